Context: an optimization exercise on an open-source flow, tuned for small area and a short achievable clock period. The choices shown serve that exercise and are no tape-out recipe.
RTL that was checked went through simulation tests only; none was proved equivalent to the original.
Order is by start time. A run may have started before the one above it ended, and the first run may already hold edits.
The series may have gaps, and a smaller design here may also do less where the tests do not look.
No functional check of the RTL was part of runs 3, 4, 7, 13 and 17.
Power and IR drop assume default switching activity.

## flow/design.v

```verilog
`default_nettype none
module pic16_core (
   input  logic        clk,
   input  logic        arst_n,
   input  logic [13:0] op_code,
   input  logic [4:0]  port_a_data_in,
   input  logic [7:0]  port_b_data_in,
   output logic [12:0] pc_out,
   output logic        nop_out,
   output logic        z,
   output logic [4:0]  port_a_tris,
   output logic [4:0]  port_a_data_out,
   output logic [7:0]  port_b_tris,
   output logic [7:0]  port_b_data_out
);
   localparam int RAM_LO = 12;      
   localparam int RAM_N  = 68;      
   logic [1:0]  ph;                 
   logic        rst_q;              
   logic [13:0] ir;
   logic [7:0]  t_q;                
   logic        cn_q;               
   logic        dcn_q;              
   logic [7:0]  w_q;
   logic        c_q, dc_q, rp0_q;
   logic        hold_q;             
   logic [2:0]  sp_q;
   logic [12:0] stack_q [8];
   logic [7:0]  ram_q [RAM_N];
   wire q1 = (ph == 2'd0);
   wire q2 = (ph == 2'd1);
   wire q4 = (ph == 2'd3);
   wire ex = nop_out;
   always_ff @(posedge clk or negedge arst_n) begin
      if (!arst_n) begin
         ph    <= 2'd0;
         rst_q <= 1'b1;
      end else begin
         ph    <= ph + 2'd1;
         rst_q <= 1'b0;
      end
   end
   always_ff @(posedge clk) begin
      if (q1) ir <= op_code;
   end
   wire [1:0] cls = ir[13:12];
   wire [3:0] sub = ir[11:8];
   wire [6:0] fa  = ir[6:0];
   wire       d   = ir[7];
   wire is_byte = (cls == 2'b00);
   wire is_bit  = (cls == 2'b01);
   wire is_jmp  = (cls == 2'b10);
   wire is_lit  = (cls == 2'b11);
   wire to_file = (is_byte & d) | (is_bit & ~ir[11]);
   wire to_w    = (is_byte & ~d & (sub != 4'd0)) | (is_lit & (sub != 4'b1011));
   wire sub_op  = (is_byte & (sub == 4'b0010)) | (is_lit & (sub[3:1] == 3'b110));
   wire addsub  = (is_byte & ((sub == 4'b0010) | (sub == 4'b0111))) | (is_lit & (sub[3:2] == 2'b11));
   wire rot     = is_byte & (sub[3:1] == 3'b110);
   wire fz      = addsub
                | (is_byte & ((sub == 4'd1) | (sub == 4'd3) | (sub == 4'd4) | (sub == 4'd5) |
                              (sub == 4'd6) | (sub == 4'd8) | (sub == 4'd9) | (sub == 4'd10)))
                | (is_lit & ((sub == 4'd8) | (sub == 4'd9) | (sub == 4'd10)));
   wire skip_z  = (is_byte & ((sub == 4'b1011) | (sub == 4'b1111))) | (is_bit & (ir[11:10] == 2'b10));
   wire skip_nz = is_bit & (ir[11:10] == 2'b11);
   wire is_ret  = (ir == 14'h0008) | (is_lit & (sub[3:2] == 2'b01));
   wire is_call = is_jmp & ~ir[11];
   wire branch  = is_jmp | is_ret;
   wire sel_status = (fa == 7'h03);
   wire sel_a      = (fa == 7'h05);
   wire sel_b      = (fa == 7'h06);
   logic [7:0] rd;
   always_comb begin
      rd = '0;
      for (int i = 0; i < RAM_N; i++)
         rd = rd | (ram_q[i] & {8{fa == 7'(RAM_LO + i)}});
      if (sel_status) rd = {2'b00, rp0_q, 2'b00, z, dc_q, c_q};
      if (sel_a) rd = rp0_q ? {3'b000, port_a_tris}
                            : {3'b000, (port_a_data_in & port_a_tris) | (port_a_data_out & ~port_a_tris)};
      if (sel_b) rd = rp0_q ? port_b_tris
                            : (port_b_data_in & port_b_tris) | (port_b_data_out & ~port_b_tris);
      if (is_lit) rd = ir[7:0];
   end
   logic [7:0] y;
   logic       ci;
   always_comb begin
      if (is_byte & ((sub == 4'b0011) | (sub == 4'b1011))) begin         
         y  = 8'hFF;
         ci = 1'b0;
      end else if (is_byte & ((sub == 4'b1010) | (sub == 4'b1111))) begin  
         y  = 8'h00;
         ci = 1'b1;
      end else begin
         y  = sub_op ? ~w_q : w_q;
         ci = sub_op;
      end
   end
   wire [8:0] sum  = {1'b0, t_q} + {1'b0, y} + {8'd0, ci};
   wire [7:0] mask = 8'd1 << ir[9:7];
   logic [7:0] alu;
   always_comb begin
      alu = '0;
      case (cls)
         2'b00: case (sub)
            4'd0:  alu = w_q;                                
            4'd1:  alu = '0;                                 
            4'd4:  alu = w_q | t_q;
            4'd5:  alu = w_q & t_q;
            4'd6:  alu = w_q ^ t_q;
            4'd8:  alu = t_q;
            4'd9:  alu = ~t_q;
            4'd12: alu = {c_q, t_q[7:1]};                    
            4'd13: alu = {t_q[6:0], c_q};                    
            4'd14: alu = {t_q[3:0], t_q[7:4]};
            default: alu = sum[7:0];                         
         endcase
         2'b01: case (ir[11:10])
            2'b00:   alu = t_q & ~mask;
            2'b01:   alu = t_q | mask;
            default: alu = t_q & mask;                       
         endcase
         2'b11: case (sub)
            4'd8:    alu = w_q | t_q;
            4'd9:    alu = w_q & t_q;
            4'd10:   alu = w_q ^ t_q;
            4'd12, 4'd13, 4'd14, 4'd15: alu = sum[7:0];
            default: alu = t_q;                              
         endcase
         default: ;
      endcase
   end
   wire c_new  = addsub ? sum[8] : (sub[0] ? t_q[7] : t_q[0]);
   wire dc_new = t_q[4] ^ y[4] ^ sum[4];
   always_ff @(posedge clk) begin
      t_q   <= q2 ? rd : alu;
      cn_q  <= c_new;
      dcn_q <= dc_new;
   end
   wire       zr   = (t_q == 8'd0);
   wire       wr   = q4 & ex;
   wire       wr_f = wr & to_file;
   wire [7:0] wd   = t_q & {8{~rst_q}};       
   for (genvar i = 0; i < RAM_N; i++) begin : g_ram
      always_ff @(posedge clk) begin
         if ((wr_f & (fa == 7'(RAM_LO + i))) | rst_q) ram_q[i] <= wd;
      end
   end
   always_ff @(posedge clk) begin
      if ((wr & to_w) | rst_q) w_q <= wd;
   end
   always_ff @(posedge clk or negedge arst_n) begin
      if (!arst_n) begin
         c_q             <= 1'b0;
         dc_q            <= 1'b0;
         z               <= 1'b0;
         rp0_q           <= 1'b0;
         port_a_data_out <= '0;
         port_b_data_out <= '0;
         port_a_tris     <= '1;
         port_b_tris     <= '1;
      end else if (wr) begin
         if (to_file & sel_status) begin
            c_q   <= t_q[0];
            dc_q  <= t_q[1];
            z     <= t_q[2];
            rp0_q <= t_q[5];
         end
         if (addsub | rot) c_q  <= cn_q;           
         if (addsub)       dc_q <= dcn_q;
         if (fz)           z    <= zr;
         if (to_file & sel_a & ~rp0_q) port_a_data_out <= t_q[4:0];
         if (to_file & sel_a &  rp0_q) port_a_tris     <= t_q[4:0];
         if (to_file & sel_b & ~rp0_q) port_b_data_out <= t_q;
         if (to_file & sel_b &  rp0_q) port_b_tris     <= t_q;
      end
   end
   wire [12:0] pc_inc = pc_out + 13'd1;
   wire [2:0]  sp_m1  = sp_q - 3'd1;
   always_ff @(posedge clk or negedge arst_n) begin
      if (!arst_n) begin
         pc_out  <= '0;
         sp_q    <= '0;
         nop_out <= 1'b1;
         hold_q  <= 1'b0;
      end else if (q4) begin
         if (!ex) begin
            if (!hold_q) pc_out <= pc_inc;
            nop_out <= 1'b1;
            hold_q  <= 1'b0;
         end else begin
            if (is_jmp)      pc_out <= {2'b00, ir[10:0]};
            else if (is_ret) pc_out <= stack_q[sp_m1];
            else             pc_out <= pc_inc;
            if (is_call)     sp_q <= sp_q + 3'd1;
            else if (is_ret) sp_q <= sp_m1;
            nop_out <= ~(branch | (skip_z & zr) | (skip_nz & ~zr));
            hold_q  <= branch;
         end
      end
   end
   for (genvar i = 0; i < 8; i++) begin : g_stack
      always_ff @(posedge clk) begin
         if (wr & is_call & (sp_q == 3'(i))) stack_q[i] <= pc_inc;
      end
   end
endmodule
`default_nettype wire
```

## flow/run.sh

```bash
#!/bin/bash
# synth_recipe.tcl (not shown) runs the flow's synth.tcl, then flattens the netlist and writes it again
# the make line also repeats each setting of config.mk as NAME=value (left out here)
make -C /OpenROAD-flow-scripts/flow DESIGN_CONFIG=/design/flow/config.mk WORK_HOME=/design/flow/orfs CLKGATE_MAP_FILE= SYNTH_SCRIPT=/design/flow/synth_recipe.tcl finish
```

## flow/config.mk

```make
export PLATFORM = sky130hd
export DESIGN_NAME = pic16_core
export DESIGN_NICKNAME = pic16_core
export VERILOG_FILES = /design/flow/design.v
export SDC_FILE = /design/flow/constraint.sdc
export NUM_CORES = 4
export LEC_CHECK = 0
export CAP_MARGIN = 20
export CORE_MARGIN = 2
export CORE_UTILIZATION = 40
export SLEW_MARGIN = 20
```

## flow/constraint.sdc

```tcl
create_clock -name core_clock -period 10.0 [get_ports {clk}]
set_input_delay 2.0000 -clock core_clock [delete_from_list [all_inputs] [get_ports {clk}]]
set_output_delay 2.0000 -clock core_clock [all_outputs]
set_load 0.01 [all_outputs]
```

==> run notes, run 1 <==
Outcome -> complete, no violations
Antenna violations before repair -> 2
Worst slew pin tran -> 1160 ps
Hold_buf cts -> 0
Post-synth EDFFs -> 678
Final Cycle Share -> 0.451
Clk buf depth -> 3
Cells after Synth -> 2196
F_max -> 222 MHz
Port buffer count -> 69
Lkg Pwr -> 12.4 nW
Synthesis Warnings -> 3
Commonest cells in the netlist -> 678 x edfxtp_1, 157 x a22oi_1, 117 x clkbuf_1, 117 x nand2_1, 103 x o21ai_0
Die span in y -> 282 µm
Fin Clk Skew -> 33.3 ps
Vias/cell -> 6.42
Count leader, synth -> edfxtp_1
Post-CTS sizing -> 0
DR WL/cell -> 32.5 µm
Top post-synthesis cells by area -> edfxtp_1 66%, a22oi_1 3.8%, dfrtp_1 2.9%
Startpoint types -> register
Reg-to-Reg Start -> ir[9]$_DFFE_PN_
All-Layer GR Usage -> 0.269
# H-tree levels -> 3
Setup TNS -> 0 ps
Tot Pwr -> 6.94 mW
Starting Density -> 0.402
Relative slew slack -> 0.229
Slowest stage delay, CP -> 620 ps
Final hold viol count -> 0
Clock tree from TritonCTS -> done
RSZ-0062 raised after global routing -> no
Clock-pin slew on the worst setup and hold paths -> 60 ps
MaxCap Viol Count -> 0
Hold Crit Depth -> 1
Hold Crit Endpoint -> ph[0]$_DFF_PN0_
Crit Path Category -> reg -> reg
Synthesized net count -> 2262
Fin crit period -> 4510 ps
Yosys cell types -> 83
Netlist Area Pre-Place -> 0.0310 mm²
Post-route DRC -> 0
CTS buffer count -> 79
Worst EP required -> 10360 ps
Detailed Route WL -> 108 mm
Cell taking the most area after synthesis -> edfxtp_1
Yosys reg bits -> 731
VDD IR max -> 0.000149 V
Top FF cell, synth -> edfxtp_1
Reg-to-reg critical path endpoint -> t_q[4]$_DFFE_PP_
Top Family by Delay on Critical Path -> compound AO/OA/AOI/OAI gates
Post-CTS Repair Setup Buffers -> 0
Sequential share of the synthesized area -> 0.700
Critical path peak fanout -> 44
Critical Path AT -> 4870 ps
I/O Pins -> 70
Vias in the first global route -> 20400
Area growth syn-to-layout -> 15.1%
Share of the synthesized area in the top cell type -> 0.657
Vias -> 21400
Post-detailed-route count of antenna-violating nets -> 0
GP Congestion -> 0.915
R2R Setup Slk -> 5490 ps
Die outline area -> 0.0797 mm²
CP endpoint kind -> register
Die width -> 282 µm
Largest net degree at the start of global routing -> 78
Setup-failing EPs final -> 0
Final Max Tran Viols -> 0
Clock sink count -> 731
Clk Latency, worst-skew pair -> 640 ps
Slowest cell on crit path -> nor2b_1
Share of cells above drive strength 1 -> 0.110
Crit-path cells -> buf_4, nor2b_1, nand2_1, o22ai_2, xnor2_1, o21a_1, fa_1, inv_1, fa_1, a21o_1, a21o_1, xor2_1, o21ai_0, o21ai_0, a32o_1
Layout net count -> 2299
Clock root cell -> clkbuf_16
R2R cell count -> 15
Detailed Routing Iterations Pass 1 -> 8
HP Start -> ph[0]$_DFF_PN0_
Mean Syn Cell Area -> 14.1 µm²
Row cnt -> 102
CP bufs+invs -> 2
PD cells -> 194 mW/mm²
Overflow after GRT -> 0
# diodes -> 0
Min-Delay Path Class -> reg -> reg
First-pass GRT wire length -> 153 mm
Ys async rst share -> 0.0698
DRT iter0 DRCs -> 3095
HPWL after detailed placement -> 65.5 mm
Core Region -> 0.0771 mm²
-- cells by family after synthesis --
| family | synth area share |
|---|---|
| xor+xnor | 0.00989 |
| simple gates | 0.0755 |
| flops | 0.700 |
| compound gates | 0.162 |
| buf+inv | 0.0275 |
| fa+ha+maj | 0.0154 |
| other cells | 0.000121 |
| mux | 0.00977 |
-- sequential cells by signal, indices dropped and copies added, names as in the netlist --
signal,cells
c_q,1
cn_q,1
dc_q,1
dcn_q,1
hold_q,1
ir,14
nop_out,1
pc_out,13
ph,2
port_a_data_out,5
port_a_tris,5
port_b_data_out,8
port_b_tris,8
ram_q,544
rp0_q,1
rst_q,1
sp_q,3
stack_q,104
t_q,8
w_q,8
z,1
-- where the power goes --
part / total (mW) / switching, mW / internal, mW
sequential: 3.51 / 0.0495 / 3.46
combinational: 0.375 / 0.277 / 0.0989
clock: 3.06 / 1.24 / 1.82
-- how the worst max path moves through the flow --
stage,from,end,slack (ps),depth (start not counted)
final,ir[9]$_DFFE_PN_,t_q[4]$_DFFE_PP_,5490,15
after global routing,ir[9]$_DFFE_PN_,t_q[1]$_DFFE_PP_,5140,14
after CTS,ir[9]$_DFFE_PN_,t_q[1]$_DFFE_PP_,5540,14
after detailed placement,port_a_data_in[0],t_q[0]$_DFFE_PP_,5310,8
after global placement,ir[9]$_DFFE_PN_,t_q[1]$_DFFE_PP_,5150,14
after floorplan,ir[10]$_DFFE_PN_,t_q[1]$_DFFE_PP_,6170,15
-- metal layers --
metal / share of wire / vias to the layer above / global-route usage
met2: 0.46 / 1330 / 0.420
li1: - / 8922 / -
met5: 0.00024 / - / 0
met3: 0.095 / 285 / 0.0524
met4: 0.046 / 4 / 0.117
met1: 0.40 / 10900 / 0.368
-- layout make-up --
cell class	instances	area (µm²)
timing repair buffer	129	1140
multi-input combinational	1252	8700
clock buffer	99	2100
inverter	40	150
clock inverter	45	592
tap	1040	1300
sequential	731	21700
fill	6795	41400
-- through the flow --
step                hold slack (ps)  cells  worst slack (ps)  utilization  cell area, µm²
floorplan                       448   2196              6170            -           31000
detailed placement              499   3192              5310        0.428           33000
global route                    549   3336              5140        0.463           35700
CTS                             514   3336              5540        0.463           35700
finish                          509   3336              5490        0.463           35700
global placement                461   3192              5150        0.428           33000
-- placed cells by master, fill, tap and decap left out, types with 39 or more instances in the layout --
master / n
edfxtp_1: 678
a22oi_1: 157
nand2_1: 117
o21ai_0: 102
clkbuf_16: 81
a21oi_1: 74
nor2_1: 73
a21o_1: 69
clkdlybuf4s50_1: 68
buf_4: 60
nand3_1: 58
a32oi_1: 39
==> inputs of run 2 (changes only) <==
==> flow/flow/run.sh (new file) <==
#!/bin/bash
# Standard layout, with timing repair aiming 7 ns below the 10 ns clock period.
set -euo pipefail
bash standard.sh SETUP_SLACK_MARGIN=7 finish > standard_make.log 2>&1
==> flow/standard.sh (new file) <==
#!/bin/bash
# synth_recipe.tcl (not shown) runs the flow's synth.tcl, then flattens the netlist and writes it again
# the make line also repeats each setting of config.mk as NAME=value (left out here)
make -C /OpenROAD-flow-scripts/flow DESIGN_CONFIG=/design/flow/config.mk WORK_HOME=/design/flow/orfs CLKGATE_MAP_FILE= SYNTH_SCRIPT=/design/flow/synth_recipe.tcl "${@:-finish}"
removed: flow/run.sh
==> run 2 against run 1 <==
  * Largest power group unchanged
  * Largest cell class unchanged
  * Critical endpoint is now t_q[7]$_DFFE_PP_
  * Critical path depth increased by 3
  * Still clean
  * Total power decreased by 1.5%
  * Highest routed layer unchanged
  * Sequential share of layout area decreased by 2.4 points
==> run notes, run 2 <==
Top flop regs -> ram_q: 544 flops, stack_q: 104 flops, ir: 14 flops
Sequential share of the synthesized area -> 0.700 (unchanged)
Top reg by flops -> ram_q
GP Congestion -> 0.900 (-1.6%)
Clock tree from TritonCTS -> done
Final Max Tran Viols -> 0 (unchanged)
Share of the synthesized area in the top cell type -> 0.657 (unchanged)
Top FF cell, synth -> edfxtp_1
DR WL/cell -> 32.4 µm (-0.39%)
DRT iter0 DRCs -> 3209 (+3.7%)
Vias in the first global route -> 21100 (+3.3%)
Most common cell after layout, fill and taps aside -> edfxtp_1
Fin Clk Skew -> 34.2 ps (+0.884 ps)
Starting Density -> 0.402 (unchanged)
Clock sink count -> 731 (unchanged)
Synthesized net count -> 2262 (unchanged)
Worst EP required -> 10380 ps (+20 ps)
CTS buffer count -> 79 (unchanged)
Setup-failing EPs final -> 0 (unchanged)
Detailed Route WL -> 111 mm (+2.7%)
Post-synth EDFFs -> 678 (unchanged)
CP endpoint kind -> register
Netlist Area Pre-Place -> 0.0310 mm² (unchanged)
Mean Syn Cell Area -> 14.1 µm² (unchanged)
Crit-path cells -> buf_12, or2_4, nor2_4, nand2_2, o22ai_4, buf_12, buf_4, buf_6, xnor2_2, o21ai_2, ha_1, nor2b_4, o2111ai_2, a31oi_2, xor2_1, o221ai_1, a211oi_1, or3_1
Die span in y -> 282 µm (unchanged)
# H-tree levels -> 3 (unchanged)
Post-route DRC -> 0 (unchanged)
HPWL after detailed placement -> 65.0 mm (-0.73%)
Cells after Synth -> 2196 (unchanged)
Vias/cell -> 6.40 (-0.34%)
I/O Pins -> 70 (unchanged)
Post-detailed-route count of antenna-violating nets -> 0 (unchanged)
Synthesis Warnings -> 3 (unchanged)
Row cnt -> 102 (unchanged)
Yosys cell types -> 83 (unchanged)
Clk Latency, worst-skew pair -> 640 ps (about the same)
Fin crit period -> 3550 ps (-959 ps)
Core Region -> 0.0771 mm² (unchanged)
Final Cycle Share -> 0.355 (-0.0959)
Share of cells above drive strength 1 -> 0.218 (+0.107)
Relative slew slack -> 0.310 (+0.0809)
Top Family by Delay on Critical Path -> compound AO/OA/AOI/OAI gates
Die width -> 282 µm (unchanged)
Antenna violations before repair -> 1 (-1)
Outcome -> complete, no violations
Crit Path Category -> reg -> reg
Cell taking the most area after synthesis -> edfxtp_1
Area growth syn-to-layout -> 19.9%
Clock root cell -> clkbuf_16
Final hold viol count -> 0 (unchanged)
Vias -> 22000 (+2.8%)
Overflow after GRT -> 0 (unchanged)
RSZ-0062 raised after global routing -> yes
Critical Path AT -> 3930 ps (-940 ps)
Max reg flops -> 544 (unchanged)
Hold_ws -> 496 ps (-13.0 ps)
Min-Delay Path Class -> reg -> reg
# diodes -> 0 (unchanged)
First-pass GRT wire length -> 157 mm (+2.5%)
MaxCap Viol Count -> 0 (unchanged)
Hold_buf cts -> 0 (unchanged)
Ys async rst share -> 0.0698 (unchanged)
Final Util -> 0.482 (+0.0190)
Most frequent cells in the layout -> 678 x edfxtp_1, 154 x a22oi_1, 134 x buf_4
Yosys reg bits -> 731 (unchanged)
Final Instance Area -> 0.0371 mm² (+4.1%)
Slowest stage delay, CP -> 430 ps (-190 ps)
Port buffer count -> 69 (unchanged)
Top post-synthesis cells by area -> edfxtp_1 66%, a22oi_1 3.8%, dfrtp_1 2.9%
PD cells -> 184 mW/mm² (-5.3%)
Setup TNS -> 0 ps (unchanged)
Clock-pin slew on the worst setup and hold paths -> 60 ps (about the same)
Worst slew pin tran -> 1020 ps (-135 ps)
F_max -> 282 MHz (+27%)
Slowest cell on crit path -> edfxtp_1
Count leader, synth -> edfxtp_1
Critical path peak fanout -> 6 (-86%)
Lkg Pwr -> 13.1 nW (+6.0%)
Post-DP Area -> 0.0331 mm² (+0.22%)
Detailed Routing Iterations Pass 1 -> 6 (-2)
Commonest cells in the netlist -> 678 x edfxtp_1, 157 x a22oi_1, 117 x clkbuf_1, 117 x nand2_1, 103 x o21ai_0
Clk buf depth -> 3 (unchanged)
CP bufs+invs -> 4 (+2)
Die outline area -> 0.0797 mm² (unchanged)
VDD IR max -> 0.000129 V (-13%)
Startpoint types -> register
Largest net degree at the start of global routing -> 78 (unchanged)
Layout net count -> 2405 (+4.6%)
CP most frequent cell -> buf_12
All-Layer GR Usage -> 0.276 (+0.00686)
run 2: worst paths after layout:
check	startpoint	end	slack [ps]	depth (start not counted)
setup / recovery	ir[13]$_DFFE_PN_	t_q[7]$_DFFE_PP_	6450	18
max in group asynchronous	arst_n	port_b_data_out[6]$_DFFE_PN0P_	7920	2
hold / removal	ph[0]$_DFF_PN0_	ph[0]$_DFF_PN0_	500	1
setup reg to reg	ir[13]$_DFFE_PN_	t_q[7]$_DFFE_PP_	6450	18
hold reg to reg	ph[0]$_DFF_PN0_	ph[0]$_DFF_PN0_	500	1
min in group asynchronous	arst_n	pc_out[9]$_DFFE_PN0P_	1480	2
run 2: worst register-to-register path, stage by stage (launching register included):
cell	delay (ps)
edfxtp_1	430
buf_12	170
or2_4	240
nor2_4	90
nand2_2	70
o22ai_4	120
buf_12	150
buf_4	110
buf_6	90
xnor2_2	100
o21ai_2	80
ha_1	310
nor2b_4	160
o2111ai_2	140
a31oi_2	250
xor2_1	180
o221ai_1	220
a211oi_1	90
or3_1	300
run 2: stage by stage:
step           total power [mW]  std cells  setup slack [ps]
5_1_grt                    7.00       3440              6290
3_5_place_dp               3.94       3200              5570
4_1_cts                    6.84       3418              6420
6_report                   6.84       3440              6450
2_1_floorplan              3.75       2196              6640
3_3_place_gp               3.93       3200              5150
run 2: cell type report:
class	instances	area, µm²
fillers	6699	39900
repair buffers	235	2220
clock buffers	95	2090
flip-flops and latches	731	21700
well taps	1040	1300
clock inverters	47	449
multi-input cells	1252	9230
inverters	40	150
run 2: power breakdown:
part	internal (mW)	switching, mW	leakage (nW)	total [mW]
Sequential	3.46	0.0485	7.45	3.51
Combinational	0.136	0.299	4.44	0.435
Clock	1.66	1.24	1.24	2.90
run 2: cells by family (layout without fill, tap and decap cells):
| kind of cell | after synthesis | after routing | synth area share |
|---|---|---|---|
| flops | 731 | 731 | 0.700 |
| compound gates | 696 | 696 | 0.162 |
| simple gates | 455 | 455 | 0.0755 |
| buf+inv | 213 | 417 | 0.0275 |
| fa+ha+maj | 37 | 37 | 0.0154 |
| xor+xnor | 35 | 35 | 0.00989 |
| mux | 28 | 28 | 0.00977 |
| other cells | 1 | 1 | 0.000121 |
run 2: repair_timing:
action                     4_1_cts  5_1_grt
setup buffers                   72       21
gates cloned                     4        1
pin swaps                       41       25
resized for setup              347       56
setup endpoints to repair      662      435
run 2: layer usage:
layer,up-vias,wire (µm),global-route usage
met5,-,13,0.00427
met4,2,5620,0.132
met3,287,10700,0.0565
met2,1398,52000,0.439
met1,11200,43000,0.363
li1,9134,-,-
==> inputs of run 3 (changes only) <==
==> flow/design.v (replaced) <==
`default_nettype none
module pic16_core (
   input  logic        clk,
   input  logic        arst_n,
   input  logic [13:0] op_code,
   input  logic [4:0]  port_a_data_in,
   input  logic [7:0]  port_b_data_in,
   output logic [12:0] pc_out,
   output logic        nop_out,
   output logic        z,
   output logic [4:0]  port_a_tris,
   output logic [4:0]  port_a_data_out,
   output logic [7:0]  port_b_tris,
   output logic [7:0]  port_b_data_out
);
   localparam int RAM_LO = 12;      
   localparam int RAM_N  = 68;      
   logic [1:0]  ph;                 
   logic        rst_q;              
   logic [13:0] ir;
   logic [7:0]  t_q;                
   logic        cn_q;               
   logic        dcn_q;              
   logic [7:0]  w_q;
   logic        c_q, dc_q, rp0_q;
   logic        hold_q;             
   logic [2:0]  sp_q;
   logic [12:0] stack_q [8];
   logic [7:0]  ram_q [RAM_N];
   wire q1 = (ph == 2'd0);
   wire q2 = (ph == 2'd1);
   wire q4 = (ph == 2'd3);
   wire ex = nop_out;                
   always_ff @(posedge clk or negedge arst_n) begin
      if (!arst_n) begin
         ph    <= 2'd0;
         rst_q <= 1'b1;
      end else begin
         ph    <= ph + 2'd1;
         rst_q <= 1'b0;
      end
   end
   always_ff @(posedge clk) begin
      if (q1) ir <= op_code;
   end
   wire [1:0] cls = ir[13:12];
   wire [3:0] sub = ir[11:8];
   wire [6:0] fa  = ir[6:0];
   wire       d   = ir[7];
   wire is_byte = (cls == 2'b00);
   wire is_bit  = (cls == 2'b01);
   wire is_jmp  = (cls == 2'b10);
   wire is_lit  = (cls == 2'b11);
   wire to_file = (is_byte & d) | (is_bit & ~ir[11]);
   wire to_w    = (is_byte & ~d & (sub != 4'd0)) | (is_lit & (sub != 4'b1011));
   wire sub_op  = (is_byte & (sub == 4'b0010)) | (is_lit & (sub[3:1] == 3'b110));
   wire addsub  = (is_byte & ((sub == 4'b0010) | (sub == 4'b0111))) | (is_lit & (sub[3:2] == 2'b11));
   wire rot     = is_byte & (sub[3:1] == 3'b110);
   wire fz      = addsub
                | (is_byte & ((sub == 4'd1) | (sub == 4'd3) | (sub == 4'd4) | (sub == 4'd5) |
                              (sub == 4'd6) | (sub == 4'd8) | (sub == 4'd9) | (sub == 4'd10)))
                | (is_lit & ((sub == 4'd8) | (sub == 4'd9) | (sub == 4'd10)));
   wire skip_z  = (is_byte & ((sub == 4'b1011) | (sub == 4'b1111))) | (is_bit & (ir[11:10] == 2'b10));
   wire skip_nz = is_bit & (ir[11:10] == 2'b11);
   wire is_ret  = (ir == 14'h0008) | (is_lit & (sub[3:2] == 2'b01));
   wire is_call = is_jmp & ~ir[11];
   wire branch  = is_jmp | is_ret;
   wire sel_status = (fa == 7'h03);
   wire sel_a      = (fa == 7'h05);
   wire sel_b      = (fa == 7'h06);
   logic [7:0] rd;
   always_comb begin
      rd = '0;
      for (int i = 0; i < RAM_N; i++)
         rd = rd | (ram_q[i] & {8{fa == 7'(RAM_LO + i)}});
      if (sel_status) rd = {2'b00, rp0_q, 2'b00, z, dc_q, c_q};
      if (sel_a) rd = rp0_q ? {3'b000, port_a_tris}
                            : {3'b000, (port_a_data_in & port_a_tris) | (port_a_data_out & ~port_a_tris)};
      if (sel_b) rd = rp0_q ? port_b_tris
                            : (port_b_data_in & port_b_tris) | (port_b_data_out & ~port_b_tris);
      if (is_lit) rd = ir[7:0];
   end
   logic [3:0] lut_q;        
   logic       smask_q;      
   logic       ssum_q;       
   logic [1:0] perm_q;       
   logic       yw_q;         
   logic       yinv_q;       
   logic       ci_q;         
   logic       rl_q;         
   logic [3:0] lut_d;
   logic [1:0] perm_d;
   always_comb begin
      lut_d  = 4'b1100;                                      
      perm_d = 2'd0;
      case (cls)
         2'b00: case (sub)
            4'd0:  lut_d = 4'b1010;                          
            4'd1:  lut_d = 4'b0000;                          
            4'd4:  lut_d = 4'b1110;                          
            4'd5:  lut_d = 4'b1000;                          
            4'd6:  lut_d = 4'b0110;                          
            4'd9:  lut_d = 4'b0011;                          
            4'd12: perm_d = 2'd1;                            
            4'd13: perm_d = 2'd2;                            
            4'd14: perm_d = 2'd3;                            
            default: ;
         endcase
         2'b01: case (ir[11:10])
            2'b00:   lut_d = 4'b0100;                        
            2'b01:   lut_d = 4'b1110;                        
            default: lut_d = 4'b1000;                        
         endcase
         2'b11: case (sub)
            4'd8:    lut_d = 4'b1110;
            4'd9:    lut_d = 4'b1000;
            4'd10:   lut_d = 4'b0110;
            default: ;
         endcase
         default: ;
      endcase
   end
   wire dec_op = is_byte & ((sub == 4'b0011) | (sub == 4'b1011));
   wire inc_op = is_byte & ((sub == 4'b1010) | (sub == 4'b1111));
   always_ff @(posedge clk) begin
      lut_q   <= lut_d;
      perm_q  <= perm_d;
      smask_q <= is_bit;
      ssum_q  <= addsub | dec_op | inc_op;
      yw_q    <= ~(dec_op | inc_op);
      yinv_q  <= sub_op | dec_op;
      ci_q    <= sub_op | inc_op;
      rl_q    <= sub[0];
   end
   wire [7:0] mask = 8'd1 << ir[9:7];
   wire [7:0] y    = ({8{yw_q}} & w_q) ^ {8{yinv_q}};
   wire [8:0] sum  = {1'b0, t_q} + {1'b0, y} + {8'd0, ci_q};
   wire [7:0] s_op = smask_q ? mask : w_q;
   logic [7:0] tp;
   always_comb begin
      case (perm_q)
         2'd1:    tp = {c_q, t_q[7:1]};
         2'd2:    tp = {t_q[6:0], c_q};
         2'd3:    tp = {t_q[3:0], t_q[7:4]};
         default: tp = t_q;
      endcase
   end
   logic [7:0] alu;
   always_comb begin
      for (int i = 0; i < 8; i++) alu[i] = lut_q[{tp[i], s_op[i]}];
      if (ssum_q) alu = sum[7:0];
   end
   wire c_new  = ssum_q ? sum[8] : (rl_q ? t_q[7] : t_q[0]);
   wire dc_new = t_q[4] ^ y[4] ^ sum[4];
   always_ff @(posedge clk) begin
      t_q   <= q2 ? rd : alu;
      cn_q  <= c_new;
      dcn_q <= dc_new;
   end
   wire q3 = (ph == 2'd2);
   logic wf_q, ww_q, fc_q, fdc_q, fz_q;
   logic jmp_q, ret_q, call_q, inc_q, br_q, skz_q, sknz_q;
   always_ff @(posedge clk) begin
      wf_q   <= q3 & ex & to_file;
      ww_q   <= q3 & ex & to_w;
      fc_q   <= q3 & ex & (addsub | rot);
      fdc_q  <= q3 & ex & addsub;
      fz_q   <= q3 & ex & fz;
      jmp_q  <= q3 & ex & is_jmp;
      ret_q  <= q3 & ex & is_ret;
      call_q <= q3 & ex & is_call;
      inc_q  <= q3 & (ex ? ~branch : ~hold_q);
      br_q   <= q3 & ex & branch;
      skz_q  <= q3 & ex & skip_z;
      sknz_q <= q3 & ex & skip_nz;
   end
   wire       zr = (t_q == 8'd0);
   wire [7:0] wd = t_q & {8{~rst_q}};         
   for (genvar i = 0; i < RAM_N; i++) begin : g_ram
      always_ff @(posedge clk) begin
         if ((wf_q & (fa == 7'(RAM_LO + i))) | rst_q) ram_q[i] <= wd;
      end
   end
   always_ff @(posedge clk) begin
      if (ww_q | rst_q) w_q <= wd;
   end
   logic [4:0] ntris_a_q;
   logic [7:0] ntris_b_q;
   assign port_a_tris = ~ntris_a_q;
   assign port_b_tris = ~ntris_b_q;
   always_ff @(posedge clk or negedge arst_n) begin
      if (!arst_n) begin
         c_q             <= 1'b0;
         dc_q            <= 1'b0;
         z               <= 1'b0;
         rp0_q           <= 1'b0;
         port_a_data_out <= '0;
         port_b_data_out <= '0;
         ntris_a_q       <= '0;
         ntris_b_q       <= '0;
      end else begin
         if (wf_q & sel_status) begin
            c_q   <= t_q[0];
            dc_q  <= t_q[1];
            z     <= t_q[2];
            rp0_q <= t_q[5];
         end
         if (fc_q)  c_q  <= cn_q;                  
         if (fdc_q) dc_q <= dcn_q;
         if (fz_q)  z    <= zr;
         if (wf_q & sel_a & ~rp0_q) port_a_data_out <= t_q[4:0];
         if (wf_q & sel_a &  rp0_q) ntris_a_q       <= ~t_q[4:0];
         if (wf_q & sel_b & ~rp0_q) port_b_data_out <= t_q;
         if (wf_q & sel_b &  rp0_q) ntris_b_q       <= ~t_q;
      end
   end
   logic       sq_q;                           
   wire [12:0] pc_inc = pc_out + 13'd1;
   wire [2:0]  sp_m1  = sp_q - 3'd1;
   assign nop_out = ~sq_q;
   always_ff @(posedge clk or negedge arst_n) begin
      if (!arst_n) begin
         pc_out <= '0;
         sp_q   <= '0;
         sq_q   <= 1'b0;
         hold_q <= 1'b0;
      end else begin
         if (jmp_q)      pc_out <= {2'b00, ir[10:0]};
         else if (ret_q) pc_out <= stack_q[sp_m1];
         else if (inc_q) pc_out <= pc_inc;
         if (call_q)     sp_q <= sp_q + 3'd1;
         else if (ret_q) sp_q <= sp_m1;
         if (q4) begin
            sq_q   <= br_q | (skz_q & zr) | (sknz_q & ~zr);
            hold_q <= br_q;
         end
      end
   end
   for (genvar i = 0; i < 8; i++) begin : g_stack
      always_ff @(posedge clk) begin
         if (call_q & ~rst_q & (sp_q == 3'(i))) stack_q[i] <= pc_inc;
      end
   end
endmodule
`default_nettype wire
==> run 3 against run 2 <==
  * Critical path type is now reg -> out
  * Sequential power is 12% higher
  * Critical endpoint is now port_a_tris[3]
  * Clock power hardly changed
  * Combinational power rose by 31%
  * First-iteration DRC count rose by 4.5%
  * Critical path depth is 16 lower
  * Routed wire length shrank 5.6%
  * Total power is 8.5% higher
  * Clock-buffer cell count grew 9
  * Die area rose by 0.42%
  * Worst hold slack worse by 69 ps
  * Sequential share of layout area grew 2.5 points
==> run notes, run 3 <==
Outcome -> complete, no violations
Clk Latency, worst-skew pair -> 650 ps (about the same)
PD cells -> 203 mW/mm² (+10%)
Top flop regs -> ram_q: 544 flops, stack_q: 104 flops, ir: 14 flops
VDD IR max -> 0.000122 V (-5.6%)
Top FF cell, synth -> edfxtp_1
Ys async rst share -> 0.0670 (-0.00275)
Netlist Area Pre-Place -> 0.0311 mm² (+0.43%)
Non-filler cells, final -> 3310 (-3.8%)
Hold_ws -> 427 ps (-68.7 ps)
R2R Setup Slk -> 6970 ps (+520 ps)
Reg-to-Reg Start -> ir[5]$_DFFE_PN_
Gr busiest metal -> met2
Final hold viol count -> 0 (unchanged)
# H-tree levels -> 3 (unchanged)
Final Cycle Share -> 0.328 (-0.0267)
DR WL/cell -> 31.8 µm (-1.9%)
Crit. Startpoint -> ntris_a_q[3]$_DFFE_PN0P_
Post-synth EDFFs -> 670 (-1.2%)
CTS buffer count -> 78 (-1.3%)
Fin crit period -> 3280 ps (-267 ps)
Final Max Tran Viols -> 0 (unchanged)
Met2 Track Usage GR -> 0.393 (-0.0463)
Most frequent cells in the layout -> 670 x edfxtp_1, 132 x a22oi_1, 104 x buf_4
Critical path peak fanout -> 2 (-4)
Hold_buf cts -> 0 (unchanged)
Core Region -> 0.0772 mm² (+0.17%)
Share of the synthesized area in the top cell type -> 0.646 (-0.0105)
Dpl cells -> 3086 (-3.6%)
Post-detailed-route count of antenna-violating nets -> 0 (unchanged)
Fin Clk Skew -> 64.6 ps (+30.5 ps)
Overflow after GRT -> 0 (unchanged)
Critical Path AT -> 1280 ps (-2650 ps)
Largest net degree at the start of global routing -> 79 (+1.3%)
Yosys reg bits -> 761 (+4.1%)
Post-DP Area -> 0.0330 mm² (-0.11%)
I/O Pins -> 70 (unchanged)
Cells after Synth -> 2083 (-5.1%)
Synthesized net count -> 2138 (-5.5%)
Port buffer count -> 69 (unchanged)
Row cnt -> 102 (unchanged)
Place WS -> 6150 ps (+580 ps)
Detailed Routing Iterations Pass 1 -> 6 (unchanged)
Sequential share of the synthesized area -> 0.713 (+0.0132)
Cell taking the most area after synthesis -> edfxtp_1
Share of cells above drive strength 1 -> 0.205 (-0.0127)
Tot Pwr -> 7.42 mW (+8.5%)
Max reg flops -> 544 (unchanged)
Met1 usage in global routing -> 0.346 (-0.0169)
Post-route DRC -> 0 (unchanged)
Vias in the first global route -> 20300 (-4.0%)
# diodes -> 0 (unchanged)
Antenna violations before repair -> 0 (-1)
Area growth syn-to-layout -> 17.2%
GP Congestion -> 0.996 (+11%)
Top reg by flops -> ram_q
Mean Syn Cell Area -> 14.9 µm² (+5.9%)
All-Layer GR Usage -> 0.256 (-0.0207)
Detailed Route WL -> 105 mm (-5.6%)
Final Util -> 0.473 (-0.00930)
Setup TNS -> 0 ps (unchanged)
Synthesis Warnings -> 3 (unchanged)
Die width -> 283 µm (+0.21%)
F_max -> 305 MHz (+8.1%)
Vias/cell -> 6.34 (-0.85%)
MaxCap Viol Count -> 0 (unchanged)
Setup-failing EPs final -> 0 (unchanged)
Worst slew pin tran -> 1140 ps (+118 ps)
Yosys cell types -> 83 (unchanged)
Startpoint types -> register
GR Util met3 -> 0.0643 (+0.00775)
Worst EP required -> 8000 ps (-2380 ps)
Lkg Pwr -> 12.9 nW (-2.0%)
Clock tree from TritonCTS -> done
Starting Density -> 0.403 (+0.00105)
Die outline area -> 0.0801 mm² (+0.42%)
Count leader, synth -> edfxtp_1
Clock-pin slew on the worst setup and hold paths -> 60 ps (about the same)
Min-Delay Path Class -> reg -> reg
Relative slew slack -> 0.240 (-0.0700)
CP endpoint kind -> output port
First-pass GRT wire length -> 149 mm (-5.1%)
HPWL after detailed placement -> 63.8 mm (-1.8%)
RSZ-0062 raised after global routing -> yes
Most common cell after layout, fill and taps aside -> edfxtp_1
Die span in y -> 283 µm (+0.21%)
Commonest cells in the netlist -> 670 x edfxtp_1, 132 x a22oi_1, 92 x nand2_1, 83 x clkbuf_1, 79 x nand3_1
Clk buf depth -> 3 (unchanged)
Clock sink count -> 761 (+4.1%)
Vias -> 21000 (-4.6%)
Crit Path Category -> reg -> out
Top post-synthesis cells by area -> edfxtp_1 65%, dfrtp_1 4.0%, a22oi_1 3.2%
PnR worst setup slack -> 6720 ps (+267 ps)
Final Instance Area -> 0.0365 mm² (-1.8%)
Clock root cell -> clkbuf_16
DRT iter0 DRCs -> 3352 (+4.5%)
Layout net count -> 2263 (-5.9%)
-- run 3: changes by cell type in the layout (fill, tap and decap cells not counted), sizes merged, moves of 20 or more --
cell,before,now
a22oi,158,132
mux2,18,49
dfxtp,2,40
nor2,81,61
buf,204,171
nand2,117,92
nand3,58,79
o21ai,106,60
-- run 3: what timing repair did --
action / CTS / global route
gates cloned: 0 / 0
endpoints found under the hold margin: 0 / 0
pin swaps: 12 / 19
endpoints found under the setup margin: 283 / 131
setup buffers: 68 / 14
resized for setup: 240 / 78
-- run 3: per-layer routing --
metal | share of wire | up-vias
li1 | - | 8621
met1 | 0.38 | 10600
met2 | 0.45 | 1506
met3 | 0.12 | 261
met4 | 0.044 | 0
met5 | 0 | -
-- run 3: cells by family (layout without fill, tap and decap cells) --
kind of cell             Yosys count  in the layout  synth area share
flip-flops                       761            761             0.713
multiplexers                      77             77            0.0304
AND/OR/NAND/NOR                  415            415            0.0731
AO/OA/AOI/OAI                    570            570             0.134
other                              1              1          0.000120
XOR/XNOR                          42             42            0.0121
adder cells (fa/ha/maj)           27             27            0.0113
buffers and inverters            190            377            0.0255
-- run 3: cell type report --
cell class | instances | area [µm²]
clock buffer | 104 | 2110
tap | 1040 | 1300
fill | 6629 | 40700
multi-input combinational | 1132 | 8570
timing repair buffer | 198 | 1730
inverter | 37 | 139
sequential | 761 | 22200
clock inverter | 38 | 417
-- run 3: worst paths after layout --
kind	cells after the start	end
min reg2reg	1	perm_q[0]$_SDFF_PN0_
max reg2reg	5	ram_q[9][1]$_DFFE_PP_
min in group asynchronous	2	sp_q[0]$_DFFE_PN0P_
max	2	port_a_tris[3]
min	1	perm_q[0]$_SDFF_PN0_
max in group asynchronous	2	ntris_b_q[6]$_DFFE_PN0P_
-- run 3: power by group --
group,internal (mW),total (mW),switching (mW)
registers,3.81,3.94,0.135
logic,0.166,0.568,0.401
clock network,1.66,2.91,1.25
total,5.63,7.42,1.79
-- run 3: worst max-delay path, stage by stage (launching register included) --
cell and delay (ps):
dfrtp_1 420, inv_2 110, buf_6 110
==> inputs of run 4 (changes only) <==
==> flow/flow/run.sh (replaced) <==
#!/bin/bash
# Standard layout, with timing repair aiming 7 ns below the 10 ns clock period.
set -euo pipefail
bash standard.sh SETUP_SLACK_MARGIN=7 CORE_UTILIZATION=60 finish > standard_make.log 2>&1
==> run 4 against run 3 <==
  * Still clean
  * Sequential power barely moved
  * Synthesized area did not move
  * Routed wire length fell by 4.6%
  * Largest power group unchanged
  * Highest routed layer is now met5
==> run notes, run 4 <==
Outcome -> complete, no violations
Top FF cell, synth -> edfxtp_1
Reg power frac -> 0.528 (-0.003)
Clock power share -> 0.397 (+0.005)
Clock sink count -> 761 (unchanged)
Critical path peak fanout -> 4 (+2)
Final Cycle Share -> 0.323 (-0.00518)
Hold_ws -> 428 ps (+0.550 ps)
Critical Path AT -> 1230 ps (-50 ps)
Final hold viol count -> 0 (unchanged)
PD cells -> 208 mW/mm² (+2.5%)
Vias in the first global route -> 20000 (-1.2%)
Layout net count -> 2243 (-0.88%)
Final Max Tran Viols -> 0 (unchanged)
Row cnt -> 83 (-19%)
Share of cells above drive strength 1 -> 0.189 (-0.0154)
Crit. Startpoint -> ntris_a_q[2]$_DFFE_PN0P_
Worst EP required -> 8000 ps (about the same)
Post-detailed-route count of antenna-violating nets -> 0 (unchanged)
Yosys cell types -> 83 (unchanged)
P_int -> 5.71 mW (+1.5%)
Final Util -> 0.699 (+0.226)
Die span in y -> 232 µm (-18%)
Top flop regs -> ram_q: 544 flops, stack_q: 104 flops, ir: 14 flops
F_max -> 309 MHz (+1.6%)
CTS buffer count -> 78 (unchanged)
Starting Density -> 0.607 (+0.204)
Worst slew pin tran -> 1100 ps (-43.9 ps)
Top reg by flops -> ram_q
GP Congestion -> 0.966 (-3.0%)
Place WS -> 6160 ps (+16.3 ps)
Lkg Pwr -> 12.7 nW (-0.95%)
Post-synth EDFFs -> 670 (unchanged)
Clk buf depth -> 3 (unchanged)
# H-tree levels -> 3 (unchanged)
Commonest cells in the netlist -> 670 x edfxtp_1, 132 x a22oi_1, 92 x nand2_1, 83 x clkbuf_1, 79 x nand3_1
Largest net degree at the start of global routing -> 79 (unchanged)
Die outline area -> 0.0537 mm² (-33%)
Most common cell after layout, fill and taps aside -> edfxtp_1
Relative slew slack -> 0.269 (+0.0293)
Mean Syn Cell Area -> 14.9 µm² (unchanged)
Top post-synthesis cells by area -> edfxtp_1 65%, dfrtp_1 4.0%, a22oi_1 3.2%
HPWL after detailed placement -> 60.2 mm (-5.6%)
R2R Setup Slk -> 6870 ps (-100 ps)
R2R cell count -> 9 (+4)
Ys async rst share -> 0.0670 (unchanged)
Cell taking the most area after synthesis -> edfxtp_1
Reg-to-Reg Start -> ir[5]$_DFFE_PN_
VDD IR max -> 0.000179 V (+46%)
Fin Clk Skew -> 27.4 ps (-37.2 ps)
Combinational Power Share -> 0.075 (-0.002)
Switch share -> 0.235 (-0.00628)
Fin crit period -> 3230 ps (-51.8 ps)
Startpoint types -> register
Overflow after GRT -> 0 (unchanged)
Setup-failing EPs final -> 0 (unchanged)
Port buffer count -> 69 (unchanged)
Synthesis Warnings -> 3 (unchanged)
Die width -> 232 µm (-18%)
Vias/cell -> 7.16 (+13%)
CP endpoint kind -> output port
RSZ-0062 raised after global routing -> yes
Yosys reg bits -> 761 (unchanged)
Area growth syn-to-layout -> 15.1%
Fill cells -> 3504 (-47%)
Worst Setup EP -> port_a_tris[2]
MaxCap Viol Count -> 0 (unchanged)
PnR worst setup slack -> 6770 ps (+51.8 ps)
Post-route DRC -> 0 (unchanged)
Min-Delay Path Class -> reg -> reg
Netlist Area Pre-Place -> 0.0311 mm² (unchanged)
Clk Latency, worst-skew pair -> 640 ps (about the same)
Count leader, synth -> edfxtp_1
Vias -> 21000 (-0.043%)
Sw power -> 1.75 mW (-2.0%)
Reg-to-reg critical path endpoint -> t_q[1]$_DFF_P_
DRT iter0 DRCs -> 3619 (+8.0%)
Most frequent cells in the layout -> 670 x edfxtp_1, 131 x a22oi_1, 99 x buf_4
Crit-path cells -> inv_1, buf_2
Antenna violations before repair -> 3 (+3)
Sequential share of the synthesized area -> 0.713 (unchanged)
First-pass GRT wire length -> 142 mm (-4.4%)
Cells after Synth -> 2083 (unchanged)
Synthesized net count -> 2138 (unchanged)
Clock root cell -> clkbuf_16
All-Layer GR Usage -> 0.373 (+0.118)
Slowest cell on crit path -> dfrtp_1
Detailed Route WL -> 100 mm (-4.6%)
Share of the synthesized area in the top cell type -> 0.646 (unchanged)
Max reg flops -> 544 (unchanged)
Hold_buf cts -> 0 (unchanged)
Core Region -> 0.0513 mm² (-34%)
DR WL/cell -> 34.3 µm (+7.8%)
Slowest stage delay, CP -> 410 ps (about the same)
Crit Path Category -> reg -> out
Clock-pin slew on the worst setup and hold paths -> 60 ps (about the same)
I/O Pins -> 70 (unchanged)
Setup TNS -> 0 ps (unchanged)
Clock tree from TritonCTS -> done
Detailed Routing Iterations Pass 1 -> 7 (+1)
[run 4: changes by cell type in the layout (fill, tap and decap cells not counted), moves of 5 or more]
cell,previous run,this run
buf_6,48,27
clkinv_1,9,15
a21o_1,51,56
buf_4,104,99
a21o_2,10,5
[run 4: kinds of logic after synthesis]
family | count (synthesis) | synth area share
other cells | 1 | 0.000120
compound gates | 570 | 0.134
fa+ha+maj | 27 | 0.0113
mux | 77 | 0.0304
xor+xnor | 42 | 0.0121
simple gates | 415 | 0.0731
flops | 761 | 0.713
buf+inv | 190 | 0.0255
[run 4: critical path, delay by kind of cell, from the launching register on]
family	cells	cell delay (ps)
flip-flops	1	410
buffers and inverters	2	190
[run 4: through the flow]
step	area (µm²)	power, mW	instances
after floorplan	31100	4.24	2083
after global placement	32500	4.50	2723
after detailed placement	32500	4.52	2723
after CTS	35500	7.44	2912
after global routing	35800	7.64	2929
final	35800	7.47	2930
[run 4: how the worst min path moves through the flow]
stage	to	cells past startpoint
6_report	perm_q[1]$_SDFF_PN0_	1
3_5_place_dp	perm_q[1]$_SDFF_PN0_	1
3_3_place_gp	c_q$_DFFE_PN0P_	2
4_1_cts	perm_q[1]$_SDFF_PN0_	1
5_1_grt	perm_q[1]$_SDFF_PN0_	1
2_1_floorplan	rl_q$_DFF_P_	0
[run 4: routing by layer]
| metal | global-route usage | vias to the layer above | wire, µm |
|---|---|---|---|
| li1 | - | 8599 | - |
| met1 | 0.505 | 10500 | 36700 |
| met2 | 0.569 | 1567 | 46000 |
| met3 | 0.0824 | 278 | 11800 |
| met4 | 0.202 | 4 | 5930 |
| met5 | 0 | - | 31 |
[run 4: timing repair]
action | 4_1_cts | 5_1_grt
endpoints found under the setup margin | 99 | 112
pin swaps | 19 | 21
endpoints found under the hold margin | 0 | 0
cloned | 0 | 2
gates resized for setup | 230 | 57
setup buffers | 48 | 15
[run 4: layout make-up]
cell class / count / area (µm²) / area share
Sequential cell: 761 / 22200 / 0.620
Multi-Input combinational cell: 1134 / 8560 / 0.239
Clock buffer: 99 / 2090 / 0.0584
Timing Repair Buffer: 176 / 1500 / 0.0420
Tap cell: 680 / 851 / 0.0237
Clock inverter: 42 / 475 / 0.0133
Inverter: 37 / 139 / 0.00388
Antenna cell: 1 / 2.50 / 0.0000698
[run 4: power by group through the flow]
stage	registers, mW	logic, mW	clock network, mW
2_1_floorplan	3.93	0.306	0
3_3_place_gp	3.99	0.508	0
3_5_place_dp	4.00	0.519	0
4_1_cts	3.93	0.533	2.97
5_1_grt	3.96	0.583	3.10
6_report	3.94	0.558	2.97
==> inputs of run 5 (changes only) <==
--- a/flow/design.v
+++ b/flow/design.v
@@ -28,5 +28,4 @@
    logic [12:0] stack_q [8];
    logic [7:0]  ram_q [RAM_N];
-   wire q1 = (ph == 2'd0);
    wire q2 = (ph == 2'd1);
    wire q4 = (ph == 2'd3);
@@ -42,5 +41,5 @@
    end
    always_ff @(posedge clk) begin
-      if (q1) ir <= op_code;
+      ir <= op_code;
    end
    wire [1:0] cls = ir[13:12];
==> run 5 against run 4 <==
  * Synthesized cell count is 2.0% higher
  * Non-clock buffer count is 30 higher
  * Still clean on timing, DRC and antenna
  * Critical endpoint is now port_a_tris[1]
  * Worst hold slack better by 6.6 ps
  * Critical path type unchanged
  * Highest routed layer unchanged
  * Largest cell class unchanged
  * Final area up 0.78%
==> run notes, run 5 <==
Outcome -> complete, no violations
Compound-gate portion of the synthesized area -> 0.138 (+0.00358)
Area growth syn-to-layout -> 16.6%
First-pass GRT wire length -> 144 mm (+1.1%)
Mean Syn Cell Area -> 14.6 µm² (-2.5%)
Starting Density -> 0.605 (-0.00178)
Main combinational cell family by area after synthesis -> compound AO/OA/AOI/OAI gates
Share of the synthesized area in the top cell type -> 0.636 (-0.0104)
CP endpoint kind -> output port
Setup TNS -> 0 ps (unchanged)
RSZ-0062 raised after global routing -> yes
Fill cells -> 3427 (-2.2%)
Clock-pin slew on the worst setup and hold paths -> 60 ps (about the same)
Met1 usage in global routing -> 0.524 (+0.0187)
Startpoint types -> register
Clk buf depth -> 3 (unchanged)
Post-synth EDFFs -> 656 (-2.1%)
Most common cell after layout, fill and taps aside -> edfxtp_1
Reg-to-Reg Start -> ir[2]$_DFF_P_
Sequential share of the synthesized area -> 0.712 (-0.000981)
Die span in y -> 231 µm (-0.24%)
Simple-Gate Fraction of Synth Area -> 0.0754 (+0.00230)
Port buffer count -> 69 (unchanged)
HPWL after detailed placement -> 60.7 mm (+0.75%)
Hold_ws -> 434 ps (+6.61 ps)
Post-route DRC -> 0 (unchanged)
GP Congestion -> 0.973 (+0.77%)
Clock sink count -> 761 (unchanged)
Crit. Startpoint -> ntris_a_q[1]$_DFFE_PN0P_
All-Layer GR Usage -> 0.383 (+0.00980)
Lkg Pwr -> 13.0 nW (+2.0%)
Antenna violations before repair -> 2 (-1)
Ys async rst share -> 0.0670 (unchanged)
PD cells -> 241 mW/mm² (+16%)
DRT iter0 DRCs -> 3275 (-9.5%)
GR Util met3 -> 0.0883 (+0.00594)
CTS buffer count -> 78 (unchanged)
Clock tree from TritonCTS -> done
I/O Pins -> 70 (unchanged)
Yosys cell types -> 85 (+2.4%)
Met2 Track Usage GR -> 0.576 (+0.00652)
Cell taking the most area after synthesis -> edfxtp_1
Critical Path AT -> 1200 ps (-30 ps)
Setup-failing EPs final -> 0 (unchanged)
Top reg by flops -> ram_q
Vias in the first global route -> 19800 (-1.3%)
Synthesis Warnings -> 3 (unchanged)
Top flop regs -> ram_q: 544 flops, stack_q: 104 flops, ir: 14 flops
Final Cycle Share -> 0.320 (-0.00277)
Die width -> 231 µm (-0.24%)
Die outline area -> 0.0534 mm² (-0.49%)
Post-synthesis mux area share -> 0.0228 (-0.00753)
Max reg flops -> 544 (unchanged)
Slowest cell on crit path -> dfrtp_1
F_max -> 312 MHz (+0.86%)
Yosys reg bits -> 761 (unchanged)
DR WL/cell -> 34.4 µm (+0.36%)
Vias -> 21300 (+1.6%)
Worst EP required -> 8000 ps (about the same)
Netlist Area Pre-Place -> 0.0310 mm² (-0.49%)
Crit Path Category -> reg -> out
Gr busiest metal -> met2
Synthesized net count -> 2179 (+1.9%)
Xor/xnor share of the synthesized area -> 0.0116 (-0.000465)
Final Max Tran Viols -> 0 (unchanged)
Final hold viol count -> 0 (unchanged)
Crit-path cells -> inv_1, buf_2
Relative slew slack -> 0.273 (+0.00409)
Count leader, synth -> edfxtp_1
Min-Delay Path Class -> reg -> reg
Adder-Cell Fraction of Synth Area -> 0.0106 (-0.000671)
Vias/cell -> 7.12 (-0.54%)
Largest net degree at the start of global routing -> 79 (unchanged)
# diodes -> 0 (-1)
Layout net count -> 2307 (+2.9%)
R2R Setup Slk -> 6980 ps (+110 ps)
Top Family by Delay on Critical Path -> flip-flops
Top post-synthesis cells by area -> edfxtp_1 64%, dfrtp_1 4.0%, dfxtp_1 3.5%
Commonest cells in the netlist -> 656 x edfxtp_1, 137 x a22oi_1, 127 x nand2_1, 97 x clkbuf_1, 78 x o21ai_0
Row cnt -> 83 (unchanged)
Top FF cell, synth -> edfxtp_1
Detailed Routing Iterations Pass 1 -> 8 (+1)
Slowest stage delay, CP -> 410 ps (about the same)
Fin crit period -> 3200 ps (-27.7 ps)
Clock root cell -> clkbuf_16
MaxCap Viol Count -> 0 (unchanged)
Fin Clk Skew -> 33.1 ps (+5.62 ps)
Core Region -> 0.0512 mm² (-0.20%)
Hold_buf cts -> 0 (unchanged)
Post-detailed-route count of antenna-violating nets -> 0 (unchanged)
# H-tree levels -> 3 (unchanged)
VDD IR max -> 0.000204 V (+14%)
CP bufs+invs -> 2 (unchanged)
Critical path peak fanout -> 2 (-2)
Cells after Synth -> 2125 (+2.0%)
Overflow after GRT -> 0 (unchanged)
Worst slew pin tran -> 1090 ps (-6.14 ps)
Most frequent cells in the layout -> 656 x edfxtp_1, 136 x a22oi_1, 125 x nand2_1
Clk Latency, worst-skew pair -> 640 ps (about the same)
Detailed Route WL -> 103 mm (+2.5%)
Share of cells above drive strength 1 -> 0.192 (+0.00211)
run 5: cell types whose count changed in the layout (fill, tap and decap cells not counted), moves of 9 or more:
cell | before | now
buf_2 | 19 | 28
mux2i_1 | 19 | 29
nor2_1 | 58 | 72
mux2_2 | 49 | 21
a31o_2 | 18 | 6
o21ai_0 | 56 | 75
dfxtp_1 | 38 | 49
inv_1 | 28 | 41
edfxtp_1 | 670 | 656
nand2_1 | 91 | 125
and3_1 | 26 | 11
a21oi_1 | 60 | 45
nand3_1 | 79 | 69
run 5: final timing paths:
path                                     endpoint  depth (start not counted)
min in group asynchronous  pc_out[12]$_DFFE_PN0P_                          2
min                              lut_q[0]$_DFF_P_                          1
max reg2reg                ram_q[49][4]$_DFFE_PP_                          4
max in group asynchronous   pc_out[6]$_DFFE_PN0P_                          2
max                                port_a_tris[1]                          2
min reg2reg                      lut_q[0]$_DFF_P_                          1
run 5: kinds of logic after synthesis:
logic type	Yosys count
muxes	58
adders and majority gates	25
DFF	761
buffers and inverters	204
AOI/OAI and AO/OA	585
xor gates and xnor gates	41
other	1
and+or+nand+nor	450
run 5: layout make-up:
| type | count | area (µm²) | area share |
|---|---|---|---|
| Clock inverter | 49 | 493 | 0.0136 |
| Clock buffer | 91 | 2030 | 0.0563 |
| Inverter | 45 | 169 | 0.00468 |
| Timing Repair Buffer | 206 | 1900 | 0.0527 |
| Multi-Input combinational cell | 1161 | 8580 | 0.238 |
| Sequential cell | 761 | 22100 | 0.612 |
| Tap cell | 680 | 851 | 0.0236 |
run 5: stage by stage:
stage           util  cell area, µm²  instances  worst slack, ps  total power, mW
2_1_floorplan      -           31000       2125             6530             5.10
3_3_place_gp   0.633           32400       2770             5860             5.68
3_5_place_dp   0.633           32400       2770             5760             5.72
4_1_cts        0.697           35700       2966             6770             8.66
5_1_grt        0.705           36100       2993             6750             8.96
6_report       0.705           36100       2993             6800             8.71
run 5: power breakdown:
group	switching [mW]	total [mW]	internal, mW
clock network	1.23	2.92	1.69
registers	0.238	4.31	4.07
logic	0.974	1.48	0.506
run 5: routing by layer:
metal,vias up,wire length [µm]
li1,8709,-
met1,10600,37400
met2,1705,46000
met3,334,12700
met4,2,6840
met5,-,11
run 5: what timing repair did:
action	CTS	global route
setup buffers	51	25
cloned	5	2
endpoints found under the setup margin	269	68
pin swaps	23	26
resized for setup	280	55
==> inputs of run 6 (changes only) <==
==> flow/flow/run.sh (replaced) <==
#!/bin/bash
# Standard layout, with timing repair aiming 7 ns below the 10 ns clock period.
set -euo pipefail
bash standard.sh SETUP_SLACK_MARGIN=7 CORE_UTILIZATION=60 CTS_CLUSTER_SIZE=28 CTS_CLUSTER_DIAMETER=100 finish > standard_make.log 2>&1
==> run 6 against run 5 <==
  * Still clean
  * Die area unchanged
  * Cell count shrank 3.4%
  * Worst hold slack better by 12 ps
  * Synthesized cell count is the same
  * Clock-buffer cell count down 48
  * Sequential cell count stayed put
  * Critical path depth stayed put
  * First-iteration DRC count rose by 1.8%
  * Maximum frequency fell by 0.13%
  * Final area decreased by 4.6%
  * Synthesized area did not move
==> run notes, run 6 <==
Die span in y -> 231 µm (unchanged)
Area growth syn-to-layout -> 11.3%
First-pass GRT wire length -> 141 mm (-2.0%)
Top FF cell, synth -> edfxtp_1
Share of the synthesized area in the top cell type -> 0.636 (unchanged)
Vias in the first global route -> 19100 (-3.1%)
Count leader, synth -> edfxtp_1
Commonest cells in the netlist -> 656 x edfxtp_1, 137 x a22oi_1, 127 x nand2_1, 97 x clkbuf_1, 78 x o21ai_0
Clk buf depth -> 3 (unchanged)
Mean Syn Cell Area -> 14.6 µm² (unchanged)
Top flop regs -> ram_q: 544 flops, stack_q: 104 flops, ir: 14 flops
Vias -> 20900 (-1.7%)
Ys async rst share -> 0.0670 (unchanged)
Netlist Area Pre-Place -> 0.0310 mm² (unchanged)
HPWL after detailed placement -> 60.7 mm (unchanged)
VDD IR max -> 0.000204 V (about the same)
Slowest cell on crit path -> dfrtp_1
Dpl cells -> 2770 (unchanged)
Levels on crit path -> 2 (unchanged)
Reg power frac -> 0.579 (+0.085)
Vias/cell -> 7.25 (+1.7%)
Cells after Synth -> 2125 (unchanged)
Row cnt -> 83 (unchanged)
DR WL/cell -> 35.0 µm (+1.6%)
RSZ-0062 raised after global routing -> yes
Synthesis Warnings -> 3 (unchanged)
Top Family by Delay on Critical Path -> flip-flops
Clk Latency, worst-skew pair -> 630 ps (about the same)
Top post-synthesis cells by area -> edfxtp_1 64%, dfrtp_1 4.0%, dfxtp_1 3.5%
CTS buffer count -> 34 (-56%)
Die outline area -> 0.0534 mm² (unchanged)
Worst slew pin tran -> 1090 ps (-5.13 ps)
Clock power share -> 0.224 (-0.112)
PD cells -> 215 mW/mm² (-11%)
Synthesized net count -> 2179 (unchanged)
Critical Path AT -> 1210 ps (about the same)
Sw power -> 2.18 mW (-11%)
Crit-path cells -> inv_2, buf_6
Fin Clk Skew -> 45.2 ps (+12.2 ps)
Core Region -> 0.0512 mm² (unchanged)
Clock sink count -> 761 (unchanged)
Yosys reg bits -> 761 (unchanged)
Max reg flops -> 544 (unchanged)
Layout net count -> 2252 (-2.4%)
Clock root cell -> clkbuf_16
Fill cells -> 3581 (+4.5%)
R2R Setup Slk -> 6850 ps (-130 ps)
Final Max Tran Viols -> 0 (unchanged)
Final hold viol count -> 0 (unchanged)
F_max -> 312 MHz (-0.13%)
Non-filler cells, final -> 2891 (-3.4%)
Setup TNS -> 0 ps (unchanged)
Die width -> 231 µm (unchanged)
Reg-to-reg critical path endpoint -> t_q[3]$_DFF_P_
I/O Pins -> 70 (unchanged)
Share of cells above drive strength 1 -> 0.164 (-0.0277)
P_int -> 5.24 mW (-16%)
Startpoint types -> register
Antenna violations before repair -> 1 (-1)
Worst Setup EP -> port_a_tris[4]
Cell taking the most area after synthesis -> edfxtp_1
Overflow after GRT -> 0 (unchanged)
Yosys cell types -> 85 (unchanged)
Fin crit period -> 3210 ps (+4.01 ps)
Detailed Route WL -> 101 mm (-1.8%)
Post-route DRC -> 0 (unchanged)
Port buffer count -> 69 (unchanged)
Clock-pin slew on the worst setup and hold paths -> 110 ps (+50 ps)
MaxCap Viol Count -> 0 (unchanged)
Sequential share of the synthesized area -> 0.712 (unchanged)
Post-synth EDFFs -> 656 (unchanged)
# H-tree levels -> 2 (-1)
Crit. Startpoint -> ntris_a_q[4]$_DFFE_PN0P_
Min-Delay Path Class -> reg -> reg
Most common cell after layout, fill and taps aside -> edfxtp_1
Crit Path Category -> reg -> out
Combinational Power Share -> 0.197 (+0.027)
Setup-failing EPs final -> 0 (unchanged)
Clock tree from TritonCTS -> done
All-Layer GR Usage -> 0.375 (-0.00769)
Most frequent cells in the layout -> 656 x edfxtp_1, 137 x a22oi_1, 125 x nand2_1
R2R cell count -> 9 (+5)
GP Congestion -> 0.973 (unchanged)
Starting Density -> 0.605 (unchanged)
Reg-to-Reg Start -> ir[0]$_DFF_P_
Detailed Routing Iterations Pass 1 -> 8 (unchanged)
Slowest stage delay, CP -> 420 ps (about the same)
Lkg Pwr -> 12.2 nW (-6.2%)
CP endpoint kind -> output port
Largest net degree at the start of global routing -> 79 (unchanged)
DRT iter0 DRCs -> 3333 (+1.8%)
Final Cycle Share -> 0.321 (+0.000401)
Worst EP required -> 8000 ps (about the same)
Post-detailed-route count of antenna-violating nets -> 0 (unchanged)
Switch share -> 0.294 (+0.0137)
Top reg by flops -> ram_q
Critical path peak fanout -> 2 (unchanged)
Outcome -> complete, no violations
CP bufs+invs -> 2 (unchanged)
Hold_buf cts -> 0 (unchanged)
Relative slew slack -> 0.276 (+0.00342)
==> run 6: worst register-to-register path, delay by kind of cell, from the launching register on <==
family | cells | cell delay [ps]
buffers and inverters | 2 | 340
DFF | 1 | 400
and+or+nand+nor | 5 | 1730
AOI/OAI and AO/OA | 2 | 560
==> run 6: kinds of logic (layout without fill, tap and decap cells) <==
group                      Yosys count  in the layout  synth area share
AOI/OAI and AO/OA                  585            585             0.138
xor gates and xnor gates            41             41            0.0116
adders and majority gates           25             25            0.0106
buffers and inverters              204            288            0.0293
DFF                                761            761             0.712
muxes                               58             58            0.0228
other                                1              2          0.000121
and+or+nand+nor                    450            451            0.0754
==> run 6: cell type report <==
class / instances / area [µm²] / share of cell area
antenna: 1 / 2.50 / 0.0000726
clock buffer: 43 / 927 / 0.0269
clock inverter: 5 / 87.6 / 0.00254
inverter: 45 / 169 / 0.00490
multi-input combinational: 1161 / 8560 / 0.248
sequential: 761 / 22100 / 0.641
tap: 680 / 851 / 0.0247
timing repair buffer: 195 / 1760 / 0.0512
==> run 6: power groups by stage <==
stage	registers, mW	clock network (mW)	logic (mW)
2_1_floorplan	4.26	0	0.840
3_3_place_gp	4.36	0	1.32
3_5_place_dp	4.38	0	1.35
4_1_cts	4.28	1.66	1.44
5_1_grt	4.32	1.77	1.57
6_report	4.29	1.66	1.47
==> run 6: per-stage QoR <==
| stage | hold WS, ps | utilization | setup slack (ps) | instance area, µm² | power [mW] |
|---|---|---|---|---|---|
| 2_1_floorplan | 383 | - | 6530 | 31000 | 5.10 |
| 6_report | 446 | 0.673 | 6790 | 34500 | 7.42 |
| 3_3_place_gp | 414 | 0.633 | 5860 | 32400 | 5.68 |
| 5_1_grt | 473 | 0.673 | 6760 | 34500 | 7.66 |
| 4_1_cts | 446 | 0.666 | 6750 | 34100 | 7.38 |
| 3_5_place_dp | 420 | 0.633 | 5760 | 32400 | 5.72 |
==> run 6: worst min path at each step <==
stage                        from              endpoint  slack (ps)  cells past startpoint
floorplan           ir[8]$_DFF_P_          rl_q$_DFF_P_         380                      0
global placement         register  perm_q[0]$_SDFF_PN0_         410                      1
detailed placement       register  perm_q[0]$_SDFF_PN0_         420                      1
CTS                      register      lut_q[0]$_DFF_P_         450                      1
global route             register      lut_q[0]$_DFF_P_         470                      1
finish                   register      lut_q[0]$_DFF_P_         450                      1
==> run 6: routing by layer <==
metal	GRT usage	routed length [µm]	up-vias
li1	-	-	8561
met1	0.523	37300	10400
met2	0.569	45400	1669
met3	0.0749	12200	294
met4	0.190	6190	2
met5	0	13	-
==> run 6: repair_timing <==
| item | in CTS | in global routing |
|---|---|---|
| gates cloned | 4 | 0 |
| pin swaps | 25 | 28 |
| endpoints found under the setup margin | 284 | 59 |
| setup buffers | 50 | 18 |
| resized for setup | 275 | 48 |
==> inputs of run 7 (changes only) <==
--- a/flow/design.v
+++ b/flow/design.v
@@ -45,5 +45,4 @@
    wire [1:0] cls = ir[13:12];
    wire [3:0] sub = ir[11:8];
-   wire [6:0] fa  = ir[6:0];
    wire       d   = ir[7];
    wire is_byte = (cls == 2'b00);
@@ -65,12 +64,23 @@
    wire is_call = is_jmp & ~ir[11];
    wire branch  = is_jmp | is_ret;
-   wire sel_status = (fa == 7'h03);
-   wire sel_a      = (fa == 7'h05);
-   wire sel_b      = (fa == 7'h06);
+   logic [3:0] fa10_q, fa32_q;
+   logic [4:0] fa64_q;
+   always_ff @(posedge clk) begin
+      fa10_q <= 4'b0001 << op_code[1:0];
+      fa32_q <= 4'b0001 << op_code[3:2];
+      fa64_q <= 5'(8'b0000_0001 << op_code[6:4]);
+   end
+   logic [RAM_N-1:0] row_hit;
+   for (genvar i = 0; i < RAM_N; i++) begin : g_hit
+      assign row_hit[i] = fa64_q[(RAM_LO + i) >> 4] & fa32_q[((RAM_LO + i) >> 2) & 3] & fa10_q[(RAM_LO + i) & 3];
+   end
+   wire sel_status = fa64_q[0] & fa32_q[0] & fa10_q[3];      
+   wire sel_a      = fa64_q[0] & fa32_q[1] & fa10_q[1];      
+   wire sel_b      = fa64_q[0] & fa32_q[1] & fa10_q[2];      
    logic [7:0] rd;
    always_comb begin
       rd = '0;
       for (int i = 0; i < RAM_N; i++)
-         rd = rd | (ram_q[i] & {8{fa == 7'(RAM_LO + i)}});
+         rd = rd | (ram_q[i] & {8{row_hit[i]}});
       if (sel_status) rd = {2'b00, rp0_q, 2'b00, z, dc_q, c_q};
       if (sel_a) rd = rp0_q ? {3'b000, port_a_tris}
@@ -178,5 +188,5 @@
    for (genvar i = 0; i < RAM_N; i++) begin : g_ram
       always_ff @(posedge clk) begin
-         if ((wf_q & (fa == 7'(RAM_LO + i))) | rst_q) ram_q[i] <= wd;
+         if ((wf_q & row_hit[i]) | rst_q) ram_q[i] <= wd;
       end
    end
==> run 7 against run 6 <==
  * Still clean
  * Sequential share of layout area rose by 1.7 points
  * Synthesized cell count rose by 0.85%
  * Maximum frequency fell by 2.0%
  * Worst setup slack got worse by 67 ps
  * Worst hold slack improved by 15 ps
  * Global-route usage rose by 0.44 points
  * Largest cell class unchanged
  * Largest power group unchanged
==> run notes, run 7 <==
Clock sink count -> 774 (+1.7%)
Final hold viol count -> 0 (unchanged)
PD cells -> 213 mW/mm² (-1.3%)
Relative slew slack -> 0.270 (-0.00670)
Max reg flops -> 544 (unchanged)
Slowest stage delay, CP -> 440 ps (+20 ps)
RSZ-0062 raised after global routing -> yes
Most frequent cells in the layout -> 656 x edfxtp_1, 137 x nand2_1, 124 x a22oi_1
Critical Path AT -> 1280 ps (+70 ps)
Vias in the first global route -> 19700 (+3.0%)
Final Max Tran Viols -> 0 (unchanged)
Top FF cell, synth -> edfxtp_1
Mean Syn Cell Area -> 14.6 µm² (+0.46%)
Row cnt -> 83 (unchanged)
Clock tree from TritonCTS -> done
Setup TNS -> 0 ps (unchanged)
Setup-failing EPs final -> 0 (unchanged)
Largest net degree at the start of global routing -> 70 (-11%)
Synthesis Warnings -> 3 (unchanged)
# H-tree levels -> 1 (-1)
Post-synth EDFFs -> 656 (unchanged)
CP endpoint kind -> output port
Die outline area -> 0.0541 mm² (+1.3%)
Starting Density -> 0.609 (+0.00421)
Outcome -> complete, no violations
GP Congestion -> 0.973 (unchanged)
Worst slew pin tran -> 1090 ps (+3.48 ps)
Detailed Route WL -> 102 mm (+1.3%)
DRT iter0 DRCs -> 3324 (-0.27%)
Detailed Routing Iterations Pass 1 -> 8 (unchanged)
Count leader, synth -> edfxtp_1
MaxCap Viol Count -> 0 (unchanged)
Min-Delay Path Class -> reg -> reg
Startpoint types -> register
Commonest cells in the netlist -> 656 x edfxtp_1, 137 x nand2_1, 125 x a22oi_1, 106 x clkbuf_1, 81 x and3_1
Yosys cell types -> 75 (-12%)
Critical path peak fanout -> 4 (+2)
Core Region -> 0.0515 mm² (+0.61%)
Fin Clk Skew -> 37.3 ps (-7.95 ps)
Antenna violations before repair -> 2 (+1)
CTS buffer count -> 31 (-8.8%)
Worst EP required -> 8000 ps (about the same)
Share of cells above drive strength 1 -> 0.129 (-0.0352)
Clk buf depth -> 3 (unchanged)
Slowest cell on crit path -> dfrtp_1
Most common cell after layout, fill and taps aside -> edfxtp_1
Lkg Pwr -> 12.2 nW (+0.25%)
VDD IR max -> 0.000174 V (-15%)
Top reg by flops -> ram_q
Hold_buf cts -> 0 (unchanged)
Clock-pin slew on the worst setup and hold paths -> 120 ps (about the same)
Post-route DRC -> 0 (unchanged)
Area growth syn-to-layout -> 8.26%
PnR worst setup slack -> 6720 ps (-66.9 ps)
DR WL/cell -> 35.6 µm (+1.9%)
Vias -> 20800 (-0.47%)
Fill cells -> 3713 (+3.7%)
Overflow after GRT -> 0 (unchanged)
Post-detailed-route count of antenna-violating nets -> 0 (unchanged)
Die width -> 233 µm (+0.64%)
Cells after Synth -> 2143 (+0.85%)
Ys async rst share -> 0.0659 (-0.00113)
Final Util -> 0.659 (-0.0135)
CP bufs+invs -> 2 (unchanged)
Top post-synthesis cells by area -> edfxtp_1 63%, dfxtp_1 4.3%, dfrtp_1 4.0%
Yosys reg bits -> 774 (+1.7%)
Vias/cell -> 7.26 (+0.16%)
Clk Latency, worst-skew pair -> 660 ps (+30 ps)
Top Family by Delay on Critical Path -> flip-flops
Cell taking the most area after synthesis -> edfxtp_1
Sequential share of the synthesized area -> 0.711 (-0.000908)
Hold_ws -> 461 ps (+15.2 ps)
Top flop regs -> ram_q: 544 flops, stack_q: 104 flops, ir: 14 flops
Share of the synthesized area in the top cell type -> 0.628 (-0.00822)
Netlist Area Pre-Place -> 0.0314 mm² (+1.3%)
HPWL after detailed placement -> 65.7 mm (+8.3%)
First-pass GRT wire length -> 145 mm (+2.7%)
Port buffer count -> 69 (unchanged)
All-Layer GR Usage -> 0.380 (+0.00440)
Place WS -> 6250 ps (+490 ps)
I/O Pins -> 70 (unchanged)
Fin crit period -> 3280 ps (+66.9 ps)
Crit Path Category -> reg -> out
Synthesized net count -> 2196 (+0.78%)
Clock root cell -> clkbuf_16
F_max -> 305 MHz (-2.0%)
Final Cycle Share -> 0.328 (+0.00669)
Die span in y -> 233 µm (+0.64%)
Layout net count -> 2220 (-1.4%)
Crit-path cells -> inv_2, buf_6
run 7: worst paths after layout:
path                                     startpoint                  endpoint  slack (ps)  cells after the start
setup / recovery           ntris_a_q[4]$_DFFE_PN0P_            port_a_tris[4]        6720                      2
hold / removal                             register      perm_q[1]$_SDFF_PN0_         460                      1
setup reg to reg               fa64_q[1]$_SDFF_PP0_            t_q[3]$_DFF_P_        6880                      6
hold reg to reg                            register      perm_q[1]$_SDFF_PN0_         460                      1
max in group asynchronous                    arst_n  ntris_b_q[7]$_DFFE_PN0P_        7960                      2
min in group asynchronous                    arst_n     pc_out[8]$_DFFE_PN0P_        1470                      2
run 7: area by class of cell:
class	instances	area, µm²	area share
clock inverters	3	35.0	0.00103
well taps	680	851	0.0250
repair buffers	154	1260	0.0371
clock buffers	55	866	0.0255
inverters	41	154	0.00453
diodes	1	2.50	0.0000737
multi-input cells	1165	8440	0.249
flip-flops and latches	774	22400	0.658
run 7: worst reg2reg max path, cell delays in order (launching register included):
cell      delay (ps)
dfxtp_2          330
buf_4            330
and3_1           500
a211oi_1         970
nand4_1          450
nor3_1           320
nor3_1            90
run 7: where the power goes:
part           total [mW]  internal [mW]  switching, mW
Sequential           4.26           4.05          0.208
Clock                1.58          0.610          0.968
Combinational        1.39          0.484          0.905
run 7: layer usage:
| metal | wire (µm) | global-route usage |
|---|---|---|
| met5 | 18 | 0 |
| met3 | 12100 | 0.0694 |
| met1 | 37000 | 0.515 |
| met4 | 6820 | 0.209 |
| met2 | 46300 | 0.586 |
run 7: repair_timing:
| action | 4_1_cts | 5_1_grt |
|---|---|---|
| setup buffers | 40 | 12 |
| pin swaps | 2 | 7 |
| endpoints found under the setup margin | 47 | 52 |
| gates resized for setup | 214 | 29 |
run 7: kinds of logic (layout without fill, tap and decap cells):
kind of cell	count (synthesis)	after routing	share of synthesized area
flops	774	774	0.711
compound gates	551	551	0.135
simple gates	494	494	0.0825
buf+inv	204	253	0.0270
mux	58	58	0.0238
xor+xnor	37	37	0.0103
fa+ha+maj	24	24	0.0100
other cells	1	2	0.000120
run 7: stage by stage:
step,total power [mW],area [µm²],cells
after detailed placement,5.61,32600,2762
final,7.23,34000,2873
after global routing,7.44,34000,2872
after CTS,7.16,33800,2860
after global placement,5.58,32600,2762
after floorplan,5.05,31400,2143
==> inputs of run 8 (changes only) <==
--- a/flow/design.v
+++ b/flow/design.v
@@ -45,4 +45,5 @@
    wire [1:0] cls = ir[13:12];
    wire [3:0] sub = ir[11:8];
+   wire [6:0] fa  = ir[6:0];
    wire       d   = ir[7];
    wire is_byte = (cls == 2'b00);
@@ -64,23 +65,12 @@
    wire is_call = is_jmp & ~ir[11];
    wire branch  = is_jmp | is_ret;
-   logic [3:0] fa10_q, fa32_q;
-   logic [4:0] fa64_q;
-   always_ff @(posedge clk) begin
-      fa10_q <= 4'b0001 << op_code[1:0];
-      fa32_q <= 4'b0001 << op_code[3:2];
-      fa64_q <= 5'(8'b0000_0001 << op_code[6:4]);
-   end
-   logic [RAM_N-1:0] row_hit;
-   for (genvar i = 0; i < RAM_N; i++) begin : g_hit
-      assign row_hit[i] = fa64_q[(RAM_LO + i) >> 4] & fa32_q[((RAM_LO + i) >> 2) & 3] & fa10_q[(RAM_LO + i) & 3];
-   end
-   wire sel_status = fa64_q[0] & fa32_q[0] & fa10_q[3];      
-   wire sel_a      = fa64_q[0] & fa32_q[1] & fa10_q[1];      
-   wire sel_b      = fa64_q[0] & fa32_q[1] & fa10_q[2];      
+   wire sel_status = (fa == 7'h03);
+   wire sel_a      = (fa == 7'h05);
+   wire sel_b      = (fa == 7'h06);
    logic [7:0] rd;
    always_comb begin
       rd = '0;
       for (int i = 0; i < RAM_N; i++)
-         rd = rd | (ram_q[i] & {8{row_hit[i]}});
+         rd = rd | (ram_q[i] & {8{fa == 7'(RAM_LO + i)}});
       if (sel_status) rd = {2'b00, rp0_q, 2'b00, z, dc_q, c_q};
       if (sel_a) rd = rp0_q ? {3'b000, port_a_tris}
@@ -188,5 +178,5 @@
    for (genvar i = 0; i < RAM_N; i++) begin : g_ram
       always_ff @(posedge clk) begin
-         if ((wf_q & row_hit[i]) | rst_q) ram_q[i] <= wd;
+         if ((wf_q & (fa == 7'(RAM_LO + i))) | rst_q) ram_q[i] <= wd;
       end
    end
==> flow/flow/run.sh (replaced) <==
#!/bin/bash
# Standard layout, with timing repair aiming 6.75 ns below the 10 ns clock period.
set -euo pipefail
bash standard.sh SETUP_SLACK_MARGIN=6.75 CORE_UTILIZATION=60 CTS_CLUSTER_SIZE=28 CTS_CLUSTER_DIAMETER=100 finish > standard_make.log 2>&1
==> run 8 against run 7 <==
  * Still clean
  * Global-route usage decreased by 1.2 points
  * Clock-buffer cell count unchanged
  * Worst setup slack got worse by 20 ps
  * Register-to-register slack lost 180 ps
  * Cell count up 0.21%
  * Critical path type is now reg -> reg
  * Largest power group unchanged
  * Highest routed layer unchanged
==> run notes, run 8 <==
Outcome -> complete, no violations
First-pass GRT wire length -> 139 mm (-3.7%)
Yosys cell types -> 85 (+13%)
Yosys reg bits -> 761 (-1.7%)
# diodes -> 0 (-1)
All-Layer GR Usage -> 0.367 (-0.0122)
Share of cells above drive strength 1 -> 0.136 (+0.00732)
Top FF cell, synth -> edfxtp_1
F_max -> 303 MHz (-0.61%)
Count leader, synth -> edfxtp_1
Hold_buf cts -> 0 (unchanged)
Final Max Tran Viols -> 0 (unchanged)
Top flop regs -> ram_q: 544 flops, stack_q: 104 flops, ir: 14 flops
Combinational Power Share -> 0.196 (+0.004)
Vias -> 20500 (-1.6%)
Die span in y -> 231 µm (-0.64%)
DR WL/cell -> 34.3 µm (-3.7%)
Cells after Synth -> 2125 (-0.84%)
Die outline area -> 0.0534 mm² (-1.3%)
I/O Pins -> 70 (unchanged)
Clock power share -> 0.215 (-0.003)
Setup TNS -> 0 ps (unchanged)
PD cells -> 215 mW/mm² (+1.2%)
DRT iter0 DRCs -> 3187 (-4.1%)
Final hold viol count -> 0 (unchanged)
Crit-path cells -> buf_6, nor4bb_4, buf_4, a222oi_1, o22ai_1, or4_1, nor4_4, nor3_1
Switch share -> 0.293 (+0.00509)
Reg power frac -> 0.589 (about the same)
Top Family by Delay on Critical Path -> simple AND/OR/NAND/NOR gates
Critical Path AT -> 3840 ps (+2560 ps)
Post-synth EDFFs -> 656 (unchanged)
Top reg by flops -> ram_q
Clk buf depth -> 3 (unchanged)
VDD IR max -> 0.000207 V (+19%)
Multi-input logic area -> 0.00838 mm² (-0.76%)
Antenna violations before repair -> 2 (unchanged)
Ys async rst share -> 0.0670 (+0.00113)
Clock-pin slew on the worst setup and hold paths -> 110 ps (about the same)
Vias in the first global route -> 19200 (-2.8%)
Slowest stage delay, CP -> 800 ps (+360 ps)
Final Cycle Share -> 0.330 (+0.00200)
Layout net count -> 2229 (+0.41%)
CTS buffer count -> 31 (unchanged)
Hold Crit Endpoint -> lut_q[0]$_DFF_P_
Most frequent cells in the layout -> 656 x edfxtp_1, 137 x a22oi_1, 127 x nand2_1
Place WS -> 5740 ps (-515 ps)
Critical path peak fanout -> 36 (+32)
Detailed Routing Iterations Pass 1 -> 6 (-2)
Top post-synthesis cells by area -> edfxtp_1 64%, dfrtp_1 4.0%, dfxtp_1 3.5%
CP endpoint kind -> register
R2R cell count -> 8 (+2)
Core Region -> 0.0512 mm² (-0.60%)
Crit Path Category -> reg -> reg
P_int -> 5.14 mW (-0.13%)
Synthesis Warnings -> 3 (unchanged)
Reg-to-reg critical path endpoint -> t_q[5]$_DFF_P_
Overflow after GRT -> 0 (unchanged)
Reg area -> 0.0221 mm² (-1.2%)
Hold Crit Depth -> 1 (unchanged)
Startpoint types -> register
# H-tree levels -> 1 (unchanged)
Post-detailed-route count of antenna-violating nets -> 0 (unchanged)
Setup-failing EPs final -> 0 (unchanged)
Fill cells -> 3730 (+0.46%)
Min-Delay Path Class -> reg -> reg
Relative slew slack -> 0.215 (-0.0548)
GP Congestion -> 0.932 (-4.2%)
Commonest cells in the netlist -> 656 x edfxtp_1, 137 x a22oi_1, 127 x nand2_1, 97 x clkbuf_1, 78 x o21ai_0
Netlist Area Pre-Place -> 0.0310 mm² (-1.3%)
Lkg Pwr -> 11.9 nW (-2.9%)
PnR worst setup slack -> 6700 ps (-20.0 ps)
Sequential share of the synthesized area -> 0.712 (+0.000908)
R2R Setup Slk -> 6700 ps (-180 ps)
Cell taking the most area after synthesis -> edfxtp_1
Clk Latency, worst-skew pair -> 650 ps (about the same)
Post-route DRC -> 0 (unchanged)
Fin crit period -> 3300 ps (+20.0 ps)
Port buffer count -> 69 (unchanged)
Clock root cell -> clkbuf_16
CP bufs+invs -> 2 (unchanged)
Most common cell after layout, fill and taps aside -> edfxtp_1
Share of the synthesized area in the top cell type -> 0.636 (+0.00822)
Sw power -> 2.13 mW (+2.4%)
Synthesized net count -> 2179 (-0.77%)
Largest net degree at the start of global routing -> 79 (+13%)
Row cnt -> 83 (unchanged)
Die width -> 231 µm (-0.64%)
Mean Syn Cell Area -> 14.6 µm² (-0.46%)
Max reg flops -> 544 (unchanged)
Area growth syn-to-layout -> 9.05%
Slowest cell on crit path -> a222oi_1
Worst slew pin tran -> 1180 ps (+86.3 ps)
RSZ-0062 raised after global routing -> yes
Starting Density -> 0.605 (-0.00421)
Clock tree from TritonCTS -> done
MaxCap Viol Count -> 0 (unchanged)
HPWL after detailed placement -> 60.1 mm (-8.6%)
Vias/cell -> 7.12 (-1.9%)
Worst EP required -> 10540 ps (+2540 ps)
Clock sink count -> 761 (-1.7%)
Detailed Route WL -> 98.7 mm (-3.5%)
Reg-to-Reg Start -> ir[3]$_DFF_P_
Fin Clk Skew -> 46.2 ps (+8.94 ps)
run 8: cell types whose count changed in the layout (fill, tap and decap cells not counted), sizes merged, moves of 22 or more:
cell / previous run / this run
and3: 83 / 12
nand4: 67 / 33
a22o: 51 / 21
a221oi: 60 / 34
o21ai: 56 / 78
a32oi: 6 / 36
nand3: 29 / 71
run 8: how the worst max path moves through the flow:
stage	start	to	slack (ps)	depth (start not counted)
final	ir[3]$_DFF_P_	t_q[5]$_DFF_P_	6700	8
after CTS	pc_out[2]$_DFFE_PN0P_	pc_out[2]	6620	1
after global routing	ntris_a_q[3]$_DFFE_PN0P_	port_a_tris[3]	6690	2
after global placement	port_b_data_in[5]	t_q[5]$_DFF_P_	5830	7
after detailed placement	port_b_data_in[5]	t_q[5]$_DFF_P_	5740	7
after floorplan	port_b_data_in[5]	t_q[5]$_DFF_P_	6530	6
run 8: layout make-up:
type | count | area share
clock buffers | 55 | 0.0263
inverters | 45 | 0.00500
flip-flops and latches | 761 | 0.654
repair buffers | 176 | 0.0406
clock inverters | 2 | 0.000630
multi-input cells | 1160 | 0.248
well taps | 680 | 0.0252
run 8: power groups by stage:
stage	Combinational (mW)	Sequential, mW	Clock (mW)
after floorplan	0.840	4.26	0
after global placement	1.30	4.36	0
final	1.43	4.28	1.56
after global routing	1.52	4.31	1.67
after CTS	1.39	4.27	1.57
after detailed placement	1.34	4.37	0
run 8: metrics by stage:
stage	cell area (µm²)	power, mW	cells	hold WS (ps)	util
3_3_place_gp	32400	5.66	2769	430	0.633
5_1_grt	33800	7.51	2879	486	0.660
4_1_cts	33500	7.23	2860	461	0.654
3_5_place_dp	32400	5.71	2769	435	0.633
2_1_floorplan	31000	5.10	2125	383	-
6_report	33800	7.27	2879	455	0.660
run 8: per-layer routing:
| layer | part of all wire | wire [µm] | global-route usage |
|---|---|---|---|
| met1 | 0.37 | 36400 | 0.508 |
| met2 | 0.46 | 45400 | 0.571 |
| met3 | 0.12 | 11700 | 0.0749 |
| met4 | 0.052 | 5120 | 0.163 |
| met5 | 0.00019 | 19 | 0 |
run 8: kinds of logic after synthesis:
family                   count (synthesis)  synth area share
flip-flops                             761             0.712
buffers and inverters                  204            0.0293
other                                    1          0.000121
AND/OR/NAND/NOR                        450            0.0754
multiplexers                            58            0.0228
XOR/XNOR                                41            0.0116
AO/OA/AOI/OAI                          585             0.138
adder cells (fa/ha/maj)                 25            0.0106
run 8: timing repair:
| item | CTS | global route |
|---|---|---|
| gates resized for setup | 200 | 24 |
| hold endpoints to repair | 0 | 0 |
| gates cloned | 0 | 2 |
| setup buffers | 34 | 17 |
| endpoints found under the setup margin | 73 | 25 |
| pin swaps | 12 | 11 |
==> inputs of run 9 (changes only) <==
==> flow/flow/run.sh (replaced) <==
#!/bin/bash
# Standard layout, with timing repair aiming 7 ns below the 10 ns clock period.
set -euo pipefail
bash standard.sh SETUP_SLACK_MARGIN=7 CORE_UTILIZATION=70 PLACE_DENSITY=0.74 CTS_CLUSTER_SIZE=28 CTS_CLUSTER_DIAMETER=100 finish > standard_make.log 2>&1
==> run 9 against run 8 <==
  * Worst setup slack gained 15 ps
  * Synthesized cell count is the same
  * Clock skew shrank 16 ps
  * Clock power is essentially flat
  * Sequential cell count is the same
  * Synthesized area is the same
  * Combinational power grew 4%
  * Sequential power is essentially flat
  * Worst hold slack lost 6.8 ps
  * Core utilization grew 12 points
  * Total power grew 1.0%
  * Largest power group unchanged
==> run notes, run 9 <==
Slowest cell on crit path -> dfrtp_1
# diodes -> 0 (unchanged)
Slowest stage delay, CP -> 430 ps (-370 ps)
Final Max Tran Viols -> 0 (unchanged)
Die width -> 214 µm (-7.3%)
CP endpoint kind -> output port
Share of the synthesized area in the top cell type -> 0.636 (unchanged)
Detailed Routing Iterations Pass 1 -> 6 (unchanged)
Share of cells above drive strength 1 -> 0.158 (+0.0221)
Commonest cells in the netlist -> 656 x edfxtp_1, 137 x a22oi_1, 127 x nand2_1, 97 x clkbuf_1, 78 x o21ai_0
Final Util -> 0.780 (+0.121)
Die outline area -> 0.0459 mm² (-14%)
Top FF cell, synth -> edfxtp_1
Lkg Pwr -> 12.1 nW (+2.2%)
Worst EP required -> 8000 ps (-2540 ps)
Vias/cell -> 7.65 (+7.4%)
Cell taking the most area after synthesis -> edfxtp_1
All-Layer GR Usage -> 0.423 (+0.0559)
Detailed Route WL -> 100 mm (+1.7%)
RSZ-0062 raised after global routing -> yes
Mean Syn Cell Area -> 14.6 µm² (unchanged)
Vias in the first global route -> 19900 (+3.8%)
Min-Delay Path Class -> reg -> reg
Clock sink count -> 761 (unchanged)
Critical path peak fanout -> 2 (-94%)
DR WL/cell -> 35.7 µm (+4.1%)
Sequential share of the synthesized area -> 0.712 (unchanged)
Largest net degree at the start of global routing -> 79 (unchanged)
Port buffer count -> 69 (unchanged)
Clk Latency, worst-skew pair -> 680 ps (+30 ps)
Post-detailed-route count of antenna-violating nets -> 0 (unchanged)
Fill cells -> 2526 (-32%)
MaxCap Viol Count -> 0 (unchanged)
GP Congestion -> 1.02 (+9.5%)
Antenna violations before repair -> 1 (-1)
Crit Path Category -> reg -> out
Worst slew pin tran -> 1140 ps (-39.2 ps)
DRT iter0 DRCs -> 4414 (+39%)
CTS buffer count -> 31 (unchanged)
Post-route DRC -> 0 (unchanged)
Most common cell after layout, fill and taps aside -> edfxtp_1
Post-synth EDFFs -> 656 (unchanged)
Layout net count -> 2250 (+0.94%)
I/O Pins -> 70 (unchanged)
Relative slew slack -> 0.243 (+0.0278)
Synthesized net count -> 2179 (unchanged)
Startpoint types -> register
Clock root cell -> clkbuf_16
Cells after Synth -> 2125 (unchanged)
Most frequent cells in the layout -> 656 x edfxtp_1, 136 x a22oi_1, 127 x nand2_1
Vias -> 21500 (+4.9%)
Crit-path cells -> inv_1, buf_2
Row cnt -> 77 (-7.2%)
VDD IR max -> 0.000192 V (-7.4%)
Ys async rst share -> 0.0670 (unchanged)
Top reg by flops -> ram_q
Netlist Area Pre-Place -> 0.0310 mm² (unchanged)
Yosys cell types -> 85 (unchanged)
Clock-pin slew on the worst setup and hold paths -> 110 ps (about the same)
Hold_buf cts -> 0 (unchanged)
Count leader, synth -> edfxtp_1
Fin Clk Skew -> 30.0 ps (-16.2 ps)
PD cells -> 214 mW/mm² (-0.45%)
Final hold viol count -> 0 (unchanged)
First-pass GRT wire length -> 140 mm (+0.29%)
# H-tree levels -> 1 (unchanged)
Starting Density -> 0.705 (+0.100)
Max reg flops -> 544 (unchanged)
Fin crit period -> 3280 ps (-15.1 ps)
HPWL after detailed placement -> 58.5 mm (-2.6%)
Area growth syn-to-layout -> 10.7%
Outcome -> complete, no violations
Setup-failing EPs final -> 0 (unchanged)
Clock tree from TritonCTS -> done
Setup TNS -> 0 ps (unchanged)
Final Cycle Share -> 0.328 (-0.00151)
Synthesis Warnings -> 3 (unchanged)
Critical Path AT -> 1280 ps (-2560 ps)
Clk buf depth -> 3 (unchanged)
Yosys reg bits -> 761 (unchanged)
Top post-synthesis cells by area -> edfxtp_1 64%, dfrtp_1 4.0%, dfxtp_1 3.5%
Die span in y -> 214 µm (-7.3%)
Top flop regs -> ram_q: 544 flops, stack_q: 104 flops, ir: 14 flops
Tot Pwr -> 7.35 mW (+1.0%)
F_max -> 305 MHz (+0.46%)
Core Region -> 0.0439 mm² (-14%)
Overflow after GRT -> 0 (unchanged)
run 9: power breakdown:
group | switching, mW | internal (mW) | leakage [nW]
sequential | 0.237 | 4.06 | 7.69
clock | 0.958 | 0.603 | 0.432
combinational | 0.991 | 0.496 | 4.01
total | 2.19 | 5.16 | 12.1
run 9: cell families (layout without fill, tap and decap cells):
kind of cell | after synthesis | count (layout) | synth area share
other | 1 | 1 | 0.000121
flip-flops | 761 | 761 | 0.712
multiplexers | 58 | 58 | 0.0228
XOR/XNOR | 41 | 41 | 0.0116
adder cells (fa/ha/maj) | 25 | 25 | 0.0106
AO/OA/AOI/OAI | 585 | 585 | 0.138
AND/OR/NAND/NOR | 450 | 451 | 0.0754
buffers and inverters | 204 | 299 | 0.0293
run 9: final timing paths:
kind / start / to / slack (ps) / cells after the start
worst max-delay path: ntris_a_q[1]$_DFFE_PN0P_ / port_a_tris[1] / 6720 / 2
worst min-delay path: register / lut_q[0]$_DFF_P_ / 450 / 1
worst max register to register: ir[1]$_DFF_P_ / t_q[2]$_DFF_P_ / 7000 / 9
worst min register to register: register / lut_q[0]$_DFF_P_ / 450 / 1
max in group asynchronous: arst_n / pc_out[0]$_DFFE_PN0P_ / 8070 / 2
min in group asynchronous: arst_n / pc_out[12]$_DFFE_PN0P_ / 1450 / 2
run 9: final cells by class:
class | instances | area, µm² | area share
clock inverters | 3 | 45.0 | 0.00131
flip-flops and latches | 761 | 22100 | 0.645
clock buffers | 55 | 866 | 0.0253
inverters | 45 | 169 | 0.00493
well taps | 592 | 741 | 0.0216
multi-input cells | 1161 | 8530 | 0.249
repair buffers | 196 | 1820 | 0.0531
run 9: timing repair:
action,CTS,global route
setup endpoints to repair,250,70
gates resized for setup,258,66
pin swaps,23,30
gates cloned,1,5
setup buffers,48,25
run 9: critical path: cells and delay by family, from the launching register on:
kind	cells	cell delay (ps)
DFF	1	430
buffers and inverters	2	200
run 9: layer usage:
metal / wire, µm / track usage / up-vias
met5: 13 / 0 / -
met4: 7450 / 0.234 / 2
met3: 14700 / 0.102 / 427
met2: 45000 / 0.645 / 2058
met1: 33300 / 0.572 / 10500
li1: - / - / 8557
run 9: stage by stage:
stage / worst slack, ps / std cells / hold WS (ps) / instance area, µm²
detailed placement: 5750 / 2676 / 430 / 32300
floorplan: 6530 / 2125 / 383 / 31000
CTS: 6700 / 2783 / 455 / 33700
global route: 6700 / 2813 / 470 / 34300
global placement: 5780 / 2676 / 413 / 32300
finish: 6720 / 2813 / 448 / 34300
==> inputs of run 10 (changes only) <==
==> flow/flow/run.sh (replaced) <==
#!/bin/bash
# Standard layout, with timing repair aiming 7 ns below the 10 ns clock period.
set -euo pipefail
bash standard.sh SETUP_SLACK_MARGIN=7 TNS_END_PERCENT=20 CORE_UTILIZATION=60 CTS_CLUSTER_SIZE=28 CTS_CLUSTER_DIAMETER=100 finish > standard_make.log 2>&1
==> run 10 against run 9 <==
  * Sequential share of layout area up 0.85 points
  * Critical endpoint is now port_b_tris[5]
  * Register-to-register slack worse by 260 ps
  * Core utilization down 12 points
==> run notes, run 10 <==
Levels on crit path -> 2 (unchanged)
Top flop regs -> ram_q: 544 flops, stack_q: 104 flops, ir: 14 flops
First-pass GRT wire length -> 142 mm (+1.4%)
Startpoint types -> register
Synthesis Warnings -> 3 (unchanged)
Vias/cell -> 7.18 (-6.1%)
R2R Setup Slk -> 6740 ps (-260 ps)
Post-route DRC -> 0 (unchanged)
Slowest cell on crit path -> dfrtp_1
Detailed Routing Iterations Pass 1 -> 7 (+1)
Hold Crit Depth -> 2 (+1)
Final Instance Area -> 0.0338 mm² (-1.4%)
Relative slew slack -> 0.207 (-0.0361)
# H-tree levels -> 1 (unchanged)
Port buffer count -> 69 (unchanged)
Post-detailed-route count of antenna-violating nets -> 0 (unchanged)
Reg power frac -> 0.589 (+0.004)
Antenna violations before repair -> 1 (unchanged)
Slowest stage delay, CP -> 410 ps (-20 ps)
Vias -> 20600 (-4.1%)
Lkg Pwr -> 11.9 nW (-2.1%)
Starting Density -> 0.605 (-0.100)
Max reg flops -> 544 (unchanged)
Cells after Synth -> 2125 (unchanged)
Top reg by flops -> ram_q
GP Congestion -> 1.02 (-0.20%)
RSZ-0062 raised after global routing -> yes
I/O Pins -> 70 (unchanged)
Mean Syn Cell Area -> 14.6 µm² (unchanged)
Sw power -> 2.15 mW (-1.5%)
Outcome -> complete, no violations
Commonest cells in the netlist -> 656 x edfxtp_1, 137 x a22oi_1, 127 x nand2_1, 97 x clkbuf_1, 78 x o21ai_0
Yosys cell types -> 85 (unchanged)
Fin crit period -> 3270 ps (-8.05 ps)
F_max -> 306 MHz (+0.25%)
Die width -> 231 µm (+7.9%)
P_int -> 5.14 mW (-0.32%)
Count leader, synth -> edfxtp_1
Synthesized net count -> 2179 (unchanged)
Die span in y -> 231 µm (+7.9%)
Fill cells -> 3676 (+46%)
Hold_buf cts -> 0 (unchanged)
Fin Clk Skew -> 36.1 ps (+6.02 ps)
Vias in the first global route -> 19400 (-2.3%)
# diodes -> 0 (unchanged)
Top Family by Delay on Critical Path -> flip-flops
Top post-synthesis cells by area -> edfxtp_1 64%, dfrtp_1 4.0%, dfxtp_1 3.5%
Setup-failing EPs final -> 0 (unchanged)
Final hold viol count -> 0 (unchanged)
Clock root cell -> clkbuf_16
Reg-to-Reg Start -> ir[3]$_DFF_P_
Clock power share -> 0.214 (about the same)
Critical Path AT -> 1270 ps (about the same)
Sequential share of the synthesized area -> 0.712 (unchanged)
Netlist Area Pre-Place -> 0.0310 mm² (unchanged)
Setup TNS -> 0 ps (unchanged)
Clock sink count -> 761 (unchanged)
HP Start -> cn_q$_DFF_P_
Combinational Power Share -> 0.197 (-0.005)
CP endpoint kind -> output port
Row cnt -> 83 (+7.8%)
Layout net count -> 2224 (-1.2%)
DRT iter0 DRCs -> 3658 (-17%)
Ys async rst share -> 0.0670 (unchanged)
Area growth syn-to-layout -> 9.18%
Share of the synthesized area in the top cell type -> 0.636 (unchanged)
DR WL/cell -> 34.5 µm (-3.3%)
Final Cycle Share -> 0.327 (-0.000805)
MaxCap Viol Count -> 0 (unchanged)
Clock-pin slew on the worst setup and hold paths -> 120 ps (about the same)
HPWL after detailed placement -> 60.4 mm (+3.2%)
Switch share -> 0.295 (-0.00255)
Die outline area -> 0.0534 mm² (+16%)
Clk Latency, worst-skew pair -> 660 ps (-20 ps)
Min-Delay Path Class -> reg -> reg
Overflow after GRT -> 0 (unchanged)
Worst slew pin tran -> 1190 ps (+51.7 ps)
Top FF cell, synth -> edfxtp_1
R2R cell count -> 8 (-1)
Crit Path Category -> reg -> out
Share of cells above drive strength 1 -> 0.136 (-0.0222)
Met2 Track Usage GR -> 0.574 (-0.0710)
VDD IR max -> 0.000187 V (-2.9%)
CP bufs+invs -> 2 (unchanged)
Yosys reg bits -> 761 (unchanged)
Worst EP required -> 8000 ps (about the same)
Clk buf depth -> 3 (unchanged)
Met1 usage in global routing -> 0.520 (-0.0521)
Most common cell after layout, fill and taps aside -> edfxtp_1
Reg-to-reg critical path endpoint -> t_q[4]$_DFF_P_
PD cells -> 216 mW/mm² (+0.68%)
Gr busiest metal -> met2
Cell taking the most area after synthesis -> edfxtp_1
Final Max Tran Viols -> 0 (unchanged)
Most frequent cells in the layout -> 656 x edfxtp_1, 137 x a22oi_1, 127 x nand2_1
Critical path peak fanout -> 2 (unchanged)
All-Layer GR Usage -> 0.373 (-0.0506)
Largest net degree at the start of global routing -> 79 (unchanged)
Post-synth EDFFs -> 656 (unchanged)
Hold Crit Endpoint -> c_q$_DFFE_PN0P_
Clock tree from TritonCTS -> done
Crit-path cells -> inv_1, buf_2
Detailed Route WL -> 99.2 mm (-1.2%)
CTS buffer count -> 31 (unchanged)
Post-DP Area -> 0.0324 mm² (+0.44%)
GR Util met3 -> 0.0726 (-0.0294)
Core Region -> 0.0512 mm² (+17%)
==> run 10: worst min-delay path, delay by kind of cell, from the launching register on <==
family	cells	cell delay [ps]
compound gates	1	60
simple gates	1	40
flops	1	320
==> run 10: metrics by stage <==
stage / worst slack, ps / hold slack (ps) / utilization / total power [mW] / instances
3_3_place_gp: 5830 / 427 / 0.633 / 5.68 / 2771
2_1_floorplan: 6530 / 383 / - / 5.10 / 2125
3_5_place_dp: 5780 / 417 / 0.633 / 5.72 / 2771
6_report: 6730 / 439 / 0.660 / 7.30 / 2874
5_1_grt: 6690 / 459 / 0.660 / 7.52 / 2874
4_1_cts: 6730 / 446 / 0.660 / 7.26 / 2872
==> run 10: area by class of cell <==
type                            count  area (µm²)  share of cell area
Clock buffer                       54         862              0.0255
Timing Repair Buffer              170        1420              0.0421
Multi-Input combinational cell   1161        8390               0.248
Inverter                           45         169             0.00500
Tap cell                          680         851              0.0252
Sequential cell                   761       22100               0.653
Clock inverter                      3        31.3            0.000925
==> run 10: timing repair <==
item,4_1_cts,5_1_grt
setup buffers,42,1
pin swaps,18,0
endpoints found under the hold margin,0,0
endpoints found under the setup margin,381,74
gates resized for setup,255,10
cloned,2,0
==> run 10: how the worst max path moves through the flow <==
stage / start / endpoint
after floorplan: port_b_data_in[5] / t_q[5]$_DFF_P_
after global placement: port_b_data_in[5] / t_q[5]$_DFF_P_
after detailed placement: port_b_data_in[5] / t_q[5]$_DFF_P_
after CTS: ntris_a_q[1]$_DFFE_PN0P_ / port_a_tris[1]
after global routing: ntris_a_q[0]$_DFFE_PN0P_ / port_a_tris[0]
final: ntris_b_q[5]$_DFFE_PN0P_ / port_b_tris[5]
==> run 10: routing by layer <==
metal  up-vias  routed length (µm)
met2      1558               45100
li1       8523                   -
met5         -                  18
met1     10300               37200
met3       279               11400
met4         2                5480
==> run 10: power by group through the flow <==
stage	clock (mW)	sequential, mW	combinational (mW)
final	1.56	4.30	1.44
after global routing	1.66	4.33	1.54
after CTS	1.55	4.28	1.42
after detailed placement	0	4.38	1.35
after global placement	0	4.36	1.32
after floorplan	0	4.26	0.840
==> run 10: kinds of logic (layout without fill, tap and decap cells) <==
family,Yosys count,in the layout,share of synthesized area
other cells,1,1,0.000121
xor+xnor,41,41,0.0116
buf+inv,204,272,0.0293
simple gates,450,451,0.0754
mux,58,58,0.0228
compound gates,585,585,0.138
fa+ha+maj,25,25,0.0106
flops,761,761,0.712
==> inputs of run 11 (changes only) <==
==> flow/flow/run.sh (replaced) <==
#!/bin/bash
# Standard layout, with timing repair aiming 7 ns below the 10 ns clock period,
# buf_2 port buffers and sizing not limited to same-footprint cells.
set -euo pipefail
bash standard.sh SETUP_SLACK_MARGIN=7 CORE_UTILIZATION=60 CTS_CLUSTER_SIZE=28 CTS_CLUSTER_DIAMETER=100 \
  "BUFFER_PORTS_ARGS=-buffer_cell sky130_fd_sc_hd__buf_2" MATCH_CELL_FOOTPRINT=0 finish > standard_make.log 2>&1
==> run 11 against run 10 <==
  * Worst hold slack lost 4.5 ps
  * Core utilization grew 0.53 points
  * Maximum frequency grew 2.5%
  * Largest cell class unchanged
==> run notes, run 11 <==
Crit Path Category -> reg -> out
# H-tree levels -> 2 (+1)
GP Congestion -> 0.974 (-4.5%)
Count leader, synth -> edfxtp_1
DRT iter0 DRCs -> 3852 (+5.3%)
Place WS -> 6060 ps (+284 ps)
Area growth syn-to-layout -> 10.1%
Post-route DRC -> 0 (unchanged)
All-Layer GR Usage -> 0.377 (+0.00407)
Post-synth EDFFs -> 656 (unchanged)
Port buffer count -> 69 (unchanged)
Sequential share of the synthesized area -> 0.712 (unchanged)
Final Max Tran Viols -> 0 (unchanged)
HPWL after detailed placement -> 61.7 mm (+2.2%)
PD cells -> 218 mW/mm² (+1.0%)
Relative slew slack -> 0.229 (+0.0228)
Met2 Track Usage GR -> 0.579 (+0.00516)
Vias -> 20700 (+0.35%)
Worst EP required -> 8000 ps (about the same)
Clock-pin slew on the worst setup and hold paths -> 110 ps (about the same)
Outcome -> complete, no violations
Antenna violations before repair -> 3 (+2)
Setup-failing EPs final -> 0 (unchanged)
Die outline area -> 0.0534 mm² (unchanged)
Fin Clk Skew -> 34.2 ps (-1.88 ps)
Post-detailed-route count of antenna-violating nets -> 0 (unchanged)
Clock root cell -> clkbuf_16
Top flop regs -> ram_q: 544 flops, stack_q: 104 flops, ir: 14 flops
PnR worst setup slack -> 6810 ps (+79.2 ps)
MaxCap Viol Count -> 0 (unchanged)
VDD IR max -> 0.000220 V (+18%)
Top post-synthesis cells by area -> edfxtp_1 64%, dfrtp_1 4.0%, dfxtp_1 3.5%
Fill cells -> 3628 (-1.3%)
Share of the synthesized area in the top cell type -> 0.636 (unchanged)
Cells after Synth -> 2125 (unchanged)
Commonest cells in the netlist -> 656 x edfxtp_1, 137 x a22oi_1, 127 x nand2_1, 97 x clkbuf_1, 78 x o21ai_0
Cell taking the most area after synthesis -> edfxtp_1
Synthesized net count -> 2179 (unchanged)
Layout net count -> 2251 (+1.2%)
Tot Pwr -> 7.43 mW (+1.8%)
Die width -> 231 µm (unchanged)
Final Instance Area -> 0.0341 mm² (+0.80%)
Core Region -> 0.0512 mm² (unchanged)
Clock sink count -> 761 (unchanged)
Largest net degree at the start of global routing -> 79 (unchanged)
Post-DP Area -> 0.0321 mm² (-0.97%)
RSZ-0062 raised after global routing -> yes
Final Cycle Share -> 0.319 (-0.00792)
Starting Density -> 0.605 (unchanged)
Overflow after GRT -> 0 (unchanged)
# diodes -> 0 (unchanged)
Setup TNS -> 0 ps (unchanged)
First-pass GRT wire length -> 142 mm (about the same)
Yosys cell types -> 85 (unchanged)
Clock tree from TritonCTS -> done
Gr busiest metal -> met2
Hold_buf cts -> 0 (unchanged)
Max reg flops -> 544 (unchanged)
Final hold viol count -> 0 (unchanged)
F_max -> 313 MHz (+2.5%)
Most common cell after layout, fill and taps aside -> edfxtp_1
Startpoint types -> register
Ys async rst share -> 0.0670 (unchanged)
Row cnt -> 83 (unchanged)
Worst slew pin tran -> 1150 ps (-34.1 ps)
Top reg by flops -> ram_q
Detailed Routing Iterations Pass 1 -> 6 (-1)
CTS buffer count -> 34 (+9.7%)
Reg area -> 0.0221 mm² (unchanged)
Lkg Pwr -> 12.1 nW (+1.7%)
I/O Pins -> 70 (unchanged)
Die span in y -> 231 µm (unchanged)
Met1 usage in global routing -> 0.519 (-0.000978)
Yosys reg bits -> 761 (unchanged)
Crit-path cells -> inv_1, buf_2
Netlist Area Pre-Place -> 0.0310 mm² (unchanged)
Critical Path AT -> 1190 ps (-80 ps)
Vias in the first global route -> 19400 (-0.010%)
Min-Delay Path Class -> reg -> reg
Slowest stage delay, CP -> 400 ps (about the same)
GR Util met3 -> 0.0759 (+0.00332)
Share of cells above drive strength 1 -> 0.163 (+0.0267)
Detailed Route WL -> 101 mm (+2.0%)
Critical path peak fanout -> 2 (unchanged)
Mean Syn Cell Area -> 14.6 µm² (unchanged)
Synthesis Warnings -> 3 (unchanged)
Clk Latency, worst-skew pair -> 610 ps (-50 ps)
Vias/cell -> 7.17 (-0.17%)
Multi-input logic area -> 0.00843 mm² (+0.51%)
Slowest cell on crit path -> dfrtp_1
CP endpoint kind -> output port
Top FF cell, synth -> edfxtp_1
Clk buf depth -> 3 (unchanged)
Fin crit period -> 3190 ps (-79.2 ps)
Most frequent cells in the layout -> 656 x edfxtp_1, 137 x a22oi_1, 127 x nand2_1
DR WL/cell -> 35.0 µm (+1.5%)
run 11: layout make-up:
type / instances / share of cell area
Multi-Input combinational cell: 1160 / 0.247
Clock buffer: 43 / 0.0272
Inverter: 45 / 0.00496
Timing Repair Buffer: 195 / 0.0456
Tap cell: 680 / 0.0250
Clock inverter: 5 / 0.00184
Sequential cell: 761 / 0.648
run 11: metrics by stage:
stage	std cells	utilization	hold WS, ps
2_1_floorplan	2125	-	383
3_3_place_gp	2771	0.627	417
3_5_place_dp	2773	0.627	415
4_1_cts	2875	0.660	437
5_1_grt	2889	0.666	452
6_report	2889	0.666	435
run 11: worst paths after layout:
path / to / depth (start not counted) / slack [ps] / startpoint
setup / recovery: port_a_tris[4] / 2 / 6810 / ntris_a_q[4]$_DFFE_PN0P_
hold reg to reg: lut_q[0]$_DFF_P_ / 1 / 440 / register
min in group asynchronous: pc_out[5]$_DFFE_PN0P_ / 2 / 1510 / arst_n
max in group asynchronous: pc_out[10]$_DFFE_PN0P_ / 2 / 8000 / arst_n
setup reg to reg: t_q[7]$_DFF_P_ / 9 / 6940 / ir[1]$_DFF_P_
hold / removal: lut_q[0]$_DFF_P_ / 1 / 440 / register
run 11: kinds of logic (layout without fill, tap and decap cells):
logic type,count (synthesis),after routing,synth area share
simple gates,450,450,0.0754
xor+xnor,41,41,0.0116
compound gates,585,585,0.138
mux,58,58,0.0228
flops,761,761,0.712
buf+inv,204,288,0.0293
fa+ha+maj,25,25,0.0106
other cells,1,1,0.000121
run 11: layer usage:
layer  part of all wire  vias to the layer above
met2               0.45                     1491
met1               0.37                    10400
met3               0.12                      291
met4              0.061                        2
met5            0.00011                        -
li1                   -                     8552
run 11: repair_timing:
action	4_1_cts	5_1_grt
setup buffers	53	13
cloned	1	1
setup endpoints to repair	302	50
pin swaps	7	9
gates resized for setup	65	39
run 11: critical path, delay by kind of cell, from the launching register on:
kind	cells	cell delay, ps
buffers and inverters	2	200
DFF	1	400
run 11: report_power, final:
group / internal [mW] / switching, mW / total [mW]
logic: 0.495 / 0.970 / 1.47
registers: 4.06 / 0.246 / 4.31
clock network: 0.677 / 0.979 / 1.66
==> inputs of run 12 (changes only) <==
--- a/flow/design.v
+++ b/flow/design.v
@@ -158,20 +158,20 @@
    end
    wire q3 = (ph == 2'd2);
-   logic wf_q, ww_q, fc_q, fdc_q, fz_q;
-   logic jmp_q, ret_q, call_q, inc_q, br_q, skz_q, sknz_q;
-   always_ff @(posedge clk) begin
-      wf_q   <= q3 & ex & to_file;
-      ww_q   <= q3 & ex & to_w;
-      fc_q   <= q3 & ex & (addsub | rot);
-      fdc_q  <= q3 & ex & addsub;
-      fz_q   <= q3 & ex & fz;
-      jmp_q  <= q3 & ex & is_jmp;
-      ret_q  <= q3 & ex & is_ret;
-      call_q <= q3 & ex & is_call;
-      inc_q  <= q3 & (ex ? ~branch : ~hold_q);
-      br_q   <= q3 & ex & branch;
-      skz_q  <= q3 & ex & skip_z;
-      sknz_q <= q3 & ex & skip_nz;
-   end
+   wire x4 = q4 & ex;
+   logic wf_q;
+   always_ff @(posedge clk) begin
+      wf_q <= q3 & ex & to_file;
+   end
+   wire ww_q   = x4 & to_w;
+   wire fc_q   = x4 & (addsub | rot);
+   wire fdc_q  = x4 & addsub;
+   wire fz_q   = x4 & fz;
+   wire jmp_q  = x4 & is_jmp;
+   wire ret_q  = x4 & is_ret;
+   wire call_q = x4 & is_call;
+   wire inc_q  = q4 & (ex ? ~branch : ~hold_q);
+   wire br_q   = x4 & branch;
+   wire skz_q  = x4 & skip_z;
+   wire sknz_q = x4 & skip_nz;
    wire       zr = (t_q == 8'd0);
    wire [7:0] wd = t_q & {8{~rst_q}};         
==> flow/flow/run.sh (replaced) <==
#!/bin/bash
# Standard layout, with timing repair aiming 7 ns below the 10 ns clock period.
set -euo pipefail
bash standard.sh SETUP_SLACK_MARGIN=7 CORE_UTILIZATION=60 CTS_CLUSTER_SIZE=28 CTS_CLUSTER_DIAMETER=100 finish > standard_make.log 2>&1
==> run 12 against run 11 <==
  * Worst setup slack worse by 94 ps
  * Register-to-register slack better by 90 ps
  * Cell count is 4.2% lower
  * Largest cell class unchanged
  * Maximum frequency is 2.9% lower
  * Sequential power is 1% lower
  * Sequential share of layout area is 0.51 points higher
  * Non-clock buffer count is 33 lower
  * Still clean on timing, DRC and antenna
  * Combinational power is 4% lower
==> run notes, run 12 <==
Top reg by flops -> ram_q
First-pass GRT wire length -> 136 mm (-4.4%)
Relative slew slack -> 0.326 (+0.0961)
Yosys reg bits -> 750 (-1.4%)
Yosys cell types -> 92 (+8.2%)
RSZ-0062 raised after global routing -> yes
Die outline area -> 0.0528 mm² (-1.2%)
Synthesized net count -> 2072 (-4.9%)
Post-synth EDFFs -> 656 (unchanged)
Commonest cells in the netlist -> 656 x edfxtp_1, 141 x a22oi_1, 93 x nand2_1, 65 x clkbuf_1, 62 x buf_2
Share of cells above drive strength 1 -> 0.159 (-0.00309)
Mean Syn Cell Area -> 15.2 µm² (+4.0%)
Setup TNS -> 0 ps (unchanged)
Startpoint types -> register
Fin Clk Skew -> 21.3 ps (-12.8 ps)
All-Layer GR Usage -> 0.358 (-0.0190)
Lkg Pwr -> 11.7 nW (-3.2%)
Ys async rst share -> 0.0680 (+0.000983)
Most common cell after layout, fill and taps aside -> edfxtp_1
Crit-path cells -> inv_1, buf_2
Post-synthesis mux area share -> 0.0305 (+0.00770)
Reg power frac -> 0.587 (+0.007)
Final hold viol count -> 0 (unchanged)
Row cnt -> 82 (-1.2%)
CP endpoint kind -> output port
Vias/cell -> 7.13 (-0.58%)
Critical path peak fanout -> 4 (+2)
Switch share -> 0.286 (-0.00942)
GP Congestion -> 0.968 (-0.54%)
Combinational Power Share -> 0.195 (-0.002)
Overflow after GRT -> 0 (unchanged)
Post-detailed-route count of antenna-violating nets -> 0 (unchanged)
Cells after Synth -> 2018 (-5.0%)
Tot Pwr -> 7.23 mW (-2.7%)
Clock-pin slew on the worst setup and hold paths -> 100 ps (about the same)
Hold_buf cts -> 0 (unchanged)
Fill cells -> 3580 (-1.3%)
Critical Path AT -> 1290 ps (+100 ps)
Final Cycle Share -> 0.329 (+0.00937)
Fin crit period -> 3290 ps (+93.7 ps)
Sequential share of the synthesized area -> 0.714 (+0.00195)
Clk Latency, worst-skew pair -> 680 ps (+70 ps)
Post-route DRC -> 0 (unchanged)
Slowest stage delay, CP -> 440 ps (+40 ps)
Clock root cell -> clkbuf_16
Starting Density -> 0.608 (+0.00331)
Worst slew pin tran -> 1010 ps (-142 ps)
Core Region -> 0.0503 mm² (-1.8%)
Clk buf depth -> 3 (unchanged)
Port buffer count -> 69 (unchanged)
Count leader, synth -> edfxtp_1
Top post-synthesis cells by area -> edfxtp_1 64%, dfrtp_1 4.1%, a22oi_1 3.5%
Detailed Route WL -> 94.7 mm (-6.5%)
P_int -> 5.16 mW (-1.4%)
# diodes -> 0 (unchanged)
Final Max Tran Viols -> 0 (unchanged)
Top FF cell, synth -> edfxtp_1
Layout net count -> 2124 (-5.6%)
Slowest cell on crit path -> dfrtp_1
Outcome -> complete, no violations
Worst EP required -> 8000 ps (about the same)
Non-filler cells, final -> 2767 (-4.2%)
Main combinational cell family by area after synthesis -> compound AO/OA/AOI/OAI gates
MaxCap Viol Count -> 0 (unchanged)
Crit Path Category -> reg -> out
Netlist Area Pre-Place -> 0.0306 mm² (-1.3%)
Die span in y -> 230 µm (-0.63%)
Compound-gate portion of the synthesized area -> 0.139 (+0.00140)
# H-tree levels -> 1 (-1)
Min-Delay Path Class -> reg -> reg
Clock sink count -> 750 (-1.4%)
Cell taking the most area after synthesis -> edfxtp_1
PD cells -> 216 mW/mm² (-0.84%)
Top flop regs -> ram_q: 544 flops, stack_q: 104 flops, ir: 14 flops
Dpl cells -> 2661 (-4.0%)
DRT iter0 DRCs -> 3153 (-18%)
Adder-Cell Fraction of Synth Area -> 0.0107 (+0.000136)
Synthesis Warnings -> 3 (unchanged)
Antenna violations before repair -> 1 (-2)
Die width -> 230 µm (-0.63%)
F_max -> 304 MHz (-2.9%)
PnR worst setup slack -> 6710 ps (-93.7 ps)
Simple-Gate Fraction of Synth Area -> 0.0681 (-0.00730)
Detailed Routing Iterations Pass 1 -> 8 (+2)
Clock power share -> 0.217 (-0.006)
Most frequent cells in the layout -> 656 x edfxtp_1, 140 x a22oi_1, 92 x nand2_1
Place WS -> 6060 ps (+4.09 ps)
CTS buffer count -> 31 (-8.8%)
Vias -> 19700 (-4.8%)
DR WL/cell -> 34.2 µm (-2.4%)
HPWL after detailed placement -> 58.1 mm (-5.8%)
Area growth syn-to-layout -> 9.42%
I/O Pins -> 70 (unchanged)
Share of the synthesized area in the top cell type -> 0.644 (+0.00817)
Setup-failing EPs final -> 0 (unchanged)
Largest net degree at the start of global routing -> 80 (+1.3%)
Max reg flops -> 544 (unchanged)
Vias in the first global route -> 18800 (-3.1%)
Xor/xnor share of the synthesized area -> 0.00884 (-0.00276)
Clock tree from TritonCTS -> done
Sw power -> 2.07 mW (-5.8%)
VDD IR max -> 0.000203 V (-7.5%)
[run 12: final timing paths]
path                                                from                endpoint  slack [ps]  cells past startpoint
worst max-delay path            ntris_b_q[0]$_DFFE_PN0P_          port_b_tris[0]        6710                      2
min in group asynchronous                         arst_n  pc_out[12]$_DFFE_PN0P_        1440                      2
worst max register to register             ir[5]$_DFF_P_  ram_q[42][4]$_DFFE_PP_        7030                      4
worst min register to register                  register        lut_q[0]$_DFF_P_         440                      1
max in group asynchronous                         arst_n           z$_DFFE_PN0P_        8010                      2
worst min-delay path                            register        lut_q[0]$_DFF_P_         440                      1
[run 12: metrics by stage]
stage / hold slack [ps] / area [µm²] / utilization
6_report: 439 / 33500 / 0.665
2_1_floorplan: 386 / 30600 / -
3_5_place_dp: 416 / 31900 / 0.635
3_3_place_gp: 437 / 31900 / 0.635
4_1_cts: 442 / 33100 / 0.659
5_1_grt: 464 / 33500 / 0.665
[run 12: metal layers]
metal,share of wire,vias to the layer above,GRT usage
li1,-,8204,-
met1,0.37,9926,0.495
met2,0.46,1337,0.552
met3,0.11,251,0.0657
met4,0.060,2,0.179
met5,0.00014,-,0
[run 12: critical path, delay by kind of cell (launching register included)]
family / cells / cell delay [ps]
flip-flops: 1 / 440
buffers and inverters: 2 / 190
[run 12: kinds of logic after synthesis]
family	Yosys count
DFF	750
buffers and inverters	188
AOI/OAI and AO/OA	572
other	1
adders and majority gates	25
xor gates and xnor gates	30
and+or+nand+nor	375
muxes	77
[run 12: cell type report]
class	instances	area, µm²	area share
Sequential cell	750	21900	0.653
Multi-Input combinational cell	1081	8280	0.248
Timing Repair Buffer	162	1380	0.0412
Clock buffer	52	875	0.0261
Tap cell	672	841	0.0251
Inverter	44	165	0.00494
Clock inverter	6	58.8	0.00176
[run 12: power groups by stage]
| stage | clock network [mW] | registers, mW | logic, mW |
|---|---|---|---|
| detailed placement | 0 | 4.32 | 1.29 |
| floorplan | 0 | 4.22 | 0.818 |
| finish | 1.57 | 4.25 | 1.41 |
| global placement | 0 | 4.31 | 1.27 |
| global route | 1.67 | 4.28 | 1.50 |
| CTS | 1.57 | 4.23 | 1.38 |
[run 12: repair_timing]
action | 4_1_cts | 5_1_grt
setup endpoints to repair | 367 | 225
resized for setup | 212 | 67
cloned | 1 | 0
pin swaps | 12 | 21
setup buffers | 36 | 11
==> inputs of run 13 (changes only) <==
--- a/flow/design.v
+++ b/flow/design.v
@@ -45,5 +45,4 @@
    wire [1:0] cls = ir[13:12];
    wire [3:0] sub = ir[11:8];
-   wire [6:0] fa  = ir[6:0];
    wire       d   = ir[7];
    wire is_byte = (cls == 2'b00);
@@ -65,12 +64,23 @@
    wire is_call = is_jmp & ~ir[11];
    wire branch  = is_jmp | is_ret;
-   wire sel_status = (fa == 7'h03);
-   wire sel_a      = (fa == 7'h05);
-   wire sel_b      = (fa == 7'h06);
+   logic [3:0] fa10_q, fa32_q;
+   logic [4:0] fa64_q;
+   always_ff @(posedge clk) begin
+      fa10_q <= 4'b0001 << op_code[1:0];
+      fa32_q <= 4'b0001 << op_code[3:2];
+      fa64_q <= 5'(8'b0000_0001 << op_code[6:4]);
+   end
+   logic [RAM_N-1:0] row_hit;
+   for (genvar i = 0; i < RAM_N; i++) begin : g_hit
+      assign row_hit[i] = fa64_q[(RAM_LO + i) >> 4] & fa32_q[((RAM_LO + i) >> 2) & 3] & fa10_q[(RAM_LO + i) & 3];
+   end
+   wire sel_status = fa64_q[0] & fa32_q[0] & fa10_q[3];      
+   wire sel_a      = fa64_q[0] & fa32_q[1] & fa10_q[1];      
+   wire sel_b      = fa64_q[0] & fa32_q[1] & fa10_q[2];      
    logic [7:0] rd;
    always_comb begin
       rd = '0;
       for (int i = 0; i < RAM_N; i++)
-         rd = rd | (ram_q[i] & {8{fa == 7'(RAM_LO + i)}});
+         rd = rd | (ram_q[i] & {8{row_hit[i]}});
       if (sel_status) rd = {2'b00, rp0_q, 2'b00, z, dc_q, c_q};
       if (sel_a) rd = rp0_q ? {3'b000, port_a_tris}
@@ -178,5 +188,5 @@
    for (genvar i = 0; i < RAM_N; i++) begin : g_ram
       always_ff @(posedge clk) begin
-         if ((wf_q & (fa == 7'(RAM_LO + i))) | rst_q) ram_q[i] <= wd;
+         if ((wf_q & row_hit[i]) | rst_q) ram_q[i] <= wd;
       end
    end
==> flow/flow/run.sh (replaced) <==
#!/bin/bash
# Standard layout, with timing repair aiming 7 ns below the 10 ns clock period,
# buf_2 port buffers and sizing not limited to same-footprint cells.
set -euo pipefail
bash standard.sh SETUP_SLACK_MARGIN=7 CORE_UTILIZATION=60 CTS_CLUSTER_SIZE=28 CTS_CLUSTER_DIAMETER=100 \
  "BUFFER_PORTS_ARGS=-buffer_cell sky130_fd_sc_hd__buf_2" MATCH_CELL_FOOTPRINT=0 finish > standard_make.log 2>&1
==> run 13 against run 12 <==
  * Largest power group unchanged
  * Total power decreased by 0.79%
  * Via count increased by 4.6%
  * Worst hold slack improved by 10 ps
  * Clock-buffer cell count rose by 4
  * Critical path type unchanged
  * First-iteration DRC count increased by 2.4%
  * Routed wire length increased by 9.0%
==> run notes, run 13 <==
Outcome -> complete, no violations
Commonest cells in the netlist -> 656 x edfxtp_1, 130 x a22oi_1, 112 x clkbuf_1, 95 x nand2_1, 84 x and3_1
Top post-synthesis cells by area -> edfxtp_1 64%, dfrtp_1 4.1%, dfxtp_1 3.6%
Clk buf depth -> 3 (unchanged)
Critical path peak fanout -> 4 (unchanged)
Top FF cell, synth -> edfxtp_1
Die outline area -> 0.0533 mm² (+0.92%)
Slowest stage delay, CP -> 440 ps (about the same)
Core Region -> 0.0511 mm² (+1.6%)
GP Congestion -> 0.978 (+1.0%)
Final hold viol count -> 0 (unchanged)
Die width -> 231 µm (+0.46%)
CP bufs+invs -> 2 (unchanged)
Final Max Tran Viols -> 0 (unchanged)
Die span in y -> 231 µm (+0.46%)
Worst slew pin tran -> 1050 ps (+43.1 ps)
Critical Path AT -> 1280 ps (about the same)
Setup TNS -> 0 ps (unchanged)
Clock sink count -> 763 (+1.7%)
Layout net count -> 2148 (+1.1%)
PnR worst setup slack -> 6720 ps (+3.78 ps)
Yosys cell types -> 78 (-15%)
Yosys reg bits -> 763 (+1.7%)
Post-route DRC -> 0 (unchanged)
Hold_buf cts -> 0 (unchanged)
I/O Pins -> 70 (unchanged)
Relative slew slack -> 0.292 (-0.0338)
Cell taking the most area after synthesis -> edfxtp_1
MaxCap Viol Count -> 0 (unchanged)
Overflow after GRT -> 0 (unchanged)
DR WL/cell -> 36.8 µm (+7.6%)
Area growth syn-to-layout -> 7.38%
Share of cells above drive strength 1 -> 0.140 (-0.0193)
CP endpoint kind -> output port
Crit-path cells -> inv_1, buf_2
Min-Delay Path Class -> reg -> reg
Clock root cell -> clkbuf_16
# H-tree levels -> 1 (unchanged)
Count leader, synth -> edfxtp_1
F_max -> 305 MHz (+0.12%)
HPWL after detailed placement -> 66.2 mm (+14%)
Crit. Startpoint -> ntris_a_q[2]$_DFFE_PN0P_
Clock tree from TritonCTS -> done
Lkg Pwr -> 12.1 nW (+3.3%)
RSZ-0062 raised after global routing -> yes
Final Cycle Share -> 0.328 (-0.000378)
Clk Latency, worst-skew pair -> 660 ps (-20 ps)
Slowest cell on crit path -> dfrtp_1
Detailed Routing Iterations Pass 1 -> 9 (+1)
Cells after Synth -> 2075 (+2.8%)
Top reg by flops -> ram_q
Max reg flops -> 544 (unchanged)
Row cnt -> 83 (+1.2%)
Sequential share of the synthesized area -> 0.716 (+0.00177)
CTS buffer count -> 31 (unchanged)
All-Layer GR Usage -> 0.387 (+0.0292)
DRT iter0 DRCs -> 3229 (+2.4%)
Vias -> 20600 (+4.6%)
Largest net degree at the start of global routing -> 74 (-7.5%)
Netlist Area Pre-Place -> 0.0309 mm² (+0.94%)
Reg-to-Reg Start -> fa32_q[3]$_SDFF_PN0_
Ys async rst share -> 0.0668 (-0.00116)
Starting Density -> 0.604 (-0.00414)
Fin Clk Skew -> 31.0 ps (+9.63 ps)
Fin crit period -> 3280 ps (-3.78 ps)
Top Family by Delay on Critical Path -> flip-flops
R2R Setup Slk -> 6930 ps (-100 ps)
PD cells -> 216 mW/mm² (+0.15%)
Detailed Route WL -> 103 mm (+9.0%)
Top flop regs -> ram_q: 544 flops, stack_q: 104 flops, ir: 14 flops
Synthesized net count -> 2128 (+2.7%)
Crit Path Category -> reg -> out
Port buffer count -> 69 (unchanged)
Most common cell after layout, fill and taps aside -> edfxtp_1
Share of the synthesized area in the top cell type -> 0.638 (-0.00601)
Most frequent cells in the layout -> 656 x edfxtp_1, 128 x a22oi_1, 95 x nand2_1
Place WS -> 6430 ps (+366 ps)
Antenna violations before repair -> 3 (+2)
Startpoint types -> register
VDD IR max -> 0.000147 V (-28%)
Synthesis Warnings -> 3 (unchanged)
Worst EP required -> 8000 ps (about the same)
Vias/cell -> 7.36 (+3.3%)
First-pass GRT wire length -> 144 mm (+6.5%)
Vias in the first global route -> 19200 (+2.2%)
Clock-pin slew on the worst setup and hold paths -> 120 ps (+20 ps)
Setup-failing EPs final -> 0 (unchanged)
Mean Syn Cell Area -> 14.9 µm² (-1.8%)
Post-detailed-route count of antenna-violating nets -> 0 (unchanged)
Post-synth EDFFs -> 656 (unchanged)
==> run 13: cell types whose count changed after synthesis, sizes merged, moves of 22 or more <==
| cell | previous run | this run |
|---|---|---|
| nand4 | 22 | 61 |
| a32oi | 29 | 4 |
| nand3 | 57 | 28 |
| a221oi | 34 | 82 |
| clkbuf | 65 | 114 |
| a222oi | 37 | 15 |
| a22o | 35 | 68 |
| and3 | 12 | 84 |
| buf | 79 | 56 |
==> run 13: path summary, 6_finish.rpt <==
path / to / depth (start not counted)
max in group asynchronous: pc_out[0]$_DFFE_PN0P_ / 2
hold / removal: perm_q[0]$_SDFF_PN0_ / 1
setup / recovery: port_a_tris[2] / 2
hold reg to reg: perm_q[0]$_SDFF_PN0_ / 1
min in group asynchronous: pc_out[12]$_DFFE_PN0P_ / 2
setup reg to reg: t_q[0]$_DFF_P_ / 8
==> run 13: per-layer routing <==
| layer | vias up | share of wire | GRT usage |
|---|---|---|---|
| li1 | 8319 | - | - |
| met1 | 10300 | 0.35 | 0.509 |
| met2 | 1662 | 0.45 | 0.596 |
| met3 | 350 | 0.12 | 0.0857 |
| met4 | 4 | 0.074 | 0.232 |
| met5 | - | 0.00030 | 0 |
==> run 13: where the power goes <==
part           internal (mW)  leakage (nW)  switching (mW)
combinational          0.444          3.93           0.891
sequential              4.04          7.72           0.223
clock                  0.602         0.428           0.974
total                   5.09          12.1            2.09
==> run 13: logic make-up (layout without fill, tap and decap cells) <==
group	count (synthesis)	after routing	synth area share
xor gates and xnor gates	29	29	0.00847
and+or+nand+nor	418	418	0.0719
muxes	60	60	0.0243
DFF	763	763	0.716
buffers and inverters	209	254	0.0288
other	1	4	0.000121
adders and majority gates	24	24	0.0102
AOI/OAI and AO/OA	571	571	0.140
==> run 13: worst reg2reg max path: cells and delay by family (launching register included) <==
family	cells	cell delay [ps]
flip-flops	1	360
buffers and inverters	1	300
AND/OR/NAND/NOR	3	1210
AO/OA/AOI/OAI	4	1110
==> run 13: area by class of cell <==
type                    instances  area, µm²
multi-input cells            1103       8020
diodes                          3       7.51
clock inverters                 2       38.8
inverters                      39        146
well taps                     680        851
flip-flops and latches        763      22100
clock buffers                  56        870
repair buffers                157       1100
fillers                      3705      18000
==> run 13: stage by stage <==
stage	utilization	power (mW)	std cells	instance area [µm²]	hold WS (ps)
after global routing	0.648	7.37	2800	33100	465
after detailed placement	0.619	5.57	2684	31600	425
after global placement	0.619	5.54	2684	31600	416
final	0.649	7.17	2803	33100	449
after CTS	0.644	7.11	2783	32900	460
after floorplan	-	5.01	2075	30900	329
==> run 13: timing repair <==
action	in CTS	in global routing
setup buffers	41	17
endpoints found under the setup margin	145	157
gates resized for setup	26	28
pin swaps	0	2
==> inputs of run 14 (changes only) <==
--- a/flow/design.v
+++ b/flow/design.v
@@ -45,4 +45,5 @@
    wire [1:0] cls = ir[13:12];
    wire [3:0] sub = ir[11:8];
+   wire [6:0] fa  = ir[6:0];
    wire       d   = ir[7];
    wire is_byte = (cls == 2'b00);
@@ -64,23 +65,12 @@
    wire is_call = is_jmp & ~ir[11];
    wire branch  = is_jmp | is_ret;
-   logic [3:0] fa10_q, fa32_q;
-   logic [4:0] fa64_q;
-   always_ff @(posedge clk) begin
-      fa10_q <= 4'b0001 << op_code[1:0];
-      fa32_q <= 4'b0001 << op_code[3:2];
-      fa64_q <= 5'(8'b0000_0001 << op_code[6:4]);
-   end
-   logic [RAM_N-1:0] row_hit;
-   for (genvar i = 0; i < RAM_N; i++) begin : g_hit
-      assign row_hit[i] = fa64_q[(RAM_LO + i) >> 4] & fa32_q[((RAM_LO + i) >> 2) & 3] & fa10_q[(RAM_LO + i) & 3];
-   end
-   wire sel_status = fa64_q[0] & fa32_q[0] & fa10_q[3];      
-   wire sel_a      = fa64_q[0] & fa32_q[1] & fa10_q[1];      
-   wire sel_b      = fa64_q[0] & fa32_q[1] & fa10_q[2];      
+   wire sel_status = (fa == 7'h03);
+   wire sel_a      = (fa == 7'h05);
+   wire sel_b      = (fa == 7'h06);
    logic [7:0] rd;
    always_comb begin
       rd = '0;
       for (int i = 0; i < RAM_N; i++)
-         rd = rd | (ram_q[i] & {8{row_hit[i]}});
+         rd = rd | (ram_q[i] & {8{fa == 7'(RAM_LO + i)}});
       if (sel_status) rd = {2'b00, rp0_q, 2'b00, z, dc_q, c_q};
       if (sel_a) rd = rp0_q ? {3'b000, port_a_tris}
@@ -188,5 +178,5 @@
    for (genvar i = 0; i < RAM_N; i++) begin : g_ram
       always_ff @(posedge clk) begin
-         if ((wf_q & row_hit[i]) | rst_q) ram_q[i] <= wd;
+         if ((wf_q & (fa == 7'(RAM_LO + i))) | rst_q) ram_q[i] <= wd;
       end
    end
==> run 14 against run 13 <==
  * Critical path type unchanged
  * Final area shrank 0.17%
  * Clock skew grew 15 ps
  * Synthesized area shrank 0.93%
  * Cell count shrank 1.4%
  * Combinational power grew 4%
  * First-iteration DRC count shrank 4.8%
  * Total power grew 0.23%
  * Worst hold slack gained 23 ps
  * Core utilization grew 0.95 points
  * Sequential power is essentially flat
==> run notes, run 14 <==
Outcome -> complete, no violations
Post-route DRC -> 0 (unchanged)
Antenna violations before repair -> 1 (-2)
Max reg flops -> 544 (unchanged)
RSZ-0062 raised after global routing -> yes
Most common cell after layout, fill and taps aside -> edfxtp_1
Fin crit period -> 3280 ps (+1.26 ps)
VDD IR max -> 0.000160 V (+8.7%)
Crit Path Category -> reg -> out
Synthesis Warnings -> 3 (unchanged)
Relative slew slack -> 0.318 (+0.0267)
All-Layer GR Usage -> 0.354 (-0.0325)
HP Start -> cn_q$_DFF_P_
Clock-pin slew on the worst setup and hold paths -> 110 ps (about the same)
Reg power frac -> 0.591 (-0.003)
Netlist Area Pre-Place -> 0.0306 mm² (-0.93%)
Starting Density -> 0.608 (+0.00414)
Reg-to-reg critical path endpoint -> t_q[7]$_DFF_P_
Vias/cell -> 7.09 (-3.7%)
Sequential share of the synthesized area -> 0.714 (-0.00177)
Final Cycle Share -> 0.328 (about the same)
Critical path peak fanout -> 4 (unchanged)
Overflow after GRT -> 0 (unchanged)
F_max -> 304 MHz (about the same)
Share of the synthesized area in the top cell type -> 0.644 (+0.00601)
Layout net count -> 2123 (-1.2%)
Most frequent cells in the layout -> 656 x edfxtp_1, 140 x a22oi_1, 93 x nand2_1
Clock root cell -> clkbuf_16
Clock power share -> 0.217 (-0.003)
Crit-path cells -> inv_1, buf_2
Vias -> 19600 (-5.0%)
HPWL after detailed placement -> 57.4 mm (-13%)
Top reg by flops -> ram_q
Yosys reg bits -> 750 (-1.7%)
Largest net degree at the start of global routing -> 80 (+8.1%)
Synthesized net count -> 2072 (-2.6%)
MaxCap Viol Count -> 0 (unchanged)
P_int -> 5.13 mW (+0.82%)
Startpoint types -> register
Hold Crit Endpoint -> c_q$_DFFE_PN0P_
R2R Setup Slk -> 6770 ps (-160 ps)
Commonest cells in the netlist -> 656 x edfxtp_1, 141 x a22oi_1, 93 x nand2_1, 65 x clkbuf_1, 62 x buf_2
Port buffer count -> 69 (unchanged)
Clk Latency, worst-skew pair -> 670 ps (about the same)
Share of cells above drive strength 1 -> 0.161 (+0.0209)
Slowest stage delay, CP -> 450 ps (about the same)
Yosys cell types -> 92 (+18%)
Top flop regs -> ram_q: 544 flops, stack_q: 104 flops, ir: 14 flops
Row cnt -> 82 (-1.2%)
# H-tree levels -> 1 (unchanged)
Worst EP required -> 8000 ps (about the same)
First-pass GRT wire length -> 134 mm (-6.9%)
Mean Syn Cell Area -> 15.2 µm² (+1.9%)
Fin Clk Skew -> 45.7 ps (+14.7 ps)
Die width -> 230 µm (-0.46%)
DRT iter0 DRCs -> 3075 (-4.8%)
Hold_buf cts -> 0 (unchanged)
Lkg Pwr -> 11.6 nW (-4.0%)
Hold_ws -> 472 ps (+22.5 ps)
Switch share -> 0.287 (-0.00413)
Combinational Power Share -> 0.192 (+0.006)
Cell taking the most area after synthesis -> edfxtp_1
PD cells -> 217 mW/mm² (+0.40%)
Top FF cell, synth -> edfxtp_1
Final hold viol count -> 0 (unchanged)
Count leader, synth -> edfxtp_1
I/O Pins -> 70 (unchanged)
Hold Crit Depth -> 1 (unchanged)
Final Max Tran Viols -> 0 (unchanged)
# diodes -> 0 (-3)
Reg-to-Reg Start -> ir[3]$_DFF_P_
Detailed Route WL -> 93.9 mm (-8.9%)
R2R cell count -> 9 (+1)
Die span in y -> 230 µm (-0.46%)
Post-detailed-route count of antenna-violating nets -> 0 (unchanged)
Detailed Routing Iterations Pass 1 -> 6 (-3)
Setup TNS -> 0 ps (unchanged)
Cells after Synth -> 2018 (-2.7%)
DR WL/cell -> 34.0 µm (-7.7%)
Core Region -> 0.0503 mm² (-1.6%)
Die outline area -> 0.0528 mm² (-0.92%)
Sw power -> 2.06 mW (-1.2%)
Min-Delay Path Class -> reg -> reg
Ys async rst share -> 0.0680 (+0.00116)
Clock tree from TritonCTS -> done
Clk buf depth -> 3 (unchanged)
Area growth syn-to-layout -> 8.20%
Post-synth EDFFs -> 656 (unchanged)
CTS buffer count -> 31 (unchanged)
Setup-failing EPs final -> 0 (unchanged)
Clock sink count -> 750 (-1.7%)
CP endpoint kind -> output port
Critical Path AT -> 1280 ps (about the same)
Vias in the first global route -> 18600 (-3.4%)
Slowest cell on crit path -> dfrtp_1
GP Congestion -> 0.990 (+1.2%)
Top post-synthesis cells by area -> edfxtp_1 64%, dfrtp_1 4.1%, a22oi_1 3.5%
Worst slew pin tran -> 1020 ps (-32.5 ps)
Final Util -> 0.658 (+0.00947)
## run 14: worst max-delay path by stage
| stage | slack, ps | from | depth (start not counted) | end |
|---|---|---|---|---|
| 2_1_floorplan | 6720 | port_b_data_in[5] | 7 | t_q[5]$_DFF_P_ |
| 3_3_place_gp | 6360 | port_b_data_in[7] | 7 | t_q[7]$_DFF_P_ |
| 3_5_place_dp | 6340 | port_b_data_in[7] | 7 | t_q[7]$_DFF_P_ |
| 4_1_cts | 6710 | ntris_b_q[0]$_DFFE_PN0P_ | 2 | port_b_tris[0] |
| 5_1_grt | 6680 | ntris_b_q[0]$_DFFE_PN0P_ | 2 | port_b_tris[0] |
| 6_report | 6720 | ntris_b_q[0]$_DFFE_PN0P_ | 2 | port_b_tris[0] |
## run 14: cells by family after synthesis
| family | synth area share |
|---|---|
| buf+inv | 0.0281 |
| compound gates | 0.139 |
| mux | 0.0305 |
| xor+xnor | 0.00884 |
| simple gates | 0.0681 |
| fa+ha+maj | 0.0107 |
| other cells | 0.000123 |
| flops | 0.714 |
## run 14: worst max-delay path: cells and delay by family (launching register included)
kind / cells / cell delay, ps
buffers and inverters: 2 / 190
DFF: 1 / 450
## run 14: what timing repair did
item | CTS | global route
resized for setup | 33 | 27
setup buffers | 39 | 11
setup endpoints to repair | 125 | 270
pin swaps | 2 | 7
## run 14: per-layer routing
layer | track usage | vias to the layer above | part of all wire
met5 | 0 | - | 0.00016
met4 | 0.164 | 2 | 0.056
met3 | 0.0742 | 244 | 0.11
met2 | 0.555 | 1382 | 0.46
met1 | 0.483 | 9786 | 0.37
li1 | - | 8192 | -
## run 14: final cells by class
class / count / area, µm²
Sequential cell: 750 / 21900
Fill cell: 3581 / 17200
Multi-Input combinational cell: 1080 / 8150
Timing Repair Buffer: 162 / 1140
Clock buffer: 53 / 868
Tap cell: 672 / 841
Inverter: 44 / 165
Clock inverter: 4 / 63.8
## run 14: stage by stage
| stage | setup slack [ps] | area [µm²] | power [mW] | std cells |
|---|---|---|---|---|
| final | 6720 | 33100 | 7.19 | 2765 |
| after global routing | 6680 | 33100 | 7.41 | 2765 |
| after CTS | 6710 | 32900 | 7.15 | 2754 |
| after detailed placement | 6340 | 31600 | 5.60 | 2658 |
| after global placement | 6360 | 31500 | 5.56 | 2657 |
| after floorplan | 6720 | 30600 | 5.04 | 2018 |
## run 14: power by group through the flow
stage / logic [mW] / clock network, mW / registers [mW]
6_report: 1.38 / 1.56 / 4.25
5_1_grt: 1.46 / 1.66 / 4.28
4_1_cts: 1.35 / 1.56 / 4.24
3_5_place_dp: 1.28 / 0 / 4.33
3_3_place_gp: 1.25 / 0 / 4.32
2_1_floorplan: 0.818 / 0 / 4.22
==> inputs of run 15 (changes only) <==
==> flow/flow/run.sh (replaced) <==
#!/bin/bash
# Standard layout, with timing repair aiming 7.3 ns below the 10 ns clock period,
# buf_2 port buffers and sizing not limited to same-footprint cells.
set -euo pipefail
bash standard.sh SETUP_SLACK_MARGIN=7.3 CORE_UTILIZATION=60 CTS_CLUSTER_SIZE=28 CTS_CLUSTER_DIAMETER=100 \
  "BUFFER_PORTS_ARGS=-buffer_cell sky130_fd_sc_hd__buf_2" MATCH_CELL_FOOTPRINT=0 finish > standard_make.log 2>&1
==> run 15 against run 14 <==
  * Worst setup slack improved by 9.5 ps
  * Combinational power grew 14%
  * Maximum frequency increased by 0.29%
  * Total power up 2.4%
  * Clock-buffer cell count rose by 2
  * Critical endpoint is now port_b_tris[7]
  * Highest routed layer unchanged
==> run notes, run 15 <==
Fin crit period -> 3270 ps (-9.49 ps)
Clock tree from TritonCTS -> done
Main combinational cell family by area after synthesis -> compound AO/OA/AOI/OAI gates
CP endpoint kind -> output port
Overflow after GRT -> 0 (unchanged)
Crit Path Category -> reg -> out
Fin Clk Skew -> 34.7 ps (-11.0 ps)
Share of the synthesized area in the top cell type -> 0.644 (unchanged)
Final Cycle Share -> 0.327 (-0.000949)
Compound-gate portion of the synthesized area -> 0.139 (unchanged)
Clock-pin slew on the worst setup and hold paths -> 120 ps (about the same)
Ys async rst share -> 0.0680 (unchanged)
Die span in y -> 230 µm (unchanged)
Post-detailed-route count of antenna-violating nets -> 0 (unchanged)
RSZ-0062 raised after global routing -> yes
R2R cell count -> 8 (-1)
DRT iter0 DRCs -> 3746 (+22%)
PD cells -> 214 mW/mm² (-1.6%)
Top flop regs -> ram_q: 544 flops, stack_q: 104 flops, ir: 14 flops
All-Layer GR Usage -> 0.372 (+0.0171)
HPWL after detailed placement -> 58.6 mm (+2.1%)
Clock sink count -> 750 (unchanged)
Die width -> 230 µm (unchanged)
Lkg Pwr -> 12.2 nW (+4.9%)
Final hold viol count -> 0 (unchanged)
Final Max Tran Viols -> 0 (unchanged)
GP Congestion -> 0.970 (-2.0%)
Row cnt -> 82 (unchanged)
Layout net count -> 2195 (+3.4%)
Yosys reg bits -> 750 (unchanged)
Hold Crit Depth -> 1 (unchanged)
Crit. Startpoint -> ntris_b_q[7]$_DFFE_PN0P_
First-pass GRT wire length -> 140 mm (+4.0%)
CTS buffer count -> 30 (-3.2%)
DR WL/cell -> 35.5 µm (+4.6%)
Reg-to-reg critical path endpoint -> t_q[2]$_DFF_P_
Synthesized net count -> 2072 (unchanged)
Most common cell after layout, fill and taps aside -> edfxtp_1
Area growth syn-to-layout -> 12.5%
VDD IR max -> 0.000166 V (+3.7%)
Count leader, synth -> edfxtp_1
# diodes -> 0 (unchanged)
Die outline area -> 0.0528 mm² (unchanged)
Hold Crit Endpoint -> perm_q[1]$_SDFF_PN0_
Clock root cell -> clkbuf_16
I/O Pins -> 70 (unchanged)
Reg-to-Reg Start -> ir[2]$_DFF_P_
# H-tree levels -> 1 (unchanged)
Final Instance Area -> 0.0344 mm² (+4.0%)
Netlist Area Pre-Place -> 0.0306 mm² (unchanged)
Max reg flops -> 544 (unchanged)
Port buffer count -> 69 (unchanged)
Critical Path AT -> 1270 ps (about the same)
Detailed Route WL -> 101 mm (+7.3%)
Detailed Routing Iterations Pass 1 -> 8 (+2)
Top post-synthesis cells by area -> edfxtp_1 64%, dfrtp_1 4.1%, a22oi_1 3.5%
Core Region -> 0.0503 mm² (unchanged)
Clk Latency, worst-skew pair -> 660 ps (about the same)
MaxCap Viol Count -> 0 (unchanged)
Setup-failing EPs final -> 0 (unchanged)
Startpoint types -> register
Adder-Cell Fraction of Synth Area -> 0.0107 (unchanged)
Worst slew pin tran -> 1250 ps (+228 ps)
Yosys cell types -> 92 (unchanged)
Cell taking the most area after synthesis -> edfxtp_1
Antenna violations before repair -> 2 (+1)
Vias in the first global route -> 19200 (+3.4%)
Xor/xnor share of the synthesized area -> 0.00884 (unchanged)
Synthesis Warnings -> 3 (unchanged)
Critical path peak fanout -> 2 (-2)
Vias/cell -> 7.24 (+2.1%)
Vias -> 20500 (+4.8%)
Top FF cell, synth -> edfxtp_1
Commonest cells in the netlist -> 656 x edfxtp_1, 141 x a22oi_1, 93 x nand2_1, 65 x clkbuf_1, 62 x buf_2
Sequential share of the synthesized area -> 0.714 (unchanged)
R2R Setup Slk -> 7010 ps (+240 ps)
Post-route DRC -> 0 (unchanged)
Clk buf depth -> 3 (unchanged)
Outcome -> complete, no violations
Min-Delay Path Class -> reg -> reg
Starting Density -> 0.608 (unchanged)
Mean Syn Cell Area -> 15.2 µm² (unchanged)
Dpl cells -> 2661 (+0.11%)
Simple-Gate Fraction of Synth Area -> 0.0681 (unchanged)
Non-filler cells, final -> 2837 (+2.6%)
Cells after Synth -> 2018 (unchanged)
Worst EP required -> 8000 ps (about the same)
Share of cells above drive strength 1 -> 0.226 (+0.0653)
Most frequent cells in the layout -> 656 x edfxtp_1, 136 x a22oi_1, 132 x buf_4
Post-DP Area -> 0.0317 mm² (+0.30%)
Post-synth EDFFs -> 656 (unchanged)
F_max -> 305 MHz (+0.29%)
Relative slew slack -> 0.167 (-0.152)
Top reg by flops -> ram_q
Largest net degree at the start of global routing -> 80 (unchanged)
Setup TNS -> 0 ps (unchanged)
Post-synthesis mux area share -> 0.0305 (unchanged)
-- run 15: cell counts after synthesis --
Identical to the previous run, type by type.
-- run 15: what timing repair did --
| item | 4_1_cts | 5_1_grt |
|---|---|---|
| resized for setup | 134 | 77 |
| pin swaps | 19 | 23 |
| hold buffers | 0 | 0 |
| gates cloned | 8 | 4 |
| setup endpoints to repair | 602 | 227 |
| setup buffers | 74 | 34 |
-- run 15: area by class of cell --
| cell class | count | area [µm²] |
|---|---|---|
| clock inverters | 1 | 3.75 |
| clock buffers | 55 | 876 |
| inverters | 44 | 165 |
| multi-input cells | 1081 | 8620 |
| fillers | 3492 | 15900 |
| repair buffers | 234 | 2020 |
| well taps | 672 | 841 |
| flip-flops and latches | 750 | 21900 |
-- run 15: routing by layer --
layer / part of all wire / vias up / global-route usage
met2: 0.46 / 1627 / 0.582
met1: 0.35 / 10300 / 0.504
met3: 0.13 / 310 / 0.0784
met4: 0.057 / 4 / 0.173
li1: - / 8339 / -
met5: 0.00041 / - / 0.00551
-- run 15: stage by stage --
step                 util  hold slack (ps)  worst slack (ps)  total power, mW
floorplan               -              386              6720             5.03
global placement    0.629              423              6180             5.56
detailed placement  0.630              434              6220             5.60
CTS                 0.672              456              6730             7.26
global route        0.685              473              6710             7.57
finish              0.685              450              6730             7.36
-- run 15: worst max-delay path by stage --
| stage | slack [ps] | endpoint |
|---|---|---|
| finish | 6730 | port_b_tris[7] |
| global route | 6710 | port_b_tris[1] |
| CTS | 6730 | port_b_tris[3] |
| detailed placement | 6220 | t_q[3]$_DFF_P_ |
| global placement | 6180 | t_q[3]$_DFF_P_ |
| floorplan | 6720 | t_q[5]$_DFF_P_ |
-- run 15: report_power, final --
group | total [mW] | switching, mW | leakage, nW | internal, mW
clock | 1.53 | 0.934 | 0.418 | 0.598
combinational | 1.57 | 0.947 | 4.14 | 0.623
sequential | 4.26 | 0.239 | 7.62 | 4.02
-- run 15: critical path: stages (launching register included) --
cell	delay, ps
dfrtp_1	410
inv_1	70
buf_2	130
-- run 15: cell families (layout without fill, tap and decap cells) --
| logic type | Yosys count | count (layout) |
|---|---|---|
| compound gates | 572 | 572 |
| xor+xnor | 30 | 30 |
| fa+ha+maj | 25 | 25 |
| simple gates | 375 | 376 |
| other cells | 1 | 1 |
| flops | 750 | 750 |
| mux | 77 | 77 |
| buf+inv | 188 | 334 |
==> inputs of run 16 (changes only) <==
==> flow/flow/run.sh (replaced) <==
#!/bin/bash
# Standard layout, with timing repair aiming 7 ns below the 10 ns clock period,
# buf_2 port buffers and sizing not limited to same-footprint cells.
set -euo pipefail
bash standard.sh SETUP_SLACK_MARGIN=7 CORE_UTILIZATION=50 CTS_CLUSTER_SIZE=28 CTS_CLUSTER_DIAMETER=100 \
  "BUFFER_PORTS_ARGS=-buffer_cell sky130_fd_sc_hd__buf_2" MATCH_CELL_FOOTPRINT=0 finish > standard_make.log 2>&1
==> run 16 against run 15 <==
  * Still clean
  * Total power increased by 0.41%
  * Core utilization shrank 13 points
  * Cell count rose by 1.4%
  * Synthesized area unchanged
  * Clock power rose by 13%
  * Global-route usage is 6.8 points lower
  * Clock skew fell by 4.3 ps
  * Sequential share of layout area up 1.6 points
  * Critical path type unchanged
  * Largest cell class unchanged
==> run notes, run 16 <==
Outcome -> complete, no violations
Ys async rst share -> 0.0680 (unchanged)
PnR worst setup slack -> 6790 ps (+65.4 ps)
Clock-pin slew on the worst setup and hold paths -> 110 ps (about the same)
Die outline area -> 0.0631 mm² (+20%)
Clock root cell -> clkbuf_16
Vias/cell -> 6.86 (-5.3%)
Place WS -> 6210 ps (-5.70 ps)
Clock tree from TritonCTS -> done
Min-Delay Path Class -> reg -> reg
Port buffer count -> 69 (unchanged)
Yosys cell types -> 92 (unchanged)
Clock sink count -> 750 (unchanged)
Sw power -> 2.13 mW (+0.44%)
Synthesized net count -> 2072 (unchanged)
Detailed Routing Iterations Pass 1 -> 6 (-2)
Top reg by flops -> ram_q
Post-synth EDFFs -> 656 (unchanged)
Lkg Pwr -> 11.7 nW (-3.6%)
Overflow after GRT -> 0 (unchanged)
CTS buffer count -> 35 (+17%)
Final Max Tran Viols -> 0 (unchanged)
I/O Pins -> 70 (unchanged)
Antenna violations before repair -> 0 (-2)
Top flop regs -> ram_q: 544 flops, stack_q: 104 flops, ir: 14 flops
Worst EP required -> 8000 ps (about the same)
Share of the synthesized area in the top cell type -> 0.644 (unchanged)
Count leader, synth -> edfxtp_1
Setup TNS -> 0 ps (unchanged)
Die span in y -> 251 µm (+9.4%)
PD cells -> 221 mW/mm² (+3.1%)
Setup-failing EPs final -> 0 (unchanged)
Vias in the first global route -> 18800 (-2.4%)
Final Cycle Share -> 0.321 (-0.00654)
# diodes -> 0 (unchanged)
Area growth syn-to-layout -> 9.59%
All-Layer GR Usage -> 0.304 (-0.0679)
Clock power share -> 0.234 (+0.026)
Fin crit period -> 3210 ps (-65.4 ps)
Mean Syn Cell Area -> 15.2 µm² (unchanged)
Combinational Power Share -> 0.191 (-0.022)
Startpoint types -> register
Final hold viol count -> 0 (unchanged)
Dpl cells -> 2771 (+4.1%)
Multi-input logic area -> 0.00822 mm² (-4.6%)
Clk Latency, worst-skew pair -> 610 ps (-50 ps)
Fin Clk Skew -> 30.3 ps (-4.33 ps)
Detailed Route WL -> 97.4 mm (-3.4%)
P_int -> 5.26 mW (+0.40%)
Final Util -> 0.555 (-0.129)
Critical path peak fanout -> 3 (+1)
Reg area -> 0.0219 mm² (-0.14%)
Critical Path AT -> 1210 ps (-60 ps)
HPWL after detailed placement -> 59.3 mm (+1.3%)
DRT iter0 DRCs -> 2735 (-27%)
# H-tree levels -> 2 (+1)
Sequential share of the synthesized area -> 0.714 (unchanged)
Share of cells above drive strength 1 -> 0.169 (-0.0570)
Non-filler cells, final -> 2878 (+1.4%)
Most common cell after layout, fill and taps aside -> edfxtp_1
Max reg flops -> 544 (unchanged)
Crit Path Category -> reg -> out
RSZ-0062 raised after global routing -> yes
Relative slew slack -> 0.275 (+0.108)
Layout net count -> 2129 (-3.0%)
Synthesis Warnings -> 3 (unchanged)
Most frequent cells in the layout -> 656 x edfxtp_1, 140 x a22oi_1, 92 x nand2_1
Tot Pwr -> 7.39 mW (+0.41%)
Clk buf depth -> 3 (unchanged)
Final Instance Area -> 0.0335 mm² (-2.6%)
Worst slew pin tran -> 1080 ps (-174 ps)
Post-DP Area -> 0.0317 mm² (+0.20%)
CP endpoint kind -> output port
Cell taking the most area after synthesis -> edfxtp_1
VDD IR max -> 0.000137 V (-17%)
Cells after Synth -> 2018 (unchanged)
DR WL/cell -> 33.8 µm (-4.8%)
Hold_buf cts -> 0 (unchanged)
Post-route DRC -> 0 (unchanged)
Largest net degree at the start of global routing -> 70 (-13%)
Vias -> 19700 (-3.9%)
Yosys reg bits -> 750 (unchanged)
Reg power frac -> 0.574 (-0.005)
MaxCap Viol Count -> 0 (unchanged)
Top FF cell, synth -> edfxtp_1
R2R Setup Slk -> 6990 ps (-20 ps)
First-pass GRT wire length -> 137 mm (-2.1%)
GP Congestion -> 0.939 (-3.3%)
Switch share -> 0.288 (about the same)
Netlist Area Pre-Place -> 0.0306 mm² (unchanged)
Commonest cells in the netlist -> 656 x edfxtp_1, 141 x a22oi_1, 93 x nand2_1, 65 x clkbuf_1, 62 x buf_2
Die width -> 251 µm (+9.4%)
Hold_ws -> 440 ps (-10.7 ps)
Row cnt -> 90 (+9.8%)
Starting Density -> 0.507 (-0.102)
Top post-synthesis cells by area -> edfxtp_1 64%, dfrtp_1 4.1%, a22oi_1 3.5%
Core Region -> 0.0604 mm² (+20%)
Post-detailed-route count of antenna-violating nets -> 0 (unchanged)
Fill cells -> 4877 (+40%)
F_max -> 312 MHz (+2.0%)
run 16: power groups by stage:
stage	logic (mW)	registers, mW	clock network, mW
after floorplan	0.818	4.22	0
after global placement	1.26	4.31	0
after detailed placement	1.28	4.32	0
after CTS	1.38	4.23	1.74
after global routing	1.51	4.28	1.84
final	1.41	4.24	1.73
run 16: critical path: stages (launching register included):
cell	delay [ps]
dfrtp_1	430
inv_1	70
buf_2	120
run 16: path summary, 6_finish.rpt:
kind | from | end | depth (start not counted)
min | register | perm_q[1]$_SDFF_PN0_ | 1
max reg2reg | ir[5]$_DFF_P_ | t_q[7]$_DFF_P_ | 7
max in group asynchronous | arst_n | pc_out[2]$_DFFE_PN0P_ | 2
min reg2reg | register | perm_q[1]$_SDFF_PN0_ | 1
min in group asynchronous | arst_n | sp_q[2]$_DFFE_PN0P_ | 2
max | ntris_b_q[7]$_DFFE_PN0P_ | port_b_tris[7] | 2
run 16: area by class of cell:
class	count	share of cell area
repair buffers	163	0.0353
multi-input cells	1081	0.245
clock inverters	8	0.00329
inverters	44	0.00493
flip-flops and latches	750	0.652
well taps	782	0.0292
clock buffers	50	0.0297
run 16: what timing repair did:
item                                    in CTS  in global routing
resized for setup                           42                 37
endpoints found under the setup margin     247                130
cloned                                       0                  1
pin swaps                                    3                  4
setup buffers                               36                 11
run 16: routing by layer:
metal  track usage  routed length (µm)  up-vias
met5             0                   0        -
met4         0.124                4300        0
met3        0.0653               10200      200
met2         0.476               45300     1217
met1         0.416               37500    10100
li1              -                   -     8212
run 16: cell families after synthesis:
group / synth area share
AOI/OAI and AO/OA: 0.139
xor gates and xnor gates: 0.00884
muxes: 0.0305
adders and majority gates: 0.0107
DFF: 0.714
and+or+nand+nor: 0.0681
other: 0.000123
buffers and inverters: 0.0281
==> inputs of run 17 (changes only) <==
--- a/flow/design.v
+++ b/flow/design.v
@@ -1,2 +1,14 @@
+`default_nettype none
+module pic_ram_rd (
+   input  logic [543:0] data,
+   input  logic [67:0]  sel,
+   output logic [7:0]   rd
+);
+   always_comb begin
+      rd = '0;
+      for (int i = 0; i < 68; i++) rd = rd | (data[8*i +: 8] & {8{sel[i]}});
+   end
+endmodule
+`default_nettype wire
 `default_nettype none
 module pic16_core (
@@ -68,9 +80,15 @@
    wire sel_a      = (fa == 7'h05);
    wire sel_b      = (fa == 7'h06);
+   logic [RAM_N-1:0]   row_hit;
+   logic [8*RAM_N-1:0] ram_flat;
+   logic [7:0]         ram_rd;
+   for (genvar i = 0; i < RAM_N; i++) begin : g_hit
+      assign row_hit[i]         = (fa == 7'(RAM_LO + i));
+      assign ram_flat[8*i +: 8] = ram_q[i];
+   end
+   pic_ram_rd ram_rd_i (.data(ram_flat), .sel(row_hit), .rd(ram_rd));
    logic [7:0] rd;
    always_comb begin
-      rd = '0;
-      for (int i = 0; i < RAM_N; i++)
-         rd = rd | (ram_q[i] & {8{fa == 7'(RAM_LO + i)}});
+      rd = ram_rd;
       if (sel_status) rd = {2'b00, rp0_q, 2'b00, z, dc_q, c_q};
       if (sel_a) rd = rp0_q ? {3'b000, port_a_tris}
@@ -178,5 +196,5 @@
    for (genvar i = 0; i < RAM_N; i++) begin : g_ram
       always_ff @(posedge clk) begin
-         if ((wf_q & (fa == 7'(RAM_LO + i))) | rst_q) ram_q[i] <= wd;
+         if ((wf_q & row_hit[i]) | rst_q) ram_q[i] <= wd;
       end
    end
==> flow/flow/run.sh (replaced) <==
#!/bin/bash
# Standard layout, with timing repair aiming 7 ns below the 10 ns clock period,
# buf_2 port buffers and sizing not limited to same-footprint cells.
set -euo pipefail
bash standard.sh SETUP_SLACK_MARGIN=7 CORE_UTILIZATION=60 CTS_CLUSTER_SIZE=28 CTS_CLUSTER_DIAMETER=100 \
  "BUFFER_PORTS_ARGS=-buffer_cell sky130_fd_sc_hd__buf_2" MATCH_CELL_FOOTPRINT=0 finish > standard_make.log 2>&1
--- a/flow/config.mk
+++ b/flow/config.mk
@@ -10,2 +10,4 @@
 export CORE_UTILIZATION = 40
 export SLEW_MARGIN = 20
+export SYNTH_HIERARCHICAL = 1
+export SYNTH_MINIMUM_KEEP_SIZE = 0
==> run 17 against run 16 <==
  * Still clean
  * Worst hold slack got worse by 6.1 ps
  * Maximum frequency decreased by 1.5%
  * Cell count decreased by 2.4%
  * Via count increased by 4.8%
  * Critical endpoint is now port_a_tris[0]
  * Largest power group unchanged
==> run notes, run 17 <==
Outcome -> complete, no violations
Count leader, synth -> edfxtp_1
Startpoint types -> register
Top FF cell, synth -> edfxtp_1
Detailed Routing Iterations Pass 1 -> 8 (+2)
Overflow after GRT -> 0 (unchanged)
MaxCap Viol Count -> 0 (unchanged)
Vias -> 20700 (+4.8%)
Final Cycle Share -> 0.326 (+0.00489)
Final hold viol count -> 0 (unchanged)
Synthesis Warnings -> 10 (+7)
PD cells -> 208 mW/mm² (-5.7%)
PnR worst setup slack -> 6740 ps (-48.9 ps)
Clk buf depth -> 3 (unchanged)
Cells after Synth -> 1968 (-2.5%)
# H-tree levels -> 1 (-1)
HPWL after detailed placement -> 71.0 mm (+20%)
Netlist Area Pre-Place -> 0.0303 mm² (-0.97%)
Clock sink count -> 750 (unchanged)
Cell taking the most area after synthesis -> edfxtp_1
Worst slew pin tran -> 1230 ps (+158 ps)
Die width -> 229 µm (-9.0%)
Sequential share of the synthesized area -> 0.721 (+0.00699)
All-Layer GR Usage -> 0.412 (+0.109)
Vias/cell -> 7.36 (+7.4%)
Top reg by flops -> ram_q
CTS buffer count -> 31 (-11%)
Slowest stage delay, CP -> 430 ps (about the same)
Fin crit period -> 3260 ps (+48.9 ps)
Area growth syn-to-layout -> 13.5%
Post-synth EDFFs -> 656 (unchanged)
Share of cells above drive strength 1 -> 0.257 (+0.0877)
Post-route DRC -> 0 (unchanged)
Most frequent cells in the layout -> 656 x edfxtp_1, 180 x buf_4, 112 x a22o_1
Relative slew slack -> 0.177 (-0.0982)
F_max -> 307 MHz (-1.5%)
Post-detailed-route count of antenna-violating nets -> 0 (unchanged)
Synthesized net count -> 2022 (-2.4%)
VDD IR max -> 0.000182 V (+33%)
CP endpoint kind -> output port
Fill cells -> 3417 (-30%)
RSZ-0062 raised after global routing -> yes
Max reg flops -> 544 (unchanged)
Crit Path Category -> reg -> out
Top post-synthesis cells by area -> edfxtp_1 65%, dfrtp_1 4.1%, a221oi_1 3.5%
Largest net degree at the start of global routing -> 70 (unchanged)
Crit-path cells -> inv_1, buf_2
Fin Clk Skew -> 30.6 ps (+0.224 ps)
Place WS -> 5620 ps (-595 ps)
Yosys reg bits -> 750 (unchanged)
Antenna violations before repair -> 2 (+2)
Ys async rst share -> 0.0680 (unchanged)
Port buffer count -> 69 (unchanged)
Clock root cell -> clkbuf_16
Clock-pin slew on the worst setup and hold paths -> 100 ps (about the same)
Critical path peak fanout -> 4 (+1)
Detailed Route WL -> 109 mm (+12%)
Yosys cell types -> 66 (-28%)
Share of the synthesized area in the top cell type -> 0.651 (+0.00631)
Clk Latency, worst-skew pair -> 660 ps (+50 ps)
Setup-failing EPs final -> 0 (unchanged)
Mean Syn Cell Area -> 15.4 µm² (+1.5%)
Critical Path AT -> 1260 ps (+50 ps)
Core Region -> 0.0500 mm² (-17%)
# diodes -> 0 (unchanged)
CP bufs+invs -> 2 (unchanged)
Top flop regs -> ram_q: 544 flops, stack_q: 104 flops, ir: 14 flops
Hold_buf cts -> 0 (unchanged)
Lkg Pwr -> 12.3 nW (+4.8%)
Min-Delay Path Class -> reg -> reg
Slowest cell on crit path -> dfrtp_1
GP Congestion -> 1.01 (+7.4%)
Tot Pwr -> 7.15 mW (-3.3%)
Setup TNS -> 0 ps (unchanged)
Top Family by Delay on Critical Path -> flip-flops
DRT iter0 DRCs -> 3429 (+25%)
First-pass GRT wire length -> 149 mm (+9.1%)
I/O Pins -> 70 (unchanged)
Clock tree from TritonCTS -> done
Die span in y -> 229 µm (-9.0%)
Most common cell after layout, fill and taps aside -> edfxtp_1
Final Max Tran Viols -> 0 (unchanged)
Row cnt -> 82 (-8.9%)
Worst EP required -> 8000 ps (about the same)
Die outline area -> 0.0523 mm² (-17%)
Vias in the first global route -> 19300 (+3.2%)
Commonest cells in the netlist -> 656 x edfxtp_1, 124 x nor2_1, 122 x a221oi_1, 114 x a22o_1, 83 x nand2_1
Starting Density -> 0.606 (+0.0994)
Layout net count -> 2179 (+2.3%)
DR WL/cell -> 38.7 µm (+14%)
-- run 17: changes by cell type after synthesis, sizes merged, moves of 23 or more --
cell | before | now
nor2 | 59 | 124
a22o | 35 | 114
a21o | 58 | 4
o22ai | 29 | 6
a221oi | 34 | 126
a22oi | 142 | 75
o21bai | 9 | 71
a32oi | 29 | 4
-- run 17: power breakdown --
group	switching [mW]	internal (mW)	leakage (nW)	total, mW
Sequential	0.263	4.00	7.62	4.26
Combinational	0.903	0.466	4.27	1.37
Clock	0.939	0.582	0.414	1.52
Total	2.10	5.05	12.3	7.15
-- run 17: layer usage --
| metal | up-vias | track usage | part of all wire |
|---|---|---|---|
| met5 | - | 0 | 0.00037 |
| met2 | 1762 | 0.646 | 0.46 |
| li1 | 8141 | - | - |
| met4 | 6 | 0.220 | 0.075 |
| met1 | 10400 | 0.548 | 0.35 |
| met3 | 408 | 0.0863 | 0.12 |
-- run 17: per-stage QoR --
step	hold WS (ps)	instances	cell area, µm²	util
5_1_grt	449	2808	34400	0.688
3_3_place_gp	415	2661	31400	0.629
6_report	434	2808	34400	0.688
3_5_place_dp	412	2664	31500	0.630
4_1_cts	436	2760	33600	0.672
2_1_floorplan	404	1968	30300	-
-- run 17: final timing paths --
kind	start	end	slack (ps)	depth (start not counted)
hold reg to reg	register	perm_q[0]$_SDFF_PN0_	430	1
max in group asynchronous	arst_n	pc_out[7]$_DFFE_PN0P_	7960	2
hold / removal	register	perm_q[0]$_SDFF_PN0_	430	1
setup / recovery	ntris_a_q[0]$_DFFE_PN0P_	port_a_tris[0]	6740	2
setup reg to reg	ir[2]$_DFF_P_	t_q[7]$_DFF_P_	6880	12
min in group asynchronous	arst_n	port_b_data_out[3]$_DFFE_PN0P_	1500	2
-- run 17: cell families after synthesis --
family          synth area share
other cells             0.000124
xor+xnor                 0.00921
compound gates             0.143
simple gates              0.0586
mux                       0.0229
fa+ha+maj                 0.0108
flops                      0.721
buf+inv                   0.0344
-- run 17: repair_timing --
action,in CTS,in global routing
endpoints found under the setup margin,356,139
setup buffers,52,46
pin swaps,13,32
gates resized for setup,173,82
cloned,0,0
-- run 17: area by class of cell --
| type | instances | area (µm²) | share of cell area |
|---|---|---|---|
| sequential | 750 | 21900 | 0.636 |
| multi-input combinational | 1034 | 8650 | 0.252 |
| timing repair buffer | 263 | 1980 | 0.0577 |
| tap | 672 | 841 | 0.0245 |
| clock buffer | 41 | 813 | 0.0237 |
| inverter | 45 | 169 | 0.00492 |
| clock inverter | 3 | 40.0 | 0.00117 |
-- run 17: worst register-to-register path, stage by stage (launching register included) --
cell and delay (ps):
dfxtp_4 400, nor2b_2 230, nand2_2 180, nor2_1 120
buf_4 200, a22o_1 250, a221oi_2 240, nand4_1 260
nor3_1 250, nand4_1 300, a221oi_2 330, o21ai_0 120
a21o_1 150
-- run 17: modules after synthesis (local to each module, per instance) --
module	cell area [µm²]	times used	cells inside	flops+latches
pic_ram_rd	3260	1	404	0
pic16_core	27000	1	1564	750

## what the ideal ports hide
The results above use ideal ports. As a check the final layouts listed here were re-extracted and re-timed, cells and wires unchanged. Step 1, drivers: a clkbuf_16 drives clk and a buf_2 each remaining input, both assumed. Step 2, shift: input delay + t, output delay - t, t = (earliest + latest rising clock arrival at the registers) / 2. This alone moves slack from input paths to output paths. Three values: ideal, step 1, step 2; two values: the first two.
run	shift t [ns]	slack for setup (ns)	hold slack, ns	worst setup path after step 2	slew at the worst register clock pin (ns)
run 1	0.694	5.490 / 5.490 / 5.059	0.509 / 0.509 / 0.509	input to register	0.06 / 0.06
run 2	0.693	6.449 / 6.449 / 5.822	0.496 / 0.496 / 0.496	input to register	0.07 / 0.07
run 3	0.689	6.716 / 6.644 / 6.438	0.427 / 0.427 / 0.427	input to register	0.07 / 0.07
run 4	0.690	6.768 / 6.704 / 6.363	0.428 / 0.428 / 0.428	input to register	0.06 / 0.06
run 5	0.680	6.795 / 6.735 / 6.208	0.434 / 0.434 / 0.434	input to register	0.07 / 0.07
run 6	0.659	6.791 / 6.730 / 6.169	0.446 / 0.446 / 0.446	input to register	0.12 / 0.12
run 7	0.708	6.725 / 6.662 / 6.414	0.461 / 0.461 / 0.461	input to register	0.12 / 0.12
run 8	0.693	6.705 / 6.690 / 6.105	0.455 / 0.455 / 0.455	input to register	0.12 / 0.12
run 9	0.724	6.720 / 6.659 / 6.162	0.448 / 0.448 / 0.448	input to register	0.12 / 0.12
run 10	0.708	6.728 / 6.662 / 6.190	0.439 / 0.439 / 0.439	input to register	0.12 / 0.12
run 11	0.654	6.807 / 6.743 / 6.326	0.435 / 0.435 / 0.435	input to register	0.11 / 0.11
run 12	0.728	6.713 / 6.648 / 6.261	0.439 / 0.439 / 0.439	input to register	0.12 / 0.12
run 13	0.714	6.717 / 6.649 / 6.549	0.449 / 0.449 / 0.449	input to register	0.12 / 0.12
run 14	0.714	6.716 / 6.655 / 6.444	0.472 / 0.472 / 0.472	input to register	0.11 / 0.11
run 15	0.702	6.725 / 6.664 / 6.425	0.450 / 0.450 / 0.450	input to register	0.12 / 0.12
run 16	0.654	6.791 / 6.724 / 6.445	0.440 / 0.440 / 0.440	input to register	0.12 / 0.12
run 17	0.691	6.742 / 6.682 / 6.567	0.434 / 0.434 / 0.434	input to register	0.12 / 0.12
After both steps every run listed still meets setup and hold. For run 2, which loses most, drivers alone change the setup slack by 0.000 ns; drivers and shift together by -0.627 ns.
